What follows belongs to an exercise in optimizing a design on an open flow for small area, a short achievable clock period and few clock cycles per item; a production flow would make more cautious choices.
Where RTL was checked, it was by simulation tests only, not by an equivalence proof against the original.
The runs stand in the order in which they began. Some may have run side by side, so a run need not build on the results above it, and the first need not be the original design.
Some runs may be left out. An edit can pass the tests and still lose a function that they never use.
Only the layout flow was run in runs 4, 5, 8 and 11; the RTL was not checked for function there.

### run.sh
#!/bin/bash
# synth_recipe.tcl (not shown) runs the flow's synth.tcl, then flattens the netlist and writes it again
# the make line also repeats each setting of config.mk as NAME=value (left out here)
make -C /OpenROAD-flow-scripts/flow DESIGN_CONFIG=/design/flow/config.mk WORK_HOME=/design/flow/orfs CLKGATE_MAP_FILE= SYNTH_SCRIPT=/design/flow/synth_recipe.tcl finish
### config.mk
export PLATFORM = sky130hd
export DESIGN_NAME = swept_box_collision_response_unit
export DESIGN_NICKNAME = swept_box_collision_response_unit
export VERILOG_FILES = /design/flow/design.v
export SDC_FILE = /design/flow/constraint.sdc
export NUM_CORES = 4
export LEC_CHECK = 0
export CAP_MARGIN = 20
export CORE_MARGIN = 2
export CORE_UTILIZATION = 40
export SLEW_MARGIN = 20
### constraint.sdc
create_clock -name core_clock -period 10.0 [get_ports {clk}]
set_input_delay 2.0000 -clock core_clock [delete_from_list [all_inputs] [get_ports {clk}]]
set_output_delay 2.0000 -clock core_clock [all_outputs]
set_load 0.01 [all_outputs]
### design.v
`default_nettype none
module sbc_div_cell (
    input  wire          clk,
    input  wire          rst_n,
    input  wire          en,
    input  wire          vld_in,
    input  wire  [74:0]  lx_in,
    input  wire  [74:0]  ly_in,
    input  wire  [104:0] side_in,
    output logic         vld_out,
    output logic [74:0]  lx_out,
    output logic [74:0]  ly_out,
    output logic [104:0] side_out
);
    logic         vld_reg;
    logic [74:0]  lx_reg, lx_next, ly_reg, ly_next;
    logic [104:0] side_reg;
    sbc_div_step u_sx (.l(lx_in), .o(lx_next));
    sbc_div_step u_sy (.l(ly_in), .o(ly_next));
    always_ff @(posedge clk or negedge rst_n)
    begin
        if (!rst_n)
            vld_reg <= 1'b0;
        else if (en)
            vld_reg <= vld_in;
    end
    always_ff @(posedge clk)
    begin
        if (en)
        begin
            lx_reg   <= lx_next;
            ly_reg   <= ly_next;
            side_reg <= side_in;
        end
    end
    assign vld_out  = vld_reg;
    assign lx_out   = lx_reg;
    assign ly_out   = ly_reg;
    assign side_out = side_reg;
endmodule
module sbc_div_step (
    input  wire  [74:0] l,
    output logic [74:0] o
);
    logic [24:0] rem, dvs, rem_n;
    logic [23:0] quo, quo_n;
    logic [25:0] r2;
    assign rem = l[74:50];
    assign dvs = l[49:25];
    assign quo = l[24:1];
    always_comb
    begin
        r2 = {rem, 1'b0};
        if (r2 >= {1'b0, dvs})
        begin
            rem_n = 25'(r2 - {1'b0, dvs});
            quo_n = {quo[22:0], 1'b1};
        end
        else
        begin
            rem_n = r2[24:0];
            quo_n = {quo[22:0], 1'b0};
        end
    end
    assign o = {rem_n, dvs, quo_n, l[0]};
endmodule
`default_nettype wire
`default_nettype none
module swept_box_collision_response_unit (
    input  wire         clk,
    input  wire         rst_n,
    input  wire         psel,
    input  wire         penable,
    input  wire         pwrite,
    input  wire  [2:0]  paddr,
    input  wire  [31:0] pwdata,
    output logic [31:0] prdata,
    output logic        pready,
    input  wire         in_valid,
    output logic        in_ready,
    input  wire  signed [23:0] own_left,
    input  wire  signed [23:0] own_top,
    input  wire  [22:0] own_width,
    input  wire  [22:0] own_height,
    input  wire  signed [23:0] own_speed_x,
    input  wire  signed [23:0] own_speed_y,
    input  wire  signed [23:0] other_left,
    input  wire  signed [23:0] other_top,
    input  wire  [22:0] other_width,
    input  wire  [22:0] other_height,
    input  wire  signed [23:0] other_speed_x,
    input  wire  signed [23:0] other_speed_y,
    output logic        out_valid,
    input  wire         out_ready,
    output logic signed [23:0] new_left,
    output logic signed [23:0] new_top,
    output logic        overlapped,
    output logic [3:0]  contact_flags
);
    localparam logic        REG_TICK   = 1'b0;
    localparam logic [23:0] TICK_RESET = 24'd65536;
    localparam logic [23:0] TIME_MAX   = 24'hFFFFFF;
    logic [23:0] tick_reg;
    assign pready = 1'b1;
    always_ff @(posedge clk or negedge rst_n)
    begin
        if (!rst_n)
            tick_reg <= TICK_RESET;
        else if (psel && penable && pwrite && paddr[2] == REG_TICK)
            tick_reg <= pwdata[23:0];
    end
    assign prdata = (paddr[2] == REG_TICK) ? {8'd0, tick_reg} : 32'd0;
    logic en;
    assign en       = !out_valid || out_ready;
    assign in_ready = en;
    logic signed [24:0] ol_x, or_x, xr_x, ot_y, ob_y, xb_y, il, ir, it, ib;
    logic signed [25:0] iw, ih;
    logic signed [24:0] dvx, dvy;
    logic [24:0] adx, ady;
    logic hit;
    logic [1:0] flag_x, flag_y;
    logic [104:0] side0;
    logic [74:0]  lx0, ly0;
    always_comb
    begin
        ol_x = 25'(own_left);
        or_x = 25'(own_left) + $signed({2'b00, own_width});
        xr_x = 25'(other_left) + $signed({2'b00, other_width});
        ot_y = 25'(own_top);
        ob_y = 25'(own_top) + $signed({2'b00, own_height});
        xb_y = 25'(other_top) + $signed({2'b00, other_height});
        il   = (ol_x > 25'(other_left)) ? ol_x : 25'(other_left);
        ir   = (or_x < xr_x) ? or_x : xr_x;
        it   = (ot_y > 25'(other_top)) ? ot_y : 25'(other_top);
        ib   = (ob_y < xb_y) ? ob_y : xb_y;
        iw   = 26'(ir) - 26'(il);
        ih   = 26'(ib) - 26'(it);
        hit  = (iw > 26'sd0) && (ih > 26'sd0);
        dvx  = 25'(own_speed_x) - 25'(other_speed_x);
        dvy  = 25'(own_speed_y) - 25'(other_speed_y);
        adx  = dvx[24] ? 25'(-dvx) : 25'(dvx);
        ady  = dvy[24] ? 25'(-dvy) : 25'(dvy);
        flag_x = {(il != 25'(other_left)) && (ir == xr_x),
                  (il == 25'(other_left))};
        flag_y = {(it != 25'(other_top)) && (ib == xb_y),
                  (it == 25'(other_top))};
        side0  = {own_left, own_top, dvx, dvy, hit,
                  (dvx != 25'd0), (dvy != 25'd0), flag_x, flag_y};
        lx0 = {(hit ? iw[24:0] : 25'd0), adx, 24'd0,
               hit && (iw[24:0] >= adx)};
        ly0 = {(hit ? ih[24:0] : 25'd0), ady, 24'd0,
               hit && (ih[24:0] >= ady)};
    end
    logic         v0_reg;
    logic [74:0]  lx0_reg, ly0_reg;
    logic [104:0] s0_reg;
    always_ff @(posedge clk or negedge rst_n)
    begin
        if (!rst_n)
            v0_reg <= 1'b0;
        else if (en)
            v0_reg <= in_valid;
    end
    always_ff @(posedge clk)
    begin
        if (en)
        begin
            lx0_reg <= lx0;
            ly0_reg <= ly0;
            s0_reg  <= side0;
        end
    end
    logic         cv [0:24];
    logic [74:0]  cx [0:24];
    logic [74:0]  cy [0:24];
    logic [104:0] cs [0:24];
    assign cv[0] = v0_reg;
    assign cx[0] = lx0_reg;
    assign cy[0] = ly0_reg;
    assign cs[0] = s0_reg;
    for (genvar g = 0; g < 24; g++)
    begin : g_cell
        sbc_div_cell u_cell (
            .clk      (clk),
            .rst_n    (rst_n),
            .en       (en),
            .vld_in   (cv[g]),
            .lx_in    (cx[g]),
            .ly_in    (cy[g]),
            .side_in  (cs[g]),
            .vld_out  (cv[g+1]),
            .lx_out   (cx[g+1]),
            .ly_out   (cy[g+1]),
            .side_out (cs[g+1])
        );
    end
    logic [104:0] se;
    logic [23:0]  tx, ty, dt, dt_cl;
    logic [3:0]   fl;
    logic         se_hit, se_move_x, se_move_y;
    assign se        = cs[24];
    assign se_hit    = se[6];
    assign se_move_x = se[5];
    assign se_move_y = se[4];
    always_comb
    begin
        tx = cx[24][0] ? TIME_MAX : cx[24][24:1];
        ty = cy[24][0] ? TIME_MAX : cy[24][24:1];
        dt = '0;
        fl = 4'd0;
        if (se_hit)
        begin
            if (se_move_x && (!se_move_y || tx <= ty))
            begin
                dt = tx;
                fl = {se[3:2], 2'b00};
            end
            else if (se_move_y)
            begin
                dt = ty;
                fl = {2'b00, se[1:0]};
            end
        end
        dt_cl = (dt > tick_reg) ? tick_reg : dt;
    end
    logic         v1_reg;
    logic [23:0]  dt_reg;
    logic [3:0]   fl1_reg;
    logic [104:0] s1_reg;
    always_ff @(posedge clk or negedge rst_n)
    begin
        if (!rst_n)
            v1_reg <= 1'b0;
        else if (en)
            v1_reg <= cv[24];
    end
    always_ff @(posedge clk)
    begin
        if (en)
        begin
            dt_reg  <= dt_cl;
            fl1_reg <= fl;
            s1_reg  <= se;
        end
    end
    logic signed [49:0] px_next, py_next, px_reg, py_reg;
    logic signed [24:0] s1_dvx, s1_dvy;
    logic        v2_reg;
    logic [3:0]  fl2_reg;
    logic [104:0] s2_reg;
    assign s1_dvx  = s1_reg[56:32];
    assign s1_dvy  = s1_reg[31:7];
    assign px_next = 50'($signed({1'b0, dt_reg})) * 50'(s1_dvx);
    assign py_next = 50'($signed({1'b0, dt_reg})) * 50'(s1_dvy);
    always_ff @(posedge clk or negedge rst_n)
    begin
        if (!rst_n)
            v2_reg <= 1'b0;
        else if (en)
            v2_reg <= v1_reg;
    end
    always_ff @(posedge clk)
    begin
        if (en)
        begin
            px_reg  <= px_next;
            py_reg  <= py_next;
            fl2_reg <= fl1_reg;
            s2_reg  <= s1_reg;
        end
    end
    logic [23:0] nl_next, nt_next;
    sbc_push u_push_l (.c(s2_reg[104:81]), .p(px_reg), .r(nl_next));
    sbc_push u_push_t (.c(s2_reg[80:57]),  .p(py_reg), .r(nt_next));
    logic        vo_reg;
    logic [23:0] nl_reg, nt_reg;
    logic        hit_reg;
    logic [3:0]  fo_reg;
    always_ff @(posedge clk or negedge rst_n)
    begin
        if (!rst_n)
            vo_reg <= 1'b0;
        else if (en)
            vo_reg <= v2_reg;
    end
    always_ff @(posedge clk)
    begin
        if (en)
        begin
            nl_reg  <= nl_next;
            nt_reg  <= nt_next;
            hit_reg <= s2_reg[6];
            fo_reg  <= fl2_reg;
        end
    end
    assign out_valid     = vo_reg;
    assign new_left      = nl_reg;
    assign new_top       = nt_reg;
    assign overlapped    = hit_reg;
    assign contact_flags = fo_reg;
endmodule
module sbc_push (
    input  wire  signed [23:0] c,
    input  wire  signed [49:0] p,
    output logic        [23:0] r
);
    logic signed [25:0] d;
    logic signed [26:0] n;
    always_comb
    begin
        d = 26'(p >>> 24);
        n = 27'(c) - 27'(d);
        if (n < -27'sd8388608)
            r = 24'h800000;
        else if (n > 27'sd8388607)
            r = 24'h7FFFFF;
        else
            r = n[23:0];
    end
endmodule
`default_nettype wire
==> out/metrics.yaml, run 1 <==
status: "timing/DRC/antenna clean"
global_route.usage.total_pct: 17.7
dp_slack_ps: -1600
synth_fa_ha_area_share_pct: 15.2
dp_cells: 34600
cpMostUsedCell: "buf_4"
first_pass_iters: 6
endpoint_kind: "flop"
required_ps: 10770
min_path_cells: 0
netlist_area_um2: 308000
period_minus_slack_ps: 9670
yosysSeqAreaShare_pct: 58.1
maxSlewViolCount: 0
yosysWarnings: 12
worstMarginPinSlew_ps: 1170
die-width_um: 881
cts_root_buf: "clkbuf_16"
synth-compound-area-share_pct: 7.85
antenna_found_initial: 65
h-tree-depth: 6
fin_nets: 28400
holdCritPathClass: "reg2reg"
wl_um: 698000
pin_count: 414
cp.arrival_ps: 10430
fmax_ghz: 0.103
synthXorXnorAreaFrac_pct: 3.54
drc: 0
grt_overflow: 0
grt_pass1_wl_um: 1080000
ys_ff_latch: 5964
crit_cells: 40
slew_headroom_pct: 21.7
dpl.hpwl_um: 537000
clk_pin_slew_ps: 60
cts_tree: "built"
synth-edff-count: 5912
synth.distinct_cells: 103
gp_congestion: 0.914
insertion_delay_ps: 1100
fp.dieH_um: 881
wl_per_cell_um: 19.5
clock_path_buffers: 4
synth-simple-area-share_pct: 8.07
drive_above_1_share_pct: 10.7
synth_ff_type: "edfxtp_1"
syn_inst: 23500
start_util_pct: 40.1
worstPathMaxFanout: 25
rsz0062_at_grt: "false"
detail-route-antenna-nets: 0
setup_viol: 0
synth_comb_area_leader: "adder cells"
fin_ws_ps: 334
finalHoldViolations: 0
maxCapViolations: 0
critical_path.max_stage_delay_ps: 440
largest_reg_flops: 2511
criticalPathCategory: "in2reg"
via_per_inst: 5.02
cp_top_family: "compound AO/OA/AOI/OAI gates"
grt_pass1_vias: 182000
rows: 322
avgSynthCellArea_um2: 13.1
synthArstFlopShare_pct: 0.872
cts_sinks: 5964
final.setup_skew_ps: 83.3
core_area_um2: 767000
stdcell_count: 35700
io_buffers: 394
nFillCells: 68100
syn_to_final_growth_pct: 14.3
whs_ps: 386
vias: 179000
cts_hold_buf: 0
dieArea_um2: 776000
fin_crit_sh_pct: 96.7
crit_path_top_delay_cell: "clkdlybuf4s50_1"
grt_max_degree: 206
worstRegToRegCells: 28
muxShareOfSynthArea_pct: 2.96
start_kind: "primary input"
crit_buf_inv: 9
cts_buffers: 624
drtIter0Drc: 12500
finish.utilization_pct: 45.8
==> logic make-up (layout without fill, tap and decap cells) <==
kind of cell    after synthesis  after routing
compound gates             3827           3827
xor+xnor                   1239           1239
other cells                   2             21
buf+inv                    3410           5422
mux                         825            825
flops                      5964           5964
fa+ha+maj                  3112           3112
simple gates               5097           5097
==> worst register-to-register path: cells and delay by family (launching register included) <==
| family | cells | cell delay, ps |
|---|---|---|
| adder cells (fa/ha/maj) | 8 | 3870 |
| AO/OA/AOI/OAI | 9 | 2390 |
| buffers and inverters | 7 | 970 |
| flip-flops | 1 | 880 |
| AND/OR/NAND/NOR | 4 | 510 |
==> Yosys cell counts (all sizes together) (51+ instances only) <==
master | count | share of area (%)
nor2 | 1062 | 1.3
a21o | 457 | 1.1
nand2b | 279 | 0.57
a21boi | 94 | 0.23
o21ai | 930 | 1.5
o21a | 205 | 0.50
xor2 | 460 | 1.3
and2 | 522 | 1.1
mux2i | 137 | 0.45
or2 | 69 | 0.14
edfxtp | 5912 | 58
o21bai | 102 | 0.25
nand3 | 245 | 0.40
nand2 | 1628 | 2.0
nand4 | 229 | 0.47
nor4 | 97 | 0.20
o31ai | 86 | 0.22
xnor2 | 777 | 2.2
nor2b | 245 | 0.50
a21oi | 1171 | 1.9
fa | 1060 | 6.9
mux2 | 688 | 2.5
a211oi | 120 | 0.29
or3 | 112 | 0.23
buf | 62 | 0.10
a31oi | 106 | 0.22
nor3 | 331 | 0.54
dfrtp | 51 | 0.41
inv | 2940 | 3.6
clkbuf | 407 | 0.50
ha | 2050 | 8.3
o211ai | 59 | 0.14
and3 | 106 | 0.22
==> final timing paths <==
kind | from | to | slack, ps
setup reg to reg | dt_reg[7]$_DFFE_PP_ | py_reg[47]$_DFFE_PP_ | 1150
hold / removal | g_cell[4].u_cell.side_reg[82]$_DFFE_PP_ | g_cell[5].u_cell.side_reg[82]$_DFFE_PP_ | 390
hold reg to reg | g_cell[4].u_cell.side_reg[82]$_DFFE_PP_ | g_cell[5].u_cell.side_reg[82]$_DFFE_PP_ | 390
max in group asynchronous | rst_n | tick_reg[21]$_DFFE_PN0P_ | 8270
min in group asynchronous | rst_n | g_cell[22].u_cell.vld_reg$_DFFE_PN0P_ | 970
setup / recovery | own_top[0] | ly0_reg[0]$_DFFE_PP_ | 330
==> cells in the final DEF (no fill, tap or decap), types with 80 or more instances in the layout <==
| cell type | synthesis | layout |
|---|---|---|
| a211oi_1 | 119 | 115 |
| a21boi_0 | 84 | 84 |
| a21o_1 | 457 | 457 |
| a21oi_1 | 1170 | 1156 |
| a31oi_1 | 105 | 104 |
| and2_1 | 522 | 520 |
| and3_1 | 106 | 106 |
| buf_4 | 12 | 878 |
| clkbuf_1 | 407 | 113 |
| clkbuf_16 | 0 | 626 |
| clkdlybuf4s50_1 | 0 | 393 |
| clkinv_1 | 1 | 155 |
| clkinv_2 | 0 | 97 |
| edfxtp_1 | 5912 | 5912 |
| fa_1 | 1060 | 1060 |
| ha_1 | 2050 | 2050 |
| inv_1 | 2938 | 2937 |
| mux2_2 | 688 | 688 |
| mux2i_1 | 137 | 136 |
| nand2_1 | 1628 | 1625 |
| nand2b_1 | 279 | 279 |
| nand3_1 | 245 | 245 |
| nand4_1 | 229 | 229 |
| nor2_1 | 1061 | 1059 |
| nor2b_1 | 245 | 243 |
| nor3_1 | 330 | 327 |
| nor4_1 | 95 | 91 |
| o21a_1 | 205 | 205 |
| o21ai_0 | 895 | 890 |
| o21bai_1 | 102 | 102 |
| o31ai_1 | 81 | 80 |
| or3_1 | 112 | 112 |
| xnor2_1 | 776 | 768 |
| xor2_1 | 460 | 455 |
==> stage by stage <==
stage          area [um2]  TNS, ps
2_1_floorplan      308000        -
3_3_place_gp       330000   -68020
3_5_place_dp       330000   -67660
4_1_cts            351000        0
5_1_grt            351000        0
6_report           351000        0
==> final cells by class <==
| cell class | instances | area [um2] | share of cell area (%) |
|---|---|---|---|
| Multi-Input combinational cell | 14100 | 116000 | 33.1 |
| Sequential cell | 5964 | 179000 | 50.9 |
| Clock buffer | 739 | 16100 | 4.58 |
| Inverter | 2941 | 11000 | 3.14 |
| Timing Repair Buffer | 1337 | 11800 | 3.37 |
| Tap cell | 10200 | 12800 | 3.63 |
| Antenna cell | 12 | 30.0 | 0.00855 |
| Clock inverter | 405 | 4430 | 1.26 |
==> layer usage <==
metal / routed length (um) / track usage (%) / share of wire (%) / vias to the layer above
met5: 95 / 0 / 0.014 / -
met4: 23600 / 5.47 / 3.4 / 16
met3: 31200 / 2.28 / 4.5 / 1087
met2: 328000 / 29.4 / 47 / 3715
met1: 315000 / 24.4 / 45 / 87800
li1: - / - / - / 86800
==> what timing repair did <==
item                                   in CTS  in global routing
pin swaps                                   2                  8
gates resized for setup                    12                 38
endpoints found under the hold margin       0                  0
setup endpoints to repair                  29                 37
setup buffers                               1                  1
Testbench counts, summed over its fixed seeds: cycles 9,824, items 9,600.
Power of run 1 is not shown: default switching activity piles up to over one toggle a cycle in this logic, so the estimate is an artifact.
==> run 2: too many edits to list; what changed since run 1 <==
design.v: 321 -> 1512 lines; modules unchanged: 0
  sbc_div_step: edited, 26 -> 14 lines
  sbc_min_upd: new, 26 lines
  sbc_mul24: new, 1121 lines, shown in part
  swept_box_collision_response_unit: edited, 233 -> 329 lines
  sbc_push: edited, 19 -> 18 lines
  removed: sbc_div_cell
==> module sbc_div_step as of run 2 <==
module sbc_div_step (
    input  wire  [23:0] r,
    input  wire  [23:0] a,
    output logic [23:0] r_o,
    output logic        q_o
);
    logic [25:0] d;
    always_comb
    begin
        d   = {1'b0, r, 1'b0} - {2'b00, a};
        q_o = !d[25];
        r_o = q_o ? d[23:0] : {r[22:0], 1'b0};
    end
endmodule
==> module sbc_min_upd as of run 2 <==
module sbc_min_upd (
    input  wire  xlt,
    input  wire  ylt,
    input  wire  tlt,
    input  wire  mlt,
    input  wire  ex,
    input  wire  ey,
    input  wire  tb,
    output logic xlt_o,
    output logic ylt_o,
    output logic tlt_o,
    output logic mlt_o,
    output logic mb
);
    logic eq_xy, eq_t;
    always_comb
    begin
        eq_xy = !xlt && !ylt;
        mb    = xlt ? ex : (ylt ? ey : (ex && ey));
        xlt_o = xlt || (eq_xy && !ex && ey);
        ylt_o = ylt || (eq_xy && ex && !ey);
        eq_t  = !tlt && !mlt;
        tlt_o = tlt || (eq_t && !tb && mb);
        mlt_o = mlt || (eq_t && tb && !mb);
    end
endmodule
==> module sbc_mul24 as of run 2, first 11 of 1121 lines <==
module sbc_mul24 (
    input  wire  [23:0] x,
    input  wire  [23:0] y,
    output logic [47:0] s,
    output logic [47:0] c
);
    logic [23:0] pp [0:23];
    for (genvar i = 0; i < 24; i++)
    begin : g_pp
        assign pp[i] = x[i] ? y : 24'd0;
    end
==> module swept_box_collision_response_unit as of run 2 <==
module swept_box_collision_response_unit (
    input  wire         clk,
    input  wire         rst_n,
    input  wire         psel,
    input  wire         penable,
    input  wire         pwrite,
    input  wire  [2:0]  paddr,
    input  wire  [31:0] pwdata,
    output logic [31:0] prdata,
    output logic        pready,
    input  wire         in_valid,
    output logic        in_ready,
    input  wire  signed [23:0] own_left,
    input  wire  signed [23:0] own_top,
    input  wire  [22:0] own_width,
    input  wire  [22:0] own_height,
    input  wire  signed [23:0] own_speed_x,
    input  wire  signed [23:0] own_speed_y,
    input  wire  signed [23:0] other_left,
    input  wire  signed [23:0] other_top,
    input  wire  [22:0] other_width,
    input  wire  [22:0] other_height,
    input  wire  signed [23:0] other_speed_x,
    input  wire  signed [23:0] other_speed_y,
    output logic        out_valid,
    input  wire         out_ready,
    output logic signed [23:0] new_left,
    output logic signed [23:0] new_top,
    output logic        overlapped,
    output logic [3:0]  contact_flags
);
    logic [23:0] tick_reg;
    assign pready = 1'b1;
    always_ff @(posedge clk or negedge rst_n)
    begin
        if (!rst_n)
            tick_reg <= 24'd65536;
        else if (psel && penable && pwrite && !paddr[2])
            tick_reg <= pwdata[23:0];
    end
    assign prdata = paddr[2] ? 32'd0 : {8'd0, tick_reg};
    logic en;        
    logic sk_v;      
    assign en       = !sk_v;
    assign in_ready = en;
    logic signed [24:0] dvx_p, dvx_m, dvy_p, dvy_m;
    always_comb
    begin
        dvx_p = 25'(own_speed_x) - 25'(other_speed_x);
        dvx_m = 25'(other_speed_x) - 25'(own_speed_x);
        dvy_p = 25'(own_speed_y) - 25'(other_speed_y);
        dvy_m = 25'(other_speed_y) - 25'(own_speed_y);
    end
    logic               e1_v;
    logic signed [24:0] e1_dx, e1_dy;        
    logic [22:0]        e1_ow, e1_xw, e1_oh, e1_xh;
    logic [23:0]        e1_ax, e1_ay;
    logic               e1_sgx, e1_sgy;
    logic [23:0]        e1_ol, e1_ot;
    always_ff @(posedge clk or negedge rst_n)
    begin
        if (!rst_n)
            e1_v <= 1'b0;
        else if (en)
            e1_v <= in_valid;
    end
    always_ff @(posedge clk)
    begin
        if (en)
        begin
            e1_dx  <= 25'(own_left) - 25'(other_left);
            e1_dy  <= 25'(own_top) - 25'(other_top);
            e1_ow  <= own_width;
            e1_xw  <= other_width;
            e1_oh  <= own_height;
            e1_xh  <= other_height;
            e1_ax  <= dvx_p[24] ? dvx_m[23:0] : dvx_p[23:0];
            e1_ay  <= dvy_p[24] ? dvy_m[23:0] : dvy_p[23:0];
            e1_sgx <= dvx_p[24];
            e1_sgy <= dvy_p[24];
            e1_ol  <= own_left;
            e1_ot  <= own_top;
        end
    end
    logic signed [26:0] tcx, tcy;
    logic               cx, cy, hx, hy;
    logic signed [25:0] iwx, iwy;
    logic               e2_hit_n;
    logic [1:0]         e2_fx, e2_fy;
    always_comb
    begin
        tcx = 27'(e1_ow) + 27'(e1_dx) - 27'(e1_xw);
        tcy = 27'(e1_oh) + 27'(e1_dy) - 27'(e1_xh);
        cx  = tcx[26];
        cy  = tcy[26];
        iwx = cx ? 26'(e1_ow) + (e1_dx[24] ? 26'(e1_dx) : 26'sd0)
                 : 26'(e1_xw) - (e1_dx[24] ? 26'sd0 : 26'(e1_dx));
        iwy = cy ? 26'(e1_oh) + (e1_dy[24] ? 26'(e1_dy) : 26'sd0)
                 : 26'(e1_xh) - (e1_dy[24] ? 26'sd0 : 26'(e1_dy));
        hx  = (e1_ow != 23'd0) && (e1_xw != 23'd0)
           && ($signed(26'(e1_ow) + 26'(e1_dx)) > 26'sd0) && ($signed(26'(e1_xw) - 26'(e1_dx)) > 26'sd0);
        hy  = (e1_oh != 23'd0) && (e1_xh != 23'd0)
           && ($signed(26'(e1_oh) + 26'(e1_dy)) > 26'sd0) && ($signed(26'(e1_xh) - 26'(e1_dy)) > 26'sd0);
        e2_hit_n = hx && hy;
        e2_fx = {!(e1_dx <= 25'sd0) && !cx, e1_dx <= 25'sd0};
        e2_fy = {!(e1_dy <= 25'sd0) && !cy, e1_dy <= 25'sd0};
    end
    logic        dv_v [0:24];
    logic [23:0] rx   [0:24];
    logic [23:0] ry   [0:24];
    logic [23:0] ax   [0:24];
    logic [23:0] ay   [0:24];
    logic        stx  [0:24];        
    logic        sty  [0:24];
    logic        xlt  [0:24];        
    logic        ylt  [0:24];        
    logic        tlt  [0:24];        
    logic        mlt  [0:24];        
    logic [23:0] mq   [0:24];        
    logic        sgx  [0:24];
    logic        sgy  [0:24];
    logic        hit  [0:24];
    logic [3:0]  fl   [0:24];        
    logic [23:0] ol   [0:24];
    logic [23:0] ot   [0:24];
    always_ff @(posedge clk or negedge rst_n)
    begin
        if (!rst_n)
            dv_v[0] <= 1'b0;
        else if (en)
            dv_v[0] <= e1_v;
    end
    always_ff @(posedge clk)
    begin
        if (en)
        begin
            rx[0]  <= {1'b0, iwx[22:0]};
            ry[0]  <= {1'b0, iwy[22:0]};
            ax[0]  <= e2_hit_n ? e1_ax : 24'd0;
            ay[0]  <= e2_hit_n ? e1_ay : 24'd0;
            sgx[0] <= e1_sgx;
            sgy[0] <= e1_sgy;
            hit[0] <= e2_hit_n;
            fl[0]  <= {e2_fx, e2_fy};
            ol[0]  <= e1_ol;
            ot[0]  <= e1_ot;
        end
    end
    assign stx[0] = 1'b0;
    assign sty[0] = 1'b0;
    assign xlt[0] = 1'b0;
    assign ylt[0] = 1'b0;
    assign tlt[0] = 1'b0;
    assign mlt[0] = 1'b0;
    assign mq[0]  = 24'd0;
    logic [23:0] dt24;
    for (genvar s = 1; s <= 24; s++)
    begin : g_div
        logic [23:0] rx_n, ry_n, mq_n;
        logic        bx, by, stx_n, sty_n, xlt_n, ylt_n, tlt_n, mlt_n, mb;
        if (s < 24)
        begin : g_step
            sbc_div_step u_dx (.r(rx[s-1]), .a(ax[s-1]), .r_o(rx_n), .q_o(bx));
            sbc_div_step u_dy (.r(ry[s-1]), .a(ay[s-1]), .r_o(ry_n), .q_o(by));
        end
        else
        begin : g_last
            assign bx   = {rx[s-1], 1'b0} >= {1'b0, ax[s-1]};
            assign by   = {ry[s-1], 1'b0} >= {1'b0, ay[s-1]};
            assign rx_n = 24'd0;
            assign ry_n = 24'd0;
        end
        if (s == 1)
        begin : g_first
            assign stx_n = rx[0] >= ax[0];
            assign sty_n = ry[0] >= ay[0];
        end
        else
        begin : g_rest
            assign stx_n = stx[s-1];
            assign sty_n = sty[s-1];
        end
        sbc_min_upd u_min (
            .xlt (xlt[s-1]), .ylt (ylt[s-1]), .tlt (tlt[s-1]), .mlt (mlt[s-1]),
            .ex  (stx_n || bx), .ey (sty_n || by), .tb (tick_reg[24-s]),
            .xlt_o (xlt_n), .ylt_o (ylt_n), .tlt_o (tlt_n), .mlt_o (mlt_n), .mb (mb)
        );
        assign mq_n = {mq[s-1][22:0], mb};
        always_ff @(posedge clk or negedge rst_n)
        begin
            if (!rst_n)
                dv_v[s] <= 1'b0;
            else if (en)
                dv_v[s] <= dv_v[s-1];
        end
        always_ff @(posedge clk)
        begin
            if (en)
            begin
                if (s < 24)
                begin
                    rx[s]  <= rx_n;
                    ry[s]  <= ry_n;
                    stx[s] <= stx_n;
                    sty[s] <= sty_n;
                    xlt[s] <= xlt_n;
                    tlt[s] <= tlt_n;
                    mlt[s] <= mlt_n;
                    mq[s]  <= mq_n;
                end
                else
                    dt24   <= tlt_n ? tick_reg : mq_n;
                ylt[s] <= ylt_n;
                ax[s]  <= ax[s-1];
                ay[s]  <= ay[s-1];
                sgx[s] <= sgx[s-1];
                sgy[s] <= sgy[s-1];
                hit[s] <= hit[s-1];
                fl[s]  <= fl[s-1];
                ol[s]  <= ol[s-1];
                ot[s]  <= ot[s-1];
            end
        end
    end
    logic        mvx, mvy, selx, sely;
    logic [3:0]  fl_n;
    logic [47:0] psx, pcx, psy, pcy;
    always_comb
    begin
        mvx  = ax[24] != 24'd0;
        mvy  = ay[24] != 24'd0;
        selx = mvx && !ylt[24];
        sely = mvy && !selx;
        fl_n = selx ? {fl[24][3:2], 2'b00} : (sely ? {2'b00, fl[24][1:0]} : 4'd0);
    end
    sbc_mul24 u_mx (.x(dt24), .y(ax[24]), .s(psx), .c(pcx));
    sbc_mul24 u_my (.x(dt24), .y(ay[24]), .s(psy), .c(pcy));
    logic        m1_v;
    logic [47:0] m1_sx, m1_cx, m1_sy, m1_cy;
    logic [23:0] m1_ol, m1_ot;
    logic        m1_sgx, m1_sgy, m1_hit;
    logic [3:0]  m1_fl;
    always_ff @(posedge clk or negedge rst_n)
    begin
        if (!rst_n)
            m1_v <= 1'b0;
        else if (en)
            m1_v <= dv_v[24];
    end
    always_ff @(posedge clk)
    begin
        if (en)
        begin
            m1_sx  <= psx;
            m1_cx  <= pcx;
            m1_sy  <= psy;
            m1_cy  <= pcy;
            m1_sgx <= sgx[24];
            m1_sgy <= sgy[24];
            m1_hit <= hit[24];
            m1_fl  <= fl_n;
            m1_ol  <= ol[24];
            m1_ot  <= ot[24];
        end
    end
    logic [47:0] px, py;
    assign px = m1_sx + m1_cx;
    assign py = m1_sy + m1_cy;
    logic        m2_v;
    logic [23:0] m2_hx, m2_hy, m2_ol, m2_ot;
    logic        m2_nx, m2_ny, m2_sgx, m2_sgy, m2_hit;
    logic [3:0]  m2_fl;
    always_ff @(posedge clk or negedge rst_n)
    begin
        if (!rst_n)
            m2_v <= 1'b0;
        else if (en)
            m2_v <= m1_v;
    end
    always_ff @(posedge clk)
    begin
        if (en)
        begin
            m2_hx  <= px[47:24];
            m2_hy  <= py[47:24];
            m2_nx  <= px[23:0] != 24'd0;
            m2_ny  <= py[23:0] != 24'd0;
            m2_sgx <= m1_sgx;
            m2_sgy <= m1_sgy;
            m2_hit <= m1_hit;
            m2_fl  <= m1_fl;
            m2_ol  <= m1_ol;
            m2_ot  <= m1_ot;
        end
    end
    logic [23:0] nl_n, nt_n;
    sbc_push u_push_l (.c(m2_ol), .hi(m2_hx), .nz(m2_nx), .sg(m2_sgx), .r(nl_n));
    sbc_push u_push_t (.c(m2_ot), .hi(m2_hy), .nz(m2_ny), .sg(m2_sgy), .r(nt_n));
    logic        o_v;
    logic [52:0] o_d, sk_d, pd;
    assign pd = {nl_n, nt_n, m2_hit, m2_fl};
    always_ff @(posedge clk or negedge rst_n)
    begin
        if (!rst_n)
        begin
            o_v  <= 1'b0;
            sk_v <= 1'b0;
        end
        else if (!o_v || out_ready)
        begin
            o_v  <= sk_v || m2_v;
            sk_v <= 1'b0;
        end
        else if (!sk_v)
            sk_v <= m2_v;
    end
    always_ff @(posedge clk)
    begin
        if (!o_v || out_ready)
            o_d <= sk_v ? sk_d : pd;
        if (!sk_v)
            sk_d <= pd;
    end
    assign out_valid     = o_v;
    assign new_left      = o_d[52:29];
    assign new_top       = o_d[28:5];
    assign overlapped    = o_d[4];
    assign contact_flags = o_d[3:0];
endmodule
==> module sbc_push as of run 2 <==
module sbc_push (
    input  wire  [23:0] c,
    input  wire  [23:0] hi,
    input  wire         nz,
    input  wire         sg,
    output logic [23:0] r
);
    logic signed [26:0] n;
    always_comb
    begin
        n = 27'($signed(c)) + (sg ? $signed({3'b000, hi}) : ~$signed({3'b000, hi}))
            + 27'(sg ? nz : 1'b1);
        if (n[26:23] != 4'b0000 && n[26:23] != 4'b1111)
            r = n[26] ? 24'h800000 : 24'h7FFFFF;
        else
            r = n[23:0];
    end
endmodule
--- a/config.mk
+++ b/config.mk
@@ -8,4 +8,5 @@
 export CAP_MARGIN = 20
 export CORE_MARGIN = 2
 export CORE_UTILIZATION = 40
+export SETUP_SLACK_MARGIN = 5
 export SLEW_MARGIN = 20
==> run 2 against run 1 <==
  * Via count fell by 7.7%
  * Clock skew fell by 27 ps
  * Synthesized area fell by 12%
  * Clock-buffer cell count fell by 79
  * Global-route usage fell by 1.3 points
  * Synthesized cell count fell by 3.6%
==> out/metrics.yaml, run 2 <==
cpMostUsedCell: "o21ai_0"
start_util_pct: 40.1  # +0.065 points
antenna_found_initial: 23  # -65%
first_pass_iters: 6  # unchanged
final-seq-area_um2: 147000  # -18%
grt_pass1_wl_um: 906000  # -16%
cp.arrival_ps: 5930  # -4500 ps
via_per_inst: 5.06  # +0.62%
status: "timing/DRC/antenna clean"
multi_input_area_um2: 113000  # -3.2%
setup_viol: 0  # unchanged
core_area_um2: 676000  # -12%
detail-route-antenna-nets: 0  # unchanged
final_cell_mix: "edfxtp_1, inv_1, ha_1"
dpl.hpwl_um: 413000  # -23%
yosysWarnings: 42  # +30
syn_to_final_growth_pct: 13.0
period_minus_slack_ps: 5120  # -4550 ps
h-tree-depth: 6  # unchanged
cts_buffers: 551  # -12%
dieArea_um2: 685000  # -12%
cts_root_buf: "clkbuf_16"
vias: 166000  # -7.7%
synth_ff_type: "edfxtp_1"
rsz0062_at_grt: "true"
synth_area_leaders: "edfxtp_1, fa_1, ha_1"
crit_path_top_delay_cell: "a2111oi_0"
nFillCells: 60700  # -11%
holdCritPathClass: "reg2reg"
gp_congestion: 0.876  # -4.2%
cp_cell_sequence: "ha_1 -> inv_1 -> fa_1 -> nor2b_1 -> o21a_1 -> o21ai_0 -> a2111oi_0 -> o211ai_1 -> a21bo_2 -> o21ai_0 -> a31o_2 -> a31oi_1 -> o21bai_1 -> a21oi_1 -> xnor2_1"
synth-edff-count: 4803  # -19%
fp.dieH_um: 828  # -6.0%
yosys-top-cells-count: "edfxtp_1, inv_1, ha_1, nand2_1, a21oi_1"
worstMarginPinSlew_ps: 1260  # +88.3 ps
synth.distinct_cells: 93  # -9.7%
required_ps: 10810  # +40 ps
clk_pin_slew_ps: 60  # about the same
drc: 0  # unchanged
avgSynthCellArea_um2: 12.0  # -8.4%
global_route.usage.total_pct: 16.4  # -1.3 points
cp_top_family: "compound AO/OA/AOI/OAI gates"
io_buffers: 394  # unchanged
fin_nets: 26500  # -6.9%
grt_pass1_vias: 168000  # -7.5%
maxSlewViolCount: 0  # unchanged
syn_inst: 22600  # -3.6%
netlist_area_um2: 271000  # -12%
yosys.area.top_type_share_pct: 53.1  # -4.6 points
grt_max_degree: 190  # -7.8%
cts_sinks: 4910  # -18%
ys_ff_latch: 4910  # -18%
wl_um: 577000  # -17%
stdcell_count: 32800  # -8.2%
rows: 302  # -6.2%
slew_headroom_pct: 13.6  # -8.1 points
worstPathMaxFanout: 3  # -88%
criticalPathCategory: "reg2reg"
dp_cells: 31700  # -8.4%
drive_above_1_share_pct: 6.96  # -3.7 points
yosysSeqAreaShare_pct: 54.0  # -4.1 points
critical_path.max_stage_delay_ps: 1080  # +640 ps
yosysMostFrequentCell: "edfxtp_1"
fmax_ghz: 0.195  # +89%
synthArstFlopShare_pct: 1.10  # +0.23 points
endpoint_kind: "flop"
cts_tree: "built"
crit_buf_inv: 1  # -8
grt_overflow: 0  # unchanged
fin_crit_sh_pct: 51.2  # -45 points
yosysTopAreaCell: "edfxtp_1"
drtIter0Drc: 10500  # -17%
maxCapViolations: 0  # unchanged
clock_path_buffers: 4  # unchanged
start_kind: "flop"
insertion_delay_ps: 1060  # -40 ps
fin_tns_setup_ps: 0  # unchanged
wl_per_cell_um: 17.6  # -9.9%
die-width_um: 828  # -6.0%
final.setup_skew_ps: 56.0  # -27.3 ps
finalHoldViolations: 0  # unchanged
layout_commonest_cell: "edfxtp_1"
pin_count: 414  # unchanged
-- run 2: cell types whose count changed in the layout (fill, tap and decap cells not counted), moves of 58 or more --
cell and change:
a21oi_1 +206, and2_1 +219, buf_4 -659, clkbuf_16 -58
clkinv_1 -66, edfxtp_1 -1109, ha_1 -339, mux2_2 -373
mux2i_1 -67, nand4_1 -127, nor2_1 +150, o21ai_0 +277
o21bai_1 +59
-- run 2: cell type report --
type,count,area share (%)
clock buffer,660,4.65
tap,8968,3.66
clock inverter,326,1.25
inverter,2893,3.55
antenna,19,0.0155
timing repair buffer,697,2.35
sequential,4910,47.8
multi-input combinational,14300,36.7
-- run 2: cells by family (layout without fill, tap and decap cells) --
group                      Yosys count  in the layout  synth area share, %
AOI/OAI and AO/OA                 4503           4503                 10.3
buffers and inverters             3426           4576                 4.76
xor gates and xnor gates          1192           1192                 3.85
other                                2             28              0.00277
muxes                              385            385                 1.56
adders and majority gates         2788           2788                 15.8
and+or+nand+nor                   5417           5418                 9.67
DFF                               4910           4910                 54.0
-- run 2: path summary, 6_finish.rpt --
check / start / end / slack (ps) / depth (start not counted)
max: m1_cy[1]$_SDFFCE_PN0N_ / m2_hy[21]$_DFFE_PN_ / 4880 / 15
min: ol[18][5]$_DFFE_PN_ / ol[19][5]$_DFFE_PN_ / 380 / 0
max reg2reg: m1_cy[1]$_SDFFCE_PN0N_ / m2_hy[21]$_DFFE_PN_ / 4880 / 15
min reg2reg: ol[18][5]$_DFFE_PN_ / ol[19][5]$_DFFE_PN_ / 380 / 0
max in group asynchronous: rst_n / tick_reg[8]$_DFFE_PN0P_ / 7970 / 2
min in group asynchronous: rst_n / o_v$_DFFE_PN0P_ / 880 / 1
-- run 2: what timing repair did --
item,4_1_cts,5_1_grt
cloned,4,15
pin swaps,7,25
gates resized for setup,77,103
setup buffers,27,60
hold buffers,0,0
endpoints found under the setup margin,232,252
-- run 2: layer usage --
metal | wire length, um | part of all wire (%) | track usage [%] | vias up
met3 | 25400 | 4.4 | 2.11 | 1143
met1 | 240000 | 42 | 20.1 | 80100
met5 | 77 | 0.013 | 0 | -
met4 | 22600 | 3.9 | 5.75 | 12
met2 | 289000 | 50 | 29.6 | 3389
li1 | - | - | - | 81000
-- run 2: per-stage QoR --
stage | cell area (um2) | hold slack [ps] | util, % | setup WS [ps]
global route | 307000 | 392 | 45.4 | 4960
CTS | 305000 | 374 | 45.2 | 4890
detailed placement | 287000 | 405 | 42.4 | 2890
floorplan | 272000 | 400 | - | -3580
finish | 307000 | 380 | 45.4 | 4880
global placement | 287000 | 400 | 42.4 | 2800
Testbench counts for the RTL of run 2, summed over its fixed seeds: cycles 9,832, items 9,600.
Power of run 2 is left out for the same reason.
==> run 3, diff against run 2 <==
--- a/config.mk
+++ b/config.mk
@@ -7,6 +7,6 @@
 export LEC_CHECK = 0
 export CAP_MARGIN = 20
 export CORE_MARGIN = 2
-export CORE_UTILIZATION = 40
+export CORE_UTILIZATION = 60
 export SETUP_SLACK_MARGIN = 5
 export SLEW_MARGIN = 20
==> run 3 against run 2 <==
  * Sequential cell count unchanged
  * Clock skew decreased by 8.6 ps
  * Synthesized cell count unchanged
  * Worst setup slack improved by 180 ps
  * Synthesized area unchanged
  * Critical endpoint is now m1_cx[26]$_DFFE_PN_
  * First-iteration DRC count increased by 6.3%
  * Critical path type unchanged
  * Utilization increased by 22 points
  * Highest routed layer unchanged
  * Global-route usage increased by 7.7 points
  * Final cell count decreased by 9.1%
  * Still clean on timing, DRC and antenna
==> out/metrics.yaml, run 3 <==
status: "timing/DRC/antenna clean"
wl_per_cell_um: 18.8  # +6.6%
crit_path_top_delay_cell: "fa_2"
syn_to_final_growth_pct: 11.4
fp.dieH_um: 677  # -18%
maxCapViolations: 0  # unchanged
critical_path.endpoint: "m1_cx[26]$_DFFE_PN_"
holdCritPathClass: "reg2reg"
critPathLaunch: "dt24[12]$_DFFE_PN_"
clk_pin_slew_ps: 70  # about the same
cp_top_family: "adder cells"
dieArea_um2: 458000  # -33%
yosysTopAreaCell: "edfxtp_1"
synth-simple-area-share_pct: 9.67  # unchanged
final_cell_mix: "edfxtp_1, inv_1, ha_1"
grt_max_degree: 203  # +6.8%
critical_path.max_stage_delay_ps: 590  # -490 ps
vias: 167000  # +0.62%
finalHoldViolations: 0  # unchanged
start_kind: "flop"
grt_pass1_vias: 168000  # -0.17%
worstPathMaxFanout: 17  # +14
cts_root_buf: "clkbuf_16"
slew_headroom_pct: 19.4  # +5.8 points
worstMarginPinSlew_ps: 1200  # -67.0 ps
dpl.hpwl_um: 397000  # -4.0%
cts_buffers: 533  # -3.3%
pin_count: 414  # unchanged
via_per_inst: 5.60  # +11%
ys_ff_latch: 4910  # unchanged
muxShareOfSynthArea_pct: 1.56  # unchanged
crit_cells: 14  # -1
synthArstFlopShare_pct: 1.10  # unchanged
layout_commonest_cell: "edfxtp_1"
synth_comb_area_leader: "adder cells"
first_pass_iters: 6  # unchanged
clock_path_buffers: 4  # unchanged
detail-route-antenna-nets: 0  # unchanged
criticalPathCategory: "reg2reg"
final.setup_skew_ps: 47.4  # -8.60 ps
fmax_ghz: 0.203  # +3.7%
grt_overflow: 0  # unchanged
io_buffers: 394  # unchanged
crit_buf_inv: 6  # +5
drive_above_1_share_pct: 6.99  # +0.030 points
synth-edff-count: 4803  # unchanged
avgSynthCellArea_um2: 12.0  # unchanged
synth_ff_type: "edfxtp_1"
global_route.usage.total_pct: 24.1  # +7.7 points
fin_nets: 26500  # -0.030%
r2r-start: "dt24[12]$_DFFE_PN_"
wl_um: 559000  # -3.2%
worstRegToRegCells: 14  # -1
gp_congestion: 0.900  # +2.7%
drc: 0  # unchanged
rsz0062_at_grt: "true"
drtIter0Drc: 11100  # +6.3%
nFillCells: 33500  # -45%
insertion_delay_ps: 1030  # -30 ps
yosys.area.top_type_share_pct: 53.1  # unchanged
yosysWarnings: 42  # unchanged
antenna_found_initial: 17  # -26%
synthXorXnorAreaFrac_pct: 3.85  # unchanged
yosys-top-cells-count: "edfxtp_1, inv_1, ha_1, nand2_1, a21oi_1"
fin_tns_setup_ps: 0  # unchanged
yosysMostFrequentCell: "edfxtp_1"
synth_fa_ha_area_share_pct: 15.8  # unchanged
fin_crit_sh_pct: 49.4  # -1.8 points
cts_sinks: 4910  # unchanged
netlist_area_um2: 271000  # unchanged
required_ps: 10750  # -60 ps
synth-compound-area-share_pct: 10.3  # unchanged
die-width_um: 677  # -18%
syn_inst: 22600  # unchanged
setup_viol: 0  # unchanged
h-tree-depth: 6  # unchanged
core_area_um2: 452000  # -33%
cp.arrival_ps: 5680  # -250 ps
start_util_pct: 60.1  # +20 points
endpoint_kind: "flop"
synth.distinct_cells: 93  # unchanged
r2r_end: "m1_cx[26]$_DFFE_PN_"
maxSlewViolCount: 0  # unchanged
period_minus_slack_ps: 4940  # -183 ps
ff2ff_setup_slack_ps: 5060  # +180 ps
grt_pass1_wl_um: 885000  # -2.3%
cts_tree: "built"
rows: 247  # -18%
synth_area_leaders: "edfxtp_1, fa_1, ha_1"
cp_cell_sequence: "buf_12 -> buf_16 -> and2_1 -> fa_1 -> inv_2 -> fa_2 -> inv_1 -> fa_1 -> inv_2 -> fa_2 -> fa_2 -> fa_2 -> inv_2 -> fa_1"
yosysSeqAreaShare_pct: 54.0  # unchanged
cpMostUsedCell: "fa_2"
==> run 3: cells by family after synthesis <==
family | after synthesis
other | 2
AOI/OAI and AO/OA | 4503
muxes | 385
and+or+nand+nor | 5417
adders and majority gates | 2788
xor gates and xnor gates | 1192
buffers and inverters | 3426
DFF | 4910
==> run 3: per-layer routing <==
layer	up-vias	GRT usage, %	wire [um]
met4	4	9.74	25600
li1	81100	-	-
met3	1239	3.38	28700
met2	3909	42.6	278000
met1	80400	29.9	226000
met5	-	0	27
==> run 3: worst register-to-register path: cells and delay by family (launching register included) <==
family / cells / cell delay [ps]
flops: 1 / 430
fa+ha+maj: 7 / 3510
simple gates: 1 / 210
buf+inv: 6 / 520
==> run 3: per-stage QoR <==
stage | setup WS, ps | cell area [um2] | utilization [%] | cells | hold WS [ps]
2_1_floorplan | -3580 | 272000 | - | 22600 | 400
3_3_place_gp | 3260 | 283000 | 62.7 | 28700 | 400
3_5_place_dp | 3300 | 283000 | 62.7 | 28700 | 405
4_1_cts | 4810 | 301000 | 66.7 | 29700 | 379
5_1_grt | 4940 | 302000 | 67.0 | 29700 | 398
6_report | 5060 | 302000 | 67.0 | 29800 | 377
==> run 3: worst min path at each step <==
stage | start | to | slack (ps) | depth (start not counted)
floorplan | fl[9][0]$_DFFE_PN_ | fl[10][0]$_DFFE_PN_ | 400 | 0
global placement | ol[15][5]$_DFFE_PN_ | ol[16][5]$_DFFE_PN_ | 400 | 0
detailed placement | fl[16][0]$_DFFE_PN_ | fl[17][0]$_DFFE_PN_ | 400 | 0
CTS | ol[0][20]$_DFFE_PN_ | ol[1][20]$_DFFE_PN_ | 380 | 0
global route | fl[20][2]$_DFFE_PN_ | fl[21][2]$_DFFE_PN_ | 400 | 0
finish | ol[0][20]$_DFFE_PN_ | ol[1][20]$_DFFE_PN_ | 380 | 0
==> run 3: repair_timing <==
item	CTS	global route
setup buffers	40	41
pin swaps	10	42
gates resized for setup	132	123
endpoints found under the setup margin	239	187
gates cloned	7	14
hold buffers	0	0
==> run 3: cell type report <==
| cell class | instances | area (um2) | share of cell area (%) |
|---|---|---|---|
| Inverter | 2893 | 10900 | 3.60 |
| Timing Repair Buffer | 707 | 7350 | 2.43 |
| Clock inverter | 302 | 3170 | 1.05 |
| Antenna cell | 30 | 75.1 | 0.0248 |
| Multi-Input combinational cell | 14300 | 113000 | 37.3 |
| Clock buffer | 658 | 14100 | 4.65 |
| Tap cell | 5976 | 7480 | 2.47 |
| Sequential cell | 4910 | 147000 | 48.5 |
Power of run 3 is left out for the same reason.
==> run 4, diff against run 3 <==
--- a/design.v
+++ b/design.v
@@ -5,12 +5,34 @@
     output logic [23:0] r_o,
     output logic        q_o
 );
-    logic [25:0] d;
+    logic [24:0] x, y, g, p, p0;
+    logic [25:0] c;
     always_comb
     begin
-        d   = {1'b0, r, 1'b0} - {2'b00, a};
-        q_o = !d[25];
-        r_o = q_o ? d[23:0] : {r[22:0], 1'b0};
+        x = {r, 1'b0};
+        y = ~{1'b0, a};
+        g = x & y;
+        p = x ^ y;
+        p0 = p;
+        g[0] = x[0] | y[0];
+        for (int l = 1; l < 25; l = l * 2)
+            for (int i = 2 * l - 1; i < 25; i += 2 * l)
+            begin
+                g[i] = g[i] | (p[i] & g[i-l]);
+                p[i] = p[i] & p[i-l];
+            end
+        for (int l = 8; l >= 1; l = l / 2)
+            for (int i = 3 * l - 1; i < 25; i += 2 * l)
+            begin
+                g[i] = g[i] | (p[i] & g[i-l]);
+                p[i] = p[i] & p[i-l];
+            end
+        c[0] = 1'b1;
+        for (int i = 0; i < 25; i++)
+            c[i+1] = g[i];
+        q_o = c[25];
+        for (int i = 0; i < 24; i++)
+            r_o[i] = q_o ? (p0[i] ^ c[i]) : x[i];
     end
 endmodule
 module sbc_min_upd (
@@ -43,14 +65,15 @@
     input  wire  [23:0] x,
     input  wire  [23:0] y,
     output logic [47:0] s,
-    output logic [47:0] c
+    output logic [47:0] c,
+    output logic [47:0] t
 );
     logic [23:0] pp [0:23];
     for (genvar i = 0; i < 24; i++)
     begin : g_pp
         assign pp[i] = x[i] ? y : 24'd0;
     end
-    logic fs0, fc0, fs1, fc1, fs2, fc2, fs3, fc3, fs4, fc4, fs5, fc5, fs6, fc6, fs7, fc7, fs8, fc8, fs9, fc9, fs10, fc10, fs11, fc11, fs12, fc12, fs13, fc13, fs14, fc14, fs15, fc15, fs16, fc16, fs17, fc17, fs18, fc18, fs19, fc19, fs20, fc20, fs21, fc21, fs22, fc22, fs23, fc23, fs24, fc24, fs25, fc25, fs26, fc26, fs27, fc27, fs28, fc28, fs29, fc29, fs30, fc30, fs31, fc31, fs32, fc32, fs33, fc33, fs34, fc34, fs35, fc35, fs36, fc36, fs37, fc37, fs38, fc38, fs39, fc39, fs40, fc40, fs41, fc41, fs42, fc42, fs43, fc43, fs44, fc44, fs45, fc45, fs46, fc46, fs47, fc47, fs48, fc48, fs49, fc49, fs50, fc50, fs51, fc51, fs52, fc52, fs53, fc53, fs54, fc54, fs55, fc55, fs56, fc56, fs57, fc57, fs58, fc58, fs59, fc59, fs60, fc60, fs61, fc61, fs62, fc62, fs63, fc63, fs64, fc64, fs65, fc65, fs66, fc66, fs67, fc67, fs68, fc68, fs69, fc69, fs70, fc70, fs71, fc71, fs72, fc72, fs73, fc73, fs74, fc74, fs75, fc75, fs76, fc76, fs77, fc77, fs78, fc78, fs79, fc79, fs80, fc80, fs81, fc81, fs82, fc82, fs83, fc83, fs84, fc84, fs85, fc85, fs86, fc86, fs87, fc87, fs88, fc88, fs89, fc89, fs90, fc90, fs91, fc91, fs92, fc92, fs93, fc93, fs94, fc94, fs95, fc95, fs96, fc96, fs97, fc97, fs98, fc98, fs99, fc99, fs100, fc100, fs101, fc101, fs102, fc102, fs103, fc103, fs104, fc104, fs105, fc105, fs106, fc106, fs107, fc107, fs108, fc108, fs109, fc109, fs110, fc110, fs111, fc111, fs112, fc112, fs113, fc113, fs114, fc114, fs115, fc115, fs116, fc116, fs117, fc117, fs118, fc118, fs119, fc119, fs120, fc120, fs121, fc121, fs122, fc122, fs123, fc123, fs124, fc124, fs125, fc125, fs126, fc126, fs127, fc127, fs128, fc128, fs129, fc129, fs130, fc130, fs131, fc131, fs132, fc132, fs133, fc133, fs134, fc134, fs135, fc135, fs136, fc136, fs137, fc137, fs138, fc138, fs139, fc139, fs140, fc140, fs141, fc141, fs142, fc142, fs143, fc143, fs144, fc144, fs145, fc145, fs146, fc146, fs147, fc147, fs148, fc148, fs149, fc149, fs150, fc150, fs151, fc151, fs152, fc152, fs153, fc153, fs154, fc154, fs155, fc155, fs156, fc156, fs157, fc157, fs158, fc158, fs159, fc159, fs160, fc160, fs161, fc161, fs162, fc162, fs163, fc163, fs164, fc164, fs165, fc165, fs166, fc166, fs167, fc167, fs168, fc168, fs169, fc169, fs170, fc170, fs171, fc171, fs172, fc172, fs173, fc173, fs174, fc174, fs175, fc175, fs176, fc176, fs177, fc177, fs178, fc178, fs179, fc179, fs180, fc180, fs181, fc181, fs182, fc182, fs183, fc183, fs184, fc184, fs185, fc185, fs186, fc186, fs187, fc187, fs188, fc188, fs189, fc189, fs190, fc190, fs191, fc191, fs192, fc192, fs193, fc193, fs194, fc194, fs195, fc195, fs196, fc196, fs197, fc197, fs198, fc198, fs199, fc199, fs200, fc200, fs201, fc201, fs202, fc202, fs203, fc203, fs204, fc204, fs205, fc205, fs206, fc206, fs207, fc207, fs208, fc208, fs209, fc209, fs210, fc210, fs211, fc211, fs212, fc212, fs213, fc213, fs214, fc214, fs215, fc215, fs216, fc216, fs217, fc217, fs218, fc218, fs219, fc219, fs220, fc220, fs221, fc221, fs222, fc222, fs223, fc223, fs224, fc224, fs225, fc225, fs226, fc226, fs227, fc227, fs228, fc228, fs229, fc229, fs230, fc230, fs231, fc231, fs232, fc232, fs233, fc233, fs234, fc234, fs235, fc235, fs236, fc236, fs237, fc237, fs238, fc238, fs239, fc239, fs240, fc240, fs241, fc241, fs242, fc242, fs243, fc243, fs244, fc244, fs245, fc245, fs246, fc246, fs247, fc247, fs248, fc248, fs249, fc249, fs250, fc250, fs251, fc251, fs252, fc252, fs253, fc253, fs254, fc254, fs255, fc255, fs256, fc256, fs257, fc257, fs258, fc258, fs259, fc259, fs260, fc260, fs261, fc261, fs262, fc262, fs263, fc263, fs264, fc264, fs265, fc265, fs266, fc266, fs267, fc267, fs268, fc268, fs269, fc269, fs270, fc270, fs271, fc271, fs272, fc272, fs273, fc273, fs274, fc274, fs275, fc275, fs276, fc276, fs277, fc277, fs278, fc278, fs279, fc279, fs280, fc280, fs281, fc281, fs282, fc282, fs283, fc283, fs284, fc284, fs285, fc285, fs286, fc286, fs287, fc287, fs288, fc288, fs289, fc289, fs290, fc290, fs291, fc291, fs292, fc292, fs293, fc293, fs294, fc294, fs295, fc295, fs296, fc296, fs297, fc297, fs298, fc298, fs299, fc299, fs300, fc300, fs301, fc301, fs302, fc302, fs303, fc303, fs304, fc304, fs305, fc305, fs306, fc306, fs307, fc307, fs308, fc308, fs309, fc309, fs310, fc310, fs311, fc311, fs312, fc312, fs313, fc313, fs314, fc314, fs315, fc315, fs316, fc316, fs317, fc317, fs318, fc318, fs319, fc319, fs320, fc320, fs321, fc321, fs322, fc322, fs323, fc323, fs324, fc324, fs325, fc325, fs326, fc326, fs327, fc327, fs328, fc328, fs329, fc329, fs330, fc330, fs331, fc331, fs332, fc332, fs333, fc333, fs334, fc334, fs335, fc335, fs336, fc336, fs337, fc337, fs338, fc338, fs339, fc339, fs340, fc340, fs341, fc341, fs342, fc342, fs343, fc343, fs344, fc344, fs345, fc345, fs346, fc346, fs347, fc347, fs348, fc348, fs349, fc349, fs350, fc350, fs351, fc351, fs352, fc352, fs353, fc353, fs354, fc354, fs355, fc355, fs356, fc356, fs357, fc357, fs358, fc358, fs359, fc359, fs360, fc360, fs361, fc361, fs362, fc362, fs363, fc363, fs364, fc364, fs365, fc365, fs366, fc366, fs367, fc367, fs368, fc368, fs369, fc369, fs370, fc370, fs371, fc371, fs372, fc372, fs373, fc373, fs374, fc374, fs375, fc375, fs376, fc376, fs377, fc377, fs378, fc378, fs379, fc379, fs380, fc380, fs381, fc381, fs382, fc382, fs383, fc383, fs384, fc384, fs385, fc385, fs386, fc386, fs387, fc387, fs388, fc388, fs389, fc389, fs390, fc390, fs391, fc391, fs392, fc392, fs393, fc393, fs394, fc394, fs395, fc395, fs396, fc396, fs397, fc397, fs398, fc398, fs399, fc399, fs400, fc400, fs401, fc401, fs402, fc402, fs403, fc403, fs404, fc404, fs405, fc405, fs406, fc406, fs407, fc407, fs408, fc408, fs409, fc409, fs410, fc410, fs411, fc411, fs412, fc412, fs413, fc413, fs414, fc414, fs415, fc415, fs416, fc416, fs417, fc417, fs418, fc418, fs419, fc419, fs420, fc420, fs421, fc421, fs422, fc422, fs423, fc423, fs424, fc424, fs425, fc425, fs426, fc426, fs427, fc427, fs428, fc428, fs429, fc429, fs430, fc430, fs431, fc431, fs432, fc432, fs433, fc433, fs434, fc434, fs435, fc435, fs436, fc436, fs437, fc437, fs438, fc438, fs439, fc439, fs440, fc440, fs441, fc441, fs442, fc442, fs443, fc443, fs444, fc444, fs445, fc445, fs446, fc446, fs447, fc447, fs448, fc448, fs449, fc449, fs450, fc450, fs451, fc451, fs452, fc452, fs453, fc453, fs454, fc454, fs455, fc455, fs456, fc456, fs457, fc457, fs458, fc458, fs459, fc459, fs460, fc460, fs461, fc461, fs462, fc462, fs463, fc463, fs464, fc464, fs465, fc465, fs466, fc466, fs467, fc467, fs468, fc468, fs469, fc469, fs470, fc470, fs471, fc471, fs472, fc472, fs473, fc473, fs474, fc474, fs475, fc475, fs476, fc476, fs477, fc477, fs478, fc478, fs479, fc479, fs480, fc480, fs481, fc481, fs482, fc482, fs483, fc483, fs484, fc484, fs485, fc485, fs486, fc486, fs487, fc487, fs488, fc488, fs489, fc489, fs490, fc490, fs491, fc491, fs492, fc492, fs493, fc493, fs494, fc494, fs495, fc495, fs496, fc496, fs497, fc497, fs498, fc498, fs499, fc499, fs500, fc500, fs501, fc501, fs502, fc502, fs503, fc503, fs504, fc504, fs505, fc505;
+    logic fs0, fc0, fs1, fc1, fs2, fc2, fs3, fc3, fs4, fc4, fs5, fc5, fs6, fc6, fs7, fc7, fs8, fc8, fs9, fc9, fs10, fc10, fs11, fc11, fs12, fc12, fs13, fc13, fs14, fc14, fs15, fc15, fs16, fc16, fs17, fc17, fs18, fc18, fs19, fc19, fs20, fc20, fs21, fc21, fs22, fc22, fs23, fc23, fs24, fc24, fs25, fc25, fs26, fc26, fs27, fc27, fs28, fc28, fs29, fc29, fs30, fc30, fs31, fc31, fs32, fc32, fs33, fc33, fs34, fc34, fs35, fc35, fs36, fc36, fs37, fc37, fs38, fc38, fs39, fc39, fs40, fc40, fs41, fc41, fs42, fc42, fs43, fc43, fs44, fc44, fs45, fc45, fs46, fc46, fs47, fc47, fs48, fc48, fs49, fc49, fs50, fc50, fs51, fc51, fs52, fc52, fs53, fc53, fs54, fc54, fs55, fc55, fs56, fc56, fs57, fc57, fs58, fc58, fs59, fc59, fs60, fc60, fs61, fc61, fs62, fc62, fs63, fc63, fs64, fc64, fs65, fc65, fs66, fc66, fs67, fc67, fs68, fc68, fs69, fc69, fs70, fc70, fs71, fc71, fs72, fc72, fs73, fc73, fs74, fc74, fs75, fc75, fs76, fc76, fs77, fc77, fs78, fc78, fs79, fc79, fs80, fc80, fs81, fc81, fs82, fc82, fs83, fc83, fs84, fc84, fs85, fc85, fs86, fc86, fs87, fc87, fs88, fc88, fs89, fc89, fs90, fc90, fs91, fc91, fs92, fc92, fs93, fc93, fs94, fc94, fs95, fc95, fs96, fc96, fs97, fc97, fs98, fc98, fs99, fc99, fs100, fc100, fs101, fc101, fs102, fc102, fs103, fc103, fs104, fc104, fs105, fc105, fs106, fc106, fs107, fc107, fs108, fc108, fs109, fc109, fs110, fc110, fs111, fc111, fs112, fc112, fs113, fc113, fs114, fc114, fs115, fc115, fs116, fc116, fs117, fc117, fs118, fc118, fs119, fc119, fs120, fc120, fs121, fc121, fs122, fc122, fs123, fc123, fs124, fc124, fs125, fc125, fs126, fc126, fs127, fc127, fs128, fc128, fs129, fc129, fs130, fc130, fs131, fc131, fs132, fc132, fs133, fc133, fs134, fc134, fs135, fc135, fs136, fc136, fs137, fc137, fs138, fc138, fs139, fc139, fs140, fc140, fs141, fc141, fs142, fc142, fs143, fc143, fs144, fc144, fs145, fc145, fs146, fc146, fs147, fc147, fs148, fc148, fs149, fc149, fs150, fc150, fs151, fc151, fs152, fc152, fs153, fc153, fs154, fc154, fs155, fc155, fs156, fc156, fs157, fc157, fs158, fc158, fs159, fc159, fs160, fc160, fs161, fc161, fs162, fc162, fs163, fc163, fs164, fc164, fs165, fc165, fs166, fc166, fs167, fc167, fs168, fc168, fs169, fc169, fs170, fc170, fs171, fc171, fs172, fc172, fs173, fc173, fs174, fc174, fs175, fc175, fs176, fc176, fs177, fc177, fs178, fc178, fs179, fc179, fs180, fc180, fs181, fc181, fs182, fc182, fs183, fc183, fs184, fc184, fs185, fc185, fs186, fc186, fs187, fc187, fs188, fc188, fs189, fc189, fs190, fc190, fs191, fc191, fs192, fc192, fs193, fc193, fs194, fc194, fs195, fc195, fs196, fc196, fs197, fc197, fs198, fc198, fs199, fc199, fs200, fc200, fs201, fc201, fs202, fc202, fs203, fc203, fs204, fc204, fs205, fc205, fs206, fc206, fs207, fc207, fs208, fc208, fs209, fc209, fs210, fc210, fs211, fc211, fs212, fc212, fs213, fc213, fs214, fc214, fs215, fc215, fs216, fc216, fs217, fc217, fs218, fc218, fs219, fc219, fs220, fc220, fs221, fc221, fs222, fc222, fs223, fc223, fs224, fc224, fs225, fc225, fs226, fc226, fs227, fc227, fs228, fc228, fs229, fc229, fs230, fc230, fs231, fc231, fs232, fc232, fs233, fc233, fs234, fc234, fs235, fc235, fs236, fc236, fs237, fc237, fs238, fc238, fs239, fc239, fs240, fc240, fs241, fc241, fs242, fc242, fs243, fc243, fs244, fc244, fs245, fc245, fs246, fc246, fs247, fc247, fs248, fc248, fs249, fc249, fs250, fc250, fs251, fc251, fs252, fc252, fs253, fc253, fs254, fc254, fs255, fc255, fs256, fc256, fs257, fc257, fs258, fc258, fs259, fc259, fs260, fc260, fs261, fc261, fs262, fc262, fs263, fc263, fs264, fc264, fs265, fc265, fs266, fc266, fs267, fc267, fs268, fc268, fs269, fc269, fs270, fc270, fs271, fc271, fs272, fc272, fs273, fc273, fs274, fc274, fs275, fc275, fs276, fc276, fs277, fc277, fs278, fc278, fs279, fc279, fs280, fc280, fs281, fc281, fs282, fc282, fs283, fc283, fs284, fc284, fs285, fc285, fs286, fc286, fs287, fc287, fs288, fc288, fs289, fc289, fs290, fc290, fs291, fc291, fs292, fc292, fs293, fc293, fs294, fc294, fs295, fc295, fs296, fc296, fs297, fc297, fs298, fc298, fs299, fc299, fs300, fc300, fs301, fc301, fs302, fc302, fs303, fc303, fs304, fc304, fs305, fc305, fs306, fc306, fs307, fc307, fs308, fc308, fs309, fc309, fs310, fc310, fs311, fc311, fs312, fc312, fs313, fc313, fs314, fc314, fs315, fc315, fs316, fc316, fs317, fc317, fs318, fc318, fs319, fc319, fs320, fc320, fs321, fc321, fs322, fc322, fs323, fc323, fs324, fc324, fs325, fc325, fs326, fc326, fs327, fc327, fs328, fc328, fs329, fc329, fs330, fc330, fs331, fc331, fs332, fc332, fs333, fc333, fs334, fc334, fs335, fc335, fs336, fc336, fs337, fc337, fs338, fc338, fs339, fc339, fs340, fc340, fs341, fc341, fs342, fc342, fs343, fc343, fs344, fc344, fs345, fc345, fs346, fc346, fs347, fc347, fs348, fc348, fs349, fc349, fs350, fc350, fs351, fc351, fs352, fc352, fs353, fc353, fs354, fc354, fs355, fc355, fs356, fc356, fs357, fc357, fs358, fc358, fs359, fc359, fs360, fc360, fs361, fc361, fs362, fc362, fs363, fc363, fs364, fc364, fs365, fc365, fs366, fc366, fs367, fc367, fs368, fc368, fs369, fc369, fs370, fc370, fs371, fc371, fs372, fc372, fs373, fc373, fs374, fc374, fs375, fc375, fs376, fc376, fs377, fc377, fs378, fc378, fs379, fc379, fs380, fc380, fs381, fc381, fs382, fc382, fs383, fc383, fs384, fc384, fs385, fc385, fs386, fc386, fs387, fc387, fs388, fc388, fs389, fc389, fs390, fc390, fs391, fc391, fs392, fc392, fs393, fc393, fs394, fc394, fs395, fc395, fs396, fc396, fs397, fc397, fs398, fc398, fs399, fc399, fs400, fc400, fs401, fc401, fs402, fc402, fs403, fc403, fs404, fc404, fs405, fc405, fs406, fc406, fs407, fc407, fs408, fc408, fs409, fc409, fs410, fc410, fs411, fc411, fs412, fc412, fs413, fc413, fs414, fc414, fs415, fc415, fs416, fc416, fs417, fc417, fs418, fc418, fs419, fc419, fs420, fc420, fs421, fc421, fs422, fc422, fs423, fc423, fs424, fc424, fs425, fc425, fs426, fc426, fs427, fc427, fs428, fc428, fs429, fc429, fs430, fc430, fs431, fc431, fs432, fc432, fs433, fc433, fs434, fc434, fs435, fc435, fs436, fc436, fs437, fc437, fs438, fc438, fs439, fc439, fs440, fc440, fs441, fc441, fs442, fc442, fs443, fc443, fs444, fc444, fs445, fc445, fs446, fc446, fs447, fc447, fs448, fc448, fs449, fc449, fs450, fc450, fs451, fc451, fs452, fc452, fs453, fc453, fs454, fc454, fs455, fc455, fs456, fc456, fs457, fc457, fs458, fc458, fs459, fc459, fs460, fc460, fs461, fc461;
     assign fs0 = pp[0][19] ^ pp[1][18];
     assign fc0 = pp[0][19] & pp[1][18];
     assign fs1 = pp[0][20] ^ pp[1][19] ^ pp[2][18];
@@ -975,190 +998,150 @@
     assign fc460 = (fc417 & fc418) | (fc417 & fs419) | (fc418 & fs419);
     assign fs461 = fc419 ^ pp[21][23] ^ pp[22][22];
     assign fc461 = (fc419 & pp[21][23]) | (fc419 & pp[22][22]) | (pp[21][23] & pp[22][22]);
-    assign fs462 = pp[0][2] ^ pp[1][1];
-    assign fc462 = pp[0][2] & pp[1][1];
-    assign fs463 = fs420 ^ pp[2][1] ^ pp[3][0];
-    assign fc463 = (fs420 & pp[2][1]) | (fs420 & pp[3][0]) | (pp[2][1] & pp[3][0]);
-    assign fs464 = fc420 ^ fs421 ^ pp[4][0];
-    assign fc464 = (fc420 & fs421) | (fc420 & pp[4][0]) | (fs421 & pp[4][0]);
-    assign fs465 = fc421 ^ fs422 ^ pp[5][0];
-    assign fc465 = (fc421 & fs422) | (fc421 & pp[5][0]) | (fs422 & pp[5][0]);
-    assign fs466 = fc422 ^ fs423 ^ fs346;
-    assign fc466 = (fc422 & fs423) | (fc422 & fs346) | (fs423 & fs346);
-    assign fs467 = fc423 ^ fs424 ^ fs348;
-    assign fc467 = (fc423 & fs424) | (fc423 & fs348) | (fs424 & fs348);
-    assign fs468 = fc424 ^ fs425 ^ fs350;
-    assign fc468 = (fc424 & fs425) | (fc424 & fs350) | (fs425 & fs350);
-    assign fs469 = fc425 ^ fs426 ^ fs352;
-    assign fc469 = (fc425 & fs426) | (fc425 & fs352) | (fs426 & fs352);
-    assign fs470 = fc426 ^ fs427 ^ fs354;
-    assign fc470 = (fc426 & fs427) | (fc426 & fs354) | (fs427 & fs354);
-    assign fs471 = fc427 ^ fs428 ^ fs356;
-    assign fc471 = (fc427 & fs428) | (fc427 & fs356) | (fs428 & fs356);
-    assign fs472 = fc428 ^ fs429 ^ fs358;
-    assign fc472 = (fc428 & fs429) | (fc428 & fs358) | (fs429 & fs358);
-    assign fs473 = fc429 ^ fs430 ^ fs360;
-    assign fc473 = (fc429 & fs430) | (fc429 & fs360) | (fs430 & fs360);
-    assign fs474 = fc430 ^ fs431 ^ fs362;
-    assign fc474 = (fc430 & fs431) | (fc430 & fs362) | (fs431 & fs362);
-    assign fs475 = fc431 ^ fs432 ^ fs364;
-    assign fc475 = (fc431 & fs432) | (fc431 & fs364) | (fs432 & fs364);
-    assign fs476 = fc432 ^ fs433 ^ fs366;
-    assign fc476 = (fc432 & fs433) | (fc432 & fs366) | (fs433 & fs366);
-    assign fs477 = fc433 ^ fs434 ^ fs368;
-    assign fc477 = (fc433 & fs434) | (fc433 & fs368) | (fs434 & fs368);
-    assign fs478 = fc434 ^ fs435 ^ fs370;
-    assign fc478 = (fc434 & fs435) | (fc434 & fs370) | (fs435 & fs370);
-    assign fs479 = fc435 ^ fs436 ^ fs372;
-    assign fc479 = (fc435 & fs436) | (fc435 & fs372) | (fs436 & fs372);
-    assign fs480 = fc436 ^ fs437 ^ fs374;
-    assign fc480 = (fc436 & fs437) | (fc436 & fs374) | (fs437 & fs374);
-    assign fs481 = fc437 ^ fs438 ^ fs376;
-    assign fc481 = (fc437 & fs438) | (fc437 & fs376) | (fs438 & fs376);
-    assign fs482 = fc438 ^ fs439 ^ fs378;
-    assign fc482 = (fc438 & fs439) | (fc438 & fs378) | (fs439 & fs378);
-    assign fs483 = fc439 ^ fs440 ^ fs380;
-    assign fc483 = (fc439 & fs440) | (fc439 & fs380) | (fs440 & fs380);
-    assign fs484 = fc440 ^ fs441 ^ fs382;
-    assign fc484 = (fc440 & fs441) | (fc440 & fs382) | (fs441 & fs382);
-    assign fs485 = fc441 ^ fs442 ^ fs384;
-    assign fc485 = (fc441 & fs442) | (fc441 & fs384) | (fs442 & fs384);
-    assign fs486 = fc442 ^ fs443 ^ fs386;
-    assign fc486 = (fc442 & fs443) | (fc442 & fs386) | (fs443 & fs386);
-    assign fs487 = fc443 ^ fs444 ^ fs388;
-    assign fc487 = (fc443 & fs444) | (fc443 & fs388) | (fs444 & fs388);
-    assign fs488 = fc444 ^ fs445 ^ fs390;
-    assign fc488 = (fc444 & fs445) | (fc444 & fs390) | (fs445 & fs390);
-    assign fs489 = fc445 ^ fs446 ^ fs392;
-    assign fc489 = (fc445 & fs446) | (fc445 & fs392) | (fs446 & fs392);
-    assign fs490 = fc446 ^ fs447 ^ fs394;
-    assign fc490 = (fc446 & fs447) | (fc446 & fs394) | (fs447 & fs394);
-    assign fs491 = fc447 ^ fs448 ^ fs396;
-    assign fc491 = (fc447 & fs448) | (fc447 & fs396) | (fs448 & fs396);
-    assign fs492 = fc448 ^ fs449 ^ fs398;
-    assign fc492 = (fc448 & fs449) | (fc448 & fs398) | (fs449 & fs398);
-    assign fs493 = fc449 ^ fs450 ^ fs400;
-    assign fc493 = (fc449 & fs450) | (fc449 & fs400) | (fs450 & fs400);
-    assign fs494 = fc450 ^ fs451 ^ fs402;
-    assign fc494 = (fc450 & fs451) | (fc450 & fs402) | (fs451 & fs402);
-    assign fs495 = fc451 ^ fs452 ^ fs404;
-    assign fc495 = (fc451 & fs452) | (fc451 & fs404) | (fs452 & fs404);
-    assign fs496 = fc452 ^ fs453 ^ fs406;
-    assign fc496 = (fc452 & fs453) | (fc452 & fs406) | (fs453 & fs406);
-    assign fs497 = fc453 ^ fs454 ^ fs408;
-    assign fc497 = (fc453 & fs454) | (fc453 & fs408) | (fs454 & fs408);
-    assign fs498 = fc454 ^ fs455 ^ fs410;
-    assign fc498 = (fc454 & fs455) | (fc454 & fs410) | (fs455 & fs410);
-    assign fs499 = fc455 ^ fs456 ^ fs412;
-    assign fc499 = (fc455 & fs456) | (fc455 & fs412) | (fs456 & fs412);
-    assign fs500 = fc456 ^ fs457 ^ fs414;
-    assign fc500 = (fc456 & fs457) | (fc456 & fs414) | (fs457 & fs414);
-    assign fs501 = fc457 ^ fs458 ^ fs416;
-    assign fc501 = (fc457 & fs458) | (fc457 & fs416) | (fs458 & fs416);
-    assign fs502 = fc458 ^ fs459 ^ fs418;
-    assign fc502 = (fc458 & fs459) | (fc458 & fs418) | (fs459 & fs418);
-    assign fs503 = fc459 ^ fs460 ^ pp[23][20];
-    assign fc503 = (fc459 & fs460) | (fc459 & pp[23][20]) | (fs460 & pp[23][20]);
-    assign fs504 = fc460 ^ fs461 ^ pp[23][21];
-    assign fc504 = (fc460 & fs461) | (fc460 & pp[23][21]) | (fs461 & pp[23][21]);
-    assign fs505 = fc461 ^ pp[22][23] ^ pp[23][22];
-    assign fc505 = (fc461 & pp[22][23]) | (fc461 & pp[23][22]) | (pp[22][23] & pp[23][22]);
     assign s[0] = pp[0][0];
     assign c[0] = 1'b0;
+    assign t[0] = 1'b0;
     assign s[1] = pp[0][1];
     assign c[1] = pp[1][0];
-    assign s[2] = fs462;
-    assign c[2] = pp[2][0];
-    assign s[3] = fc462;
-    assign c[3] = fs463;
-    assign s[4] = fc463;
-    assign c[4] = fs464;
-    assign s[5] = fc464;
-    assign c[5] = fs465;
-    assign s[6] = fc465;
-    assign c[6] = fs466;
-    assign s[7] = fc466;
-    assign c[7] = fs467;
-    assign s[8] = fc467;
-    assign c[8] = fs468;
-    assign s[9] = fc468;
-    assign c[9] = fs469;
-    assign s[10] = fc469;
-    assign c[10] = fs470;
-    assign s[11] = fc470;
-    assign c[11] = fs471;
-    assign s[12] = fc471;
-    assign c[12] = fs472;
-    assign s[13] = fc472;
-    assign c[13] = fs473;
-    assign s[14] = fc473;
-    assign c[14] = fs474;
-    assign s[15] = fc474;
-    assign c[15] = fs475;
-    assign s[16] = fc475;
-    assign c[16] = fs476;
-    assign s[17] = fc476;
-    assign c[17] = fs477;
-    assign s[18] = fc477;
-    assign c[18] = fs478;
-    assign s[19] = fc478;
-    assign c[19] = fs479;
-    assign s[20] = fc479;
-    assign c[20] = fs480;
-    assign s[21] = fc480;
-    assign c[21] = fs481;
-    assign s[22] = fc481;
-    assign c[22] = fs482;
-    assign s[23] = fc482;
-    assign c[23] = fs483;
-    assign s[24] = fc483;
-    assign c[24] = fs484;
-    assign s[25] = fc484;
-    assign c[25] = fs485;
-    assign s[26] = fc485;
-    assign c[26] = fs486;
-    assign s[27] = fc486;
-    assign c[27] = fs487;
-    assign s[28] = fc487;
-    assign c[28] = fs488;
-    assign s[29] = fc488;
-    assign c[29] = fs489;
-    assign s[30] = fc489;
-    assign c[30] = fs490;
-    assign s[31] = fc490;
-    assign c[31] = fs491;
-    assign s[32] = fc491;
-    assign c[32] = fs492;
-    assign s[33] = fc492;
-    assign c[33] = fs493;
-    assign s[34] = fc493;
-    assign c[34] = fs494;
-    assign s[35] = fc494;
-    assign c[35] = fs495;
-    assign s[36] = fc495;
-    assign c[36] = fs496;
-    assign s[37] = fc496;
-    assign c[37] = fs497;
-    assign s[38] = fc497;
-    assign c[38] = fs498;
-    assign s[39] = fc498;
-    assign c[39] = fs499;
-    assign s[40] = fc499;
-    assign c[40] = fs500;
-    assign s[41] = fc500;
-    assign c[41] = fs501;
-    assign s[42] = fc501;
-    assign c[42] = fs502;
-    assign s[43] = fc502;
-    assign c[43] = fs503;
-    assign s[44] = fc503;
-    assign c[44] = fs504;
-    assign s[45] = fc504;
-    assign c[45] = fs505;
-    assign s[46] = fc505;
-    assign c[46] = pp[23][23];
+    assign t[1] = 1'b0;
+    assign s[2] = pp[0][2];
+    assign c[2] = pp[1][1];
+    assign t[2] = pp[2][0];
+    assign s[3] = fs420;
+    assign c[3] = pp[2][1];
+    assign t[3] = pp[3][0];
+    assign s[4] = fc420;
+    assign c[4] = fs421;
+    assign t[4] = pp[4][0];
+    assign s[5] = fc421;
+    assign c[5] = fs422;
+    assign t[5] = pp[5][0];
+    assign s[6] = fc422;
+    assign c[6] = fs423;
+    assign t[6] = fs346;
+    assign s[7] = fc423;
+    assign c[7] = fs424;
+    assign t[7] = fs348;
+    assign s[8] = fc424;
+    assign c[8] = fs425;
+    assign t[8] = fs350;
+    assign s[9] = fc425;
+    assign c[9] = fs426;
+    assign t[9] = fs352;
+    assign s[10] = fc426;
+    assign c[10] = fs427;
+    assign t[10] = fs354;
+    assign s[11] = fc427;
+    assign c[11] = fs428;
+    assign t[11] = fs356;
+    assign s[12] = fc428;
+    assign c[12] = fs429;
+    assign t[12] = fs358;
+    assign s[13] = fc429;
+    assign c[13] = fs430;
+    assign t[13] = fs360;
+    assign s[14] = fc430;
+    assign c[14] = fs431;
+    assign t[14] = fs362;
+    assign s[15] = fc431;
+    assign c[15] = fs432;
+    assign t[15] = fs364;
+    assign s[16] = fc432;
+    assign c[16] = fs433;
+    assign t[16] = fs366;
+    assign s[17] = fc433;
+    assign c[17] = fs434;
+    assign t[17] = fs368;
+    assign s[18] = fc434;
+    assign c[18] = fs435;
+    assign t[18] = fs370;
+    assign s[19] = fc435;
+    assign c[19] = fs436;
+    assign t[19] = fs372;
+    assign s[20] = fc436;
+    assign c[20] = fs437;
+    assign t[20] = fs374;
+    assign s[21] = fc437;
+    assign c[21] = fs438;
+    assign t[21] = fs376;
+    assign s[22] = fc438;
+    assign c[22] = fs439;
+    assign t[22] = fs378;
+    assign s[23] = fc439;
+    assign c[23] = fs440;
+    assign t[23] = fs380;
+    assign s[24] = fc440;
+    assign c[24] = fs441;
+    assign t[24] = fs382;
+    assign s[25] = fc441;
+    assign c[25] = fs442;
+    assign t[25] = fs384;
+    assign s[26] = fc442;
+    assign c[26] = fs443;
+    assign t[26] = fs386;
+    assign s[27] = fc443;
+    assign c[27] = fs444;
+    assign t[27] = fs388;
+    assign s[28] = fc444;
+    assign c[28] = fs445;
+    assign t[28] = fs390;
+    assign s[29] = fc445;
+    assign c[29] = fs446;
+    assign t[29] = fs392;
+    assign s[30] = fc446;
+    assign c[30] = fs447;
+    assign t[30] = fs394;
+    assign s[31] = fc447;
+    assign c[31] = fs448;
+    assign t[31] = fs396;
+    assign s[32] = fc448;
+    assign c[32] = fs449;
+    assign t[32] = fs398;
+    assign s[33] = fc449;
+    assign c[33] = fs450;
+    assign t[33] = fs400;
+    assign s[34] = fc450;
+    assign c[34] = fs451;
+    assign t[34] = fs402;
+    assign s[35] = fc451;
+    assign c[35] = fs452;
+    assign t[35] = fs404;
+    assign s[36] = fc452;
+    assign c[36] = fs453;
+    assign t[36] = fs406;
+    assign s[37] = fc453;
+    assign c[37] = fs454;
+    assign t[37] = fs408;
+    assign s[38] = fc454;
+    assign c[38] = fs455;
+    assign t[38] = fs410;
+    assign s[39] = fc455;
+    assign c[39] = fs456;
+    assign t[39] = fs412;
+    assign s[40] = fc456;
+    assign c[40] = fs457;
+    assign t[40] = fs414;
+    assign s[41] = fc457;
+    assign c[41] = fs458;
+    assign t[41] = fs416;
+    assign s[42] = fc458;
+    assign c[42] = fs459;
+    assign t[42] = fs418;
+    assign s[43] = fc459;
+    assign c[43] = fs460;
+    assign t[43] = pp[23][20];
+    assign s[44] = fc460;
+    assign c[44] = fs461;
+    assign t[44] = pp[23][21];
+    assign s[45] = fc461;
+    assign c[45] = pp[22][23];
+    assign t[45] = pp[23][22];
+    assign s[46] = pp[23][23];
+    assign c[46] = 1'b0;
+    assign t[46] = 1'b0;
     assign s[47] = 1'b0;
     assign c[47] = 1'b0;
+    assign t[47] = 1'b0;
 endmodule
 `default_nettype wire
 `default_nettype none
@@ -1207,19 +1190,10 @@
     logic sk_v;      
     assign en       = !sk_v;
     assign in_ready = en;
-    logic signed [24:0] dvx_p, dvx_m, dvy_p, dvy_m;
-    always_comb
-    begin
-        dvx_p = 25'(own_speed_x) - 25'(other_speed_x);
-        dvx_m = 25'(other_speed_x) - 25'(own_speed_x);
-        dvy_p = 25'(own_speed_y) - 25'(other_speed_y);
-        dvy_m = 25'(other_speed_y) - 25'(own_speed_y);
-    end
     logic               e1_v;
     logic signed [24:0] e1_dx, e1_dy;        
     logic [22:0]        e1_ow, e1_xw, e1_oh, e1_xh;
-    logic [23:0]        e1_ax, e1_ay;
-    logic               e1_sgx, e1_sgy;
+    logic signed [24:0] e1_dvx, e1_dvy;      
     logic [23:0]        e1_ol, e1_ot;
     always_ff @(posedge clk or negedge rst_n)
     begin
@@ -1238,10 +1212,8 @@
             e1_xw  <= other_width;
             e1_oh  <= own_height;
             e1_xh  <= other_height;
-            e1_ax  <= dvx_p[24] ? dvx_m[23:0] : dvx_p[23:0];
-            e1_ay  <= dvy_p[24] ? dvy_m[23:0] : dvy_p[23:0];
-            e1_sgx <= dvx_p[24];
-            e1_sgy <= dvy_p[24];
+            e1_dvx <= 25'(own_speed_x) - 25'(other_speed_x);
+            e1_dvy <= 25'(own_speed_y) - 25'(other_speed_y);
             e1_ol  <= own_left;
             e1_ot  <= own_top;
         end
@@ -1300,10 +1272,10 @@
         begin
             rx[0]  <= {1'b0, iwx[22:0]};
             ry[0]  <= {1'b0, iwy[22:0]};
-            ax[0]  <= e2_hit_n ? e1_ax : 24'd0;
-            ay[0]  <= e2_hit_n ? e1_ay : 24'd0;
-            sgx[0] <= e1_sgx;
-            sgy[0] <= e1_sgy;
+            ax[0]  <= e2_hit_n ? (e1_dvx[24] ? 24'(-e1_dvx) : e1_dvx[23:0]) : 24'd0;
+            ay[0]  <= e2_hit_n ? (e1_dvy[24] ? 24'(-e1_dvy) : e1_dvy[23:0]) : 24'd0;
+            sgx[0] <= e1_dvx[24];
+            sgy[0] <= e1_dvy[24];
             hit[0] <= e2_hit_n;
             fl[0]  <= {e2_fx, e2_fy};
             ol[0]  <= e1_ol;
@@ -1388,7 +1360,7 @@
     end
     logic        mvx, mvy, selx, sely;
     logic [3:0]  fl_n;
-    logic [47:0] psx, pcx, psy, pcy;
+    logic [47:0] psx, pcx, ptx, psy, pcy, pty;
     always_comb
     begin
         mvx  = ax[24] != 24'd0;
@@ -1397,10 +1369,10 @@
         sely = mvy && !selx;
         fl_n = selx ? {fl[24][3:2], 2'b00} : (sely ? {2'b00, fl[24][1:0]} : 4'd0);
     end
-    sbc_mul24 u_mx (.x(dt24), .y(ax[24]), .s(psx), .c(pcx));
-    sbc_mul24 u_my (.x(dt24), .y(ay[24]), .s(psy), .c(pcy));
+    sbc_mul24 u_mx (.x(dt24), .y(ax[24]), .s(psx), .c(pcx), .t(ptx));
+    sbc_mul24 u_my (.x(dt24), .y(ay[24]), .s(psy), .c(pcy), .t(pty));
     logic        m1_v;
-    logic [47:0] m1_sx, m1_cx, m1_sy, m1_cy;
+    logic [47:0] m1_sx, m1_cx, m1_tx, m1_sy, m1_cy, m1_ty;
     logic [23:0] m1_ol, m1_ot;
     logic        m1_sgx, m1_sgy, m1_hit;
     logic [3:0]  m1_fl;
@@ -1417,8 +1389,10 @@
         begin
             m1_sx  <= psx;
             m1_cx  <= pcx;
+            m1_tx  <= ptx;
             m1_sy  <= psy;
             m1_cy  <= pcy;
+            m1_ty  <= pty;
             m1_sgx <= sgx[24];
             m1_sgy <= sgy[24];
             m1_hit <= hit[24];
@@ -1428,8 +1402,8 @@
         end
     end
     logic [47:0] px, py;
-    assign px = m1_sx + m1_cx;
-    assign py = m1_sy + m1_cy;
+    assign px = m1_sx + m1_cx + m1_tx;
+    assign py = m1_sy + m1_cy + m1_ty;
     logic        m2_v;
     logic [23:0] m2_hx, m2_hy, m2_ol, m2_ot;
     logic        m2_nx, m2_ny, m2_sgx, m2_sgy, m2_hit;
@@ -1445,10 +1419,10 @@
     begin
         if (en)
         begin
-            m2_hx  <= px[47:24];
-            m2_hy  <= py[47:24];
-            m2_nx  <= px[23:0] != 24'd0;
-            m2_ny  <= py[23:0] != 24'd0;
+            m2_hx  <= m1_sgx ? px[47:24] : ~px[47:24];
+            m2_hy  <= m1_sgy ? py[47:24] : ~py[47:24];
+            m2_nx  <= !m1_sgx || (px[23:0] != 24'd0);
+            m2_ny  <= !m1_sgy || (py[23:0] != 24'd0);
             m2_sgx <= m1_sgx;
             m2_sgy <= m1_sgy;
             m2_hit <= m1_hit;
@@ -1458,8 +1432,8 @@
         end
     end
     logic [23:0] nl_n, nt_n;
-    sbc_push u_push_l (.c(m2_ol), .hi(m2_hx), .nz(m2_nx), .sg(m2_sgx), .r(nl_n));
-    sbc_push u_push_t (.c(m2_ot), .hi(m2_hy), .nz(m2_ny), .sg(m2_sgy), .r(nt_n));
+    sbc_push u_push_l (.c(m2_ol), .h(m2_hx), .ci(m2_nx), .sg(m2_sgx), .r(nl_n));
+    sbc_push u_push_t (.c(m2_ot), .h(m2_hy), .ci(m2_ny), .sg(m2_sgy), .r(nt_n));
     logic        o_v;
     logic [52:0] o_d, sk_d, pd;
     assign pd = {nl_n, nt_n, m2_hit, m2_fl};
@@ -1493,16 +1467,17 @@
 endmodule
 module sbc_push (
     input  wire  [23:0] c,
-    input  wire  [23:0] hi,
-    input  wire         nz,
+    input  wire  [23:0] h,
+    input  wire         ci,
     input  wire         sg,
     output logic [23:0] r
 );
-    logic signed [26:0] n;
+    logic [27:0] t;
+    logic [26:0] n;
     always_comb
     begin
-        n = 27'($signed(c)) + (sg ? $signed({3'b000, hi}) : ~$signed({3'b000, hi}))
-            + 27'(sg ? nz : 1'b1);
+        t = {{3{c[23]}}, c, 1'b1} + {{3{!sg}}, h, ci};
+        n = t[27:1];
         if (n[26:23] != 4'b0000 && n[26:23] != 4'b1111)
             r = n[26] ? 24'h800000 : 24'h7FFFFF;
         else
==> run 4 against run 3 <==
  * Global-route usage fell by 0.51 points
  * Final cell count down 7.2%
  * Critical path depth shrank 3
  * Non-clock buffer count is 94 lower
  * Clock skew up 9.6 ps
==> out/metrics.yaml, run 4 <==
synth_area_leaders: "edfxtp_1, fa_1, ha_1"
via_per_inst: 5.51  # -1.6%
fp.dieH_um: 674  # -0.43%
critical_path.max_stage_delay_ps: 780  # +190 ps
layout_commonest_cell: "edfxtp_1"
worstPathMaxFanout: 37  # +20
yosysSeqAreaShare_pct: 55.4  # +1.4 points
period_minus_slack_ps: 4890  # -42.9 ps
grt_max_degree: 191  # -5.9%
maxSlewViolCount: 0  # unchanged
yosysTopAreaCell: "edfxtp_1"
fmax_ghz: 0.204  # +0.88%
start_util_pct: 60.3  # +0.22 points
syn_inst: 20600  # -9.0%
detail-route-antenna-nets: 0  # unchanged
start_kind: "flop"
min_path_cells: 0  # unchanged
cts_buffers: 541  # +1.5%
wl_um: 527000  # -5.6%
cts_tree: "built"
cts_root_buf: "clkbuf_16"
grt_pass1_wl_um: 844000  # -4.6%
drive_above_1_share_pct: 6.47  # -0.52 points
first_pass_iters: 6  # unchanged
drc: 0  # unchanged
gp_congestion: 0.901  # about the same
core_area_um2: 446000  # -1.2%
worstRegToRegCells: 11  # -3
antenna_found_initial: 20  # +3
worstMarginPinSlew_ps: 1180  # -20.0 ps
setup_viol: 0  # unchanged
synth.distinct_cells: 94  # +1.1%
avgSynthCellArea_um2: 13.1  # +9.0%
endpoint_kind: "flop"
syn_to_final_growth_pct: 10.9
clock_path_buffers: 4  # unchanged
fin_tns_setup_ps: 0  # unchanged
holdCritPathClass: "reg2reg"
fin_nets: 24800  # -6.3%
crit_path_top_delay_cell: "edfxtp_1"
dpl.hpwl_um: 380000  # -4.2%
yosys.area.top_type_share_pct: 54.5  # +1.4 points
wl_per_cell_um: 19.1  # +1.7%
yosys-top-cells-count: "edfxtp_1, inv_1, ha_1, fa_1, nand2_1"
required_ps: 10720  # -30 ps
slew_headroom_pct: 21.6  # +2.2 points
final.setup_skew_ps: 57.0  # +9.57 ps
cp.arrival_ps: 5610  # -70 ps
cpMostUsedCell: "fa_1"
finalHoldViolations: 0  # unchanged
dieArea_um2: 454000  # -0.86%
synthArstFlopShare_pct: 1.08  # -0.019 points
status: "timing/DRC/antenna clean"
cts_sinks: 4996  # +1.8%
synth-edff-count: 4889  # +1.8%
io_buffers: 394  # unchanged
rows: 245  # -0.81%
maxCapViolations: 0  # unchanged
vias: 152000  # -8.7%
final_cell_mix: "edfxtp_1, inv_1, ha_1"
rsz0062_at_grt: "true"
ys_ff_latch: 4996  # +1.8%
global_route.usage.total_pct: 23.6  # -0.51 points
drtIter0Drc: 9725  # -13%
fin_crit_sh_pct: 48.9  # -0.43 points
yosysMostFrequentCell: "edfxtp_1"
criticalPathCategory: "reg2reg"
die-width_um: 674  # -0.43%
insertion_delay_ps: 1030  # about the same
clk_pin_slew_ps: 60  # about the same
h-tree-depth: 6  # unchanged
cp_cell_sequence: "buf_6 -> nand2_1 -> fa_1 -> inv_1 -> fa_1 -> fa_1 -> inv_1 -> fa_1 -> fa_1 -> inv_1 -> fa_1"
grt_pass1_vias: 156000  # -7.0%
grt_overflow: 0  # unchanged
netlist_area_um2: 269000  # -0.86%
pin_count: 414  # unchanged
yosysWarnings: 42  # unchanged
synth_ff_type: "edfxtp_1"
-- run 4: changes by cell type after synthesis, sizes merged, moves of 86 or more --
cell	before	now
fa	1076	1580
o21ai	1183	753
nand2	1661	1287
a21oi	1372	1060
xnor2	727	484
nor2	1209	969
nand2b	316	198
mux2i	70	185
nand3	261	147
nor3	288	179
ha	1712	1622
edfxtp	4803	4889
-- run 4: cells by family after synthesis --
group	share of synthesized area, %
and+or+nand+nor	7.91
other	0.00279
xor gates and xnor gates	2.93
buffers and inverters	4.65
DFF	55.4
adders and majority gates	19.3
AOI/OAI and AO/OA	7.86
muxes	1.91
-- run 4: area by class of cell --
| cell class | count | area, um2 |
|---|---|---|
| multi-input combinational | 12300 | 108000 |
| clock inverter | 304 | 3200 |
| timing repair buffer | 613 | 5880 |
| antenna | 10 | 25.0 |
| fill | 32400 | 148000 |
| clock buffer | 662 | 14100 |
| sequential | 4996 | 149000 |
| tap | 5928 | 7420 |
| inverter | 2824 | 10600 |
-- run 4: path summary, 6_finish.rpt --
| kind | from | endpoint | slack, ps |
|---|---|---|---|
| worst max-delay path | dt24[6]$_DFFE_PN_ | m1_cx[27]$_DFFE_PN_ | 5110 |
| worst min-delay path | fl[2][1]$_DFFE_PN_ | fl[3][1]$_DFFE_PN_ | 390 |
| worst max register to register | dt24[6]$_DFFE_PN_ | m1_cx[27]$_DFFE_PN_ | 5110 |
| worst min register to register | fl[2][1]$_DFFE_PN_ | fl[3][1]$_DFFE_PN_ | 390 |
| max in group asynchronous | rst_n | sk_v$_DFF_PN0_ | 8120 |
| min in group asynchronous | rst_n | tick_reg[1]$_DFFE_PN0P_ | 1110 |
-- run 4: per-stage QoR --
| step | area (um2) | util [%] | std cells | setup WS, ps | hold WS (ps) |
|---|---|---|---|---|---|
| 2_1_floorplan | 269000 | - | 20600 | -64020 | 400 |
| 3_3_place_gp | 281000 | 62.9 | 26600 | 3590 | 400 |
| 3_5_place_dp | 281000 | 62.9 | 26600 | 3550 | 405 |
| 4_1_cts | 298000 | 66.9 | 27600 | 5000 | 390 |
| 5_1_grt | 298000 | 66.9 | 27600 | 4980 | 390 |
| 6_report | 298000 | 66.9 | 27600 | 5110 | 391 |
-- run 4: critical path: cells and delay by family (launching register included) --
family	cells	cell delay [ps]
adders and majority gates	6	3000
DFF	1	780
buffers and inverters	4	650
and+or+nand+nor	1	130
-- run 4: timing repair --
item                       4_1_cts  5_1_grt
setup endpoints to repair       94       91
gates cloned                     1        0
hold buffers                     0        0
gates resized for setup         50       24
pin swaps                        0        4
setup buffers                    0        9
-- run 4: layer usage --
layer  track usage (%)  vias to the layer above  routed length, um
met3              2.89                     1073              23800
met2              40.5                     3242             260000
li1                  -                    73200                  -
met4              9.19                        0              22200
met1              30.9                    74600             221000
met5                 0                        -                  0
Power of run 4 is left out for the same reason.
==> run 5, diff against run 4 <==
==> flow/run.sh (new file) <==
#!/bin/bash
# Standard layout (standard.sh: standard synthesis, ORFS flow, same
# config) with a tighter setup repair target: SETUP_SLACK_MARGIN below is
# the slack, at the design's clock period, that ORFS's repair_timing aims for.
set -euo pipefail
MARGIN=$(cat flow/margin.txt)
sed -e "s|CLKGATE_MAP_FILE= |CLKGATE_MAP_FILE= SETUP_SLACK_MARGIN=${MARGIN} |" standard.sh > standard_margin.sh
bash standard_margin.sh > standard_margin.log 2>&1
==> flow/margin.txt (new file) <==
5.4
==> standard.sh (new file) <==
#!/bin/bash
# synth_recipe.tcl (not shown) runs the flow's synth.tcl, then flattens the netlist and writes it again
# the make line also repeats each setting of config.mk as NAME=value (left out here)
make -C /OpenROAD-flow-scripts/flow DESIGN_CONFIG=/design/flow/config.mk WORK_HOME=/design/flow/orfs CLKGATE_MAP_FILE= SYNTH_SCRIPT=/design/flow/synth_recipe.tcl "${@:-finish}"
--- a/config.mk
+++ b/config.mk
@@ -8,5 +8,4 @@
 export CAP_MARGIN = 20
 export CORE_MARGIN = 2
 export CORE_UTILIZATION = 60
-export SETUP_SLACK_MARGIN = 5
 export SLEW_MARGIN = 20
removed: run.sh
==> run 5 against run 4 <==
  * Final cell count grew 0.33%
  * Still clean
  * Via count grew 0.58%
  * Critical endpoint is now ax[0][3]$_SDFFCE_PN0N_
  * Clock skew grew 0.78 ps
  * Clock-buffer cell count is the same
==> out/metrics.yaml, run 5 <==
crit_path_top_delay_cell: "edfxtp_1"
die-width_um: 674  # unchanged
start_kind: "flop"
avgSynthCellArea_um2: 13.1  # unchanged
fin_tns_setup_ps: 0  # unchanged
cp_top_family: "simple AND/OR/NAND/NOR gates"
layout_commonest_cell: "edfxtp_1"
fp.dieH_um: 674  # unchanged
yosysMostFrequentCell: "edfxtp_1"
cts_buffers: 541  # unchanged
io_buffers: 394  # unchanged
yosysWarnings: 42  # unchanged
nFillCells: 32200  # -0.66%
cts_hold_buf: 0  # unchanged
cp_cell_sequence: "ha_1 -> nand2b_1 -> a2bb2oi_1 -> o21ai_0 -> or4_1 -> a2111oi_0 -> nand4_1 -> nor4_1 -> and4_1 -> o2111ai_2 -> nand3_4 -> buf_12 -> buf_6 -> buf_16 -> nor2_4"
first_pass_iters: 5  # -1
antenna_found_initial: 24  # +20%
grt_use_met1_pct: 31.2  # +0.27 points
syn_to_final_growth_pct: 11.6
cts_sinks: 4996  # unchanged
final_cell_mix: "edfxtp_1, inv_1, ha_1"
synth.distinct_cells: 94  # unchanged
worstRegToRegCells: 15  # +4
syn_inst: 20600  # unchanged
maxSlewViolCount: 0  # unchanged
detail-route-antenna-nets: 0  # unchanged
dieArea_um2: 454000  # unchanged
critical_path.max_stage_delay_ps: 540  # -240 ps
global_route.usage.total_pct: 23.9  # +0.33 points
h-tree-depth: 6  # unchanged
synth_area_leaders: "edfxtp_1, fa_1, ha_1"
wl_um: 539000  # +2.2%
top_usage_layer: "met2"
ys_ff_latch: 4996  # unchanged
holdCritPathClass: "reg2reg"
fin_area_um2: 300000  # +0.67%
yosysTopAreaCell: "edfxtp_1"
synthArstFlopShare_pct: 1.08  # unchanged
rows: 245  # unchanged
period_minus_slack_ps: 4640  # -250 ps
gp_congestion: 0.901  # unchanged
place_area_um2: 281000  # unchanged
yosysSeqAreaShare_pct: 55.4  # unchanged
start_util_pct: 60.3  # unchanged
maxCapViolations: 0  # unchanged
cp.arrival_ps: 5390  # -220 ps
met2_usage_pct: 40.8  # +0.34 points
worstPathMaxFanout: 9  # -76%
final.setup_skew_ps: 57.8  # +0.778 ps
drc: 0  # unchanged
grt_pass1_vias: 156000  # +0.31%
vias: 153000  # +0.58%
dpl.hpwl_um: 380000  # unchanged
synth_ff_type: "edfxtp_1"
via_per_inst: 5.52  # +0.25%
insertion_delay_ps: 1030  # about the same
finish.utilization_pct: 67.3  # +0.45 points
min_path_cells: 0  # unchanged
grt_overflow: 0  # unchanged
wl_per_cell_um: 19.5  # +1.9%
clock_path_buffers: 4  # unchanged
core_area_um2: 446000  # unchanged
clk_pin_slew_ps: 70  # about the same
status: "timing/DRC/antenna clean"
setup_viol: 0  # unchanged
crit_buf_inv: 3  # -1
pin_count: 414  # unchanged
drtIter0Drc: 10000  # +2.9%
cts_tree: "built"
fin_nets: 24900  # +0.35%
required_ps: 10750  # +30 ps
fin_crit_sh_pct: 46.4  # -2.5 points
yosys.area.top_type_share_pct: 54.5  # unchanged
criticalPathCategory: "reg2reg"
yosys-top-cells-count: "edfxtp_1, inv_1, ha_1, fa_1, nand2_1"
netlist_area_um2: 269000  # unchanged
drive_above_1_share_pct: 7.55  # +1.1 points
rsz0062_at_grt: "true"
grt_max_degree: 191  # unchanged
crit_cells: 15  # +4
cts_root_buf: "clkbuf_16"
slew_headroom_pct: 22.5  # +0.91 points
fmax_ghz: 0.215  # +5.4%
finalHoldViolations: 0  # unchanged
met3_usage_pct: 3.07  # +0.18 points
worstMarginPinSlew_ps: 1160  # -13.6 ps
synth-edff-count: 4889  # unchanged
grt_pass1_wl_um: 853000  # +1.0%
endpoint_kind: "flop"
[run 5: cell count changes in the layout (fill, tap and decap cells not counted), sizes merged]
cell,before,now
clkdlybuf4s15,6,0
clkbuf,663,670
buf,220,322
clkinv,219,220
dlygate4sd2,18,0
diode,10,13
bufbuf,0,2
inv,2854,2853
[run 5: routing by layer]
metal  part of all wire, %  vias to the layer above
met1                    41                    75000
met2                    49                     3493
met5                     0                        -
li1                      -                    73400
met4                   4.5                        0
met3                   4.9                     1133
[run 5: final timing paths]
path,startpoint,end,slack (ps)
hold / removal,ol[18][18]$_DFFE_PN_,ol[19][18]$_DFFE_PN_,390
max in group asynchronous,rst_n,sk_v$_DFF_PN0_,8110
min in group asynchronous,rst_n,tick_reg[1]$_DFFE_PN0P_,1120
setup / recovery,e1_ow[18]$_DFFE_PN_,ax[0][3]$_SDFFCE_PN0N_,5360
setup reg to reg,e1_ow[18]$_DFFE_PN_,ax[0][3]$_SDFFCE_PN0N_,5360
hold reg to reg,ol[18][18]$_DFFE_PN_,ol[19][18]$_DFFE_PN_,390
[run 5: worst register-to-register path, stage by stage (launching register included)]
cell       delay, ps
edfxtp_1         540
ha_1             520
nand2b_1         180
a2bb2oi_1        290
o21ai_0          130
or4_1            510
a2111oi_0        430
nand4_1          180
nor4_1           260
and4_1           280
o2111ai_2        340
nand3_4          210
buf_12           170
buf_6            120
buf_16           180
nor2_4            50
[run 5: stage by stage]
stage / cells / hold WS, ps / worst slack [ps]
after floorplan: 20600 / 400 / -64020
after global placement: 26600 / 400 / 3590
after detailed placement: 26600 / 405 / 3550
after CTS: 27700 / 390 / 5280
after global routing: 27700 / 390 / 5220
final: 27700 / 391 / 5360
[run 5: cells by family after synthesis]
family                   synth area share (%)
other                                 0.00279
adder cells (fa/ha/maj)                  19.3
AND/OR/NAND/NOR                          7.91
flip-flops                               55.4
XOR/XNOR                                 2.93
multiplexers                             1.91
buffers and inverters                    4.65
AO/OA/AOI/OAI                            7.86
[run 5: layout make-up]
cell class	count	area, um2	area share (%)
clock buffers	662	14100	4.71
repair buffers	700	7060	2.35
inverters	2824	10600	3.53
well taps	5928	7420	2.47
multi-input cells	12300	109000	36.2
clock inverters	304	3200	1.06
flip-flops and latches	4996	149000	49.7
diodes	13	32.5	0.0108
[run 5: repair_timing]
| action | CTS | global route |
|---|---|---|
| gates resized for setup | 232 | 177 |
| cloned | 7 | 9 |
| setup buffers | 52 | 30 |
| endpoints found under the setup margin | 178 | 169 |
| pin swaps | 20 | 58 |
Power of run 5 is left out for the same reason.
==> run 6, diff against run 5 <==
--- a/design.v
+++ b/design.v
@@ -1187,14 +1187,29 @@
     end
     assign prdata = paddr[2] ? 32'd0 : {8'd0, tick_reg};
     logic en;        
-    logic sk_v;      
-    assign en       = !sk_v;
+    logic o_v;
+    assign en       = !o_v || out_ready;
     assign in_ready = en;
-    logic               e1_v;
-    logic signed [24:0] e1_dx, e1_dy;        
-    logic [22:0]        e1_ow, e1_xw, e1_oh, e1_xh;
-    logic signed [24:0] e1_dvx, e1_dvy;      
-    logic [23:0]        e1_ol, e1_ot;
+    logic        e1_cx_n, e1_cy_n, e1_hit_n;
+    logic [22:0] e1_ux_n, e1_vx_n, e1_uy_n, e1_vy_n;
+    logic [1:0]  e1_fx_n, e1_fy_n;
+    logic signed [24:0] dvx_p, dvx_m, dvy_p, dvy_m;
+    logic        hx, hy;
+    sbc_axis u_ax (.ol(own_left), .ow(own_width), .xl(other_left), .xw(other_width),
+                   .u(e1_ux_n), .v(e1_vx_n), .c(e1_cx_n), .h(hx), .f(e1_fx_n));
+    sbc_axis u_ay (.ol(own_top), .ow(own_height), .xl(other_top), .xw(other_height),
+                   .u(e1_uy_n), .v(e1_vy_n), .c(e1_cy_n), .h(hy), .f(e1_fy_n));
+    always_comb
+    begin
+        dvx_p = 25'(own_speed_x) - 25'(other_speed_x);
+        dvx_m = 25'(other_speed_x) - 25'(own_speed_x);
+        dvy_p = 25'(own_speed_y) - 25'(other_speed_y);
+        dvy_m = 25'(other_speed_y) - 25'(own_speed_y);
+        e1_hit_n = hx && hy;
+    end
+    logic        e1_v;
+    logic [22:0] e1_ux, e1_vx, e1_uy, e1_vy;
+    logic        e1_cx, e1_cy;
     always_ff @(posedge clk or negedge rst_n)
     begin
         if (!rst_n)
@@ -1202,52 +1217,12 @@
         else if (en)
             e1_v <= in_valid;
     end
-    always_ff @(posedge clk)
-    begin
-        if (en)
-        begin
-            e1_dx  <= 25'(own_left) - 25'(other_left);
-            e1_dy  <= 25'(own_top) - 25'(other_top);
-            e1_ow  <= own_width;
-            e1_xw  <= other_width;
-            e1_oh  <= own_height;
-            e1_xh  <= other_height;
-            e1_dvx <= 25'(own_speed_x) - 25'(other_speed_x);
-            e1_dvy <= 25'(own_speed_y) - 25'(other_speed_y);
-            e1_ol  <= own_left;
-            e1_ot  <= own_top;
-        end
-    end
-    logic signed [26:0] tcx, tcy;
-    logic               cx, cy, hx, hy;
-    logic signed [25:0] iwx, iwy;
-    logic               e2_hit_n;
-    logic [1:0]         e2_fx, e2_fy;
-    always_comb
-    begin
-        tcx = 27'(e1_ow) + 27'(e1_dx) - 27'(e1_xw);
-        tcy = 27'(e1_oh) + 27'(e1_dy) - 27'(e1_xh);
-        cx  = tcx[26];
-        cy  = tcy[26];
-        iwx = cx ? 26'(e1_ow) + (e1_dx[24] ? 26'(e1_dx) : 26'sd0)
-                 : 26'(e1_xw) - (e1_dx[24] ? 26'sd0 : 26'(e1_dx));
-        iwy = cy ? 26'(e1_oh) + (e1_dy[24] ? 26'(e1_dy) : 26'sd0)
-                 : 26'(e1_xh) - (e1_dy[24] ? 26'sd0 : 26'(e1_dy));
-        hx  = (e1_ow != 23'd0) && (e1_xw != 23'd0)
-           && ($signed(26'(e1_ow) + 26'(e1_dx)) > 26'sd0) && ($signed(26'(e1_xw) - 26'(e1_dx)) > 26'sd0);
-        hy  = (e1_oh != 23'd0) && (e1_xh != 23'd0)
-           && ($signed(26'(e1_oh) + 26'(e1_dy)) > 26'sd0) && ($signed(26'(e1_xh) - 26'(e1_dy)) > 26'sd0);
-        e2_hit_n = hx && hy;
-        e2_fx = {!(e1_dx <= 25'sd0) && !cx, e1_dx <= 25'sd0};
-        e2_fy = {!(e1_dy <= 25'sd0) && !cy, e1_dy <= 25'sd0};
-    end
     logic        dv_v [0:24];
     logic [23:0] rx   [0:24];
     logic [23:0] ry   [0:24];
     logic [23:0] ax   [0:24];
     logic [23:0] ay   [0:24];
-    logic        stx  [0:24];        
-    logic        sty  [0:24];
+    logic        stx1, sty1;         
     logic        xlt  [0:24];        
     logic        ylt  [0:24];        
     logic        tlt  [0:24];        
@@ -1255,66 +1230,76 @@
     logic [23:0] mq   [0:24];        
     logic        sgx  [0:24];
     logic        sgy  [0:24];
-    logic        hit  [0:24];
+    logic        hit0;               
     logic [3:0]  fl   [0:24];        
     logic [23:0] ol   [0:24];
     logic [23:0] ot   [0:24];
-    always_ff @(posedge clk or negedge rst_n)
-    begin
-        if (!rst_n)
-            dv_v[0] <= 1'b0;
-        else if (en)
-            dv_v[0] <= e1_v;
-    end
     always_ff @(posedge clk)
     begin
         if (en)
         begin
-            rx[0]  <= {1'b0, iwx[22:0]};
-            ry[0]  <= {1'b0, iwy[22:0]};
-            ax[0]  <= e2_hit_n ? (e1_dvx[24] ? 24'(-e1_dvx) : e1_dvx[23:0]) : 24'd0;
-            ay[0]  <= e2_hit_n ? (e1_dvy[24] ? 24'(-e1_dvy) : e1_dvy[23:0]) : 24'd0;
-            sgx[0] <= e1_dvx[24];
-            sgy[0] <= e1_dvy[24];
-            hit[0] <= e2_hit_n;
-            fl[0]  <= {e2_fx, e2_fy};
-            ol[0]  <= e1_ol;
-            ot[0]  <= e1_ot;
-        end
-    end
-    assign stx[0] = 1'b0;
-    assign sty[0] = 1'b0;
-    assign xlt[0] = 1'b0;
-    assign ylt[0] = 1'b0;
-    assign tlt[0] = 1'b0;
-    assign mlt[0] = 1'b0;
-    assign mq[0]  = 24'd0;
+            e1_ux  <= e1_ux_n;
+            e1_vx  <= e1_vx_n;
+            e1_uy  <= e1_uy_n;
+            e1_vy  <= e1_vy_n;
+            e1_cx  <= e1_cx_n;
+            e1_cy  <= e1_cy_n;
+            ax[0]  <= dvx_p[24] ? dvx_m[23:0] : dvx_p[23:0];
+            ay[0]  <= dvy_p[24] ? dvy_m[23:0] : dvy_p[23:0];
+            sgx[0] <= dvx_p[24];
+            sgy[0] <= dvy_p[24];
+            hit0   <= e1_hit_n;
+            fl[0]  <= {e1_fx_n, e1_fy_n};
+            ol[0]  <= own_left;
+            ot[0]  <= own_top;
+        end
+    end
+    assign dv_v[0] = e1_v;
+    assign rx[0]   = {1'b0, e1_cx ? e1_ux : e1_vx};
+    assign ry[0]   = {1'b0, e1_cy ? e1_uy : e1_vy};
+    assign xlt[0]  = 1'b0;
+    assign ylt[0]  = 1'b0;
+    assign tlt[0]  = 1'b0;
+    assign mlt[0]  = 1'b0;
+    assign mq[0]   = 24'd0;
     logic [23:0] dt24;
     for (genvar s = 1; s <= 24; s++)
     begin : g_div
         logic [23:0] rx_n, ry_n, mq_n;
+        logic [23:0] rx_i, ry_i;
         logic        bx, by, stx_n, sty_n, xlt_n, ylt_n, tlt_n, mlt_n, mb;
-        if (s < 24)
-        begin : g_step
-            sbc_div_step u_dx (.r(rx[s-1]), .a(ax[s-1]), .r_o(rx_n), .q_o(bx));
-            sbc_div_step u_dy (.r(ry[s-1]), .a(ay[s-1]), .r_o(ry_n), .q_o(by));
-        end
-        else
-        begin : g_last
-            assign bx   = {rx[s-1], 1'b0} >= {1'b0, ax[s-1]};
-            assign by   = {ry[s-1], 1'b0} >= {1'b0, ay[s-1]};
-            assign rx_n = 24'd0;
-            assign ry_n = 24'd0;
-        end
         if (s == 1)
         begin : g_first
             assign stx_n = rx[0] >= ax[0];
             assign sty_n = ry[0] >= ay[0];
+            assign rx_i  = rx[0];
+            assign ry_i  = ry[0];
+        end
+        else if (s == 2)
+        begin : g_second
+            assign stx_n = 1'b0;
+            assign sty_n = 1'b0;
+            assign rx_i  = stx1 ? ax[1] : rx[1];
+            assign ry_i  = sty1 ? ay[1] : ry[1];
         end
         else
         begin : g_rest
-            assign stx_n = stx[s-1];
-            assign sty_n = sty[s-1];
+            assign stx_n = 1'b0;
+            assign sty_n = 1'b0;
+            assign rx_i  = rx[s-1];
+            assign ry_i  = ry[s-1];
+        end
+        if (s < 24)
+        begin : g_step
+            sbc_div_step u_dx (.r(rx_i), .a(ax[s-1]), .r_o(rx_n), .q_o(bx));
+            sbc_div_step u_dy (.r(ry_i), .a(ay[s-1]), .r_o(ry_n), .q_o(by));
+        end
+        else
+        begin : g_last
+            assign bx   = {rx_i, 1'b0} >= {1'b0, ax[s-1]};
+            assign by   = {ry_i, 1'b0} >= {1'b0, ay[s-1]};
+            assign rx_n = 24'd0;
+            assign ry_n = 24'd0;
         end
         sbc_min_upd u_min (
             .xlt (xlt[s-1]), .ylt (ylt[s-1]), .tlt (tlt[s-1]), .mlt (mlt[s-1]),
@@ -1337,8 +1322,11 @@
                 begin
                     rx[s]  <= rx_n;
                     ry[s]  <= ry_n;
-                    stx[s] <= stx_n;
-                    sty[s] <= sty_n;
+                    if (s == 1)
+                    begin
+                        stx1 <= stx_n;
+                        sty1 <= sty_n;
+                    end
                     xlt[s] <= xlt_n;
                     tlt[s] <= tlt_n;
                     mlt[s] <= mlt_n;
@@ -1347,11 +1335,10 @@
                 else
                     dt24   <= tlt_n ? tick_reg : mq_n;
                 ylt[s] <= ylt_n;
-                ax[s]  <= ax[s-1];
-                ay[s]  <= ay[s-1];
-                sgx[s] <= sgx[s-1];
+                ax[s]  <= (s > 1 || hit0) ? ax[s-1] : 24'd0;
+                ay[s]  <= (s > 1 || hit0) ? ay[s-1] : 24'd0;
+                sgx[s] <= (s > 1 || hit0) ? sgx[s-1] : 1'b1;
                 sgy[s] <= sgy[s-1];
-                hit[s] <= hit[s-1];
                 fl[s]  <= fl[s-1];
                 ol[s]  <= ol[s-1];
                 ot[s]  <= ot[s-1];
@@ -1395,7 +1382,7 @@
             m1_ty  <= pty;
             m1_sgx <= sgx[24];
             m1_sgy <= sgy[24];
-            m1_hit <= hit[24];
+            m1_hit <= mvx || !sgx[24];
             m1_fl  <= fl_n;
             m1_ol  <= ol[24];
             m1_ot  <= ot[24];
@@ -1434,30 +1421,18 @@
     logic [23:0] nl_n, nt_n;
     sbc_push u_push_l (.c(m2_ol), .h(m2_hx), .ci(m2_nx), .sg(m2_sgx), .r(nl_n));
     sbc_push u_push_t (.c(m2_ot), .h(m2_hy), .ci(m2_ny), .sg(m2_sgy), .r(nt_n));
-    logic        o_v;
-    logic [52:0] o_d, sk_d, pd;
-    assign pd = {nl_n, nt_n, m2_hit, m2_fl};
+    logic [52:0] o_d;
     always_ff @(posedge clk or negedge rst_n)
     begin
         if (!rst_n)
-        begin
-            o_v  <= 1'b0;
-            sk_v <= 1'b0;
-        end
-        else if (!o_v || out_ready)
-        begin
-            o_v  <= sk_v || m2_v;
-            sk_v <= 1'b0;
-        end
-        else if (!sk_v)
-            sk_v <= m2_v;
+            o_v <= 1'b0;
+        else if (en)
+            o_v <= m2_v;
     end
     always_ff @(posedge clk)
     begin
-        if (!o_v || out_ready)
-            o_d <= sk_v ? sk_d : pd;
-        if (!sk_v)
-            sk_d <= pd;
+        if (en)
+            o_d <= {nl_n, nt_n, m2_hit, m2_fl};
     end
     assign out_valid     = o_v;
     assign new_left      = o_d[52:29];
@@ -1465,6 +1440,52 @@
     assign overlapped    = o_d[4];
     assign contact_flags = o_d[3:0];
 endmodule
+module sbc_axis (
+    input  wire  [23:0] ol,
+    input  wire  [22:0] ow,
+    input  wire  [23:0] xl,
+    input  wire  [22:0] xw,
+    output logic [22:0] u,
+    output logic [22:0] v,
+    output logic        c,
+    output logic        h,
+    output logic [1:0]  f
+);
+    logic [26:0] eo, ew, ex, exw, nx, no, nxw, m1, m2, m3;
+    logic [26:0] s1, c1, s2, c2, s3, c3, a1, a2, b1, b2, e;
+    logic        dneg, dle;
+    always_comb
+    begin
+        eo   = {{3{ol[23]}}, ol};
+        ew   = {4'b0000, ow};
+        ex   = {{3{xl[23]}}, xl};
+        exw  = {4'b0000, xw};
+        nx   = ~ex;
+        no   = ~eo;
+        nxw  = ~exw;
+        s1   = eo ^ ew ^ nx;
+        m1   = (eo & ew) | (eo & nx) | (ew & nx);
+        c1   = {m1[25:0], 1'b1};
+        a1   = s1 + c1;
+        b1   = s1 + {m1[25:0], 1'b0};
+        s2   = s1 ^ c1 ^ nxw;
+        m2   = (s1 & c1) | (s1 & nxw) | (c1 & nxw);
+        c2   = {m2[25:0], 1'b1};
+        e    = s2 + c2;
+        s3   = ex ^ exw ^ no;
+        m3   = (ex & exw) | (ex & no) | (exw & no);
+        c3   = {m3[25:0], 1'b1};
+        a2   = s3 + c3;
+        b2   = s3 + {m3[25:0], 1'b0};
+        dneg = $signed(ol) < $signed(xl);
+        dle  = $signed(ol) <= $signed(xl);
+        u    = dneg ? a1[22:0] : ow;
+        v    = dneg ? xw : a2[22:0];
+        c    = e[26];
+        h    = (ow != 23'd0) && (xw != 23'd0) && !b1[26] && !b2[26];
+        f    = {!dle && !c, dle};
+    end
+endmodule
 module sbc_push (
     input  wire  [23:0] c,
     input  wire  [23:0] h,
==> run 6 against run 5 <==
  * Global-route usage shrank 1.5 points
  * Non-clock buffer count shrank 3
  * Register-to-register slack gained 160 ps
  * Utilization shrank 0.30 points
  * Clock skew grew 6.4 ps
  * Still clean on timing, DRC and antenna
  * Largest cell class unchanged
==> out/metrics.yaml, run 6 <==
synth-edff-count: 4629  # -5.3%
finalHoldViolations: 0  # unchanged
netlist_area_um2: 259000  # -3.9%
dp_slack_ps: 3030  # -526 ps
clock_path_buffers: 4  # unchanged
ys_ff_latch: 4681  # -6.3%
cp_top_family: "compound AO/OA/AOI/OAI gates"
antenna_found_initial: 21  # -13%
final_cell_mix: "edfxtp_1, inv_1, fa_1"
slew_headroom_pct: 25.9  # +3.3 points
drc: 0  # unchanged
cp_cell_sequence: "buf_12 -> inv_4 -> fa_2 -> fa_1 -> inv_2 -> ha_4 -> nor2b_4 -> o21a_1 -> o21a_1 -> o21ai_2 -> a21oi_2 -> o41a_1 -> o31ai_4 -> a21boi_2 -> o31a_1 -> o221ai_2 -> nor2_1"
syn_inst: 19900  # -3.3%
cts_sinks: 4681  # -6.3%
fin_tns_setup_ps: 0  # unchanged
io_buffers: 394  # unchanged
synth.distinct_cells: 95  # +1.1%
worstPathMaxFanout: 2  # -7
synth_area_leaders: "edfxtp_1, fa_1, ha_1"
yosysMostFrequentCell: "edfxtp_1"
vias: 144000  # -5.6%
layout_commonest_cell: "edfxtp_1"
worstMarginPinSlew_ps: 1110  # -50.0 ps
status: "timing/DRC/antenna clean"
via_per_inst: 5.41  # -2.1%
wl_um: 482000  # -11%
required_ps: 10720  # -30 ps
grt_pass1_vias: 150000  # -4.1%
final.setup_skew_ps: 64.2  # +6.45 ps
fin_area_um2: 288000  # -4.0%
grt_max_degree: 200  # +4.7%
place_area_um2: 270000  # -3.9%
dieArea_um2: 436000  # -3.9%
die-width_um: 661  # -2.0%
yosys-top-cells-count: "edfxtp_1, inv_1, fa_1, ha_1, a21oi_1"
fp.dieH_um: 661  # -2.0%
grt_overflow: 0  # unchanged
r2r-start: "dt24[13]$_DFFE_PP_"
holdCritPathClass: "reg2reg"
h-tree-depth: 5  # -1
gp_congestion: 0.875  # -2.8%
avgSynthCellArea_um2: 13.0  # -0.61%
grt_pass1_wl_um: 777000  # -8.8%
cts_tree: "built"
maxCapViolations: 0  # unchanged
nFillCells: 31400  # -2.3%
endpoint_kind: "flop"
fin_crit_sh_pct: 48.3  # +1.8 points
pin_count: 414  # unchanged
core_area_um2: 430000  # -3.6%
period_minus_slack_ps: 4830  # +184 ps
synthArstFlopShare_pct: 1.11  # +0.030 points
finish.utilization_pct: 67.0  # -0.30 points
critPathLaunch: "own_left[1]"
critical_path.max_stage_delay_ps: 580  # +40 ps
global_route.usage.total_pct: 22.4  # -1.5 points
maxSlewViolCount: 0  # unchanged
rows: 241  # -1.6%
detail-route-antenna-nets: 0  # unchanged
start_util_pct: 60.2  # -0.19 points
clk_pin_slew_ps: 60  # about the same
fmax_ghz: 0.207  # -3.8%
cts_buffers: 484  # -11%
yosys.area.top_type_share_pct: 53.7  # -0.81 points
setup_viol: 0  # unchanged
cts_root_buf: "clkbuf_16"
wl_per_cell_um: 18.0  # -7.2%
start_kind: "primary input"
yosysSeqAreaShare_pct: 54.2  # -1.2 points
crit_path_top_delay_cell: "fa_2"
fin_ws_ps: 5170  # -184 ps
synth_ff_type: "edfxtp_1"
syn_to_final_growth_pct: 11.4
fin_nets: 24200  # -2.7%
first_pass_iters: 6  # +1
yosysWarnings: 37  # -12%
cts_hold_buf: 0  # unchanged
yosysTopAreaCell: "edfxtp_1"
dpl.hpwl_um: 344000  # -9.6%
crit_buf_inv: 3  # unchanged
cpMostUsedCell: "o21a_1"
rsz0062_at_grt: "true"
cp.arrival_ps: 5550  # +160 ps
worstHoldStart: "ot[3][23]$_DFFE_PP_"
criticalPathCategory: "in2reg"
drive_above_1_share_pct: 8.51  # +0.97 points
insertion_delay_ps: 1030  # about the same
drtIter0Drc: 8053  # -20%
-- run 6: cell types whose count changed after synthesis, sizes merged, moves of 88 or more --
cell	previous run	this run
edfxtp	4889	4629
mux2	293	401
inv	2823	2989
o21ai	753	539
nand2	1287	1000
fa	1580	1668
a21oi	1060	1318
nor2	969	1106
-- run 6: metrics by stage --
stage          hold slack, ps  cells
2_1_floorplan             400  19900
3_3_place_gp              400  25700
3_5_place_dp              405  25700
4_1_cts                   345  26700
5_1_grt                   362  26700
6_report                  362  26700
-- run 6: worst register-to-register path: stages, from the launching register on --
cell and delay [ps]:
edfxtp_1 440, buf_12 160, buf_12 160, and2_1 220, fa_1 530, inv_1 60, fa_1 540, inv_1 60
fa_1 530, inv_1 50, fa_2 510, inv_1 60, fa_2 390, fa_1 470
-- run 6: final cells by class --
| cell class | count | area [um2] | share of cell area (%) |
|---|---|---|---|
| well taps | 5710 | 7140 | 2.48 |
| flip-flops and latches | 4681 | 140000 | 48.7 |
| diodes | 11 | 27.5 | 0.00955 |
| repair buffers | 697 | 6790 | 2.36 |
| clock buffers | 589 | 12600 | 4.37 |
| multi-input cells | 11700 | 107000 | 37.0 |
| inverters | 2989 | 11200 | 3.90 |
| clock inverters | 316 | 3530 | 1.23 |
-- run 6: repair_timing --
action	4_1_cts	5_1_grt
gates cloned	6	6
pin swaps	84	105
setup endpoints to repair	998	800
gates resized for setup	330	279
setup buffers	50	40
-- run 6: layer usage --
| metal | part of all wire [%] | track usage, % | vias to the layer above |
|---|---|---|---|
| li1 | - | - | 69800 |
| met1 | 40 | 27.8 | 70600 |
| met2 | 51 | 39.7 | 2966 |
| met3 | 4.8 | 3.16 | 1017 |
| met4 | 4.1 | 8.45 | 0 |
| met5 | 0 | 0 | - |
-- run 6: kinds of logic after synthesis --
kind of cell	share of synthesized area, %
XOR/XNOR	2.66
multiplexers	2.15
buffers and inverters	5.15
adder cells (fa/ha/maj)	20.8
AO/OA/AOI/OAI	7.66
other	0.00290
AND/OR/NAND/NOR	7.36
flip-flops	54.2
-- run 6: final timing paths --
check	slack [ps]	end	cells after the start
worst min register to register	360	ot[4][23]$_DFFE_PP_	0
worst min-delay path	360	ot[4][23]$_DFFE_PP_	0
worst max-delay path	5170	fl[0][3]$_DFFE_PP_	17
min in group asynchronous	1080	tick_reg[1]$_DFFE_PN0P_	1
worst max register to register	5520	m1_cx[26]$_DFFE_PP_	13
max in group asynchronous	8260	dv_v[23]$_DFFE_PN0P_	1
Testbench counts for the RTL of run 6, summed over its fixed seeds: cycles 9,824, items 9,600.
Power of run 6 is left out for the same reason.
==> run 7, diff against run 6 <==
--- a/config.mk
+++ b/config.mk
@@ -8,4 +8,5 @@
 export CAP_MARGIN = 20
 export CORE_MARGIN = 2
 export CORE_UTILIZATION = 60
+export CTS_BUF_LIST = sky130_fd_sc_hd__clkbuf_8
 export SLEW_MARGIN = 20
==> run 7 against run 6 <==
  * Final area down 1.1%
  * Final cell count increased by 1.6%
  * Wire length decreased by 0.33%
  * Worst hold slack better by 20 ps
  * Synthesized area is the same
  * Register-to-register slack got worse by 20 ps
  * Via count rose by 0.62%
  * First-iteration DRC count shrank 0.88%
  * Largest cell class unchanged
  * Utilization down 0.73 points
  * Still clean on timing, DRC and antenna
  * Synthesized cell count did not move
==> out/metrics.yaml, run 7 <==
grt_pass1_vias: 152000  # +1.4%
maxCapViolations: 0  # unchanged
syn_to_final_growth_pct: 10.2
fin_crit_sh_pct: 46.8  # -1.4 points
global_route.usage.total_pct: 22.3  # -0.049 points
yosysTopAreaCell: "edfxtp_1"
rows: 241  # unchanged
yosys-top-cells-count: "edfxtp_1, inv_1, fa_1, ha_1, a21oi_1"
wl_um: 480000  # -0.33%
cts_sinks: 4681  # unchanged
pin_count: 414  # unchanged
ys_ff_latch: 4681  # unchanged
grt_max_degree: 209  # +4.5%
clock_path_buffers: 4  # unchanged
maxSlewViolCount: 0  # unchanged
required_ps: 8000  # -2720 ps
fin_nets: 24400  # +0.97%
wl_per_cell_um: 17.7  # -1.9%
synth.distinct_cells: 95  # unchanged
avgSynthCellArea_um2: 13.0  # unchanged
nFillCells: 32100  # +1.9%
endpoint_kind: "output port"
slew_headroom_pct: 25.4  # -0.43 points
synth_area_leaders: "edfxtp_1, fa_1, ha_1"
setup_viol: 0  # unchanged
dieArea_um2: 436000  # unchanged
core_area_um2: 430000  # unchanged
synthArstFlopShare_pct: 1.11  # unchanged
cts_root_buf: "clkbuf_8"
drive_above_1_share_pct: 8.64  # +0.13 points
final-seq-area_um2: 140000  # about the same
drtIter0Drc: 7982  # -0.88%
antenna_found_initial: 27  # +29%
die-width_um: 661  # unchanged
cts_buffers: 763  # +58%
status: "timing/DRC/antenna clean"
yosys.area.top_type_share_pct: 53.7  # unchanged
gp_congestion: 0.875  # unchanged
period_minus_slack_ps: 4680  # -144 ps
fp.dieH_um: 661  # unchanged
start_kind: "primary input"
criticalPathCategory: "in2out"
worstPathMaxFanout: 3  # +1
h-tree-depth: 6  # +1
rsz0062_at_grt: "true"
drc: 0  # unchanged
vias: 145000  # +0.62%
yosysMostFrequentCell: "edfxtp_1"
netlist_area_um2: 259000  # unchanged
dpl.hpwl_um: 344000  # unchanged
holdCritPathClass: "reg2reg"
syn_inst: 19900  # unchanged
final.setup_skew_ps: 54.6  # -9.66 ps
yosysWarnings: 37  # unchanged
layout_commonest_cell: "edfxtp_1"
first_pass_iters: 5  # -1
dr_wl_met3_um: 25300  # +9.6%
worstMarginPinSlew_ps: 1120  # +6.49 ps
ff2ff_setup_slack_ps: 5500  # -20 ps
fin_tns_setup_ps: 0  # unchanged
via_per_inst: 5.36  # -0.97%
drt-met1-wl_um: 192000  # -1.3%
cts_hold_buf: 0  # unchanged
insertion_delay_ps: 1250  # +220 ps
start_util_pct: 60.2  # unchanged
detail-route-antenna-nets: 0  # unchanged
grt_overflow: 0  # unchanged
clk_pin_slew_ps: 60  # about the same
synth-edff-count: 4629  # unchanged
synth_ff_type: "edfxtp_1"
io_buffers: 394  # unchanged
met2_length_um: 243000  # -0.84%
routed.top_layer: "met5"
finalHoldViolations: 0  # unchanged
yosysSeqAreaShare_pct: 54.2  # unchanged
fmax_ghz: 0.214  # +3.1%
multi_input_area_um2: 106000  # -0.46%
grt_pass1_wl_um: 777000  # about the same
cts_tree: "built"
cp.arrival_ps: 2680  # -2870 ps
final_cell_mix: "edfxtp_1, inv_1, fa_1"
## run 7: per-layer routing
metal  vias to the layer above  track usage (%)
met5                         -                0
met4                         2             9.28
met3                      1056             3.65
met2                      3158             39.3
met1                     70700             27.4
li1                      70400                -
## run 7: layout make-up
class	count	area share, %
repair buffers	654	2.22
diodes	22	0.0193
multi-input cells	11700	37.2
flip-flops and latches	4681	49.2
clock inverters	595	1.16
well taps	5710	2.51
inverters	2989	3.94
clock buffers	771	3.72
## run 7: worst max-delay path, cell delays in order
cell	delay, ps
buf_8	90
nand2b_4	150
buf_16	170
buf_6	180
## run 7: metrics by stage
stage / utilization, % / setup WS, ps / hold slack [ps] / cells / area (um2)
2_1_floorplan: - / -4970 / 400 / 19900 / 259000
3_5_place_dp: 62.7 / 3030 / 405 / 25700 / 270000
4_1_cts: 66.1 / 5160 / 393 / 27100 / 284000
5_1_grt: 66.3 / 5130 / 388 / 27100 / 285000
6_report: 66.3 / 5320 / 382 / 27100 / 285000
3_3_place_gp: 62.7 / 2970 / 400 / 25700 / 270000
## run 7: path summary, 6_finish.rpt
kind / startpoint / endpoint / depth (start not counted)
worst max register to register: dt24[13]$_DFFE_PP_ / m1_cx[26]$_DFFE_PP_ / 13
worst min-delay path: ol[23][0]$_DFFE_PP_ / ol[24][0]$_DFFE_PP_ / 0
max in group asynchronous: rst_n / tick_reg[19]$_DFFE_PN0P_ / 1
min in group asynchronous: rst_n / tick_reg[1]$_DFFE_PN0P_ / 1
worst max-delay path: out_ready / in_ready / 4
worst min register to register: ol[23][0]$_DFFE_PP_ / ol[24][0]$_DFFE_PP_ / 0
## run 7: repair_timing
| action | in CTS | in global routing |
|---|---|---|
| setup endpoints to repair | 205 | 298 |
| setup buffers | 24 | 28 |
| pin swaps | 25 | 69 |
| gates resized for setup | 154 | 194 |
| cloned | 2 | 4 |
| endpoints found under the hold margin | 0 | 0 |
## run 7: cells by family (layout without fill, tap and decap cells)
group | count (synthesis) | in the layout | share of synthesized area, %
multiplexers | 505 | 505 | 2.15
other | 2 | 31 | 0.00290
AO/OA/AOI/OAI | 3194 | 3194 | 7.66
adder cells (fa/ha/maj) | 3294 | 3294 | 20.8
flip-flops | 4681 | 4681 | 54.2
buffers and inverters | 3517 | 5009 | 5.15
AND/OR/NAND/NOR | 3925 | 3927 | 7.36
XOR/XNOR | 786 | 786 | 2.66
Power of run 7 is left out for the same reason.
==> run 8, diff against run 7 <==
--- a/design.v
+++ b/design.v
@@ -1187,8 +1187,8 @@
     end
     assign prdata = paddr[2] ? 32'd0 : {8'd0, tick_reg};
     logic en;        
-    logic o_v;
-    assign en       = !o_v || out_ready;
+    logic sk_v;      
+    assign en       = !sk_v;
     assign in_ready = en;
     logic        e1_cx_n, e1_cy_n, e1_hit_n;
     logic [22:0] e1_ux_n, e1_vx_n, e1_uy_n, e1_vy_n;
@@ -1421,18 +1421,30 @@
     logic [23:0] nl_n, nt_n;
     sbc_push u_push_l (.c(m2_ol), .h(m2_hx), .ci(m2_nx), .sg(m2_sgx), .r(nl_n));
     sbc_push u_push_t (.c(m2_ot), .h(m2_hy), .ci(m2_ny), .sg(m2_sgy), .r(nt_n));
-    logic [52:0] o_d;
+    logic        o_v;
+    logic [52:0] o_d, sk_d, pd;
+    assign pd = {nl_n, nt_n, m2_hit, m2_fl};
     always_ff @(posedge clk or negedge rst_n)
     begin
         if (!rst_n)
-            o_v <= 1'b0;
-        else if (en)
-            o_v <= m2_v;
+        begin
+            o_v  <= 1'b0;
+            sk_v <= 1'b0;
+        end
+        else if (!o_v || out_ready)
+        begin
+            o_v  <= sk_v || m2_v;
+            sk_v <= 1'b0;
+        end
+        else if (!sk_v)
+            sk_v <= m2_v;
     end
     always_ff @(posedge clk)
     begin
-        if (en)
-            o_d <= {nl_n, nt_n, m2_hit, m2_fl};
+        if (!o_v || out_ready)
+            o_d <= sk_v ? sk_d : pd;
+        if (!sk_v)
+            sk_d <= pd;
     end
     assign out_valid     = o_v;
     assign new_left      = o_d[52:29];
==> flow/run.sh (replaced) <==
#!/bin/bash
# Standard layout (standard.sh: standard synthesis, ORFS flow, same
# config) with these ORFS settings added on make's command line:
#   SETUP_SLACK_MARGIN (flow/margin.txt): the slack, at the design's clock
#     period, that ORFS's repair_timing aims for;
#   flow/extra.txt: further make variables (sizing freedom, port buffer cell).
# All of make's output goes to standard_margin.log; ORFS keeps each step's
# own log under orfs/logs.
set -euo pipefail
MARGIN=$(cat flow/margin.txt)
EXTRA=$(cat flow/extra.txt)
sed -e "s|CLKGATE_MAP_FILE= |CLKGATE_MAP_FILE= SETUP_SLACK_MARGIN=${MARGIN} ${EXTRA} |" standard.sh > standard_margin.sh
bash standard_margin.sh > standard_margin.log 2>&1
==> flow/extra.txt (new file) <==
'BUFFER_PORTS_ARGS=-buffer_cell sky130_fd_sc_hd__buf_4'
==> run 8 against run 7 <==
  * Global-route usage increased by 0.66 points
  * Final area increased by 0.41%
  * Clock-buffer cell count increased by 8
  * Critical path type is now in2reg
  * Largest cell class unchanged
==> out/metrics.yaml, run 8 <==
yosysWarnings: 37  # unchanged
synth-edff-count: 4629  # unchanged
status: "timing/DRC/antenna clean"
r2r-start: "dt24[19]$_DFFE_PN_"
cts_hold_buf: 0  # unchanged
synth-simple-area-share_pct: 7.14  # -0.22 points
wl_per_cell_um: 18.4  # +4.1%
synthXorXnorAreaFrac_pct: 2.60  # -0.061 points
finalHoldViolations: 0  # unchanged
synth-compound-area-share_pct: 7.71  # +0.056 points
criticalPathCategory: "in2reg"
final.setup_skew_ps: 52.4  # -2.12 ps
yosys-top-cells-count: "edfxtp_1, inv_1, fa_1, ha_1, a21oi_1"
critical_path.max_stage_delay_ps: 510  # +330 ps
fin_crit_sh_pct: 46.8  # -0.047 points
worstHoldStart: "ol[12][11]$_DFFE_PN_"
syn_to_final_growth_pct: 9.82
slew_headroom_pct: 11.3  # -14 points
grt_max_degree: 200  # -4.3%
cp_top_family: "compound AO/OA/AOI/OAI gates"
drive_above_1_share_pct: 10.4  # +1.8 points
worstMarginPinSlew_ps: 1330  # +207 ps
nFillCells: 32100  # +0.10%
core_area_um2: 434000  # +0.84%
setup_viol: 0  # unchanged
wl_um: 501000  # +4.3%
layout_commonest_cell: "edfxtp_1"
period_minus_slack_ps: 4680  # -4.72 ps
synth_ff_type: "edfxtp_1"
grt_pass1_wl_um: 804000  # +3.5%
cp.arrival_ps: 5620  # +2940 ps
crit_buf_inv: 3  # unchanged
cts_buffers: 760  # -0.39%
cts_sinks: 4735  # +1.2%
ff2ff_setup_slack_ps: 5480  # -20 ps
clk_pin_slew_ps: 60  # about the same
synthArstFlopShare_pct: 1.12  # +0.0085 points
cp_cell_sequence: "buf_4 -> inv_1 -> fa_2 -> fa_1 -> inv_1 -> ha_1 -> nor2b_1 -> o21a_1 -> o21a_1 -> o21ai_2 -> a21oi_1 -> o41a_1 -> o31ai_4 -> a21boi_1 -> o31a_1 -> o31ai_2 -> nor2_1"
vias: 146000  # +0.51%
cts_root_buf: "clkbuf_8"
ys_ff_latch: 4735  # +1.2%
crit_path_top_delay_cell: "fa_2"
drc: 0  # unchanged
die-width_um: 663  # +0.39%
fp.dieH_um: 663  # +0.39%
rsz0062_at_grt: "true"
cts_tree: "built"
start_util_pct: 60.1  # about the same
fin_nets: 24400  # +0.074%
fin_tns_setup_ps: 0  # unchanged
grt_pass1_vias: 153000  # +0.92%
synth.distinct_cells: 91  # -4.2%
required_ps: 10940  # +2940 ps
io_buffers: 394  # unchanged
dieArea_um2: 440000  # +0.79%
yosysSeqAreaShare_pct: 54.2  # about the same
antenna_found_initial: 16  # -41%
dpl.hpwl_um: 362000  # +5.4%
worstPathMaxFanout: 4  # +1
insertion_delay_ps: 1230  # -20 ps
muxShareOfSynthArea_pct: 2.52  # +0.38 points
synth_fa_ha_area_share_pct: 20.6  # -0.16 points
grt_overflow: 0  # unchanged
final_cell_mix: "edfxtp_1, inv_1, fa_1"
avgSynthCellArea_um2: 13.1  # +0.70%
netlist_area_um2: 261000  # +0.79%
yosysMostFrequentCell: "edfxtp_1"
maxSlewViolCount: 0  # unchanged
final-seq-area_um2: 141000  # +0.77%
via_per_inst: 5.37  # +0.32%
first_pass_iters: 8  # +3
yosysTopAreaCell: "edfxtp_1"
global_route.usage.total_pct: 23.0  # +0.66 points
syn_inst: 19900  # +0.090%
pin_count: 414  # unchanged
maxCapViolations: 0  # unchanged
gp_congestion: 0.867  # -0.93%
drtIter0Drc: 8456  # +5.9%
yosys.area.top_type_share_pct: 53.3  # -0.42 points
rows: 242  # +0.41%
clock_path_buffers: 4  # unchanged
fmax_ghz: 0.214  # +0.10%
detail-route-antenna-nets: 0  # unchanged
multi_input_area_um2: 107000  # +0.44%
holdCritPathClass: "reg2reg"
synth_comb_area_leader: "adder cells"
h-tree-depth: 6  # unchanged
synth_area_leaders: "edfxtp_1, fa_1, ha_1"
start_kind: "primary input"
critPathLaunch: "own_top[1]"
endpoint_kind: "flop"
-- run 8: path summary, 6_finish.rpt --
check,to,cells past startpoint
setup / recovery,fl[0][1]$_DFFE_PN_,17
hold / removal,ol[13][11]$_DFFE_PN_,0
setup reg to reg,m1_cx[32]$_DFFE_PN_,10
hold reg to reg,ol[13][11]$_DFFE_PN_,0
max in group asynchronous,sk_v$_DFF_PN0_,2
min in group asynchronous,tick_reg[1]$_DFFE_PN0P_,1
-- run 8: cells by family (layout without fill, tap and decap cells) --
group                      Yosys count  in the layout
DFF                               4735           4735
and+or+nand+nor                   3771           3771
buffers and inverters             3553           5064
adders and majority gates         3294           3294
AOI/OAI and AO/OA                 3193           3195
xor gates and xnor gates           775            775
muxes                              599            599
other                                2             20
-- run 8: worst register-to-register path, delay by kind of cell (launching register included) --
family        cells  cell delay (ps)
flops             1              730
simple gates      1              280
buf+inv           4              830
fa+ha+maj         5             2430
-- run 8: per-stage QoR --
stage / hold slack, ps / util (%) / worst slack [ps] / instances / cell area, um2
global route: 376 / 66.0 / 5280 / 27200 / 286000
floorplan: 400 / - / -59830 / 19900 / 261000
finish: 379 / 66.0 / 5320 / 27200 / 286000
CTS: 380 / 65.8 / 5220 / 27100 / 286000
global placement: 400 / 62.4 / 3610 / 25700 / 271000
detailed placement: 405 / 62.4 / 3560 / 25700 / 271000
-- run 8: final cells by class --
cell class	instances	share of cell area, %
antenna	11	0.00961
clock inverter	603	1.25
inverter	3052	4.00
timing repair buffer	630	1.87
multi-input combinational	11600	37.2
sequential	4735	49.4
clock buffer	779	3.74
tap	5734	2.51
-- run 8: per-layer routing --
| layer | wire length, um | GRT usage (%) | vias to the layer above |
|---|---|---|---|
| li1 | - | - | 70600 |
| met3 | 23500 | 3.38 | 1003 |
| met2 | 256000 | 41.0 | 3070 |
| met4 | 19700 | 8.60 | 14 |
| met1 | 202000 | 28.5 | 71400 |
| met5 | 86 | 0 | - |
-- run 8: timing repair --
action | in CTS | in global routing
setup buffers | 23 | 35
endpoints found under the setup margin | 154 | 241
resized for setup | 48 | 105
pin swaps | 6 | 16
cloned | 1 | 5
hold endpoints to repair | 0 | 0
Power of run 8 is left out for the same reason.
==> run 9, diff against run 8 <==
--- a/design.v
+++ b/design.v
@@ -1,4 +1,77 @@
 `default_nettype none
+module sbc_add27 (
+    input  wire  [26:0] x,
+    input  wire  [26:0] y,
+    input  wire         cin,
+    output logic [26:0] s
+);
+    logic [26:0] g, p, p0;
+    logic [27:0] c;
+    always_comb
+    begin
+        g = x & y;
+        p = x ^ y;
+        p0 = p;
+        g[0] = g[0] | (p[0] & cin);
+        for (int l = 1; l < 27; l = l * 2)
+            for (int i = 2 * l - 1; i < 27; i += 2 * l)
+            begin
+                g[i] = g[i] | (p[i] & g[i-l]);
+                p[i] = p[i] & p[i-l];
+            end
+        for (int l = 8; l >= 1; l = l / 2)
+            for (int i = 3 * l - 1; i < 27; i += 2 * l)
+            begin
+                g[i] = g[i] | (p[i] & g[i-l]);
+                p[i] = p[i] & p[i-l];
+            end
+        c[0] = cin;
+        for (int i = 0; i < 27; i++)
+            c[i+1] = g[i];
+        for (int i = 0; i < 27; i++)
+            s[i] = p0[i] ^ c[i];
+    end
+endmodule
+module sbc_div_step4 #(
+    parameter bit LAST = 1'b0
+) (
+    input  wire  [23:0] r,
+    input  wire  [23:0] a,
+    output logic [23:0] r_o,
+    output logic [1:0]  q_o
+);
+    logic [26:0] r4, na, n2a, s3, m3, c3, d1, d2, d3;
+    logic        k1, k2, k3;
+    always_comb
+    begin
+        r4  = {1'b0, r, 2'b00};
+        na  = ~{3'b000, a};
+        n2a = ~{2'b00, a, 1'b0};
+        s3  = r4 ^ na ^ n2a;
+        m3  = (r4 & na) | (r4 & n2a) | (na & n2a);
+        c3  = {m3[25:0], 1'b1};
+    end
+    sbc_add27 u_d1 (.x(r4), .y(na), .cin(1'b1), .s(d1));
+    sbc_add27 u_d2 (.x(r4), .y(n2a), .cin(1'b1), .s(d2));
+    sbc_add27 u_d3 (.x(s3), .y(c3), .cin(1'b1), .s(d3));
+    always_comb
+    begin
+        k1 = !d1[26];
+        k2 = !d2[26];
+        k3 = !d3[26];
+        q_o = k3 ? 2'd3 : (k2 ? 2'd2 : (k1 ? 2'd1 : 2'd0));
+        if (LAST)
+            r_o = 24'd0;
+        else if (k3)
+            r_o = d3[23:0];
+        else if (k2)
+            r_o = d2[23:0];
+        else if (k1)
+            r_o = d1[23:0];
+        else
+            r_o = r4[23:0];
+    end
+endmodule
 module sbc_div_step (
     input  wire  [23:0] r,
     input  wire  [23:0] a,
@@ -1217,23 +1290,23 @@
         else if (en)
             e1_v <= in_valid;
     end
-    logic        dv_v [0:24];
-    logic [23:0] rx   [0:24];
-    logic [23:0] ry   [0:24];
-    logic [23:0] ax   [0:24];
-    logic [23:0] ay   [0:24];
+    logic        dv_v [0:12];
+    logic [23:0] rx   [0:12];
+    logic [23:0] ry   [0:12];
+    logic [23:0] ax   [0:12];
+    logic [23:0] ay   [0:12];
     logic        stx1, sty1;         
-    logic        xlt  [0:24];        
-    logic        ylt  [0:24];        
-    logic        tlt  [0:24];        
-    logic        mlt  [0:24];        
-    logic [23:0] mq   [0:24];        
-    logic        sgx  [0:24];
-    logic        sgy  [0:24];
+    logic        xlt  [0:12];        
+    logic        ylt  [0:12];        
+    logic        tlt  [0:12];        
+    logic        mlt  [0:12];        
+    logic [23:0] mq   [0:12];        
+    logic        sgx  [0:12];
+    logic        sgy  [0:12];
     logic        hit0;               
-    logic [3:0]  fl   [0:24];        
-    logic [23:0] ol   [0:24];
-    logic [23:0] ot   [0:24];
+    logic [3:0]  fl   [0:12];        
+    logic [23:0] ol   [0:12];
+    logic [23:0] ot   [0:12];
     always_ff @(posedge clk)
     begin
         if (en)
@@ -1262,51 +1335,61 @@
     assign tlt[0]  = 1'b0;
     assign mlt[0]  = 1'b0;
     assign mq[0]   = 24'd0;
-    logic [23:0] dt24;
-    for (genvar s = 1; s <= 24; s++)
+    logic [1:0]  qbx [0:12];
+    logic [1:0]  qby [0:12];
+    logic [23:0] dt12;
+    assign qbx[0] = 2'b00;
+    assign qby[0] = 2'b00;
+    for (genvar s = 1; s <= 12; s++)
     begin : g_div
-        logic [23:0] rx_n, ry_n, mq_n;
-        logic [23:0] rx_i, ry_i;
-        logic        bx, by, stx_n, sty_n, xlt_n, ylt_n, tlt_n, mlt_n, mb;
+        logic [23:0] rx_i, ry_i, rx_n, ry_n, mq_n;
+        logic [1:0]  bx, by, qbx_n, qby_n;
+        logic        xlt_m, ylt_m, tlt_m, mlt_m, mb1, xlt_n, ylt_n, tlt_n, mlt_n, mb0;
         if (s == 1)
         begin : g_first
+            logic stx_n, sty_n;
             assign stx_n = rx[0] >= ax[0];
             assign sty_n = ry[0] >= ay[0];
             assign rx_i  = rx[0];
             assign ry_i  = ry[0];
+            assign qbx_n = bx | {2{stx_n}};
+            assign qby_n = by | {2{sty_n}};
+            always_ff @(posedge clk)
+            begin
+                if (en)
+                begin
+                    stx1 <= stx_n;
+                    sty1 <= sty_n;
+                end
+            end
         end
         else if (s == 2)
         begin : g_second
-            assign stx_n = 1'b0;
-            assign sty_n = 1'b0;
             assign rx_i  = stx1 ? ax[1] : rx[1];
             assign ry_i  = sty1 ? ay[1] : ry[1];
+            assign qbx_n = bx;
+            assign qby_n = by;
         end
         else
         begin : g_rest
-            assign stx_n = 1'b0;
-            assign sty_n = 1'b0;
             assign rx_i  = rx[s-1];
             assign ry_i  = ry[s-1];
+            assign qbx_n = bx;
+            assign qby_n = by;
         end
-        if (s < 24)
-        begin : g_step
-            sbc_div_step u_dx (.r(rx_i), .a(ax[s-1]), .r_o(rx_n), .q_o(bx));
-            sbc_div_step u_dy (.r(ry_i), .a(ay[s-1]), .r_o(ry_n), .q_o(by));
-        end
-        else
-        begin : g_last
-            assign bx   = {rx_i, 1'b0} >= {1'b0, ax[s-1]};
-            assign by   = {ry_i, 1'b0} >= {1'b0, ay[s-1]};
-            assign rx_n = 24'd0;
-            assign ry_n = 24'd0;
-        end
-        sbc_min_upd u_min (
+        sbc_div_step4 #(.LAST(s == 12)) u_dx (.r(rx_i), .a(ax[s-1]), .r_o(rx_n), .q_o(bx));
+        sbc_div_step4 #(.LAST(s == 12)) u_dy (.r(ry_i), .a(ay[s-1]), .r_o(ry_n), .q_o(by));
+        sbc_min_upd u_min1 (
             .xlt (xlt[s-1]), .ylt (ylt[s-1]), .tlt (tlt[s-1]), .mlt (mlt[s-1]),
-            .ex  (stx_n || bx), .ey (sty_n || by), .tb (tick_reg[24-s]),
-            .xlt_o (xlt_n), .ylt_o (ylt_n), .tlt_o (tlt_n), .mlt_o (mlt_n), .mb (mb)
+            .ex  (qbx[s-1][1]), .ey (qby[s-1][1]), .tb (tick_reg[s > 1 ? 27 - 2 * s : 0]),
+            .xlt_o (xlt_m), .ylt_o (ylt_m), .tlt_o (tlt_m), .mlt_o (mlt_m), .mb (mb1)
+        );
+        sbc_min_upd u_min0 (
+            .xlt (xlt_m), .ylt (ylt_m), .tlt (tlt_m), .mlt (mlt_m),
+            .ex  (qbx[s-1][0]), .ey (qby[s-1][0]), .tb (tick_reg[s > 1 ? 26 - 2 * s : 0]),
+            .xlt_o (xlt_n), .ylt_o (ylt_n), .tlt_o (tlt_n), .mlt_o (mlt_n), .mb (mb0)
         );
-        assign mq_n = {mq[s-1][22:0], mb};
+        assign mq_n = {mq[s-1][21:0], mb1, mb0};
         always_ff @(posedge clk or negedge rst_n)
         begin
             if (!rst_n)
@@ -1314,27 +1397,50 @@
             else if (en)
                 dv_v[s] <= dv_v[s-1];
         end
-        always_ff @(posedge clk)
-        begin
-            if (en)
+        if (s < 12)
+        begin : g_regs
+            always_ff @(posedge clk)
             begin
-                if (s < 24)
+                if (en)
                 begin
                     rx[s]  <= rx_n;
                     ry[s]  <= ry_n;
-                    if (s == 1)
-                    begin
-                        stx1 <= stx_n;
-                        sty1 <= sty_n;
-                    end
-                    xlt[s] <= xlt_n;
-                    tlt[s] <= tlt_n;
-                    mlt[s] <= mlt_n;
-                    mq[s]  <= mq_n;
+                    qbx[s] <= qbx_n;
+                    qby[s] <= qby_n;
+                    xlt[s] <= s > 1 ? xlt_n : 1'b0;
+                    ylt[s] <= s > 1 ? ylt_n : 1'b0;
+                    tlt[s] <= s > 1 ? tlt_n : 1'b0;
+                    mlt[s] <= s > 1 ? mlt_n : 1'b0;
+                    mq[s]  <= s > 1 ? mq_n : 24'd0;
                 end
-                else
-                    dt24   <= tlt_n ? tick_reg : mq_n;
-                ylt[s] <= ylt_n;
+            end
+        end
+        else
+        begin : g_last
+            logic xlt_p, ylt_p, tlt_p, mlt_p, pb1, ylt_q, tlt_q, mlt_q, xlt_q, pb0;
+            sbc_min_upd u_min3 (
+                .xlt (xlt_n), .ylt (ylt_n), .tlt (tlt_n), .mlt (mlt_n),
+                .ex  (bx[1]), .ey (by[1]), .tb (tick_reg[1]),
+                .xlt_o (xlt_p), .ylt_o (ylt_p), .tlt_o (tlt_p), .mlt_o (mlt_p), .mb (pb1)
+            );
+            sbc_min_upd u_min2 (
+                .xlt (xlt_p), .ylt (ylt_p), .tlt (tlt_p), .mlt (mlt_p),
+                .ex  (bx[0]), .ey (by[0]), .tb (tick_reg[0]),
+                .xlt_o (xlt_q), .ylt_o (ylt_q), .tlt_o (tlt_q), .mlt_o (mlt_q), .mb (pb0)
+            );
+            always_ff @(posedge clk)
+            begin
+                if (en)
+                begin
+                    ylt[s] <= ylt_q;
+                    dt12   <= tlt_q ? tick_reg : {mq_n[21:0], pb1, pb0};
+                end
+            end
+        end
+        always_ff @(posedge clk)
+        begin
+            if (en)
+            begin
                 ax[s]  <= (s > 1 || hit0) ? ax[s-1] : 24'd0;
                 ay[s]  <= (s > 1 || hit0) ? ay[s-1] : 24'd0;
                 sgx[s] <= (s > 1 || hit0) ? sgx[s-1] : 1'b1;
@@ -1350,14 +1456,14 @@
     logic [47:0] psx, pcx, ptx, psy, pcy, pty;
     always_comb
     begin
-        mvx  = ax[24] != 24'd0;
-        mvy  = ay[24] != 24'd0;
-        selx = mvx && !ylt[24];
+        mvx  = ax[12] != 24'd0;
+        mvy  = ay[12] != 24'd0;
+        selx = mvx && !ylt[12];
         sely = mvy && !selx;
-        fl_n = selx ? {fl[24][3:2], 2'b00} : (sely ? {2'b00, fl[24][1:0]} : 4'd0);
+        fl_n = selx ? {fl[12][3:2], 2'b00} : (sely ? {2'b00, fl[12][1:0]} : 4'd0);
     end
-    sbc_mul24 u_mx (.x(dt24), .y(ax[24]), .s(psx), .c(pcx), .t(ptx));
-    sbc_mul24 u_my (.x(dt24), .y(ay[24]), .s(psy), .c(pcy), .t(pty));
+    sbc_mul24 u_mx (.x(dt12), .y(ax[12]), .s(psx), .c(pcx), .t(ptx));
+    sbc_mul24 u_my (.x(dt12), .y(ay[12]), .s(psy), .c(pcy), .t(pty));
     logic        m1_v;
     logic [47:0] m1_sx, m1_cx, m1_tx, m1_sy, m1_cy, m1_ty;
     logic [23:0] m1_ol, m1_ot;
@@ -1368,7 +1474,7 @@
         if (!rst_n)
             m1_v <= 1'b0;
         else if (en)
-            m1_v <= dv_v[24];
+            m1_v <= dv_v[12];
     end
     always_ff @(posedge clk)
     begin
@@ -1380,12 +1486,12 @@
             m1_sy  <= psy;
             m1_cy  <= pcy;
             m1_ty  <= pty;
-            m1_sgx <= sgx[24];
-            m1_sgy <= sgy[24];
-            m1_hit <= mvx || !sgx[24];
+            m1_sgx <= sgx[12];
+            m1_sgy <= sgy[12];
+            m1_hit <= mvx || !sgx[12];
             m1_fl  <= fl_n;
-            m1_ol  <= ol[24];
-            m1_ot  <= ot[24];
+            m1_ol  <= ol[12];
+            m1_ot  <= ot[12];
         end
     end
     logic [47:0] px, py;
==> run 9 against run 8 <==
  * Critical path type is now reg2reg
  * Still clean on timing, DRC and antenna
  * First-iteration DRC count increased by 14%
  * Final cell count shrank 0.16%
  * Final area shrank 10%
  * Via count is 6.6% higher
  * Worst setup slack better by 110 ps
  * Non-clock buffer count grew 187
  * Sequential cell count is 1986 lower
  * Worst hold slack lost 56 ps
  * Critical path depth is 5 lower
  * Clock skew is 45 ps higher
==> out/metrics.yaml, run 9 <==
status: "timing/DRC/antenna clean"
antenna_found_initial: 14  # -2
netlist_area_um2: 234000  # -10%
criticalPathCategory: "reg2reg"
gp_congestion: 0.922  # +6.3%
syn_to_final_growth_pct: 9.61
start_util_pct: 60.2  # about the same
rsz0062_at_grt: "true"
final_cell_mix: "inv_1, edfxtp_1, fa_1"
global_route.usage.total_pct: 28.3  # +5.3 points
endpoint_kind: "flop"
fin_tns_setup_ps: 0  # unchanged
fin_nets: 26500  # +8.5%
finalHoldViolations: 0  # unchanged
start_kind: "flop"
multi_input_area_um2: 142000  # +33%
dieArea_um2: 395000  # -10%
maxCapViolations: 0  # unchanged
slew_headroom_pct: 18.2  # +6.9 points
yosysWarnings: 43  # +16%
yosys-top-cells-count: "edfxtp_1, inv_1, fa_1, ha_1, nand2_1"
nFillCells: 30700  # -4.3%
first_pass_iters: 7  # -1
clock_path_buffers: 4  # unchanged
min_path_cells: 0  # unchanged
cts_hold_buf: 0  # unchanged
yosysSeqAreaShare_pct: 35.0  # -19 points
dpl.hpwl_um: 427000  # +18%
cp.arrival_ps: 5330  # -290 ps
fin_ws_ps: 5430  # +112 ps
pin_count: 414  # unchanged
insertion_delay_ps: 1180  # -50 ps
via_per_inst: 5.73  # +6.7%
period_minus_slack_ps: 4570  # -112 ps
grt_pass1_vias: 162000  # +5.9%
cts_buffers: 468  # -38%
rows: 229  # -5.4%
final.setup_skew_ps: 97.1  # +44.7 ps
cts_sinks: 2749  # -42%
fmax_ghz: 0.219  # +2.5%
yosysTopAreaCell: "edfxtp_1"
die-width_um: 628  # -5.3%
wl_per_cell_um: 20.5  # +11%
avgSynthCellArea_um2: 11.2  # -14%
worstRegToRegCells: 12  # +2
dp_slack_ps: 3630  # +68.4 ps
synth_ff_type: "edfxtp_1"
dp_cells: 26000  # +1.2%
drc: 0  # unchanged
whs_ps: 323  # -56.4 ps
detail-route-antenna-nets: 0  # unchanged
yosys.area.top_type_share_pct: 34.1  # -19 points
synth-edff-count: 2655  # -43%
layout_commonest_cell: "inv_1"
grt_overflow: 0  # unchanged
stdcell_count: 27100  # -0.16%
yosysMostFrequentCell: "edfxtp_1"
required_ps: 10770  # -170 ps
synth_area_leaders: "edfxtp_1, fa_1, ha_1"
drtIter0Drc: 9626  # +14%
vias: 156000  # +6.6%
holdCritPathClass: "reg2reg"
fin_crit_sh_pct: 45.7  # -1.1 points
grt_pass1_wl_um: 890000  # +11%
synthArstFlopShare_pct: 1.49  # +0.37 points
synth.distinct_cells: 106  # +16%
syn_inst: 20900  # +4.7%
io_buffers: 394  # unchanged
final-seq-area_um2: 81800  # -42%
worstPathMaxFanout: 6  # +2
grt_max_degree: 193  # -3.5%
cts_tree: "built"
fp.dieH_um: 628  # -5.3%
ys_ff_latch: 2749  # -42%
drive_above_1_share_pct: 9.48  # -0.95 points
core_area_um2: 389000  # -10%
setup_viol: 0  # unchanged
wl_um: 555000  # +11%
cts_root_buf: "clkbuf_8"
worstMarginPinSlew_ps: 1220  # -109 ps
clk_pin_slew_ps: 60  # about the same
maxSlewViolCount: 0  # unchanged
h-tree-depth: 5  # -1
-- run 9: final cells by class --
cell class	count	share of cell area [%]
timing repair buffer	817	2.71
timing repair inverter	2	0.00586
clock inverter	372	1.03
antenna	10	0.00976
inverter	2634	3.88
tap	5197	2.54
clock buffer	496	2.66
sequential	2749	31.9
multi-input combinational	14900	55.2
-- run 9: cells by family (layout without fill, tap and decap cells) --
family | Yosys count | in the layout | share of synthesized area (%)
other | 2 | 19 | 0.00321
AOI/OAI and AO/OA | 4415 | 4416 | 12.4
adders and majority gates | 4663 | 4663 | 32.5
muxes | 371 | 372 | 1.68
and+or+nand+nor | 4388 | 4389 | 9.40
xor gates and xnor gates | 1018 | 1018 | 3.81
DFF | 2749 | 2749 | 35.0
buffers and inverters | 3244 | 4321 | 5.26
-- run 9: stage by stage --
stage | instance area (um2) | utilization (%)
6_report | 256000 | 66.0
3_5_place_dp | 243000 | 62.5
3_3_place_gp | 243000 | 62.5
4_1_cts | 254000 | 65.5
5_1_grt | 256000 | 66.0
2_1_floorplan | 234000 | -
-- run 9: path summary, 6_finish.rpt --
check                               startpoint                       end  slack [ps]
setup reg to reg           m1_sx[18]$_DFFE_PN_           m2_nx$_DFFE_PN_        5430
max in group asynchronous                rst_n            sk_v$_DFF_PN0_        8480
setup / recovery           m1_sx[18]$_DFFE_PN_           m2_nx$_DFFE_PN_        5430
hold / removal             ol[4][23]$_DFFE_PN_       ol[5][23]$_DFFE_PN_         320
hold reg to reg            ol[4][23]$_DFFE_PN_       ol[5][23]$_DFFE_PN_         320
min in group asynchronous                rst_n  tick_reg[23]$_DFFE_PN0P_         910
-- run 9: repair_timing --
action	in CTS	in global routing
pin swaps	32	89
setup endpoints to repair	572	477
resized for setup	238	256
setup buffers	93	112
cloned	11	4
-- run 9: per-layer routing --
metal | vias up | global-route usage, % | wire length (um)
met1 | 77000 | 36.6 | 231000
met3 | 1140 | 2.73 | 23800
met4 | 6 | 13.1 | 29400
met5 | - | 0 | 38
met2 | 3515 | 48.5 | 271000
li1 | 74000 | - | -
-- run 9: critical path, stage by stage (launching register included) --
cell      delay (ps)
edfxtp_1         420
fa_1             490
ha_1             390
a21o_1           190
a21o_1           180
a21oi_1          220
o21a_1           310
a21boi_0         360
a21oi_1          170
xnor2_1          530
nand4_1          170
nor4_1           330
nand4_1          400
Testbench counts for the RTL of run 9, summed over its fixed seeds: cycles 9,728, items 9,600.
Power of run 9 is left out for the same reason.
==> run 10, diff against run 9 <==
--- a/config.mk
+++ b/config.mk
@@ -9,4 +9,6 @@
 export CORE_MARGIN = 2
 export CORE_UTILIZATION = 60
 export CTS_BUF_LIST = sky130_fd_sc_hd__clkbuf_8
+export CTS_CLUSTER_DIAMETER = 80
+export CTS_CLUSTER_SIZE = 14
 export SLEW_MARGIN = 20
==> run 10 against run 9 <==
  * Still clean
  * Final area fell by 1.9%
  * Register-to-register slack barely moved
  * Non-clock buffer count rose by 6
  * Clock skew rose by 25 ps
  * Clock-buffer cell count fell by 252
  * First-iteration DRC count rose by 0.12%
  * Global-route usage fell by 0.13 points
==> out/metrics.yaml, run 10 <==
final-seq-area_um2: 81800  # unchanged
fin_tns_setup_ps: 0  # unchanged
fp.dieH_um: 628  # unchanged
layout_commonest_cell: "edfxtp_1"
drtIter0Drc: 9638  # +0.12%
drc: 0  # unchanged
synth_area_leaders: "edfxtp_1, fa_1, ha_1"
start_util_pct: 60.2  # unchanged
dieArea_um2: 395000  # unchanged
worstMarginPinSlew_ps: 1210  # -7.30 ps
crit_buf_inv: 5  # +5
final_cell_mix: "edfxtp_1, inv_1, fa_1"
synth.distinct_cells: 106  # unchanged
finalHoldViolations: 0  # unchanged
global_route.usage.total_pct: 28.2  # -0.13 points
h-tree-depth: 4  # -1
required_ps: 10840  # +70 ps
yosys.area.top_type_share_pct: 34.1  # unchanged
die-width_um: 628  # unchanged
worstHoldStart: "ot[10][18]$_DFFE_PN_"
critical_path.max_stage_delay_ps: 530  # about the same
yosys-top-cells-count: "edfxtp_1, inv_1, fa_1, ha_1, nand2_1"
yosysMostFrequentCell: "edfxtp_1"
cp_cell_sequence: "buf_6 -> buf_12 -> mux2i_4 -> inv_2 -> fa_2 -> ha_4 -> or4_4 -> o21ai_4 -> and3_4 -> o31ai_4 -> a21oi_2 -> a21oi_4 -> a41oi_4 -> buf_6 -> clkbuf_16 -> o21ai_0 -> o22a_1"
final.setup_skew_ps: 122  # +25.2 ps
cp_top_family: "compound AO/OA/AOI/OAI gates"
netlist_area_um2: 234000  # unchanged
dpl.hpwl_um: 427000  # unchanged
period_minus_slack_ps: 4570  # +5.07 ps
grt_overflow: 0  # unchanged
wl_per_cell_um: 20.8  # +1.5%
cp.arrival_ps: 5410  # +80 ps
clock_path_buffers: 4  # unchanged
synth_ff_type: "edfxtp_1"
endpoint_kind: "flop"
fmax_ghz: 0.219  # -0.11%
cts_buffers: 241  # -49%
cts_root_buf: "clkbuf_8"
syn_inst: 20900  # unchanged
grt_max_degree: 193  # unchanged
r2r-start: "e1_cy$_DFFE_PN_"
first_pass_iters: 9  # +2
cts_sinks: 2749  # unchanged
rows: 229  # unchanged
yosysWarnings: 43  # unchanged
grt_pass1_wl_um: 885000  # -0.62%
maxCapViolations: 0  # unchanged
crit_path_top_delay_cell: "fa_2"
synth-edff-count: 2655  # unchanged
nFillCells: 31100  # +1.1%
yosysTopAreaCell: "edfxtp_1"
wl_um: 554000  # -0.28%
holdCritPathClass: "reg2reg"
yosysSeqAreaShare_pct: 35.0  # unchanged
criticalPathCategory: "reg2reg"
antenna_found_initial: 16  # +2
slew_headroom_pct: 18.7  # +0.49 points
status: "timing/DRC/antenna clean"
maxSlewViolCount: 0  # unchanged
worstPathMaxFanout: 12  # +6
critPathLaunch: "e1_cy$_DFFE_PN_"
cpMostUsedCell: "buf_6"
avgSynthCellArea_um2: 11.2  # unchanged
clk_pin_slew_ps: 100  # +40 ps
rsz0062_at_grt: "true"
ys_ff_latch: 2749  # unchanged
fin_nets: 26300  # -0.83%
io_buffers: 394  # unchanged
drive_above_1_share_pct: 8.18  # -1.3 points
start_kind: "flop"
fin_crit_sh_pct: 45.7  # +0.051 points
gp_congestion: 0.922  # unchanged
syn_to_final_growth_pct: 7.54
via_per_inst: 5.78  # +0.79%
vias: 154000  # -0.95%
core_area_um2: 389000  # unchanged
multi_input_area_um2: 142000  # about the same
cts_hold_buf: 0  # unchanged
detail-route-antenna-nets: 0  # unchanged
synthArstFlopShare_pct: 1.49  # unchanged
setup_viol: 0  # unchanged
pin_count: 414  # unchanged
insertion_delay_ps: 1240  # +60 ps
cts_tree: "built"
grt_pass1_vias: 160000  # -1.4%
[run 10: cell counts after synthesis]
No cell type changed its count.
[run 10: through the flow]
step	hold WS (ps)	utilization, %	cell area [um2]	worst slack (ps)	instances
3_3_place_gp	400	62.5	243000	3610	26000
5_1_grt	335	64.7	251000	5300	26700
6_report	346	64.7	251000	5430	26700
3_5_place_dp	405	62.5	243000	3630	26000
2_1_floorplan	400	-	234000	1210	20900
4_1_cts	333	64.2	249000	5320	26500
[run 10: worst paths after layout]
path	endpoint	slack [ps]	cells after the start
max in group asynchronous	sk_v$_DFF_PN0_	8530	1
setup reg to reg	ry[1][13]$_DFFE_PN_	5430	17
hold / removal	ot[11][18]$_DFFE_PN_	350	0
setup / recovery	ry[1][13]$_DFFE_PN_	5430	17
hold reg to reg	ot[11][18]$_DFFE_PN_	350	0
min in group asynchronous	tick_reg[8]$_DFFE_PN0P_	880	1
[run 10: cells by family (layout without fill, tap and decap cells)]
| kind of cell | after synthesis | count (layout) | share of synthesized area, % |
|---|---|---|---|
| other | 2 | 21 | 0.00321 |
| buffers and inverters | 3244 | 3849 | 5.26 |
| xor gates and xnor gates | 1018 | 1018 | 3.81 |
| muxes | 371 | 372 | 1.68 |
| and+or+nand+nor | 4388 | 4390 | 9.40 |
| DFF | 2749 | 2749 | 35.0 |
| AOI/OAI and AO/OA | 4415 | 4417 | 12.4 |
| adders and majority gates | 4663 | 4663 | 32.5 |
[run 10: timing repair]
| action | CTS | global route |
|---|---|---|
| resized for setup | 234 | 281 |
| cloned | 12 | 9 |
| setup endpoints to repair | 544 | 507 |
| pin swaps | 35 | 90 |
| setup buffers | 92 | 116 |
[run 10: area by class of cell]
class	count	share of cell area [%]
Antenna cell	12	0.0119
Clock buffer	244	1.34
Clock inverter	146	0.409
Inverter	2634	3.95
Multi-Input combinational cell	14900	56.4
Sequential cell	2749	32.5
Tap cell	5197	2.59
Timing Repair Buffer	823	2.80
Timing Repair inverter	2	0.00597
[run 10: metal layers]
layer | wire [um] | up-vias | global-route usage (%)
met5 | 23 | - | 0
met4 | 27900 | 4 | 12.0
met3 | 23000 | 1049 | 2.63
met2 | 272000 | 3374 | 48.6
met1 | 231000 | 76500 | 36.7
li1 | - | 73300 | -
Power of run 10 is left out for the same reason.
==> run 11, diff against run 10 <==
--- a/design.v
+++ b/design.v
@@ -1263,22 +1263,21 @@
     logic sk_v;      
     assign en       = !sk_v;
     assign in_ready = en;
-    logic        e1_cx_n, e1_cy_n, e1_hit_n;
+    logic        e1_cx_n, e1_cy_n;
     logic [22:0] e1_ux_n, e1_vx_n, e1_uy_n, e1_vy_n;
-    logic [1:0]  e1_fx_n, e1_fy_n;
+    logic        e1_lx_n, e1_ly_n;
     logic signed [24:0] dvx_p, dvx_m, dvy_p, dvy_m;
     logic        hx, hy;
     sbc_axis u_ax (.ol(own_left), .ow(own_width), .xl(other_left), .xw(other_width),
-                   .u(e1_ux_n), .v(e1_vx_n), .c(e1_cx_n), .h(hx), .f(e1_fx_n));
+                   .u(e1_ux_n), .v(e1_vx_n), .c(e1_cx_n), .h(hx), .le(e1_lx_n));
     sbc_axis u_ay (.ol(own_top), .ow(own_height), .xl(other_top), .xw(other_height),
-                   .u(e1_uy_n), .v(e1_vy_n), .c(e1_cy_n), .h(hy), .f(e1_fy_n));
+                   .u(e1_uy_n), .v(e1_vy_n), .c(e1_cy_n), .h(hy), .le(e1_ly_n));
     always_comb
     begin
         dvx_p = 25'(own_speed_x) - 25'(other_speed_x);
         dvx_m = 25'(other_speed_x) - 25'(own_speed_x);
         dvy_p = 25'(own_speed_y) - 25'(other_speed_y);
         dvy_m = 25'(other_speed_y) - 25'(own_speed_y);
-        e1_hit_n = hx && hy;
     end
     logic        e1_v;
     logic [22:0] e1_ux, e1_vx, e1_uy, e1_vy;
@@ -1304,6 +1303,7 @@
     logic        sgx  [0:12];
     logic        sgy  [0:12];
     logic        hit0;               
+    logic        e1_hx, e1_hy, e1_lx, e1_ly;
     logic [3:0]  fl   [0:12];        
     logic [23:0] ol   [0:12];
     logic [23:0] ot   [0:12];
@@ -1321,13 +1321,17 @@
             ay[0]  <= dvy_p[24] ? dvy_m[23:0] : dvy_p[23:0];
             sgx[0] <= dvx_p[24];
             sgy[0] <= dvy_p[24];
-            hit0   <= e1_hit_n;
-            fl[0]  <= {e1_fx_n, e1_fy_n};
+            e1_hx  <= hx;
+            e1_hy  <= hy;
+            e1_lx  <= e1_lx_n;
+            e1_ly  <= e1_ly_n;
             ol[0]  <= own_left;
             ot[0]  <= own_top;
         end
     end
     assign dv_v[0] = e1_v;
+    assign hit0    = e1_hx && e1_hy;
+    assign fl[0]   = {!e1_lx && !e1_cx, e1_lx, !e1_ly && !e1_cy, e1_ly};
     assign rx[0]   = {1'b0, e1_cx ? e1_ux : e1_vx};
     assign ry[0]   = {1'b0, e1_cy ? e1_uy : e1_vy};
     assign xlt[0]  = 1'b0;
@@ -1365,10 +1369,10 @@
         end
         else if (s == 2)
         begin : g_second
-            assign rx_i  = stx1 ? ax[1] : rx[1];
-            assign ry_i  = sty1 ? ay[1] : ry[1];
-            assign qbx_n = bx;
-            assign qby_n = by;
+            assign rx_i  = rx[1];
+            assign ry_i  = ry[1];
+            assign qbx_n = bx | {2{stx1}};
+            assign qby_n = by | {2{sty1}};
         end
         else
         begin : g_rest
@@ -1403,8 +1407,8 @@
             begin
                 if (en)
                 begin
-                    rx[s]  <= rx_n;
-                    ry[s]  <= ry_n;
+                    rx[s]  <= (s == 2 && stx1) ? ax[1] : rx_n;
+                    ry[s]  <= (s == 2 && sty1) ? ay[1] : ry_n;
                     qbx[s] <= qbx_n;
                     qby[s] <= qby_n;
                     xlt[s] <= s > 1 ? xlt_n : 1'b0;
@@ -1567,7 +1571,7 @@
     output logic [22:0] v,
     output logic        c,
     output logic        h,
-    output logic [1:0]  f
+    output logic        le
 );
     logic [26:0] eo, ew, ex, exw, nx, no, nxw, m1, m2, m3;
     logic [26:0] s1, c1, s2, c2, s3, c3, a1, a2, b1, b2, e;
@@ -1601,7 +1605,7 @@
         v    = dneg ? xw : a2[22:0];
         c    = e[26];
         h    = (ow != 23'd0) && (xw != 23'd0) && !b1[26] && !b2[26];
-        f    = {!dle && !c, dle};
+        le   = dle;
     end
 endmodule
 module sbc_push (
==> run 11 against run 10 <==
  * Still clean on timing, DRC and antenna
  * Clock-buffer cell count decreased by 2
  * Fmax decreased by 2.3%
  * Synthesized area grew 0.43%
  * Via count rose by 0.25%
  * Highest routed layer unchanged
==> out/metrics.yaml, run 11 <==
fin_crit_sh_pct: 46.8  # +1.1 points
clk_pin_slew_ps: 100  # about the same
stdcell_count: 26800  # +0.41%
yosys.area.top_type_share_pct: 33.9  # -0.16 points
gp_congestion: 0.906  # -1.7%
fin_area_um2: 251000  # -0.10%
slew_headroom_pct: 26.2  # +7.5 points
period_minus_slack_ps: 4680  # +109 ps
start_kind: "flop"
start_util_pct: 60.3  # +0.13 points
grt_overflow: 0  # unchanged
yosysTopAreaCell: "edfxtp_1"
place_area_um2: 244000  # +0.37%
final.setup_skew_ps: 79.8  # -42.6 ps
first_pass_iters: 6  # -3
clock_path_buffers: 4  # unchanged
cts_root_buf: "clkbuf_8"
layout_commonest_cell: "edfxtp_1"
dp_cells: 26300  # +0.79%
yosys-top-cells-count: "edfxtp_1, inv_1, fa_1, ha_1, nand2_1"
fp.dieH_um: 630  # +0.21%
fmax_ghz: 0.214  # -2.3%
grt_max_degree: 181  # -6.2%
yosysSeqAreaShare_pct: 34.8  # -0.16 points
finalHoldViolations: 0  # unchanged
wl_per_cell_um: 20.3  # -2.2%
drc: 0  # unchanged
syn_inst: 21100  # +1.2%
via_per_inst: 5.77  # -0.16%
synth_ff_type: "edfxtp_1"
io_buffers: 394  # unchanged
grt_pass1_vias: 158000  # -1.2%
detail-route-antenna-nets: 0  # unchanged
final_cell_mix: "edfxtp_1, inv_1, fa_1"
nFillCells: 31100  # +0.20%
status: "timing/DRC/antenna clean"
fin_tns_setup_ps: 0  # unchanged
drtIter0Drc: 9344  # -3.1%
rows: 229  # unchanged
maxCapViolations: 0  # unchanged
holdCritPathClass: "reg2reg"
maxSlewViolCount: 0  # unchanged
synth_area_leaders: "edfxtp_1, fa_1, ha_1"
global_route.usage.total_pct: 27.4  # -0.77 points
yosysWarnings: 43  # unchanged
core_area_um2: 389000  # +0.22%
h-tree-depth: 4  # unchanged
cts_tree: "built"
dieArea_um2: 396000  # +0.43%
dpl.hpwl_um: 424000  # -0.71%
endpoint_kind: "flop"
cp.arrival_ps: 5560  # +150 ps
cts_hold_buf: 0  # unchanged
rsz0062_at_grt: "true"
fin_nets: 26400  # +0.48%
worstPathMaxFanout: 6  # -6
pin_count: 414  # unchanged
netlist_area_um2: 235000  # +0.43%
insertion_delay_ps: 1190  # -50 ps
drive_above_1_share_pct: 7.56  # -0.62 points
syn_to_final_growth_pct: 6.96
synth.distinct_cells: 108  # +1.9%
synthArstFlopShare_pct: 1.49  # about the same
setup_viol: 0  # unchanged
vias: 155000  # +0.25%
ys_ff_latch: 2748  # -0.036%
cts_sinks: 2748  # -0.036%
synth-edff-count: 2654  # -0.038%
yosysMostFrequentCell: "edfxtp_1"
avgSynthCellArea_um2: 11.1  # -0.73%
worstMarginPinSlew_ps: 1110  # -101 ps
grt_pass1_wl_um: 867000  # -1.9%
criticalPathCategory: "reg2reg"
required_ps: 10870  # +30 ps
wl_um: 544000  # -1.8%
cts_buffers: 239  # -0.83%
die-width_um: 630  # +0.21%
antenna_found_initial: 23  # +7
==> run 11: cell count changes after synthesis, sizes merged, moves of 52 or more <==
cell,change
a211oi,+111
a21o,-126
a222oi,-64
a31oi,+84
and2,-75
mux2i,-52
nand2b,+81
nor2,+149
o211ai,+133
o21ai,-91
o221ai,-63
==> run 11: repair_timing <==
| item | in CTS | in global routing |
|---|---|---|
| pin swaps | 42 | 56 |
| setup buffers | 73 | 67 |
| endpoints found under the setup margin | 397 | 403 |
| cloned | 10 | 3 |
| resized for setup | 215 | 175 |
==> run 11: through the flow <==
stage,setup WS [ps],hold slack [ps],util (%)
3_3_place_gp,3680,400,62.6
4_1_cts,5260,403,64.2
6_report,5320,388,64.5
3_5_place_dp,3710,405,62.6
2_1_floorplan,1310,400,-
5_1_grt,5210,412,64.5
==> run 11: final cells by class <==
cell class | instances | area, um2 | area share (%)
clock buffers | 242 | 3330 | 1.33
diodes | 16 | 40.0 | 0.0159
repair buffers | 736 | 6220 | 2.47
flip-flops and latches | 2748 | 81800 | 32.6
clock inverters | 124 | 978 | 0.390
well taps | 5197 | 6500 | 2.59
multi-input cells | 15100 | 143000 | 56.8
inverters | 2600 | 9780 | 3.89
==> run 11: cell families after synthesis <==
| family | Yosys count | share of synthesized area (%) |
|---|---|---|
| mux | 330 | 1.53 |
| other cells | 2 | 0.00320 |
| simple gates | 4638 | 9.83 |
| flops | 2748 | 34.8 |
| xor+xnor | 1014 | 3.78 |
| compound gates | 4466 | 12.5 |
| buf+inv | 3236 | 5.25 |
| fa+ha+maj | 4661 | 32.3 |
==> run 11: per-layer routing <==
layer / routed length, um / track usage, %
met1: 229000 / 36.1
met2: 265000 / 46.8
met3: 24900 / 3.02
met4: 24700 / 10.7
met5: 64 / 0
==> run 11: path summary, 6_finish.rpt <==
check	startpoint	end	slack, ps	cells past startpoint
max	e1_cx$_DFFE_PN_	rx[1][15]$_DFFE_PN_	5320	17
min	mq[10][15]$_DFFE_PN_	mq[11][17]$_DFFE_PN_	390	0
max reg2reg	e1_cx$_DFFE_PN_	rx[1][15]$_DFFE_PN_	5320	17
min reg2reg	mq[10][15]$_DFFE_PN_	mq[11][17]$_DFFE_PN_	390	0
max in group asynchronous	rst_n	tick_reg[16]$_DFFE_PN1P_	8760	1
min in group asynchronous	rst_n	e1_v$_DFFE_PN0N_	830	1
==> run 11: worst max-delay path, cell delays in order, from the launching register on <==
cell	delay, ps
edfxtp_1	410
buf_12	170
buf_16	150
mux2_4	360
fa_1	540
ha_4	210
nor2b_4	120
o31a_1	290
o21ai_4	220
o311ai_4	130
o311a_1	340
a311o_1	410
o31ai_4	250
o22a_4	240
buf_12	150
buf_16	130
o211ai_1	100
o21a_1	170
Power of run 11 is left out for the same reason.
==> run 12, diff against run 11 <==
==> design.v: back to that of run 9 <==
--- a/config.mk
+++ b/config.mk
@@ -7,7 +7,7 @@
 export LEC_CHECK = 0
 export CAP_MARGIN = 20
 export CORE_MARGIN = 2
-export CORE_UTILIZATION = 60
+export CORE_UTILIZATION = 70
 export CTS_BUF_LIST = sky130_fd_sc_hd__clkbuf_8
 export CTS_CLUSTER_DIAMETER = 80
 export CTS_CLUSTER_SIZE = 14
==> run 12 against run 11 <==
  * Non-clock buffer count up 65
  * Utilization up 11 points
  * Register-to-register slack worse by 60 ps
  * Sequential share of layout area up 0.17 points
  * Synthesized area down 0.43%
  * Critical path type unchanged
  * Critical endpoint is now qbx[1][0]$_DFFE_PN_
==> out/metrics.yaml, run 12 <==
worstPathMaxFanout: 6  # unchanged
setup_viol: 0  # unchanged
cts_buffers: 230  # -3.8%
dpl.hpwl_um: 418000  # -1.4%
fin_nets: 26300  # -0.61%
finalHoldViolations: 0  # unchanged
yosysSeqAreaShare_pct: 35.0  # +0.16 points
avgSynthCellArea_um2: 11.2  # +0.74%
place_area_um2: 242000  # -0.81%
wl_um: 547000  # +0.51%
worstMarginPinSlew_ps: 1320  # +216 ps
layout_commonest_cell: "inv_1"
antenna_found_initial: 27  # +17%
synth_ff_type: "edfxtp_1"
yosysTopAreaCell: "edfxtp_1"
grt_pass1_vias: 161000  # +1.9%
insertion_delay_ps: 1240  # +50 ps
crit_path_top_delay_cell: "fa_1"
syn_to_final_growth_pct: 6.89  # about the same
final-seq-area_um2: 81800  # about the same
yosysWarnings: 43  # unchanged
dp_slack_ps: 3340  # -378 ps
fin_crit_sh_pct: 47.4  # +0.63 points
yosysMostFrequentCell: "edfxtp_1"
netlist_area_um2: 234000  # -0.43%
yosys.area.top_type_share_pct: 34.1  # +0.16 points
cts_sinks: 2749  # +0.036%
final.setup_skew_ps: 114  # +34.4 ps
rows: 212  # -7.4%
h-tree-depth: 4  # unchanged
syn_inst: 20900  # -1.2%
cts_root_buf: "clkbuf_8"
synthArstFlopShare_pct: 1.49  # about the same
synth.distinct_cells: 106  # -1.9%
maxCapViolations: 0  # unchanged
critical_path.max_stage_delay_ps: 620  # +80 ps
synth_area_leaders: "edfxtp_1, fa_1, ha_1"
pin_count: 414  # unchanged
first_pass_iters: 7  # +1
grt_overflow: 0  # unchanged
final_cell_mix: "inv_1, edfxtp_1, fa_1"
fin_tns_setup_ps: 0  # unchanged
period_minus_slack_ps: 4740  # +63.3 ps
fp.dieH_um: 582  # -7.6%
clk_pin_slew_ps: 90  # about the same
yosys-top-cells-count: "edfxtp_1, inv_1, fa_1, ha_1, nand2_1"
ys_ff_latch: 2749  # +0.036%
drive_above_1_share_pct: 7.87  # +0.31 points
synth-edff-count: 2655  # +0.038%
rsz0062_at_grt: "true"
holdCritPathClass: "reg2reg"
via_per_inst: 6.08  # +5.4%
drtIter0Drc: 12100  # +30%
core_area_um2: 333000  # -15%
wl_per_cell_um: 21.2  # +4.2%
start_util_pct: 70.2  # +9.9 points
grt_pass1_wl_um: 869000  # +0.22%
io_buffers: 394  # unchanged
clock_path_buffers: 4  # unchanged
die-width_um: 582  # -7.6%
maxSlewViolCount: 0  # unchanged
cp_cell_sequence: "buf_6 -> buf_12 -> mux2_4 -> fa_1 -> ha_4 -> nor2b_4 -> o31a_1 -> o21ai_4 -> and3_4 -> o31ai_4 -> a21oi_2 -> buf_4 -> a21oi_4 -> a41oi_4 -> buf_12 -> clkinvlp_4 -> or3_4"
endpoint_kind: "flop"
slew_headroom_pct: 9.47  # -17 points
drc: 0  # unchanged
grt_max_degree: 186  # +2.8%
cts_hold_buf: 0  # unchanged
cp.arrival_ps: 5560  # about the same
cpMostUsedCell: "buf_12"
cts_tree: "built"
vias: 157000  # +1.6%
fmax_ghz: 0.211  # -1.3%
status: "timing/DRC/antenna clean"
fin_area_um2: 250000  # -0.50%
required_ps: 10820  # -50 ps
nFillCells: 22700  # -27%
multi_input_area_um2: 142000  # -0.54%
start_kind: "flop"
fin_ws_ps: 5260  # -63.3 ps
global_route.usage.total_pct: 32.5  # +5.0 points
detail-route-antenna-nets: 0  # unchanged
gp_congestion: 0.924  # +2.0%
criticalPathCategory: "reg2reg"
dieArea_um2: 339000  # -15%
run 12: cell type report:
cell class / count / area share, %
diodes: 21 / 0.0210
repair inverters: 2 / 0.00601
inverters: 2634 / 3.98
clock buffers: 232 / 1.28
repair buffers: 801 / 2.70
flip-flops and latches: 2749 / 32.7
multi-input cells: 14900 / 56.7
well taps: 4387 / 2.20
clock inverters: 133 / 0.358
run 12: worst max-delay path: cells and delay by family, from the launching register on:
family                   cells  cell delay, ps
AO/OA/AOI/OAI                6            1150
adder cells (fa/ha/maj)      2             840
AND/OR/NAND/NOR              3             830
buffers and inverters        5             760
flip-flops                   1             460
multiplexers                 1             370
run 12: cell families after synthesis:
logic type	share of synthesized area, %
AND/OR/NAND/NOR	9.40
multiplexers	1.68
adder cells (fa/ha/maj)	32.5
XOR/XNOR	3.81
other	0.00321
buffers and inverters	5.26
flip-flops	35.0
AO/OA/AOI/OAI	12.4
run 12: path summary, 6_finish.rpt:
| kind | slack [ps] | endpoint | start | depth (start not counted) |
|---|---|---|---|---|
| max | 5260 | qbx[1][0]$_DFFE_PN_ | e1_cx$_DFFE_PN_ | 17 |
| min | 340 | ot[10][2]$_DFFE_PN_ | ot[9][2]$_DFFE_PN_ | 0 |
| max reg2reg | 5260 | qbx[1][0]$_DFFE_PN_ | e1_cx$_DFFE_PN_ | 17 |
| min reg2reg | 340 | ot[10][2]$_DFFE_PN_ | ot[9][2]$_DFFE_PN_ | 0 |
| max in group asynchronous | 8550 | tick_reg[17]$_DFFE_PN0P_ | rst_n | 1 |
| min in group asynchronous | 870 | o_v$_DFFE_PN0P_ | rst_n | 1 |
run 12: layer usage:
metal,GRT usage (%),wire length [um]
met5,0,29
met2,55.0,267000
met4,15.0,29500
met1,42.1,218000
met3,3.85,31800
run 12: what timing repair did:
action                                 4_1_cts  5_1_grt
setup buffers                               78      112
endpoints found under the hold margin        0        0
pin swaps                                   34       89
gates cloned                                12        5
setup endpoints to repair                  544      503
gates resized for setup                    214      285
run 12: metrics by stage:
stage          instances  hold slack [ps]  util, %
6_report           25800              335     75.1
5_1_grt            25800              351     75.1
4_1_cts            25700              335     74.4
3_5_place_dp       25200              405     72.6
3_3_place_gp       25200              400     72.6
2_1_floorplan      20900              400        -
Testbench counts for the RTL of run 12, summed over its fixed seeds: cycles 9,728, items 9,600.
Power of run 12 is left out for the same reason.
==> run 13, diff against run 12 <==
==> flow/margin.txt (replaced) <==
5.3
--- a/config.mk
+++ b/config.mk
@@ -7,7 +7,7 @@
 export LEC_CHECK = 0
 export CAP_MARGIN = 20
 export CORE_MARGIN = 2
-export CORE_UTILIZATION = 70
+export CORE_UTILIZATION = 60
 export CTS_BUF_LIST = sky130_fd_sc_hd__clkbuf_8
 export CTS_CLUSTER_DIAMETER = 80
 export CTS_CLUSTER_SIZE = 14
==> run 13 against run 12 <==
  * Register-to-register slack gained 80 ps
  * Global-route usage is 4.4 points lower
  * Via count is 2.3% lower
  * Final area about the same
  * Final cell count is 2.9% higher
  * Highest routed layer unchanged
==> out/metrics.yaml, run 13 <==
status: "timing/DRC/antenna clean"
drive_above_1_share_pct: 7.28  # -0.59 points
crit_path_top_delay_cell: "fa_1"
layout_commonest_cell: "inv_1"
clock_path_buffers: 4  # unchanged
vias: 153000  # -2.3%
synth-edff-count: 2655  # unchanged
fin_ws_ps: 5340  # +81.2 ps
cts_root_buf: "clkbuf_8"
gp_congestion: 0.922  # -0.26%
global_route.usage.total_pct: 28.1  # -4.4 points
endpoint_kind: "flop"
required_ps: 10890  # +70 ps
cts_hold_buf: 0  # unchanged
yosysTopAreaCell: "edfxtp_1"
setup_viol: 0  # unchanged
syn_inst: 20900  # unchanged
critical_path.max_stage_delay_ps: 520  # -100 ps
first_pass_iters: 6  # -1
rsz0062_at_grt: "true"
fp.dieH_um: 628  # +8.0%
clk_pin_slew_ps: 90  # about the same
synth_area_leaders: "edfxtp_1, fa_1, ha_1"
fin_tns_setup_ps: 0  # unchanged
wl_per_cell_um: 20.7  # -2.3%
netlist_area_um2: 234000  # unchanged
grt_max_degree: 193  # +3.8%
cp.arrival_ps: 5550  # about the same
syn_to_final_growth_pct: 6.91  # about the same
cts_tree: "built"
yosysWarnings: 43  # unchanged
cpMostUsedCell: "a21oi_2"
wl_um: 550000  # +0.55%
worstMarginPinSlew_ps: 1260  # -64.6 ps
cts_sinks: 2749  # unchanged
synthArstFlopShare_pct: 1.49  # unchanged
fin_nets: 26200  # -0.23%
yosys.area.top_type_share_pct: 34.1  # unchanged
drtIter0Drc: 9476  # -22%
grt_pass1_wl_um: 881000  # +1.3%
insertion_delay_ps: 1240  # about the same
yosys-top-cells-count: "edfxtp_1, inv_1, fa_1, ha_1, nand2_1"
slew_headroom_pct: 15.3  # +5.8 points
start_kind: "flop"
ys_ff_latch: 2749  # unchanged
grt_overflow: 0  # unchanged
synth_ff_type: "edfxtp_1"
maxSlewViolCount: 0  # unchanged
io_buffers: 394  # unchanged
detail-route-antenna-nets: 0  # unchanged
maxCapViolations: 0  # unchanged
holdCritPathClass: "reg2reg"
h-tree-depth: 4  # unchanged
start_util_pct: 60.2  # -10 points
pin_count: 414  # unchanged
fmax_ghz: 0.214  # +1.7%
yosysSeqAreaShare_pct: 35.0  # unchanged
avgSynthCellArea_um2: 11.2  # unchanged
fin_crit_sh_pct: 46.6  # -0.81 points
worstPathMaxFanout: 17  # +11
period_minus_slack_ps: 4660  # -81.2 ps
via_per_inst: 5.77  # -5.0%
dpl.hpwl_um: 427000  # +2.1%
cp_cell_sequence: "buf_12 -> mux2i_4 -> inv_1 -> fa_1 -> ha_1 -> nand3_1 -> a211oi_1 -> o21ai_2 -> and3_4 -> o31ai_4 -> a21oi_2 -> a21oi_2 -> a41oi_4 -> bufbuf_16 -> nand3b_1 -> o21ai_0 -> a22o_1"
core_area_um2: 389000  # +17%
dieArea_um2: 395000  # +17%
criticalPathCategory: "reg2reg"
dp_slack_ps: 3630  # +296 ps
grt_pass1_vias: 160000  # -0.99%
finish.utilization_pct: 64.3  # -11 points
synth.distinct_cells: 106  # unchanged
rows: 229  # +8.0%
final_cell_mix: "inv_1, edfxtp_1, fa_1"
cts_buffers: 241  # +4.8%
die-width_um: 628  # +8.0%
antenna_found_initial: 15  # -44%
drc: 0  # unchanged
yosysMostFrequentCell: "edfxtp_1"
final.setup_skew_ps: 123  # +8.85 ps
finalHoldViolations: 0  # unchanged
[run 13: cell counts after synthesis]
Identical to the previous run, type by type.
[run 13: kinds of logic after synthesis]
family / after synthesis / share of synthesized area [%]
adder cells (fa/ha/maj): 4663 / 32.5
AO/OA/AOI/OAI: 4415 / 12.4
AND/OR/NAND/NOR: 4388 / 9.40
buffers and inverters: 3244 / 5.26
flip-flops: 2749 / 35.0
XOR/XNOR: 1018 / 3.81
multiplexers: 371 / 1.68
other: 2 / 0.00321
[run 13: what timing repair did]
item                       in CTS  in global routing
cloned                          7                  6
setup buffers                  63                 57
pin swaps                      20                 38
gates resized for setup       167                174
setup endpoints to repair     478                437
[run 13: worst paths after layout]
check | startpoint | to | slack [ps] | depth (start not counted)
worst max-delay path | e1_cx$_DFFE_PN_ | rx[1][1]$_DFFE_PN_ | 5340 | 17
worst min-delay path | ot[10][6]$_DFFE_PN_ | ot[11][6]$_DFFE_PN_ | 360 | 0
worst max register to register | e1_cx$_DFFE_PN_ | rx[1][1]$_DFFE_PN_ | 5340 | 17
min in group asynchronous | rst_n | tick_reg[8]$_DFFE_PN0P_ | 890 | 1
max in group asynchronous | rst_n | sk_v$_DFF_PN0_ | 8520 | 1
worst min register to register | ot[10][6]$_DFFE_PN_ | ot[11][6]$_DFFE_PN_ | 360 | 0
[run 13: critical path: cells and delay by family, from the launching register on]
family / cells / cell delay (ps)
buffers and inverters: 3 / 750
muxes: 1 / 460
AOI/OAI and AO/OA: 8 / 1590
and+or+nand+nor: 3 / 340
DFF: 1 / 410
adders and majority gates: 2 / 840
[run 13: stage by stage]
step           std cells  cell area [um2]  hold slack (ps)
6_report           26600           250000              356
5_1_grt            26600           250000              335
4_1_cts            26500           249000              333
3_5_place_dp       26000           243000              405
3_3_place_gp       26000           243000              400
2_1_floorplan      20900           234000              400
[run 13: final cells by class]
cell class / count / area, um2
antenna: 12 / 30.0
clock buffer: 244 / 3360
clock inverter: 146 / 1030
fill: 31200 / 139000
inverter: 2634 / 9940
multi-input combinational: 14900 / 141000
sequential: 2749 / 81800
tap: 5197 / 6500
timing repair buffer: 731 / 6150
timing repair inverter: 2 / 15.0
[run 13: layer usage]
| metal | part of all wire (%) | wire length (um) | global-route usage, % | up-vias |
|---|---|---|---|---|
| met5 | 0.0042 | 23 | 0 | - |
| met4 | 5.0 | 27300 | 11.5 | 4 |
| met3 | 4.0 | 21800 | 2.59 | 1020 |
| met2 | 49 | 269000 | 48.4 | 3221 |
| met1 | 42 | 231000 | 36.6 | 76100 |
| li1 | - | - | - | 73100 |
Power of run 13 is left out for the same reason.
==> run 14, diff against run 13 <==
==> flow/margin.txt (replaced) <==
5.5
==> run 14 against run 13 <==
  * Worst setup slack better by 140 ps
  * Synthesized cell count stayed put
  * Final area is 1.3% higher
  * Highest routed layer unchanged
  * Sequential share of layout area is 0.41 points lower
  * Critical path type unchanged
==> out/metrics.yaml, run 14 <==
fin_nets: 26400  # +0.73%
grt_pass1_wl_um: 887000  # +0.70%
wl_per_cell_um: 20.8  # +0.67%
clk_pin_slew_ps: 100  # about the same
fmax_ghz: 0.221  # +3.2%
dieArea_um2: 395000  # unchanged
cp.arrival_ps: 5340  # -210 ps
grt_pass1_vias: 161000  # +0.51%
muxShareOfSynthArea_pct: 1.68  # unchanged
nFillCells: 30900  # -0.95%
yosys-top-cells-count: "edfxtp_1, inv_1, fa_1, ha_1, nand2_1"
maxCapViolations: 0  # unchanged
netlist_area_um2: 234000  # unchanged
vias: 155000  # +0.91%
grt_max_degree: 193  # unchanged
min_path_cells: 0  # unchanged
syn_to_final_growth_pct: 8.25
global_route.usage.total_pct: 28.3  # +0.22 points
synth.distinct_cells: 106  # unchanged
slew_headroom_pct: 17.9  # +2.6 points
maxSlewViolCount: 0  # unchanged
drc: 0  # unchanged
insertion_delay_ps: 1240  # about the same
yosysSeqAreaShare_pct: 35.0  # unchanged
ys_ff_latch: 2749  # unchanged
cts_hold_buf: 0  # unchanged
yosysWarnings: 43  # unchanged
start_util_pct: 60.2  # unchanged
fin_tns_setup_ps: 0  # unchanged
yosys.area.top_type_share_pct: 34.1  # unchanged
wl_um: 557000  # +1.4%
period_minus_slack_ps: 4520  # -143 ps
fp.dieH_um: 628  # unchanged
yosysTopAreaCell: "edfxtp_1"
die-width_um: 628  # unchanged
final.setup_skew_ps: 117  # -6.11 ps
pin_count: 414  # unchanged
synth_comb_area_leader: "adder cells"
fin_crit_sh_pct: 45.2  # -1.4 points
synth_fa_ha_area_share_pct: 32.5  # unchanged
gp_congestion: 0.922  # unchanged
drtIter0Drc: 9743  # +2.8%
avgSynthCellArea_um2: 11.2  # unchanged
synth-edff-count: 2655  # unchanged
holdCritPathClass: "reg2reg"
antenna_found_initial: 16  # +1
io_buffers: 394  # unchanged
worstMarginPinSlew_ps: 1220  # -38.8 ps
dpl.hpwl_um: 427000  # unchanged
status: "timing/DRC/antenna clean"
drive_above_1_share_pct: 9.16  # +1.9 points
grt_overflow: 0  # unchanged
setup_viol: 0  # unchanged
layout_commonest_cell: "edfxtp_1"
cts_root_buf: "clkbuf_8"
cts_buffers: 241  # unchanged
final_cell_mix: "edfxtp_1, inv_1, fa_1"
syn_inst: 20900  # unchanged
worstRegToRegCells: 20  # +3
core_area_um2: 389000  # unchanged
synth_area_leaders: "edfxtp_1, fa_1, ha_1"
synth-simple-area-share_pct: 9.40  # unchanged
rsz0062_at_grt: "true"
detail-route-antenna-nets: 0  # unchanged
synthArstFlopShare_pct: 1.49  # unchanged
cts_tree: "built"
yosysMostFrequentCell: "edfxtp_1"
clock_path_buffers: 4  # unchanged
via_per_inst: 5.78  # +0.19%
endpoint_kind: "flop"
synth-compound-area-share_pct: 12.4  # unchanged
start_kind: "flop"
first_pass_iters: 7  # +1
synthXorXnorAreaFrac_pct: 3.81  # unchanged
required_ps: 10820  # -70 ps
criticalPathCategory: "reg2reg"
rows: 229  # unchanged
worstPathMaxFanout: 7  # -10
synth_ff_type: "edfxtp_1"
cts_sinks: 2749  # unchanged
finalHoldViolations: 0  # unchanged
h-tree-depth: 4  # unchanged
## run 14: cell count changes in the layout (fill, tap and decap cells not counted), moves of 22 or more
cell	change
a21oi_1	-29
a21oi_2	+26
o21ai_0	-51
buf_6	+25
inv_2	+46
buf_4	+126
o21ai_2	+22
inv_1	-50
o21ai_1	+22
## run 14: layout make-up
| class | instances | area [um2] | area share (%) |
|---|---|---|---|
| multi-input combinational | 14900 | 142000 | 56.3 |
| clock buffer | 244 | 3360 | 1.33 |
| tap | 5197 | 6500 | 2.57 |
| sequential | 2749 | 81800 | 32.3 |
| inverter | 2634 | 9960 | 3.93 |
| clock inverter | 146 | 1030 | 0.406 |
| timing repair buffer | 916 | 7990 | 3.16 |
| timing repair inverter | 2 | 15.0 | 0.00593 |
| antenna | 11 | 27.5 | 0.0109 |
## run 14: kinds of logic (layout without fill, tap and decap cells)
| kind of cell | after synthesis | count (layout) |
|---|---|---|
| other | 2 | 20 |
| multiplexers | 371 | 372 |
| XOR/XNOR | 1018 | 1018 |
| flip-flops | 2749 | 2749 |
| adder cells (fa/ha/maj) | 4663 | 4663 |
| AND/OR/NAND/NOR | 4388 | 4391 |
| buffers and inverters | 3244 | 3942 |
| AO/OA/AOI/OAI | 4415 | 4418 |
## run 14: worst max-delay path, stage by stage (launching register included)
cell and delay (ps):
edfxtp_1 420, buf_12 190, buf_6 120, mux2i_4 360, inv_2 120, fa_1 530, ha_2 330, o21a_1 100
o31a_1 210, o21ai_4 90, and3_4 170, o31ai_4 300, a21oi_2 130, a21oi_4 190, a41oi_4 140, buf_12 160
buf_12 130, clkbuf_16 160, o21ai_2 50, a21oi_1 50, o21bai_1 190
## run 14: worst paths after layout
kind	from	to	slack, ps
max in group asynchronous	rst_n	sk_v$_DFF_PN0_	8500
min in group asynchronous	rst_n	tick_reg[8]$_DFFE_PN0P_	880
max reg2reg	e1_cy$_DFFE_PN_	ry[1][17]$_DFFE_PN_	5480
min reg2reg	ot[11][10]$_DFFE_PN_	ot[12][10]$_DFFE_PN_	350
min	ot[11][10]$_DFFE_PN_	ot[12][10]$_DFFE_PN_	350
max	e1_cy$_DFFE_PN_	ry[1][17]$_DFFE_PN_	5480
## run 14: metal layers
layer / vias to the layer above / wire length (um) / part of all wire (%) / global-route usage [%]
li1: 73500 / - / - / -
met1: 76900 / 233000 / 42 / 36.7
met2: 3353 / 274000 / 49 / 48.8
met3: 1083 / 23000 / 4.1 / 2.70
met4: 6 / 28100 / 5.0 / 11.9
met5: - / 34 / 0.0061 / 0
## run 14: metrics by stage
stage,setup WS (ps),area (um2),cells,utilization [%],hold WS (ps)
finish,5480,253000,26800,65.2,351
global route,5320,253000,26800,65.2,335
CTS,5460,250000,26600,64.3,333
detailed placement,3630,243000,26000,62.5,405
global placement,3610,243000,26000,62.5,400
floorplan,1210,234000,20900,-,400
## run 14: repair_timing
action                                  CTS  global route
pin swaps                                71           143
endpoints found under the setup margin  624           531
cloned                                   14            12
setup buffers                           128           170
resized for setup                       324           431
Power of run 14 is left out for the same reason.
==> run 15, diff against run 14 <==
==> flow/margin.txt (replaced) <==
5.6
==> run 15 against run 14 <==
  * Utilization is 0.52 points higher
  * Fmax down 0.15%
  * Clock skew grew 6.8 ps
  * First-iteration DRC count grew 0.41%
  * Final cell count grew 0.50%
  * Via count up 0.46%
  * Critical path depth up 1
  * Die area did not move
  * Highest routed layer unchanged
==> out/metrics.yaml, run 15 <==
status: "timing/DRC/antenna clean"
dpl.hpwl_um: 427000  # unchanged
global_route.usage.total_pct: 28.5  # +0.16 points
criticalPathCategory: "reg2reg"
fin_nets: 26500  # +0.50%
fp.dieH_um: 628  # unchanged
worstMarginPinSlew_ps: 1210  # -5.91 ps
worstPathMaxFanout: 6  # -1
maxCapViolations: 0  # unchanged
syn_inst: 20900  # unchanged
grt_pass1_vias: 161000  # +0.45%
dieArea_um2: 395000  # unchanged
synthArstFlopShare_pct: 1.49  # unchanged
cts_hold_buf: 0  # unchanged
h-tree-depth: 4  # unchanged
dp_slack_ps: 3630  # unchanged
worstRegToRegCells: 21  # +5.0%
slew_headroom_pct: 18.3  # +0.40 points
yosysSeqAreaShare_pct: 35.0  # unchanged
required_ps: 10840  # +20 ps
holdCritPathClass: "reg2reg"
rows: 229  # unchanged
synth_ff_type: "edfxtp_1"
yosys-top-cells-count: "edfxtp_1, inv_1, fa_1, ha_1, nand2_1"
yosysMostFrequentCell: "edfxtp_1"
cp.arrival_ps: 5360  # +20 ps
cts_sinks: 2749  # unchanged
gp_congestion: 0.922  # unchanged
r2r-start: "e1_cy$_DFFE_PN_"
ys_ff_latch: 2749  # unchanged
fmax_ghz: 0.221  # -0.15%
synth.distinct_cells: 106  # unchanged
synth-simple-area-share_pct: 9.40  # unchanged
cts_tree: "built"
yosys.area.top_type_share_pct: 34.1  # unchanged
final-seq-area_um2: 81800  # about the same
grt_max_degree: 193  # unchanged
first_pass_iters: 6  # -1
start_util_pct: 60.2  # unchanged
critPathLaunch: "e1_cy$_DFFE_PN_"
die-width_um: 628  # unchanged
drtIter0Drc: 9783  # +0.41%
via_per_inst: 5.78  # about the same
muxShareOfSynthArea_pct: 1.68  # unchanged
finish.utilization_pct: 65.7  # +0.52 points
yosysWarnings: 43  # unchanged
drc: 0  # unchanged
synth-compound-area-share_pct: 12.4  # unchanged
synth_area_leaders: "edfxtp_1, fa_1, ha_1"
synth-edff-count: 2655  # unchanged
yosysTopAreaCell: "edfxtp_1"
ff2ff_setup_slack_ps: 5470  # about the same
start_kind: "flop"
worstHoldStart: "ot[11][10]$_DFFE_PN_"
wl_um: 562000  # +0.92%
clock_path_buffers: 4  # unchanged
fin_crit_sh_pct: 45.3  # +0.066 points
rsz0062_at_grt: "true"
critical_path.endpoint: "ry[1][23]$_DFFE_PN_"
multi_input_area_um2: 143000  # +0.46%
setup_viol: 0  # unchanged
endpoint_kind: "flop"
syn_to_final_growth_pct: 9.12
place_area_um2: 243000  # unchanged
final_cell_mix: "edfxtp_1, inv_1, fa_1"
clk_pin_slew_ps: 100  # about the same
nFillCells: 30700  # -0.59%
core_area_um2: 389000  # unchanged
insertion_delay_ps: 1240  # about the same
grt_overflow: 0  # unchanged
fin_tns_setup_ps: 0  # unchanged
final.setup_skew_ps: 124  # +6.82 ps
fin_ws_ps: 5470  # -6.56 ps
fin_area_um2: 255000  # +0.80%
finalHoldViolations: 0  # unchanged
synth_comb_area_leader: "adder cells"
layout_commonest_cell: "edfxtp_1"
vias: 156000  # +0.46%
maxSlewViolCount: 0  # unchanged
grt_pass1_wl_um: 891000  # +0.51%
synthXorXnorAreaFrac_pct: 3.81  # unchanged
period_minus_slack_ps: 4530  # +6.56 ps
detail-route-antenna-nets: 0  # unchanged
netlist_area_um2: 234000  # unchanged
avgSynthCellArea_um2: 11.2  # unchanged
cts_buffers: 241  # unchanged
wl_per_cell_um: 20.9  # +0.42%
synth_fa_ha_area_share_pct: 32.5  # unchanged
pin_count: 414  # unchanged
r2r_end: "ry[1][23]$_DFFE_PN_"
antenna_found_initial: 16  # unchanged
io_buffers: 394  # unchanged
cts_root_buf: "clkbuf_8"
drive_above_1_share_pct: 10.2  # +1.0 points
## run 15: cell counts after synthesis
Identical to the previous run, type by type.
## run 15: cell type report
cell class                 count  area share, %
clock buffer                 244           1.32
inverter                    2634           3.91
timing repair inverter         3        0.00932
multi-input combinational  14900           56.1
antenna                       14         0.0137
tap                         5197           2.55
sequential                  2749           32.1
clock inverter               146          0.403
timing repair buffer        1045           3.66
## run 15: stage by stage
stage	hold WS [ps]	instances
floorplan	400	20900
global placement	400	26000
detailed placement	405	26000
CTS	333	26700
global route	335	26900
finish	349	26900
## run 15: worst max-delay path, cell delays in order (launching register included)
cell and delay, ps:
edfxtp_1 400, buf_12 150, buf_16 160, mux2i_4 400, inv_2 100, buf_4 150, buf_4 120, buf_4 140
ha_1 270, o21a_1 120, o21ai_1 70, o21a_1 230, nor4_4 340, o21ai_2 150, o2bb2ai_4 160, o21bai_1 200
a21oi_2 90, fa_1 410, xnor2_1 130, mux2i_1 120, nor2_1 50, o22a_1 230
## run 15: timing repair
action,in CTS,in global routing
setup endpoints to repair,738,566
pin swaps,114,187
endpoints found under the hold margin,0,0
gates cloned,23,12
resized for setup,520,433
setup buffers,193,227
## run 15: metal layers
metal	track usage [%]	up-vias	wire length [um]
li1	-	73800	-
met3	2.70	1106	22700
met5	0	-	36
met2	49.0	3361	276000
met1	36.9	77300	234000
met4	12.2	6	29400
## run 15: kinds of logic after synthesis
group	after synthesis
compound gates	4415
flops	2749
simple gates	4388
fa+ha+maj	4663
buf+inv	3244
mux	371
xor+xnor	1018
other cells	2
## run 15: worst min path at each step
stage	to	slack, ps	cells after the start
3_3_place_gp	ol[2][3]$_DFFE_PN_	400	0
5_1_grt	ot[12][10]$_DFFE_PN_	330	0
3_5_place_dp	fl[11][2]$_DFFE_PN_	400	0
2_1_floorplan	fl[10][0]$_DFFE_PN_	400	0
6_report	ot[12][10]$_DFFE_PN_	350	0
4_1_cts	ot[12][10]$_DFFE_PN_	330	0
Power of run 15 is left out for the same reason.
==> run 16, diff against run 15 <==
==> flow/margin.txt (replaced) <==
5.75
==> run 16 against run 15 <==
  * Critical endpoint is now qbx[1][0]$_DFFE_PN_
  * Largest cell class unchanged
  * Synthesized area did not move
  * Non-clock buffer count grew 235
  * Die area did not move
  * Critical path type unchanged
  * Register-to-register slack got worse by 40 ps
  * Worst setup slack got worse by 44 ps
  * Final area up 1.6%
  * Fmax down 0.96%
  * Worst hold slack got worse by 9.2 ps
  * Sequential cell count unchanged
==> out/metrics.yaml, run 16 <==
syn_inst: 20900  # unchanged
dieArea_um2: 395000  # unchanged
global_route.usage.total_pct: 29.0  # +0.55 points
synth-edff-count: 2655  # unchanged
whs_ps: 340  # -9.23 ps
vias: 157000  # +1.2%
min_path_cells: 0  # unchanged
synth.distinct_cells: 106  # unchanged
synth_comb_area_leader: "adder cells"
syn_to_final_growth_pct: 10.9
synth-simple-area-share_pct: 9.40  # unchanged
synth_fa_ha_area_share_pct: 32.5  # unchanged
yosysMostFrequentCell: "edfxtp_1"
dpl.hpwl_um: 427000  # unchanged
avgSynthCellArea_um2: 11.2  # unchanged
antenna_found_initial: 16  # unchanged
synthArstFlopShare_pct: 1.49  # unchanged
start_util_pct: 60.2  # unchanged
cts_hold_buf: 0  # unchanged
muxShareOfSynthArea_pct: 1.68  # unchanged
maxSlewViolCount: 0  # unchanged
die-width_um: 628  # unchanged
fmax_ghz: 0.219  # -0.96%
period_minus_slack_ps: 4570  # +43.9 ps
grt_overflow: 0  # unchanged
status: "timing/DRC/antenna clean"
clk_pin_slew_ps: 90  # about the same
wl_um: 582000  # +3.4%
drive_above_1_share_pct: 12.7  # +2.5 points
grt_pass1_vias: 163000  # +0.74%
synth-compound-area-share_pct: 12.4  # unchanged
criticalPathCategory: "reg2reg"
cts_tree: "built"
rows: 229  # unchanged
worstRegToRegCells: 17  # -19%
wl_per_cell_um: 21.4  # +2.5%
gp_congestion: 0.922  # unchanged
grt_pass1_wl_um: 905000  # +1.5%
layout_commonest_cell: "edfxtp_1"
required_ps: 10890  # +50 ps
first_pass_iters: 6  # unchanged
yosysTopAreaCell: "edfxtp_1"
yosys.area.top_type_share_pct: 34.1  # unchanged
met2_usage_pct: 49.9  # +0.86 points
met3_usage_pct: 2.98  # +0.28 points
insertion_delay_ps: 1190  # -50 ps
cts_sinks: 2749  # unchanged
final.setup_skew_ps: 113  # -11.0 ps
slew_headroom_pct: 18.0  # -0.28 points
via_per_inst: 5.80  # +0.37%
finalHoldViolations: 0  # unchanged
fin_nets: 26800  # +0.89%
fin_tns_setup_ps: 0  # unchanged
cts_root_buf: "clkbuf_8"
drc: 0  # unchanged
grt_use_met1_pct: 37.3  # +0.47 points
synth_area_leaders: "edfxtp_1, fa_1, ha_1"
top_usage_layer: "met2"
synth_ff_type: "edfxtp_1"
pin_count: 414  # unchanged
grt_max_degree: 193  # unchanged
worstMarginPinSlew_ps: 1220  # +4.09 ps
yosysSeqAreaShare_pct: 35.0  # unchanged
final_cell_mix: "edfxtp_1, inv_1, fa_1"
fp.dieH_um: 628  # unchanged
fin_crit_sh_pct: 45.7  # +0.44 points
setup_viol: 0  # unchanged
netlist_area_um2: 234000  # unchanged
holdCritPathClass: "reg2reg"
rsz0062_at_grt: "true"
endpoint_kind: "flop"
cp.arrival_ps: 5460  # +100 ps
synthXorXnorAreaFrac_pct: 3.81  # unchanged
clock_path_buffers: 4  # unchanged
ys_ff_latch: 2749  # unchanged
yosys-top-cells-count: "edfxtp_1, inv_1, fa_1, ha_1, nand2_1"
start_kind: "flop"
core_area_um2: 389000  # unchanged
h-tree-depth: 4  # unchanged
maxCapViolations: 0  # unchanged
cts_buffers: 241  # unchanged
drtIter0Drc: 9883  # +1.0%
detail-route-antenna-nets: 0  # unchanged
yosysWarnings: 43  # unchanged
worstPathMaxFanout: 7  # +1
io_buffers: 394  # unchanged
run 16: cell count changes in the layout (fill, tap and decap cells not counted), moves of 24 or more:
cell | previous run | this run
a21oi_1 | 1063 | 1036
a21oi_2 | 55 | 79
buf_12 | 59 | 85
buf_4 | 896 | 1035
buf_6 | 52 | 92
fa_1 | 2322 | 2259
fa_2 | 26 | 89
inv_1 | 2601 | 2517
inv_2 | 93 | 166
nor2_1 | 806 | 777
nor2_4 | 11 | 42
o21ai_0 | 887 | 849
o21ai_2 | 42 | 66
run 16: routing by layer:
metal / vias to the layer above / routed length (um)
met5: - / 36
met2: 3732 / 284000
met4: 6 / 34100
met1: 78300 / 237000
li1: 74200 / -
met3: 1197 / 26600
run 16: what timing repair did:
| action | in CTS | in global routing |
|---|---|---|
| gates resized for setup | 834 | 676 |
| pin swaps | 240 | 385 |
| setup endpoints to repair | 829 | 657 |
| gates cloned | 38 | 27 |
| setup buffers | 335 | 291 |
run 16: critical path, cell delays in order (launching register included):
cell        delay (ps)
edfxtp_1           390
buf_6              160
buf_16             140
buf_4              130
mux2_4             360
fa_1               450
ha_2               220
or4_4              560
o21ai_4            160
and3_4             230
o31ai_4             90
a21oi_2            210
a21oi_2            120
a41oi_4            230
buf_12             180
clkinvlp_4         170
buf_12             180
or3_1              340
run 16: per-stage QoR:
stage                     instances  setup slack, ps  cell area (um2)  utilization, %
final                         27100             5430           259000            66.7
after detailed placement      26000             3630           243000            62.5
after floorplan               20900             1210           234000               -
after global routing          27100             5310           259000            66.7
after CTS                     26800             5510           254000            65.3
after global placement        26000             3610           243000            62.5
run 16: cell type report:
cell class / instances / area [um2]
multi-input combinational: 14900 / 144000
fill: 30200 / 129000
sequential: 2749 / 81800
timing repair buffer: 1280 / 12100
inverter: 2634 / 10000
tap: 5197 / 6500
clock buffer: 244 / 3360
clock inverter: 146 / 1030
antenna: 12 / 30.0
timing repair inverter: 3 / 23.8
run 16: worst paths after layout:
| path | slack [ps] | end | start |
|---|---|---|---|
| max in group asynchronous | 8510 | sk_v$_DFF_PN0_ | rst_n |
| min in group asynchronous | 870 | tick_reg[8]$_DFFE_PN0P_ | rst_n |
| worst min-delay path | 340 | ot[12][10]$_DFFE_PN_ | ot[11][10]$_DFFE_PN_ |
| worst min register to register | 340 | ot[12][10]$_DFFE_PN_ | ot[11][10]$_DFFE_PN_ |
| worst max-delay path | 5430 | qbx[1][0]$_DFFE_PN_ | e1_cx$_DFFE_PN_ |
| worst max register to register | 5430 | qbx[1][0]$_DFFE_PN_ | e1_cx$_DFFE_PN_ |
run 16: kinds of logic (layout without fill, tap and decap cells):
family                     after synthesis  after routing
and+or+nand+nor                       4388           4391
AOI/OAI and AO/OA                     4415           4421
adders and majority gates             4663           4663
muxes                                  371            372
buffers and inverters                 3244           4307
DFF                                   2749           2749
xor gates and xnor gates              1018           1018
other                                    2             21
Power of run 16 is left out for the same reason.

afterwards: timing with drivers on the ports:
The flow's constraints put no driver on any port. The routed layouts listed below were extracted and timed again, unchanged, in two steps. Step 1, drivers: a clkbuf_16 drives clk and a buf_2 each remaining input, both assumed. Step 2 moves the port delays by t, midway between the first and last clock arrival at a register: inputs arrive t later, outputs are due t later. That takes back most of the time a late clock gives input paths. Three values: ideal ports, drivers, drivers and shift; two values: the first two.
run	t (ns)	setup WS [ns]	hold WS [ns]	worst slew at a driven data input, ns	cell pins on the clock port's net
run 1	1.201	0.334 / 0.453 / -0.748	0.386 / 0.386 / 0.386	0.23	1
run 2	1.155	4.881 / 4.881 / 4.082	0.380 / 0.380 / 0.380	0.13	1
run 3	1.128	5.064 / 5.064 / 4.118	0.377 / 0.377 / 0.377	0.14	1
run 4	1.115	5.107 / 5.012 / 4.118	0.391 / 0.391 / 0.391	0.15	1
run 5	1.116	5.357 / 5.357 / 4.441	0.391 / 0.391 / 0.391	0.14	1
run 6	1.115	5.173 / 5.227 / 4.112	0.362 / 0.362 / 0.362	0.14	1
run 7	1.327	5.317 / 5.277 / 4.070	0.382 / 0.382 / 0.382	0.12	1
run 8	1.324	5.322 / 5.380 / 4.056	0.379 / 0.379 / 0.379	0.15	1
run 9	1.252	5.434 / 5.434 / 4.278	0.323 / 0.323 / 0.323	0.17	1
run 10	1.268	5.429 / 5.429 / 4.246	0.346 / 0.346 / 0.346	0.16	1
run 11	1.248	5.320 / 5.320 / 4.307	0.388 / 0.388 / 0.388	0.09	1
run 12	1.264	5.256 / 5.256 / 4.212	0.335 / 0.335 / 0.335	0.18	1
run 13	1.264	5.338 / 5.338 / 4.174	0.356 / 0.356 / 0.356	0.16	1
run 14	1.266	5.481 / 5.481 / 4.314	0.351 / 0.351 / 0.351	0.15	1
run 15	1.268	5.474 / 5.474 / 4.353	0.349 / 0.349 / 0.349	0.16	1
run 16	1.272	5.430 / 5.394 / 4.378	0.340 / 0.340 / 0.340	0.31	1
With both steps, setup timing fails in run 1, where it was met with ideal ports. For run 8, which loses most, drivers alone change the setup slack by +0.058 ns; drivers and shift together by -1.266 ns.
